Source: an optimization exercise on an open RTL-to-GDS flow (aim: small area, a short achievable clock period and few clock cycles). Production flows keep margins and buffers that such runs may drop.
Function was checked by simulation only, so behaviour that the tests miss may differ from the original.
Order is by start time. A run may have started before the one above it ended, and the first run may already hold edits.
The series may have gaps, and a smaller design here may also do less where the tests do not look.

`flow/config.mk`:
```
export PLATFORM = sky130hd
export DESIGN_NAME = sha256_hasher
export DESIGN_NICKNAME = sha256_hasher
export VERILOG_FILES = /design/flow/design.v
export SDC_FILE = /design/flow/constraint.sdc
export NUM_CORES = 4
export LEC_CHECK = 0
export CAP_MARGIN = 20
export CORE_MARGIN = 2
export CORE_UTILIZATION = 40
export SLEW_MARGIN = 20
```
`flow/design.v`:
```
module sha256_feeder (
    input  logic         clk,
    input  logic         rst,
    input  logic         in_valid,
    output logic         in_ready,
    input  logic [31:0]  in_data,
    input  logic         in_last,
    input  logic [2:0]   in_bytes,
    output logic         core_rst_n,
    output logic         core_calcu_en,
    output logic [31:0]  core_word,
    input  logic         core_calcu_rdy,
    output logic         core_read_en,
    input  logic [31:0]  core_word_out,
    output logic [255:0] digest,
    output logic         digest_valid
);
    typedef enum logic [2:0] {CRST, FILL, PAD, SEND, WAIT, READ, DONE} state_t;
    state_t             state, state_nx;
    logic [15:0][31:0]  blk_buf;
    logic [15:0][31:0]  pad_blk;
    logic [15:0][31:0]  xtra_blk;
    logic [4:0]         idx;
    logic [3:0]         cnt;
    logic [31:0]        byte_cnt;
    logic               last_seen;
    logic               extra;
    logic               extra_80;
    logic [2:0]         last_bytes;
    logic [4:0]         last_idx;
    logic [4:0]         p_idx;
    logic [31:0]        tail_word;
    logic [63:0]        len_bits;
    logic [223:0]       dig_sr;
    logic               acc;
    assign in_ready      = (state == FILL) && !idx[4];
    assign acc           = in_ready && in_valid;
    assign core_rst_n    = (state != CRST);
    assign core_calcu_en = (state == SEND) && (cnt == 4'd0);
    assign core_word     = (state == SEND) ? blk_buf[cnt] : 32'h0;
    assign core_read_en  = (state == READ) && !cnt[3];
    assign digest_valid  = (state == DONE);
    assign len_bits = {29'b0, byte_cnt, 3'b0};
    assign p_idx = last_idx + (last_bytes[2] ? 5'd1 : 5'd0);
    always_comb begin
        tail_word = blk_buf[last_idx[3:0]];
        if (!last_bytes[2]) begin
            case (last_bytes[1:0])
                2'd0:    tail_word = 32'h8000_0000;
                2'd1:    tail_word = {tail_word[31:24], 24'h80_0000};
                2'd2:    tail_word = {tail_word[31:16], 16'h8000};
                default: tail_word = {tail_word[31:8], 8'h80};
            endcase
        end
    end
    always_comb begin
        pad_blk = '0;
        for (int j = 0; j < 16; j++) begin
            if (5'(j) < last_idx)       pad_blk[j] = blk_buf[j];
            else if (5'(j) == last_idx) pad_blk[j] = tail_word;
            else if (5'(j) == p_idx)    pad_blk[j] = 32'h8000_0000;
        end
        if (p_idx <= 5'd13) begin
            pad_blk[14] = len_bits[63:32];
            pad_blk[15] = len_bits[31:0];
        end
    end
    always_comb begin
        xtra_blk     = '0;
        xtra_blk[0]  = extra_80 ? 32'h8000_0000 : 32'h0;
        xtra_blk[14] = len_bits[63:32];
        xtra_blk[15] = len_bits[31:0];
    end
    always_comb begin
        state_nx = state;
        case (state)
            CRST: state_nx = FILL;
            FILL: begin
                if (acc) begin
                    if (in_last)           state_nx = PAD;
                    else if (idx == 5'd15) state_nx = SEND;
                end
            end
            PAD:  state_nx = SEND;
            SEND: if (cnt == 4'd15) state_nx = WAIT;
            WAIT: begin
                if (core_calcu_rdy) begin
                    if (!last_seen) state_nx = FILL;
                    else if (extra) state_nx = SEND;
                    else            state_nx = READ;
                end
            end
            READ: if (cnt == 4'd8) state_nx = DONE;
            DONE: state_nx = CRST;
            default: state_nx = CRST;
        endcase
    end
    always_ff @(posedge clk) begin
        if (rst) begin
            state      <= CRST;
            idx        <= '0;
            cnt        <= '0;
            byte_cnt   <= '0;
            last_seen  <= 1'b0;
            extra      <= 1'b0;
            extra_80   <= 1'b0;
            last_bytes <= '0;
            last_idx   <= '0;
            digest     <= '0;
        end else begin
            state <= state_nx;
            case (state)
                CRST: begin
                    idx       <= '0;
                    cnt       <= '0;
                    byte_cnt  <= '0;
                    last_seen <= 1'b0;
                    extra     <= 1'b0;
                    extra_80  <= 1'b0;
                end
                FILL: begin
                    cnt <= '0;
                    if (acc) begin
                        idx      <= idx + 5'd1;
                        byte_cnt <= byte_cnt + {29'b0, in_bytes};
                        if (in_last) begin
                            last_seen  <= 1'b1;
                            last_bytes <= in_bytes;
                            last_idx   <= idx;
                        end
                    end
                end
                PAD: begin
                    extra    <= (p_idx >= 5'd14);
                    extra_80 <= (p_idx == 5'd16);
                end
                SEND: cnt <= cnt + 4'd1;
                WAIT: begin
                    cnt <= '0;
                    if (core_calcu_rdy) begin
                        if (!last_seen) idx   <= '0;
                        else if (extra) extra <= 1'b0;
                    end
                end
                READ: begin
                    cnt <= cnt + 4'd1;
                    if (cnt == 4'd8) digest <= {dig_sr, core_word_out};
                end
                default: ;
            endcase
        end
    end
    always_ff @(posedge clk) begin
        if (acc)
            blk_buf[idx[3:0]] <= in_data;
        else if (state == PAD)
            blk_buf <= pad_blk;
        else if ((state == WAIT) && core_calcu_rdy && last_seen && extra)
            blk_buf <= xtra_blk;
        if ((state == READ) && (cnt != 4'd0))
            dig_sr <= {dig_sr[191:0], core_word_out};
    end
endmodule
module sha256_core (
    input  logic        clk,
    input  logic        rst_n,
    input  logic        calcu_en,
    input  logic [31:0] word,
    output logic        calcu_rdy,
    input  logic        read_en,
    output logic [31:0] word_out
);
    localparam logic [255:0] IV =
        256'h6a09e667bb67ae853c6ef372a54ff53a510e527f9b05688c1f83d9ab5be0cd19;
    typedef enum logic [1:0] {IDLE, COLL, RUN, FIN} cstate_t;
    cstate_t            state;
    logic [15:0][31:0]  w;           
    logic [31:0]        a, b, c, d, e, f, g, h;
    logic [255:0]       hv;
    logic [5:0]         rnd;
    logic [3:0]         wcnt;
    logic [2:0]         rptr;
    function automatic logic [31:0] kc(input logic [5:0] i);
        case (i)
            6'd0:  kc = 32'h428a2f98; 6'd1:  kc = 32'h71374491; 6'd2:  kc = 32'hb5c0fbcf; 6'd3:  kc = 32'he9b5dba5;
            6'd4:  kc = 32'h3956c25b; 6'd5:  kc = 32'h59f111f1; 6'd6:  kc = 32'h923f82a4; 6'd7:  kc = 32'hab1c5ed5;
            6'd8:  kc = 32'hd807aa98; 6'd9:  kc = 32'h12835b01; 6'd10: kc = 32'h243185be; 6'd11: kc = 32'h550c7dc3;
            6'd12: kc = 32'h72be5d74; 6'd13: kc = 32'h80deb1fe; 6'd14: kc = 32'h9bdc06a7; 6'd15: kc = 32'hc19bf174;
            6'd16: kc = 32'he49b69c1; 6'd17: kc = 32'hefbe4786; 6'd18: kc = 32'h0fc19dc6; 6'd19: kc = 32'h240ca1cc;
            6'd20: kc = 32'h2de92c6f; 6'd21: kc = 32'h4a7484aa; 6'd22: kc = 32'h5cb0a9dc; 6'd23: kc = 32'h76f988da;
            6'd24: kc = 32'h983e5152; 6'd25: kc = 32'ha831c66d; 6'd26: kc = 32'hb00327c8; 6'd27: kc = 32'hbf597fc7;
            6'd28: kc = 32'hc6e00bf3; 6'd29: kc = 32'hd5a79147; 6'd30: kc = 32'h06ca6351; 6'd31: kc = 32'h14292967;
            6'd32: kc = 32'h27b70a85; 6'd33: kc = 32'h2e1b2138; 6'd34: kc = 32'h4d2c6dfc; 6'd35: kc = 32'h53380d13;
            6'd36: kc = 32'h650a7354; 6'd37: kc = 32'h766a0abb; 6'd38: kc = 32'h81c2c92e; 6'd39: kc = 32'h92722c85;
            6'd40: kc = 32'ha2bfe8a1; 6'd41: kc = 32'ha81a664b; 6'd42: kc = 32'hc24b8b70; 6'd43: kc = 32'hc76c51a3;
            6'd44: kc = 32'hd192e819; 6'd45: kc = 32'hd6990624; 6'd46: kc = 32'hf40e3585; 6'd47: kc = 32'h106aa070;
            6'd48: kc = 32'h19a4c116; 6'd49: kc = 32'h1e376c08; 6'd50: kc = 32'h2748774c; 6'd51: kc = 32'h34b0bcb5;
            6'd52: kc = 32'h391c0cb3; 6'd53: kc = 32'h4ed8aa4a; 6'd54: kc = 32'h5b9cca4f; 6'd55: kc = 32'h682e6ff3;
            6'd56: kc = 32'h748f82ee; 6'd57: kc = 32'h78a5636f; 6'd58: kc = 32'h84c87814; 6'd59: kc = 32'h8cc70208;
            6'd60: kc = 32'h90befffa; 6'd61: kc = 32'ha4506ceb; 6'd62: kc = 32'hbef9a3f7; default: kc = 32'hc67178f2;
        endcase
    endfunction
    logic [31:0] s0, s1, ch, maj, t1, t2, ws0, ws1, wnew, kt;
    assign kt   = kc(rnd);
    assign s1   = {e[5:0], e[31:6]} ^ {e[10:0], e[31:11]} ^ {e[24:0], e[31:25]};
    assign ch   = (e & f) ^ (~e & g);
    assign t1   = h + s1 + ch + kt + w[0];
    assign s0   = {a[1:0], a[31:2]} ^ {a[12:0], a[31:13]} ^ {a[21:0], a[31:22]};
    assign maj  = (a & b) ^ (a & c) ^ (b & c);
    assign t2   = s0 + maj;
    assign ws0  = {w[1][6:0], w[1][31:7]} ^ {w[1][17:0], w[1][31:18]} ^ (w[1] >> 3);
    assign ws1  = {w[14][16:0], w[14][31:17]} ^ {w[14][18:0], w[14][31:19]} ^ (w[14] >> 10);
    assign wnew = ws1 + w[9] + ws0 + w[0];
    always_ff @(posedge clk) begin
        if (!rst_n) begin
            state     <= IDLE;
            hv        <= IV;
            calcu_rdy <= 1'b1;
            rptr      <= '0;
            wcnt      <= '0;
            rnd       <= '0;
        end else begin
            case (state)
                IDLE: begin
                    if (calcu_en) begin
                        w         <= {word, w[15:1]};
                        wcnt      <= 4'd1;
                        calcu_rdy <= 1'b0;
                        state     <= COLL;
                    end
                end
                COLL: begin
                    w    <= {word, w[15:1]};
                    wcnt <= wcnt + 4'd1;
                    if (wcnt == 4'd15) begin
                        {a, b, c, d, e, f, g, h} <= hv;
                        rnd   <= '0;
                        state <= RUN;
                    end
                end
                RUN: begin
                    w <= {wnew, w[15:1]};
                    h <= g; g <= f; f <= e; e <= d + t1;
                    d <= c; c <= b; b <= a; a <= t1 + t2;
                    rnd <= rnd + 6'd1;
                    if (rnd == 6'd63) state <= FIN;
                end
                FIN: begin
                    hv <= {hv[255:224] + a, hv[223:192] + b, hv[191:160] + c, hv[159:128] + d,
                           hv[127:96] + e, hv[95:64] + f, hv[63:32] + g, hv[31:0] + h};
                    calcu_rdy <= 1'b1;
                    state     <= IDLE;
                end
                default: state <= IDLE;
            endcase
            if (read_en) begin
                word_out <= hv[255 - 32*rptr -: 32];
                rptr     <= rptr + 3'd1;
            end
        end
    end
endmodule
module sha256_hasher (
    input  logic         clk,
    input  logic         rst,
    input  logic         in_valid,
    output logic         in_ready,
    input  logic [31:0]  in_data,
    input  logic         in_last,
    input  logic [2:0]   in_bytes,
    output logic [255:0] digest,
    output logic         digest_valid
);
    logic        core_rst_n;
    logic        core_calcu_en;
    logic [31:0] core_word;
    logic        core_calcu_rdy;
    logic        core_read_en;
    logic [31:0] core_word_out;
    sha256_feeder u_feeder (
        .clk(clk), .rst(rst),
        .in_valid(in_valid), .in_ready(in_ready), .in_data(in_data),
        .in_last(in_last), .in_bytes(in_bytes),
        .core_rst_n(core_rst_n), .core_calcu_en(core_calcu_en),
        .core_word(core_word), .core_calcu_rdy(core_calcu_rdy),
        .core_read_en(core_read_en), .core_word_out(core_word_out),
        .digest(digest), .digest_valid(digest_valid)
    );
    sha256_core u_core (
        .clk(clk), .rst_n(core_rst_n),
        .calcu_en(core_calcu_en), .word(core_word), .calcu_rdy(core_calcu_rdy),
        .read_en(core_read_en), .word_out(core_word_out)
    );
endmodule
```
`flow/constraint.sdc`:
```
create_clock -name core_clock -period 10.0 [get_ports {clk}]
set_input_delay 2.0000 -clock core_clock [delete_from_list [all_inputs] [get_ports {clk}]]
set_output_delay 2.0000 -clock core_clock [all_outputs]
set_load 0.01 [all_outputs]
```
`flow/run.sh`:
```
#!/bin/bash
# synth_recipe.tcl (not shown) runs the flow's synth.tcl, then flattens the netlist and writes it again
# the make line also repeats each setting of config.mk as NAME=value (left out here)
make -C /OpenROAD-flow-scripts/flow DESIGN_CONFIG=/design/flow/config.mk WORK_HOME=/design/flow/orfs CLKGATE_MAP_FILE= SYNTH_SCRIPT=/design/flow/synth_recipe.tcl finish
```
==> flow_summary_export.csv, run 1 <==
group,metric,value,unit
outcome,run_status,"finished clean",
critical_path,r2r.worst_path.cells,34,
critical_path,path_depth,34,
routing,finalWirelength,403000,um
clocking,h-tree-depth,4,
placed_design,post-dp-hpwl,267000,um
timing,period_minus_slack,8370,ps
critical_path,worst_path_max_delay_cell,"sky130_fd_sc_hd__edfxtp_1",
timing,hold_ws,372,ps
timing,layout_worst_path_cycle_share,83.7,%
timing,unrepaired_setup_endpoints_after_global_routing,"false",
logic_synthesis,ys.flop_type,"sky130_fd_sc_hd__edfxtp_1",
timing,report.final.hold_viol_count,0,
clocking,cts_num_sinks,2151,
logic_synthesis,synth.yosys.warnings,2,
die,fp.coreArea,296000,um2
layout,drive_above_1_share,12.3,%
die,starting_utilization_of_the_core_area,40.1,%
routing,drc,0,
clocking,holdBufCountCts,0,
logic_synthesis,synth.avg_cell_area,11.6,um2
critical_path,timing.critical_path.from_type,"register",
clocking,post_cts_setup_inserts,0,
critical_path,cp_num_buf_inv,3,
grt,grt_overflow_total,0,
logic_synthesis,synthDistinctLibCells,106,
die,dieWidth,549,um
logic_synthesis,yosys_register_bits,2151,
worst_hold_path,worstHoldPathCells,0,
logic_synthesis,netlist_area,119000,um2
clocking,path_clk_slew,60,ps
routing,initialDrtViolationCount,10900,
grt,initial_antenna_violation_count,28,
clocking,cts_tree,"built",
layout,leading_cell_types_in_the_layout_fill_and_taps_excluded,"sky130_fd_sc_hd__edfxtp_1, sky130_fd_sc_hd__nand2_1, sky130_fd_sc_hd__a21oi_1, sky130_fd_sc_hd__dfxtp_1, sky130_fd_sc_hd__mux2i_1",
clocking,number_of_buffers_created_by_cts,237,
layout,finalNetCount,10900,
timing,timing_max_transition_violations_final,0,
placed_design,numPortBuffers,296,
critical_path,worst_path_largest_cell_delay,570,ps
routing,route.antenna.remaining_nets,0,
timing,final.setup_skew,109,ps
die,std_cell_rows,200,
grt,grt_pass1_wl,584000,um
worst_hold_path,hold_path_startpoint,"u_feeder.dig_sr[156]$_DFFE_PP_",
timing,max_freq,120,MHz
critical_path,critical_path.reg2reg.endpoint,"u_core.a[31]$_DFFE_PP_",
layout,seq_area,58500,um2
critical_path,reg2reg_setup_slack,1630,ps
logic_synthesis,synth_edf_count,1536,
layout,postLayoutCoreUtil,45.1,%
routing,routed_vias,87800,
timing,report.final.setup_viol,0,
grt,grt_start_max_net_pins,228,
logic_synthesis,seq_area_frac_synth,49.2,%
placed_design,globalplace.congestion,0.947,
layout,multi_input_comb_area,56600,um2
grt,first_global_vias,84500,
worst_hold_path,min_delay_worst_endpoint,"u_feeder.dig_sr[188]$_DFFE_PP_",
routing,drt-wirelength-per-cell,27.9,um
routing,vias_per_cell,6.08,
critical_path,crit_type,"register to register",
critical_path,crit_arrival,9040,ps
critical_path,cpLargestDelayFamily,"compound AO/OA/AOI/OAI gates",
clocking,cts_max_path_bufs,4,
logic_synthesis,async_sr_flop_fraction,0,%
timing,max_slew.worst_pin.slew,1220,ps
layout,area_growth_syn_to_layout,12.5,%
timing,timing.slew.headroom,17.7,%
grt,global_route.usage.total,25.9,%
critical_path,critPathCaptureType,"register",
critical_path,reg2reg_from,"u_core.e[26]$_DFFE_PP_",
die,io_pins,297,
clocking,worst_skew_pair.late_latency,950,ps
layout,fillers,27000,
critical_path,timing.critical_path.required,10670,ps
die,fp.dieArea,302000,um2
critical_path,crit_fanout,6,
clocking,postCtsResizedCells,0,
job,max_capacitance_violation_total,0,
logic_synthesis,netlist_instances,10300,
die,die_h,549,um
routing,dr.pass1.iters,6,
critical_path,most_used_cell_along_the_critical_path,"sky130_fd_sc_hd__fa_1",
logic_synthesis,synth_fp_nets,10900,
layout,layout_commonest_cell,"sky130_fd_sc_hd__edfxtp_1",
clocking,cts_root_buf,"sky130_fd_sc_hd__clkbuf_16",
worst_hold_path,hold_class,"register to register",
[metrics by stage]
stage	cell area, um2	setup slack (ps)	std cells	TNS (ps)
after floorplan	119000	-307	10300	-157320
after global placement	126000	1620	14000	0
after detailed placement	126000	1680	14000	0
after CTS	134000	1730	14400	0
after global routing	134000	1070	14400	0
final	134000	1630	14400	0
[worst register-to-register path, delay by kind of cell (launching register included)]
kind | cells | cell delay (ps)
AO/OA/AOI/OAI | 15 | 3210
XOR/XNOR | 4 | 930
adder cells (fa/ha/maj) | 7 | 2700
buffers and inverters | 3 | 170
flip-flops | 1 | 570
AND/OR/NAND/NOR | 5 | 590
[per-layer routing]
layer	vias up	track usage [%]	routed length, um	share of wire (%)
li1	38300	-	-	-
met1	44100	35.7	167000	41
met2	4567	39.6	180000	45
met3	875	5.46	38800	9.6
met4	18	10.3	17700	4.4
met5	-	0	133	0.033
[cell usage after synthesis, types with 384 or more instances]
cell type / number / share of area, %
sky130_fd_sc_hd__xnor2_1: 410 / 3.0
sky130_fd_sc_hd__mux4_2: 384 / 7.3
sky130_fd_sc_hd__o21ai_0: 414 / 1.7
sky130_fd_sc_hd__nor2_1: 466 / 1.5
sky130_fd_sc_hd__ha_1: 406 / 4.3
sky130_fd_sc_hd__nand2_1: 1065 / 3.4
sky130_fd_sc_hd__clkbuf_1: 555 / 1.8
sky130_fd_sc_hd__inv_1: 453 / 1.4
sky130_fd_sc_hd__edfxtp_1: 1536 / 39
sky130_fd_sc_hd__o22ai_1: 506 / 2.7
sky130_fd_sc_hd__mux2i_1: 602 / 5.1
sky130_fd_sc_hd__a21oi_1: 719 / 3.0
sky130_fd_sc_hd__dfxtp_1: 615 / 10
[layout make-up]
class                           count  area share [%]
Clock buffer                      328            4.98
Antenna cell                       10          0.0187
Timing Repair Buffer              441            3.14
Inverter                          455            1.29
Multi-Input combinational cell   7002            42.3
Tap cell                         3939            3.69
Clock inverter                    120           0.865
Sequential cell                  2151            43.7
[sequential cells by signal (all words and copies together), names as in the netlist, 224 cells and up]
name and cells:
u_feeder.digest 256, u_core.w 512, u_feeder.dig_sr 224, u_feeder.blk_buf 512, u_core.hv 256
[worst max-delay path by stage]
stage,from,endpoint
detailed placement,u_core.e[26]$_DFFE_PP_,u_core.a[31]$_DFFE_PP_
global route,u_core.e[26]$_DFFE_PP_,u_core.a[31]$_DFFE_PP_
global placement,u_core.e[26]$_DFFE_PP_,u_core.a[31]$_DFFE_PP_
floorplan,u_feeder.cnt[1]$_SDFFE_PP0P_,u_core.w[0]$_DFFE_PP_
finish,u_core.e[26]$_DFFE_PP_,u_core.a[31]$_DFFE_PP_
CTS,u_core.e[26]$_DFFE_PP_,u_core.a[31]$_DFFE_PP_
[cell families after synthesis]
family	share of synthesized area [%]
flip-flops	49.2
adder cells (fa/ha/maj)	7.60
buffers and inverters	3.63
XOR/XNOR	4.41
multiplexers	14.9
AO/OA/AOI/OAI	12.6
AND/OR/NAND/NOR	7.69
Testbench counts, summed over its fixed seeds: cycles 99,297.
Power of run 1 is left out: the tool's default activity adds up to more than one toggle a clock period on the data nets, which glitch-free logic cannot reach.
==> inputs of run 2 (changes only) <==
==> flow/design.v (replaced) <==
module sha256_hasher (
    input  logic         clk,
    input  logic         rst,
    input  logic         in_valid,
    output logic         in_ready,
    input  logic [31:0]  in_data,
    input  logic         in_last,
    input  logic [2:0]   in_bytes,
    output logic [255:0] digest,
    output logic         digest_valid
);
    localparam logic [255:0] IV =
        256'h6a09e667bb67ae853c6ef372a54ff53a510e527f9b05688c1f83d9ab5be0cd19;
    function automatic logic [31:0] kc(input logic [5:0] i);
        case (i)
            6'd0:  kc = 32'h428a2f98; 6'd1:  kc = 32'h71374491; 6'd2:  kc = 32'hb5c0fbcf; 6'd3:  kc = 32'he9b5dba5;
            6'd4:  kc = 32'h3956c25b; 6'd5:  kc = 32'h59f111f1; 6'd6:  kc = 32'h923f82a4; 6'd7:  kc = 32'hab1c5ed5;
            6'd8:  kc = 32'hd807aa98; 6'd9:  kc = 32'h12835b01; 6'd10: kc = 32'h243185be; 6'd11: kc = 32'h550c7dc3;
            6'd12: kc = 32'h72be5d74; 6'd13: kc = 32'h80deb1fe; 6'd14: kc = 32'h9bdc06a7; 6'd15: kc = 32'hc19bf174;
            6'd16: kc = 32'he49b69c1; 6'd17: kc = 32'hefbe4786; 6'd18: kc = 32'h0fc19dc6; 6'd19: kc = 32'h240ca1cc;
            6'd20: kc = 32'h2de92c6f; 6'd21: kc = 32'h4a7484aa; 6'd22: kc = 32'h5cb0a9dc; 6'd23: kc = 32'h76f988da;
            6'd24: kc = 32'h983e5152; 6'd25: kc = 32'ha831c66d; 6'd26: kc = 32'hb00327c8; 6'd27: kc = 32'hbf597fc7;
            6'd28: kc = 32'hc6e00bf3; 6'd29: kc = 32'hd5a79147; 6'd30: kc = 32'h06ca6351; 6'd31: kc = 32'h14292967;
            6'd32: kc = 32'h27b70a85; 6'd33: kc = 32'h2e1b2138; 6'd34: kc = 32'h4d2c6dfc; 6'd35: kc = 32'h53380d13;
            6'd36: kc = 32'h650a7354; 6'd37: kc = 32'h766a0abb; 6'd38: kc = 32'h81c2c92e; 6'd39: kc = 32'h92722c85;
            6'd40: kc = 32'ha2bfe8a1; 6'd41: kc = 32'ha81a664b; 6'd42: kc = 32'hc24b8b70; 6'd43: kc = 32'hc76c51a3;
            6'd44: kc = 32'hd192e819; 6'd45: kc = 32'hd6990624; 6'd46: kc = 32'hf40e3585; 6'd47: kc = 32'h106aa070;
            6'd48: kc = 32'h19a4c116; 6'd49: kc = 32'h1e376c08; 6'd50: kc = 32'h2748774c; 6'd51: kc = 32'h34b0bcb5;
            6'd52: kc = 32'h391c0cb3; 6'd53: kc = 32'h4ed8aa4a; 6'd54: kc = 32'h5b9cca4f; 6'd55: kc = 32'h682e6ff3;
            6'd56: kc = 32'h748f82ee; 6'd57: kc = 32'h78a5636f; 6'd58: kc = 32'h84c87814; 6'd59: kc = 32'h8cc70208;
            6'd60: kc = 32'h90befffa; 6'd61: kc = 32'ha4506ceb; 6'd62: kc = 32'hbef9a3f7; default: kc = 32'hc67178f2;
        endcase
    endfunction
    logic        ir_v;
    logic [31:0] ir_d;
    logic        ir_last;
    logic [2:0]  ir_nb;
    localparam logic [1:0] P_MSG = 2'd0, P_ZERO = 2'd1, P_LHI = 2'd2, P_LLO = 2'd3;
    logic        run;         
    logic [5:0]  t;           
    logic [1:0]  k;           
    logic        blk_final;   
    logic [1:0]  ps;          
    logic        mpend;       
    logic [3:0]  pp;          
    logic [31:0] byte_cnt;    
    logic        dvalid;
    logic [15:0][31:0] w;     
    logic [31:0] a, b, c, e, f, g;
    logic [31:0] hkw, dhkw;   
    logic [31:0] kq;          
    logic [7:0][31:0] hv;     
    logic [255:0] dig;
    logic        want, src_in, avail, shift_src, take, adv;
    logic        t_in, t_tail;
    logic [31:0] src_word;
    logic [1:0]  ps_after_marker;
    assign t_in   = (t <= 6'd13);
    assign t_tail = (t >= 6'd62);
    assign want   = run ? (t_in | t_tail) : 1'b1;
    assign src_in = (ps == P_MSG) && !mpend;
    assign avail  = !src_in || ir_v;
    assign shift_src = want && avail;
    assign take   = shift_src && src_in;
    assign adv    = run && (!t_in || avail);
    assign in_ready = !ir_v || (want && src_in);
    assign ps_after_marker = (pp == 4'd13) ? P_LHI : P_ZERO;
    always_comb begin
        src_word = 32'h0;
        if (src_in) begin
            src_word = ir_d;
            if (ir_last && !ir_nb[2]) begin
                case (ir_nb[1:0])
                    2'd0:    src_word = 32'h8000_0000;
                    2'd1:    src_word = {ir_d[31:24], 24'h80_0000};
                    2'd2:    src_word = {ir_d[31:16], 16'h8000};
                    default: src_word = {ir_d[31:8], 8'h80};
                endcase
            end
        end else if (mpend) begin
            src_word = 32'h8000_0000;
        end else if (ps == P_LHI) begin
            src_word = {29'b0, byte_cnt[31:29]};
        end else if (ps == P_LLO) begin
            src_word = {byte_cnt[28:0], 3'b0};
        end
    end
    logic [31:0] s0, s1, ch, maj, a_new, e_new;
    logic [31:0] ws0, ws1, wnew, w_in;
    assign s1    = {e[5:0], e[31:6]} ^ {e[10:0], e[31:11]} ^ {e[24:0], e[31:25]};
    assign ch    = (e & f) ^ (~e & g);
    assign s0    = {a[1:0], a[31:2]} ^ {a[12:0], a[31:13]} ^ {a[21:0], a[31:22]};
    assign maj   = (a & b) | (c & (a | b));
    assign a_new = s1 + ch + hkw + s0 + maj;
    assign e_new = s1 + ch + dhkw;
    assign ws0  = {w[1][6:0], w[1][31:7]} ^ {w[1][17:0], w[1][31:18]} ^ (w[1] >> 3);
    assign ws1  = {w[14][16:0], w[14][31:17]} ^ {w[14][18:0], w[14][31:19]} ^ (w[14] >> 10);
    assign wnew = ws1 + w[9] + ws0 + w[0];
    logic sched;
    assign sched = run && !t_in && !t_tail;
    assign w_in  = sched ? wnew : src_word;
    logic        nxt0;        
    logic [31:0] p_op, r_op, qh_op, qd_op, hkw_d, dhkw_d;
    assign nxt0  = !run || (t == 6'd63);
    always_comb begin
        p_op  = g;
        r_op  = c;
        qh_op = 32'h0;
        qd_op = 32'h0;
        if (nxt0) begin
            if (run && blk_final) begin
                p_op = IV[31:0];
                r_op = IV[159:128];
            end else begin
                p_op = hv[7];
                r_op = hv[3];
            end
        end else if (t == 6'd62) begin
            qh_op = hv[0];
            qd_op = hv[4];
        end
    end
    assign hkw_d  = p_op + kq + w[15] + qh_op;
    assign dhkw_d = p_op + kq + w[15] + r_op + qd_op;
    logic [31:0] ffa_h, ffe_h, ffa, ffe;
    always_comb begin
        case (t[1:0])
            2'd1:    begin ffa_h = hv[3]; ffe_h = hv[7]; end
            2'd2:    begin ffa_h = hv[2]; ffe_h = hv[6]; end
            default: begin ffa_h = hv[1]; ffe_h = hv[5]; end
        endcase
    end
    assign ffa = ffa_h + a;
    assign ffe = ffe_h + e;
    logic        run_n;
    logic [5:0]  t_n;
    logic [1:0]  k_n, k_inc;
    logic        last_round, fin_round;
    assign last_round = adv && (t == 6'd63);
    assign fin_round  = last_round && blk_final;
    assign k_inc      = k + {1'b0, shift_src};
    always_comb begin
        run_n = run;
        t_n   = t;
        k_n   = k;
        if (rst) begin
            run_n = 1'b0;
            t_n   = '0;
            k_n   = '0;
        end else if (run) begin
            if (adv) begin
                t_n = t + 6'd1;
                if (t_tail) k_n = k_inc;
                if (t == 6'd63) begin
                    if (k_inc == 2'd2) begin
                        k_n = '0;
                    end else begin
                        run_n = 1'b0;
                    end
                end
            end
        end else begin
            if (shift_src) begin
                if (k == 2'd1) begin
                    run_n = 1'b1;
                    t_n   = '0;
                    k_n   = '0;
                end else begin
                    k_n = k_inc;
                end
            end
        end
    end
    always_ff @(posedge clk) begin
        run <= run_n;
        t   <= t_n;
        k   <= k_n;
        kq  <= kc(run_n ? t_n + 6'd1 : 6'd0);
        if (rst) begin
            ir_v      <= 1'b0;
            blk_final <= 1'b0;
            ps        <= P_MSG;
            mpend     <= 1'b0;
            pp        <= '0;
            byte_cnt  <= '0;
            dvalid    <= 1'b0;
            dig       <= '0;
        end else begin
            if (in_valid && in_ready) ir_v <= 1'b1;
            else if (take)            ir_v <= 1'b0;
            if (shift_src) begin
                pp <= pp + 4'd1;
                if (src_in) begin
                    byte_cnt <= byte_cnt + {29'b0, ir_nb};
                    if (ir_last) begin
                        if (ir_nb[2]) mpend <= 1'b1;
                        else          ps    <= ps_after_marker;
                    end
                end else if (mpend) begin
                    mpend <= 1'b0;
                    ps    <= ps_after_marker;
                end else if (ps == P_ZERO) begin
                    if (pp == 4'd13) ps <= P_LHI;
                end else if (ps == P_LHI) begin
                    ps <= P_LLO;
                end else begin
                    ps        <= P_MSG;
                    byte_cnt  <= '0;
                    blk_final <= 1'b1;
                end
            end
            if (last_round) blk_final <= 1'b0;
            dvalid <= fin_round;
            if (fin_round)
                dig <= {a_new, ffa, hv[2], hv[3], e_new, ffe, hv[6], hv[7]};
        end
    end
    always_ff @(posedge clk) begin
        if (in_valid && in_ready) begin
            ir_d    <= in_data;
            ir_last <= in_last;
            ir_nb   <= in_bytes;
        end
    end
    always_ff @(posedge clk) begin
        if (sched || shift_src)
            w <= {w_in, w[15:1]};
        if (adv || !run) begin
            hkw  <= hkw_d;
            dhkw <= dhkw_d;
        end
    end
    always_ff @(posedge clk) begin
        if (rst || fin_round) begin
            a <= IV[255:224];
            b <= IV[223:192];
            c <= IV[191:160];
            e <= IV[127:96];
            f <= IV[95:64];
            g <= IV[63:32];
        end else if (adv) begin
            a <= a_new;
            e <= e_new;
            if (t == 6'd63) begin
                b <= ffa;
                c <= hv[2];
                f <= ffe;
                g <= hv[6];
            end else begin
                b <= a;
                c <= b;
                f <= e;
                g <= f;
            end
        end
        if (rst || fin_round) begin
            hv <= {IV[31:0], IV[63:32], IV[95:64], IV[127:96],
                   IV[159:128], IV[191:160], IV[223:192], IV[255:224]};
        end else if (adv) begin
            if (t == 6'd61) begin
                hv[3] <= ffa;
                hv[7] <= ffe;
            end
            if (t == 6'd62) begin
                hv[2] <= ffa;
                hv[6] <= ffe;
            end
            if (t == 6'd63) begin
                hv[0] <= a_new;
                hv[1] <= ffa;
                hv[4] <= e_new;
                hv[5] <= ffe;
            end
        end
    end
    assign digest       = dig;
    assign digest_valid = dvalid;
endmodule
==> run 2 against run 1 <==
Against the previous run: wire length down 35%; area after synthesis down 39%; die area down 39%; global-route usage up 1.9 points; highest routed layer unchanged.
==> flow_summary_export.csv, run 2 <==
group,metric,value,unit
logic_synthesis,seq_area_frac_synth,47.2,%
critical_path,crit_arrival,8970,ps
timing,report.final.hold_viol_count,0,
routing,initialDrtViolationCount,6285,
routing,met2_length,121000,um
clocking,cts_tree,"built",
clocking,cts_num_sinks,1399,
clocking,holdBufCountCts,0,
layout,registers.top_by_ff_count,"w",
routing,dr.pass1.iters,8,
critical_path,critPathCaptureType,"register",
die,fp.coreArea,180000,um2
timing,period_minus_slack,8420,ps
logic_synthesis,yosys_register_bits,1399,
die,io_pins,297,
timing,layout_worst_path_cycle_share,84.2,%
job,max_capacitance_violation_total,0,
timing,max_freq,119,MHz
clocking,number_of_buffers_created_by_cts,155,
critical_path,timing.critical_path.from_type,"register",
grt,initial_antenna_violation_count,15,
logic_synthesis,yosysMostFrequentCell,"sky130_fd_sc_hd__dfxtp_1",
clocking,h-tree-depth,4,
routing,drc,0,
routing,route.antenna.remaining_nets,0,
die,starting_utilization_of_the_core_area,40.1,%
timing,timing.slew.headroom,11.0,%
timing,unrepaired_setup_endpoints_after_global_routing,"false",
logic_synthesis,synthDistinctLibCells,94,
placed_design,numPortBuffers,296,
clocking,cts_root_buf,"sky130_fd_sc_hd__clkbuf_16",
logic_synthesis,netlist_area,72300,um2
routing,routed_vias,56800,
logic_synthesis,netlist_instances,7248,
critical_path,most_used_cell_along_the_critical_path,"sky130_fd_sc_hd__a21oi_1",
grt,first_global_vias,54200,
logic_synthesis,synth_fp_nets,7789,
clocking,post_cts_setup_inserts,0,
layout,finalNetCount,7873,
routing,finalWirelength,262000,um
routing,routed.top_layer,"met5",
logic_synthesis,post_synth_main_area_contributors,"sky130_fd_sc_hd__edfxtp_1, sky130_fd_sc_hd__dfxtp_1, sky130_fd_sc_hd__fa_1",
routing,drt-met1-wl,111000,um
worst_hold_path,hold_class,"register to register",
routing,drt-wirelength-per-cell,26.6,um
critical_path,timing.critical_path.required,10550,ps
placed_design,globalplace.congestion,0.979,
timing,final.setup_skew,35.2,ps
grt,global_route.usage.total,27.8,%
clocking,path_clk_slew,60,ps
logic_synthesis,synth.avg_cell_area,9.98,um2
critical_path,crit_type,"register to register",
layout,leading_cell_types_in_the_layout_fill_and_taps_excluded,"sky130_fd_sc_hd__dfxtp_1, sky130_fd_sc_hd__nand2_1, sky130_fd_sc_hd__edfxtp_1, sky130_fd_sc_hd__a21oi_1, sky130_fd_sc_hd__nor2_1",
logic_synthesis,synth_edf_count,612,
die,die_h,429,um
logic_synthesis,synth_commonest_cells,"sky130_fd_sc_hd__dfxtp_1, sky130_fd_sc_hd__nand2_1, sky130_fd_sc_hd__edfxtp_1",
routing,route.met3.wl,17900,um
critical_path,worst_path_largest_cell_delay,760,ps
layout,fillers,17000,
critical_path,worst_path_max_delay_cell,"sky130_fd_sc_hd__a21oi_4",
outcome,run_status,"finished clean",
layout,drive_above_1_share,5.63,%
logic_synthesis,yosys.area.top_type,"sky130_fd_sc_hd__edfxtp_1",
clocking,cts_max_path_bufs,3,
grt,grt_start_max_net_pins,212,
critical_path,reg2reg_setup_slack,1580,ps
die,dieWidth,429,um
die,fp.dieArea,184000,um2
logic_synthesis,ys.flop_type,"sky130_fd_sc_hd__dfxtp_1",
logic_synthesis,synth_top_area_share,25.4,%
logic_synthesis,synth.yosys.warnings,1,
layout,largest_registers,"w (512), dig (256), hv (256)",
grt,grt_pass1_wl,380000,um
timing,max_slew.worst_pin.slew,1330,ps
critical_path,crit_fanout,30,
layout,area_growth_syn_to_layout,14.3,%
layout,largest_reg_flops,512,
layout,layout_commonest_cell,"sky130_fd_sc_hd__dfxtp_1",
timing,tns,0,ps
timing,timing_max_transition_violations_final,0,
clocking,postCtsResizedCells,0,
die,std_cell_rows,156,
clocking,worst_skew_pair.late_latency,830,ps
grt,grt_overflow_total,0,
routing,vias_per_cell,5.77,
timing,report.final.setup_viol,0,
placed_design,post-dp-hpwl,196000,um
logic_synthesis,async_sr_flop_fraction,0,%
==> run 2: cell type report <==
type,count,area (um2),area share [%]
Antenna cell,2,5.00,0.00605
Clock buffer,215,4420,5.34
Clock inverter,72,895,1.08
Inverter,419,1580,1.91
Multi-Input combinational cell,4984,35100,42.4
Sequential cell,1399,34100,41.3
Tap cell,2370,2970,3.59
Timing Repair Buffer,373,3600,4.36
==> run 2: through the flow <==
| step | std cells | hold slack [ps] | worst slack (ps) | area (um2) | utilization [%] |
|---|---|---|---|---|---|
| 4_1_cts | 9832 | 394 | 1540 | 82700 | 45.9 |
| 2_1_floorplan | 7248 | 400 | 1640 | 72300 | - |
| 3_3_place_gp | 9545 | 400 | 1570 | 77400 | 42.9 |
| 3_5_place_dp | 9545 | 405 | 1600 | 77400 | 43.0 |
| 5_1_grt | 9832 | 400 | 682 | 82700 | 45.9 |
| 6_report | 9834 | 403 | 1580 | 82700 | 45.9 |
==> run 2: path summary, 6_finish.rpt <==
| path | start | end | cells past startpoint |
|---|---|---|---|
| setup / recovery | t[2]$_DFF_P_ | dhkw[31]$_DFFE_PP_ | 31 |
| hold reg to reg | w[415]$_DFFE_PP_ | w[383]$_DFFE_PP_ | 0 |
| setup reg to reg | t[2]$_DFF_P_ | dhkw[31]$_DFFE_PP_ | 31 |
| hold / removal | w[415]$_DFFE_PP_ | w[383]$_DFFE_PP_ | 0 |
==> run 2: cells by family (layout without fill, tap and decap cells) <==
kind of cell / count (synthesis) / in the layout / share of synthesized area (%)
AO/OA/AOI/OAI: 2130 / 2130 / 19.4
AND/OR/NAND/NOR: 1756 / 1756 / 10.8
flip-flops: 1399 / 1399 / 47.2
buffers and inverters: 865 / 1079 / 4.57
XOR/XNOR: 549 / 549 / 6.67
adder cells (fa/ha/maj): 504 / 504 / 10.7
multiplexers: 45 / 45 / 0.685
other: 0 / 2 / 0
==> run 2: routing by layer <==
| metal | global-route usage (%) | vias up |
|---|---|---|
| met5 | 0 | - |
| met4 | 11.4 | 8 |
| met3 | 4.47 | 468 |
| met2 | 44.8 | 2153 |
| met1 | 37.2 | 28100 |
| li1 | - | 26100 |
==> run 2: worst max-delay path: cells and delay by family (launching register included) <==
kind	cells	cell delay (ps)
simple gates	3	660
buf+inv	3	620
fa+ha+maj	4	1670
flops	1	430
xor+xnor	2	240
compound gates	19	4510
Testbench counts for the RTL of run 2, summed over its fixed seeds: cycles 64,224.
Power of run 2 is left out for the same reason.
==> inputs of run 3 (changes only) <==
--- a/flow/design.v
+++ b/flow/design.v
@@ -55,9 +55,10 @@
     logic        t_in, t_tail;
     logic [31:0] src_word;
     logic [1:0]  ps_after_marker;
-    assign t_in   = (t <= 6'd13);
-    assign t_tail = (t >= 6'd62);
-    assign want   = run ? (t_in | t_tail) : 1'b1;
+    logic        f_in, f_tail, f_sched, f61, f62, f63;
+    assign t_in   = f_in;
+    assign t_tail = f_tail;
+    assign want   = !run || t_in || t_tail;
     assign src_in = (ps == P_MSG) && !mpend;
     assign avail  = !src_in || ir_v;
     assign shift_src = want && avail;
@@ -91,17 +92,31 @@
     assign ch    = (e & f) ^ (~e & g);
     assign s0    = {a[1:0], a[31:2]} ^ {a[12:0], a[31:13]} ^ {a[21:0], a[31:22]};
     assign maj   = (a & b) | (c & (a | b));
-    assign a_new = s1 + ch + hkw + s0 + maj;
-    assign e_new = s1 + ch + dhkw;
+    logic [31:0] xa_s, xa_c, ya_s, ya_c, za_s, za_c, xe_s, xe_c;
+    assign xa_s = hkw ^ ch ^ maj;
+    assign xa_c = {(hkw[30:0] & ch[30:0]) | (hkw[30:0] & maj[30:0]) | (ch[30:0] & maj[30:0]), 1'b0};
+    assign ya_s = xa_s ^ xa_c ^ s0;
+    assign ya_c = {(xa_s[30:0] & xa_c[30:0]) | (xa_s[30:0] & s0[30:0]) | (xa_c[30:0] & s0[30:0]), 1'b0};
+    assign za_s = ya_s ^ ya_c ^ s1;
+    assign za_c = {(ya_s[30:0] & ya_c[30:0]) | (ya_s[30:0] & s1[30:0]) | (ya_c[30:0] & s1[30:0]), 1'b0};
+    assign a_new = za_s + za_c;
+    assign xe_s = dhkw ^ ch ^ s1;
+    assign xe_c = {(dhkw[30:0] & ch[30:0]) | (dhkw[30:0] & s1[30:0]) | (ch[30:0] & s1[30:0]), 1'b0};
+    assign e_new = xe_s + xe_c;
     assign ws0  = {w[1][6:0], w[1][31:7]} ^ {w[1][17:0], w[1][31:18]} ^ (w[1] >> 3);
     assign ws1  = {w[14][16:0], w[14][31:17]} ^ {w[14][18:0], w[14][31:19]} ^ (w[14] >> 10);
-    assign wnew = ws1 + w[9] + ws0 + w[0];
+    logic [31:0] wx_s, wx_c, wy_s, wy_c;
+    assign wx_s = w[0] ^ w[9] ^ ws0;
+    assign wx_c = {(w[0][30:0] & w[9][30:0]) | (w[0][30:0] & ws0[30:0]) | (w[9][30:0] & ws0[30:0]), 1'b0};
+    assign wy_s = wx_s ^ wx_c ^ ws1;
+    assign wy_c = {(wx_s[30:0] & wx_c[30:0]) | (wx_s[30:0] & ws1[30:0]) | (wx_c[30:0] & ws1[30:0]), 1'b0};
+    assign wnew = wy_s + wy_c;
     logic sched;
-    assign sched = run && !t_in && !t_tail;
+    assign sched = run && f_sched;
     assign w_in  = sched ? wnew : src_word;
     logic        nxt0;        
     logic [31:0] p_op, r_op, qh_op, qd_op, hkw_d, dhkw_d;
-    assign nxt0  = !run || (t == 6'd63);
+    assign nxt0  = !run || f63;
     always_comb begin
         p_op  = g;
         r_op  = c;
@@ -115,13 +130,22 @@
                 p_op = hv[7];
                 r_op = hv[3];
             end
-        end else if (t == 6'd62) begin
+        end else if (f62) begin
             qh_op = hv[0];
             qd_op = hv[4];
         end
     end
-    assign hkw_d  = p_op + kq + w[15] + qh_op;
-    assign dhkw_d = p_op + kq + w[15] + r_op + qd_op;
+    logic [31:0] pk_s, pk_c, ph_s, ph_c, pd1_s, pd1_c, pd2_s, pd2_c;
+    assign pk_s  = p_op ^ kq ^ w[15];
+    assign pk_c  = {(p_op[30:0] & kq[30:0]) | (p_op[30:0] & w[15][30:0]) | (kq[30:0] & w[15][30:0]), 1'b0};
+    assign ph_s  = pk_s ^ pk_c ^ qh_op;
+    assign ph_c  = {(pk_s[30:0] & pk_c[30:0]) | (pk_s[30:0] & qh_op[30:0]) | (pk_c[30:0] & qh_op[30:0]), 1'b0};
+    assign pd1_s = pk_s ^ pk_c ^ r_op;
+    assign pd1_c = {(pk_s[30:0] & pk_c[30:0]) | (pk_s[30:0] & r_op[30:0]) | (pk_c[30:0] & r_op[30:0]), 1'b0};
+    assign pd2_s = pd1_s ^ pd1_c ^ qd_op;
+    assign pd2_c = {(pd1_s[30:0] & pd1_c[30:0]) | (pd1_s[30:0] & qd_op[30:0]) | (pd1_c[30:0] & qd_op[30:0]), 1'b0};
+    assign hkw_d  = ph_s + ph_c;
+    assign dhkw_d = pd2_s + pd2_c;
     logic [31:0] ffa_h, ffe_h, ffa, ffe;
     always_comb begin
         case (t[1:0])
@@ -136,22 +160,18 @@
     logic [5:0]  t_n;
     logic [1:0]  k_n, k_inc;
     logic        last_round, fin_round;
-    assign last_round = adv && (t == 6'd63);
+    assign last_round = adv && f63;
     assign fin_round  = last_round && blk_final;
     assign k_inc      = k + {1'b0, shift_src};
     always_comb begin
         run_n = run;
         t_n   = t;
         k_n   = k;
-        if (rst) begin
-            run_n = 1'b0;
-            t_n   = '0;
-            k_n   = '0;
-        end else if (run) begin
+        if (run) begin
             if (adv) begin
                 t_n = t + 6'd1;
                 if (t_tail) k_n = k_inc;
-                if (t == 6'd63) begin
+                if (f63) begin
                     if (k_inc == 2'd2) begin
                         k_n = '0;
                     end else begin
@@ -172,10 +192,16 @@
         end
     end
     always_ff @(posedge clk) begin
-        run <= run_n;
+        run <= run_n && !rst;
         t   <= t_n;
-        k   <= k_n;
+        k   <= rst ? 2'd0 : k_n;
         kq  <= kc(run_n ? t_n + 6'd1 : 6'd0);
+        f_in    <= run_n && (t_n <= 6'd13);
+        f_tail  <= run_n && (t_n >= 6'd62);
+        f_sched <= run_n && (t_n >= 6'd14) && (t_n <= 6'd61);
+        f61     <= run_n && (t_n == 6'd61);
+        f62     <= run_n && (t_n == 6'd62);
+        f63     <= run_n && (t_n == 6'd63);
         if (rst) begin
             ir_v      <= 1'b0;
             blk_final <= 1'b0;
@@ -230,18 +256,14 @@
             dhkw <= dhkw_d;
         end
     end
+    logic sel_rnd, ld_iv;
+    assign sel_rnd = adv && !fin_round && !rst;
+    assign ld_iv   = rst || fin_round;
     always_ff @(posedge clk) begin
-        if (rst || fin_round) begin
-            a <= IV[255:224];
-            b <= IV[223:192];
-            c <= IV[191:160];
-            e <= IV[127:96];
-            f <= IV[95:64];
-            g <= IV[63:32];
-        end else if (adv) begin
+        if (sel_rnd) begin
             a <= a_new;
             e <= e_new;
-            if (t == 6'd63) begin
+            if (f63) begin
                 b <= ffa;
                 c <= hv[2];
                 f <= ffe;
@@ -252,23 +274,39 @@
                 f <= e;
                 g <= f;
             end
-        end
-        if (rst || fin_round) begin
-            hv <= {IV[31:0], IV[63:32], IV[95:64], IV[127:96],
-                   IV[159:128], IV[191:160], IV[223:192], IV[255:224]};
+        end else if (ld_iv) begin
+            a <= IV[255:224];
+            b <= IV[223:192];
+            c <= IV[191:160];
+            e <= IV[127:96];
+            f <= IV[95:64];
+            g <= IV[63:32];
+        end
+        if (sel_rnd && f63) begin
+            hv[0] <= a_new;
+            hv[4] <= e_new;
+        end else if (ld_iv) begin
+            hv[0] <= IV[255:224];
+            hv[4] <= IV[127:96];
+        end
+        if (ld_iv) begin
+            hv[1] <= IV[223:192];
+            hv[2] <= IV[191:160];
+            hv[3] <= IV[159:128];
+            hv[5] <= IV[95:64];
+            hv[6] <= IV[63:32];
+            hv[7] <= IV[31:0];
         end else if (adv) begin
-            if (t == 6'd61) begin
+            if (f61) begin
                 hv[3] <= ffa;
                 hv[7] <= ffe;
             end
-            if (t == 6'd62) begin
+            if (f62) begin
                 hv[2] <= ffa;
                 hv[6] <= ffe;
             end
-            if (t == 6'd63) begin
-                hv[0] <= a_new;
+            if (f63) begin
                 hv[1] <= ffa;
-                hv[4] <= e_new;
                 hv[5] <= ffe;
             end
         end
--- a/flow/config.mk
+++ b/flow/config.mk
@@ -8,4 +8,5 @@
 export CAP_MARGIN = 20
 export CORE_MARGIN = 2
 export CORE_UTILIZATION = 40
+export SETUP_SLACK_MARGIN = 5
 export SLEW_MARGIN = 20
==> run 3 against run 2 <==
Against the previous run: still clean on timing, DRC and antenna; worst setup slack improved by 3200 ps; clock skew increased by 42 ps; core utilization up 1.9 points; critical path type unchanged; largest cell class is now flip-flops and latches.
==> flow_summary_export.csv, run 3 <==
group,metric,value,unit
outcome,run_status,"finished clean",
critical_path,crit_arrival,5800,ps
placed_design,globalplace.congestion,1.01,
logic_synthesis,netlist_instances,6772,
die,std_cell_rows,157,
logic_synthesis,synthDistinctLibCells,99,
placed_design,numPortBuffers,296,
routing,drc,0,
clocking,holdBufCountCts,0,
timing,max_freq,190,MHz
timing,final.setup_skew,76.8,ps
grt,grt_overflow_total,0,
routing,vias_per_cell,5.79,
layout,multi_input_comb_area,35000,um2
grt,grt_start_max_net_pins,171,
layout,largest_reg_flops,512,
die,fp.coreArea,183000,um2
logic_synthesis,seq_area_frac_synth,50.2,%
logic_synthesis,synth_top_area_share,35.5,%
layout,fillers,16600,
grt,initial_antenna_violation_count,21,
timing,report.final.hold_viol_count,0,
routing,finalWirelength,278000,um
logic_synthesis,synth.avg_cell_area,10.8,um2
logic_synthesis,synth_fp_nets,7374,
clocking,cts_num_sinks,1405,
layout,layout_commonest_cell,"sky130_fd_sc_hd__edfxtp_1",
die,starting_utilization_of_the_core_area,40.2,%
critical_path,timing.critical_path.required,10540,ps
routing,routed_vias,55900,
layout,postLayoutCoreUtil,47.8,%
timing,timing_max_transition_violations_final,0,
clocking,cts_tree,"built",
layout,registers.top_by_ff_count,"w",
grt,global_route.usage.total,28.9,%
routing,route.antenna.remaining_nets,0,
layout,largest_registers,"w (512), dig (256), hv (256)",
logic_synthesis,netlist_area,73400,um2
routing,drt-wirelength-per-cell,28.7,um
critical_path,crit_type,"register to register",
logic_synthesis,post_synth_main_area_contributors,"sky130_fd_sc_hd__edfxtp_1, sky130_fd_sc_hd__dfxtp_1, sky130_fd_sc_hd__fa_1",
routing,dr.pass1.iters,6,
logic_synthesis,ys.flop_type,"sky130_fd_sc_hd__edfxtp_1",
timing,tns,0,ps
die,io_pins,297,
routing,initialDrtViolationCount,6340,
die,fp.dieArea,187000,um2
critical_path,timing.critical_path.from_type,"register",
clocking,cts_root_buf,"sky130_fd_sc_hd__clkbuf_16",
die,dieWidth,432,um
layout,seq_area,36800,um2
die,die_h,432,um
timing,max_slew.worst_pin.slew,1210,ps
layout,finalNetCount,7740,
job,max_capacitance_violation_total,0,
timing,layout_worst_path_cycle_share,52.7,%
clocking,path_clk_slew,60,ps
timing,report.final.setup_viol,0,
timing,period_minus_slack,5270,ps
layout,leading_cell_types_in_the_layout_fill_and_taps_excluded,"sky130_fd_sc_hd__edfxtp_1, sky130_fd_sc_hd__nand2_1, sky130_fd_sc_hd__dfxtp_1, sky130_fd_sc_hd__inv_1, sky130_fd_sc_hd__nor2_1",
timing,timing.slew.headroom,18.5,%
layout,drive_above_1_share,11.9,%
logic_synthesis,async_sr_flop_fraction,0,%
logic_synthesis,synth_commonest_cells,"sky130_fd_sc_hd__edfxtp_1, sky130_fd_sc_hd__nand2_1, sky130_fd_sc_hd__dfxtp_1",
placed_design,post-dp-hpwl,205000,um
logic_synthesis,yosys.area.top_type,"sky130_fd_sc_hd__edfxtp_1",
clocking,h-tree-depth,4,
logic_synthesis,yosys_register_bits,1405,
clocking,number_of_buffers_created_by_cts,153,
clocking,cts_max_path_bufs,3,
logic_synthesis,synth_edf_count,868,
critical_path,crit_fanout,7,
grt,first_global_vias,52300,
logic_synthesis,yosysMostFrequentCell,"sky130_fd_sc_hd__edfxtp_1",
logic_synthesis,synth.yosys.warnings,1,
timing,unrepaired_setup_endpoints_after_global_routing,"true",
critical_path,critPathCaptureType,"register",
clocking,worst_skew_pair.late_latency,850,ps
grt,grt_pass1_wl,387000,um
layout,area_growth_syn_to_layout,19.1,%
worst_hold_path,hold_class,"register to register",
## run 3: cell types whose count changed after synthesis, sizes merged, moves of 57 or more
cell	delta
edfxtp	+256
xor2	-69
mux2i	+111
ha	-57
dfxtp	-250
clkbuf	-74
fa	+118
a21o	-110
a21oi	-191
inv	+117
## run 3: logic make-up after synthesis
group / after synthesis / share of synthesized area [%]
AO/OA/AOI/OAI: 1657 / 14.8
AND/OR/NAND/NOR: 1603 / 9.58
flip-flops: 1405 / 50.2
buffers and inverters: 910 / 4.80
adder cells (fa/ha/maj): 593 / 13.2
XOR/XNOR: 478 / 5.71
multiplexers: 126 / 1.75
## run 3: worst paths after layout
check / start / end / depth (start not counted) / slack [ps]
worst min register to register: w[209]$_DFFE_PP_ / w[177]$_DFFE_PP_ / 0 / 400
worst max-delay path: run$_DFF_P_ / dhkw[30]$_DFFE_PP_ / 19 / 4730
worst max register to register: run$_DFF_P_ / dhkw[30]$_DFFE_PP_ / 19 / 4730
worst min-delay path: w[209]$_DFFE_PP_ / w[177]$_DFFE_PP_ / 0 / 400
## run 3: area by class of cell
type | count | area share, %
antenna | 10 | 0.0286
clock buffer | 210 | 4.86
clock inverter | 72 | 0.849
inverter | 534 | 2.33
multi-input combinational | 4457 | 40.0
sequential | 1405 | 42.2
tap | 2385 | 3.42
timing repair buffer | 587 | 6.37
## run 3: per-layer routing
layer	GRT usage, %	share of wire (%)	up-vias
met5	0	0.041	-
met4	11.4	4.3	20
met3	5.64	8.8	522
met2	44.5	45	2631
met1	40.0	42	28100
li1	-	-	24600
## run 3: what timing repair did
item                                    in CTS  in global routing
setup buffers                               95                113
gates cloned                                 3                  1
endpoints found under the hold margin        0                  0
pin swaps                                   33                 74
endpoints found under the setup margin     363                189
gates resized for setup                    179                193
## run 3: stage by stage
step                worst slack [ps]  instance area, um2  instances  hold WS (ps)
floorplan                        424               73500       6772           400
CTS                             4750               85500       9534           404
finish                          4730               87400       9660           400
global route                    4670               87400       9652           399
global placement                3820               78700       9154           400
detailed placement              3750               78700       9154           405
## run 3: worst max-delay path, cell delays in order (launching register included)
cell and delay [ps]:
sky130_fd_sc_hd__dfxtp_4 380, sky130_fd_sc_hd__clkinvlp_4 220, sky130_fd_sc_hd__nor2_4 230, sky130_fd_sc_hd__buf_4 150, sky130_fd_sc_hd__buf_12 140, sky130_fd_sc_hd__a22o_4 220
sky130_fd_sc_hd__fa_1 420, sky130_fd_sc_hd__inv_1 130, sky130_fd_sc_hd__fa_1 450, sky130_fd_sc_hd__fa_1 490, sky130_fd_sc_hd__inv_1 40, sky130_fd_sc_hd__ha_1 330
sky130_fd_sc_hd__a21o_1 240, sky130_fd_sc_hd__a211oi_2 260, sky130_fd_sc_hd__o211ai_1 140, sky130_fd_sc_hd__buf_4 170, sky130_fd_sc_hd__a31o_4 240, sky130_fd_sc_hd__a41o_1 200
sky130_fd_sc_hd__o41a_1 390, sky130_fd_sc_hd__xor2_1 160
Testbench counts for the RTL of run 3, summed over its fixed seeds: cycles 64,224.
Power of run 3 is left out for the same reason.
==> inputs of run 4 (changes only) <==
--- a/flow/config.mk
+++ b/flow/config.mk
@@ -8,5 +8,5 @@
 export CAP_MARGIN = 20
 export CORE_MARGIN = 2
 export CORE_UTILIZATION = 40
-export SETUP_SLACK_MARGIN = 5
+export SETUP_SLACK_MARGIN = 3.5
 export SLEW_MARGIN = 20
==> run 4 against run 3 <==
Against the previous run: still clean on timing, DRC and antenna; synthesized cell count unchanged; cell count is 2.3% lower; worst setup slack got worse by 1000 ps; clock-buffer cell count decreased by 1; clock skew shrank 13 ps; critical path type unchanged; critical endpoint unchanged.
==> flow_summary_export.csv, run 4 <==
group,metric,value,unit
outcome,run_status,"finished clean",
layout,largest_registers,"w (512), dig (256), hv (256)",
clocking,h-tree-depth,4,
critical_path,timing.critical_path.required,10560,ps
grt,first_global_vias,51600,
routing,route.antenna.remaining_nets,0,
layout,finalNetCount,7523,
logic_synthesis,synth.avg_cell_area,10.8,um2
routing,vias_per_cell,5.81,
die,starting_utilization_of_the_core_area,40.2,%
logic_synthesis,synth_fp_nets,7374,
layout,layout_commonest_cell,"sky130_fd_sc_hd__edfxtp_1",
timing,final.setup_skew,63.8,ps
logic_synthesis,ys.flop_type,"sky130_fd_sc_hd__edfxtp_1",
critical_path,worst_path_largest_cell_delay,650,ps
timing,max_freq,160,MHz
die,fp.coreArea,183000,um2
clocking,cts_max_path_bufs,3,
die,std_cell_rows,157,
grt,grt_pass1_wl,379000,um
routing,drt-wirelength-per-cell,28.4,um
logic_synthesis,post_synth_main_area_contributors,"sky130_fd_sc_hd__edfxtp_1, sky130_fd_sc_hd__dfxtp_1, sky130_fd_sc_hd__fa_1",
timing,period_minus_slack,6270,ps
timing,report.final.setup_viol,0,
timing,layout_worst_path_cycle_share,62.7,%
critical_path,timing.critical_path.from_type,"register",
die,dieWidth,432,um
layout,largest_reg_flops,512,
clocking,worst_skew_pair.late_latency,860,ps
grt,grt_overflow_total,0,
logic_synthesis,netlist_instances,6772,
routing,drc,0,
timing,unrepaired_setup_endpoints_after_global_routing,"false",
die,die_h,432,um
grt,grt_start_max_net_pins,183,
die,io_pins,297,
clocking,cts_num_sinks,1405,
logic_synthesis,synth_commonest_cells,"sky130_fd_sc_hd__edfxtp_1, sky130_fd_sc_hd__nand2_1, sky130_fd_sc_hd__dfxtp_1",
logic_synthesis,async_sr_flop_fraction,0,%
clocking,number_of_buffers_created_by_cts,155,
critical_path,critPathCaptureType,"register",
grt,initial_antenna_violation_count,17,
job,max_capacitance_violation_total,0,
clocking,post_cts_setup_inserts,0,
clocking,cts_root_buf,"sky130_fd_sc_hd__clkbuf_16",
timing,timing_max_transition_violations_final,0,
logic_synthesis,synth_edf_count,868,
logic_synthesis,yosys.area.top_type,"sky130_fd_sc_hd__edfxtp_1",
placed_design,post-dp-hpwl,202000,um
logic_synthesis,synthDistinctLibCells,99,
logic_synthesis,synth_top_area_share,35.5,%
timing,timing.slew.headroom,15.8,%
routing,finalWirelength,268000,um
critical_path,crit_fanout,24,
worst_hold_path,hold_class,"register to register",
logic_synthesis,synth.yosys.warnings,1,
die,fp.dieArea,187000,um2
layout,registers.top_by_ff_count,"w",
critical_path,crit_arrival,6830,ps
routing,initialDrtViolationCount,6421,
timing,report.final.hold_viol_count,0,
critical_path,worst_path_max_delay_cell,"sky130_fd_sc_hd__nand2_1",
clocking,path_clk_slew,70,ps
routing,dr.pass1.iters,6,
logic_synthesis,netlist_area,73400,um2
logic_synthesis,yosys_register_bits,1405,
critical_path,critical_path_cell_by_cell,"buf_4 > nand2_1 > o22a_1 > fa_1 > inv_1 > fa_1 > fa_1 > inv_1 > ha_1 > a211oi_1 > o21ai_0 > a41oi_1 > nand2b_1 > o211ai_1 > a31o_2 > a41o_1 > o41a_1 > xor2_1",
layout,leading_cell_types_in_the_layout_fill_and_taps_excluded,"sky130_fd_sc_hd__edfxtp_1, sky130_fd_sc_hd__nand2_1, sky130_fd_sc_hd__dfxtp_1, sky130_fd_sc_hd__inv_1, sky130_fd_sc_hd__nor2_1",
critical_path,crit_type,"register to register",
layout,drive_above_1_share,5.93,%
timing,tns,0,ps
layout,area_growth_syn_to_layout,14.5,%
critical_path,most_used_cell_along_the_critical_path,"sky130_fd_sc_hd__fa_1",
placed_design,globalplace.congestion,1.02,
logic_synthesis,yosysMostFrequentCell,"sky130_fd_sc_hd__edfxtp_1",
timing,max_slew.worst_pin.slew,1250,ps
routing,routed_vias,54900,
placed_design,numPortBuffers,296,
grt,global_route.usage.total,28.2,%
clocking,cts_tree,"built",
logic_synthesis,seq_area_frac_synth,50.2,%
## run 4: cell counts after synthesis
No cell type changed its count.
## run 4: stage by stage
stage	utilization (%)	cells	cell area [um2]	setup WS, ps	hold WS [ps]
after detailed placement	43.0	9149	78600	3870	405
final	46.0	9442	84000	3730	395
after global placement	43.0	9149	78600	3820	401
after floorplan	-	6772	73400	424	400
after CTS	46.0	9436	84000	3830	392
after global routing	46.0	9436	84000	3520	394
## run 4: layout make-up
type | count | area, um2
fill | 16900 | 98700
sequential | 1405 | 36800
multi-input combinational | 4457 | 33300
clock buffer | 209 | 4340
timing repair buffer | 368 | 3530
tap | 2385 | 2980
inverter | 534 | 2010
clock inverter | 78 | 983
antenna | 6 | 15.0
## run 4: worst max-delay path, delay by kind of cell (launching register included)
kind	cells	cell delay [ps]
compound gates	8	2460
fa+ha+maj	4	1680
simple gates	2	920
buf+inv	3	390
flops	1	330
xor+xnor	1	150
## run 4: logic make-up after synthesis
| logic type | after synthesis | share of synthesized area, % |
|---|---|---|
| mux | 126 | 1.75 |
| simple gates | 1603 | 9.58 |
| compound gates | 1657 | 14.8 |
| buf+inv | 910 | 4.80 |
| flops | 1405 | 50.2 |
| fa+ha+maj | 593 | 13.2 |
| xor+xnor | 478 | 5.71 |
## run 4: timing repair
action / 4_1_cts / 5_1_grt
setup endpoints to repair: 0 / 2
hold buffers: 0 / 0
endpoints found under the hold margin: 0 / 0
gates resized for setup: 0 / 1
## run 4: path summary, 6_finish.rpt
path              slack, ps                  to  cells after the start        startpoint
setup / recovery       3730  dhkw[30]$_DFFE_PP_                     18       run$_DFF_P_
setup reg to reg       3730  dhkw[30]$_DFFE_PP_                     18       run$_DFF_P_
hold reg to reg         400    w[337]$_DFFE_PP_                      0  w[369]$_DFFE_PP_
hold / removal          400    w[337]$_DFFE_PP_                      0  w[369]$_DFFE_PP_
## run 4: routing by layer
layer / routed length, um / GRT usage [%] / vias to the layer above
met5: 69 / 0 / -
met4: 11200 / 10.9 / 10
met3: 24700 / 5.80 / 507
met2: 121000 / 43.4 / 2790
met1: 111000 / 38.9 / 27400
li1: - / - / 24200
Power of run 4 is left out for the same reason.
==> inputs of run 5 (changes only) <==
--- a/flow/design.v
+++ b/flow/design.v
@@ -31,10 +31,6 @@
             6'd60: kc = 32'h90befffa; 6'd61: kc = 32'ha4506ceb; 6'd62: kc = 32'hbef9a3f7; default: kc = 32'hc67178f2;
         endcase
     endfunction
-    logic        ir_v;
-    logic [31:0] ir_d;
-    logic        ir_last;
-    logic [2:0]  ir_nb;
     localparam logic [1:0] P_MSG = 2'd0, P_ZERO = 2'd1, P_LHI = 2'd2, P_LLO = 2'd3;
     logic        run;         
     logic [5:0]  t;           
@@ -51,7 +47,7 @@
     logic [31:0] kq;          
     logic [7:0][31:0] hv;     
     logic [255:0] dig;
-    logic        want, src_in, avail, shift_src, take, adv;
+    logic        want, src_in, avail, shift_src, adv;
     logic        t_in, t_tail;
     logic [31:0] src_word;
     logic [1:0]  ps_after_marker;
@@ -60,22 +56,21 @@
     assign t_tail = f_tail;
     assign want   = !run || t_in || t_tail;
     assign src_in = (ps == P_MSG) && !mpend;
-    assign avail  = !src_in || ir_v;
+    assign avail  = !src_in || in_valid;
     assign shift_src = want && avail;
-    assign take   = shift_src && src_in;
     assign adv    = run && (!t_in || avail);
-    assign in_ready = !ir_v || (want && src_in);
+    assign in_ready = want && src_in;
     assign ps_after_marker = (pp == 4'd13) ? P_LHI : P_ZERO;
     always_comb begin
         src_word = 32'h0;
         if (src_in) begin
-            src_word = ir_d;
-            if (ir_last && !ir_nb[2]) begin
-                case (ir_nb[1:0])
+            src_word = in_data;
+            if (in_last && !in_bytes[2]) begin
+                case (in_bytes[1:0])
                     2'd0:    src_word = 32'h8000_0000;
-                    2'd1:    src_word = {ir_d[31:24], 24'h80_0000};
-                    2'd2:    src_word = {ir_d[31:16], 16'h8000};
-                    default: src_word = {ir_d[31:8], 8'h80};
+                    2'd1:    src_word = {in_data[31:24], 24'h80_0000};
+                    2'd2:    src_word = {in_data[31:16], 16'h8000};
+                    default: src_word = {in_data[31:8], 8'h80};
                 endcase
             end
         end else if (mpend) begin
@@ -114,27 +109,12 @@
     logic sched;
     assign sched = run && f_sched;
     assign w_in  = sched ? wnew : src_word;
-    logic        nxt0;        
+    logic        sel_g, sel_hv, sel_iv, sel_q;
     logic [31:0] p_op, r_op, qh_op, qd_op, hkw_d, dhkw_d;
-    assign nxt0  = !run || f63;
-    always_comb begin
-        p_op  = g;
-        r_op  = c;
-        qh_op = 32'h0;
-        qd_op = 32'h0;
-        if (nxt0) begin
-            if (run && blk_final) begin
-                p_op = IV[31:0];
-                r_op = IV[159:128];
-            end else begin
-                p_op = hv[7];
-                r_op = hv[3];
-            end
-        end else if (f62) begin
-            qh_op = hv[0];
-            qd_op = hv[4];
-        end
-    end
+    assign p_op  = ({32{sel_g}} & g) | ({32{sel_hv}} & hv[7]) | ({32{sel_iv}} & IV[31:0]);
+    assign r_op  = ({32{sel_g}} & c) | ({32{sel_hv}} & hv[3]) | ({32{sel_iv}} & IV[159:128]);
+    assign qh_op = {32{sel_q}} & hv[0];
+    assign qd_op = {32{sel_q}} & hv[4];
     logic [31:0] pk_s, pk_c, ph_s, ph_c, pd1_s, pd1_c, pd2_s, pd2_c;
     assign pk_s  = p_op ^ kq ^ w[15];
     assign pk_c  = {(p_op[30:0] & kq[30:0]) | (p_op[30:0] & w[15][30:0]) | (kq[30:0] & w[15][30:0]), 1'b0};
@@ -196,6 +176,10 @@
         t   <= t_n;
         k   <= rst ? 2'd0 : k_n;
         kq  <= kc(run_n ? t_n + 6'd1 : 6'd0);
+        sel_iv <= run_n && (t_n == 6'd63) && blk_final;
+        sel_hv <= !run_n || ((t_n == 6'd63) && !blk_final);
+        sel_g  <= run_n && (t_n != 6'd63);
+        sel_q  <= run_n && (t_n == 6'd62);
         f_in    <= run_n && (t_n <= 6'd13);
         f_tail  <= run_n && (t_n >= 6'd62);
         f_sched <= run_n && (t_n >= 6'd14) && (t_n <= 6'd61);
@@ -203,7 +187,6 @@
         f62     <= run_n && (t_n == 6'd62);
         f63     <= run_n && (t_n == 6'd63);
         if (rst) begin
-            ir_v      <= 1'b0;
             blk_final <= 1'b0;
             ps        <= P_MSG;
             mpend     <= 1'b0;
@@ -212,14 +195,12 @@
             dvalid    <= 1'b0;
             dig       <= '0;
         end else begin
-            if (in_valid && in_ready) ir_v <= 1'b1;
-            else if (take)            ir_v <= 1'b0;
             if (shift_src) begin
                 pp <= pp + 4'd1;
                 if (src_in) begin
-                    byte_cnt <= byte_cnt + {29'b0, ir_nb};
-                    if (ir_last) begin
-                        if (ir_nb[2]) mpend <= 1'b1;
+                    byte_cnt <= byte_cnt + {29'b0, in_bytes};
+                    if (in_last) begin
+                        if (in_bytes[2]) mpend <= 1'b1;
                         else          ps    <= ps_after_marker;
                     end
                 end else if (mpend) begin
@@ -242,13 +223,6 @@
         end
     end
     always_ff @(posedge clk) begin
-        if (in_valid && in_ready) begin
-            ir_d    <= in_data;
-            ir_last <= in_last;
-            ir_nb   <= in_bytes;
-        end
-    end
-    always_ff @(posedge clk) begin
         if (sched || shift_src)
             w <= {w_in, w[15:1]};
         if (adv || !run) begin
--- a/flow/config.mk
+++ b/flow/config.mk
@@ -8,5 +8,6 @@
 export CAP_MARGIN = 20
 export CORE_MARGIN = 2
 export CORE_UTILIZATION = 40
-export SETUP_SLACK_MARGIN = 3.5
+export CTS_BUF_LIST = sky130_fd_sc_hd__clkbuf_8
+export SETUP_SLACK_MARGIN = 5
 export SLEW_MARGIN = 20
==> run 5 against run 4 <==
Against the previous run: area after synthesis fell by 2.1%; global-route usage grew 0.72 points; non-clock buffer count up 244; first-iteration DRC count shrank 5.7%; core utilization increased by 2.4 points; sequential share of layout area is 2.4 points lower; die area is 2.1% lower; register-to-register slack improved by 1100 ps; via count up 0.12%; cell count up 2.2%; clock-buffer cell count rose by 46; critical path depth grew 1; critical endpoint is now a[31]$_SDFFCE_PN0P_.
==> flow_summary_export.csv, run 5 <==
group,metric,value,unit
outcome,run_status,"finished clean",
routing,route.met3.wl,21900,um
clocking,cts_tree,"built",
layout,area_growth_syn_to_layout,20.2,%
grt,initial_antenna_violation_count,13,
routing,drc,0,
critical_path,reg2reg_from,"e[23]$_SDFFCE_PN0P_",
grt,grt_start_max_net_pins,214,
critical_path,r2r.worst_path.cells,19,
layout,postLayoutCoreUtil,48.4,%
logic_synthesis,yosys.area.top_type,"sky130_fd_sc_hd__edfxtp_1",
timing,max_freq,194,MHz
layout,finish.instance_area,86300,um2
layout,multi_input_comb_area,35100,um2
critical_path,crit_type,"register to register",
routing,drt-wirelength-per-cell,28.1,um
logic_synthesis,synth_top_area_share,34.8,%
die,dieWidth,428,um
routing,routed.top_layer,"met5",
layout,registers.top_by_ff_count,"w",
placed_design,numPortBuffers,296,
die,starting_utilization_of_the_core_area,40.3,%
placed_design,placedInstanceArea,77100,um2
die,die_h,428,um
clocking,worst_skew_pair.late_latency,1020,ps
grt,first_global_vias,52800,
timing,max_slew.worst_pin.slew,1210,ps
logic_synthesis,netlist_instances,6644,
critical_path,reg2reg_setup_slack,4840,ps
critical_path,critPathCaptureType,"register",
logic_synthesis,netlist_area,71800,um2
clocking,holdBufCountCts,0,
routing,met2_length,126000,um
clocking,number_of_buffers_created_by_cts,225,
timing,report.final.hold_viol_count,0,
grt,grt_pass1_wl,380000,um
grt,global_route.usage.total,28.9,%
worst_hold_path,hold_class,"register to register",
grt,grt_overflow_total,0,
critical_path,crit_fanout,5,
clocking,cts_max_path_bufs,3,
logic_synthesis,post_synth_main_area_contributors,"sky130_fd_sc_hd__edfxtp_1, sky130_fd_sc_hd__dfxtp_1, sky130_fd_sc_hd__fa_1",
clocking,h-tree-depth,4,
logic_synthesis,seq_area_frac_synth,49.8,%
logic_synthesis,ys.flop_type,"sky130_fd_sc_hd__edfxtp_1",
routing,drt-met1-wl,107000,um
timing,layout_worst_path_cycle_share,51.6,%
timing,final.setup_skew,72.3,ps
job,max_capacitance_violation_total,0,
logic_synthesis,synthDistinctLibCells,102,
die,io_pins,297,
layout,leading_cell_types_in_the_layout_fill_and_taps_excluded,"sky130_fd_sc_hd__edfxtp_1, sky130_fd_sc_hd__nand2_1, sky130_fd_sc_hd__inv_1, sky130_fd_sc_hd__dfxtp_1, sky130_fd_sc_hd__nor2_1",
placed_design,post-dp-hpwl,192000,um
timing,timing_max_transition_violations_final,0,
critical_path,timing.critical_path.from_type,"register",
logic_synthesis,synth_commonest_cells,"sky130_fd_sc_hd__edfxtp_1, sky130_fd_sc_hd__nand2_1, sky130_fd_sc_hd__dfxtp_1",
die,fp.dieArea,183000,um2
routing,routed_vias,55000,
logic_synthesis,async_sr_flop_fraction,0,%
die,std_cell_rows,155,
placed_design,globalplace.congestion,0.986,
timing,unrepaired_setup_endpoints_after_global_routing,"true",
critical_path,critical_path.reg2reg.endpoint,"a[31]$_SDFFCE_PN0P_",
critical_path,timing.critical_path.required,10700,ps
routing,initialDrtViolationCount,6055,
clocking,path_clk_slew,70,ps
routing,vias_per_cell,5.69,
layout,fillers,16200,
layout,layout_commonest_cell,"sky130_fd_sc_hd__edfxtp_1",
timing,timing.slew.headroom,19.5,%
logic_synthesis,yosys_register_bits,1371,
routing,route.antenna.remaining_nets,0,
logic_synthesis,synth_fp_nets,7246,
timing,period_minus_slack,5160,ps
layout,finalNetCount,7705,
logic_synthesis,synth_edf_count,832,
layout,seq_area,35800,um2
layout,drive_above_1_share,14.3,%
critical_path,crit_arrival,5860,ps
routing,finalWirelength,271000,um
layout,largest_registers,"w (512), dig (256), hv (256)",
timing,report.final.setup_viol,0,
layout,largest_reg_flops,512,
clocking,cts_num_sinks,1371,
clocking,cts_root_buf,"sky130_fd_sc_hd__clkbuf_8",
worst_hold_path,hold_path_startpoint,"w[402]$_DFFE_PP_",
logic_synthesis,yosysMostFrequentCell,"sky130_fd_sc_hd__edfxtp_1",
die,fp.coreArea,178000,um2
worst_hold_path,min_delay_worst_endpoint,"w[370]$_DFFE_PP_",
logic_synthesis,synth.yosys.warnings,1,
routing,dr.pass1.iters,6,
logic_synthesis,synth.avg_cell_area,10.8,um2
timing,tns,0,ps
worst_hold_path,worstHoldPathCells,0,
run 5: worst max path at each step:
stage,startpoint,endpoint,slack [ps],cells after the start
floorplan,in_valid,w[0]$_DFFE_PP_,-910,3
CTS,a[18]$_SDFFCE_PN0P_,hv[30]$_SDFFCE_PN1P_,4860,18
finish,e[23]$_SDFFCE_PN0P_,a[31]$_SDFFCE_PN0P_,4840,19
global placement,in_valid,kq[18]$_DFF_P_,2380,14
detailed placement,in_valid,kq[18]$_DFF_P_,2360,14
global route,e[1]$_SDFFCE_PN1P_,a[31]$_SDFFCE_PN0P_,4760,21
run 5: layer usage:
| metal | vias up | GRT usage, % |
|---|---|---|
| met4 | 14 | 14.9 |
| met1 | 27500 | 36.5 |
| li1 | 24300 | - |
| met5 | - | 0 |
| met3 | 639 | 6.60 |
| met2 | 2468 | 46.3 |
run 5: kinds of logic (layout without fill, tap and decap cells):
kind of cell / count (synthesis) / in the layout / share of synthesized area, %
DFF: 1371 / 1371 / 49.8
adders and majority gates: 593 / 593 / 13.5
buffers and inverters: 902 / 1547 / 4.80
and+or+nand+nor: 1578 / 1579 / 9.40
xor gates and xnor gates: 487 / 487 / 5.98
muxes: 126 / 128 / 1.77
other: 0 / 5 / 0
AOI/OAI and AO/OA: 1587 / 1587 / 14.8
run 5: repair_timing:
item,4_1_cts,5_1_grt
gates resized for setup,326,190
hold endpoints to repair,0,0
setup buffers,147,83
cloned,8,0
pin swaps,94,132
setup endpoints to repair,321,154
run 5: area by class of cell:
class                   count  share of cell area (%)
multi-input cells        4374                    40.6
repair buffers            612                    6.99
well taps                2355                    3.41
clock inverters           161                    1.13
clock buffers             255                    4.07
inverters                 519                    2.28
diodes                      5                  0.0145
flip-flops and latches   1371                    41.5
run 5: critical path, stage by stage, from the launching register on:
cell and delay (ps):
sky130_fd_sc_hd__edfxtp_1 320, sky130_fd_sc_hd__buf_4 210, sky130_fd_sc_hd__mux2i_4 470, sky130_fd_sc_hd__inv_1 270, sky130_fd_sc_hd__fa_1 540, sky130_fd_sc_hd__inv_1 50
sky130_fd_sc_hd__fa_1 480, sky130_fd_sc_hd__inv_1 50, sky130_fd_sc_hd__fa_1 430, sky130_fd_sc_hd__ha_1 400, sky130_fd_sc_hd__a21o_1 190, sky130_fd_sc_hd__a21o_1 190
sky130_fd_sc_hd__a21oi_2 270, sky130_fd_sc_hd__nor2b_1 250, sky130_fd_sc_hd__a211oi_2 110, sky130_fd_sc_hd__nor2_1 140, sky130_fd_sc_hd__a21oi_2 90, sky130_fd_sc_hd__xnor2_2 190
sky130_fd_sc_hd__buf_6 180, sky130_fd_sc_hd__nor2_1 50
run 5: stage by stage:
step	setup slack, ps	hold slack [ps]	cells
after floorplan	-910	400	6644
after global placement	2380	400	8992
after detailed placement	2360	405	8992
after CTS	4860	397	9563
after global routing	4760	402	9650
final	4840	400	9652
Testbench counts for the RTL of run 5, summed over its fixed seeds: cycles 64,216.
Power of run 5 is left out for the same reason.
==> inputs of run 6 (changes only) <==
--- a/flow/design.v
+++ b/flow/design.v
@@ -48,7 +48,10 @@
     logic [7:0][31:0] hv;     
     logic [255:0] dig;
     logic        want, src_in, avail, shift_src, adv;
+    logic        rot, rot_full, busy;
+    logic [3:0]  rc;          
     logic        t_in, t_tail;
+    assign busy = (rc != 4'd0);
     logic [31:0] src_word;
     logic [1:0]  ps_after_marker;
     logic        f_in, f_tail, f_sched, f61, f62, f63;
@@ -57,9 +60,12 @@
     assign want   = !run || t_in || t_tail;
     assign src_in = (ps == P_MSG) && !mpend;
     assign avail  = !src_in || in_valid;
-    assign shift_src = want && avail;
-    assign adv    = run && (!t_in || avail);
-    assign in_ready = want && src_in;
+    assign shift_src = !busy && want && avail;
+    assign adv    = !busy && run && (!t_in || avail);
+    assign rot      = busy || (want && !avail);
+    assign rot_full = !busy && want && !avail &&
+                      (run ? (t_in || k[0]) : k[0]);
+    assign in_ready = !busy && want && src_in;
     assign ps_after_marker = (pp == 4'd13) ? P_LHI : P_ZERO;
     always_comb begin
         src_word = 32'h0;
@@ -172,6 +178,9 @@
         end
     end
     always_ff @(posedge clk) begin
+        if (rst)           rc <= '0;
+        else if (busy)     rc <= rc - 4'd1;
+        else if (rot_full) rc <= 4'd15;
         run <= run_n && !rst;
         t   <= t_n;
         k   <= rst ? 2'd0 : k_n;
@@ -223,8 +232,7 @@
         end
     end
     always_ff @(posedge clk) begin
-        if (sched || shift_src)
-            w <= {w_in, w[15:1]};
+        w <= {rot ? w[0] : w_in, w[15:1]};
         if (adv || !run) begin
             hkw  <= hkw_d;
             dhkw <= dhkw_d;
--- a/flow/config.mk
+++ b/flow/config.mk
@@ -7,7 +7,9 @@
 export LEC_CHECK = 0
 export CAP_MARGIN = 20
 export CORE_MARGIN = 2
-export CORE_UTILIZATION = 40
-export CTS_BUF_LIST = sky130_fd_sc_hd__clkbuf_8
+export CORE_UTILIZATION = 55
+export CTS_BUF_LIST = sky130_fd_sc_hd__clkbuf_16
+export CTS_CLUSTER_DIAMETER = 80
+export CTS_CLUSTER_SIZE = 30
 export SETUP_SLACK_MARGIN = 5
 export SLEW_MARGIN = 20
==> run 6 against run 5 <==
Against the previous run: wire length decreased by 10%; sequential share of layout area decreased by 2.3 points; fmax decreased by 5.1%; worst setup slack got worse by 280 ps; largest cell class is now multi-input combinational cells; synthesized cell count increased by 0.92%; first-iteration DRC count increased by 13%.
==> flow_summary_export.csv, run 6 <==
group,metric,value,unit
die,io_pins,297,
timing,report.final.hold_viol_count,0,
worst_hold_path,min_delay_worst_endpoint,"w[390]$_DFF_P_",
logic_synthesis,yosysMostFrequentCell,"sky130_fd_sc_hd__dfxtp_1",
timing,timing_max_transition_violations_final,0,
critical_path,crit_type,"register to register",
layout,largest_registers,"w (512), dig (256), hv (256)",
timing,max_slew.worst_pin.slew,1190,ps
layout,fillers,9747,
timing,final.setup_skew,53.5,ps
routing,drc,0,
grt,grt_overflow_total,0,
layout,layout_commonest_cell,"sky130_fd_sc_hd__dfxtp_1",
placed_design,globalplace.congestion,1.04,
die,dieWidth,352,um
placed_design,numPortBuffers,296,
grt,global_route.usage.total,38.0,%
critical_path,reg2reg_setup_slack,4560,ps
timing,unrepaired_setup_endpoints_after_global_routing,"true",
logic_synthesis,async_sr_flop_fraction,0,%
worst_hold_path,worstHoldPathCells,0,
layout,finalNetCount,7610,
logic_synthesis,synth_fp_nets,7308,
logic_synthesis,post_synth_main_area_contributors,"sky130_fd_sc_hd__dfxtp_1, sky130_fd_sc_hd__edfxtp_1, sky130_fd_sc_hd__fa_1",
logic_synthesis,synth_commonest_cells,"sky130_fd_sc_hd__dfxtp_1, sky130_fd_sc_hd__nand2_1, sky130_fd_sc_hd__inv_1",
job,max_capacitance_violation_total,0,
critical_path,critPathCaptureType,"register",
critical_path,worst_path_largest_cell_delay,610,ps
die,std_cell_rows,127,
grt,grt_start_max_net_pins,159,
worst_hold_path,hold_class,"register to register",
logic_synthesis,yosys.area.top_type,"sky130_fd_sc_hd__dfxtp_1",
critical_path,r2r.worst_path.cells,19,
logic_synthesis,netlist_area,66800,um2
routing,routed_vias,52900,
logic_synthesis,synth_edf_count,320,
routing,drt-wirelength-per-cell,28.0,um
critical_path,crit_arrival,5910,ps
logic_synthesis,ys.flop_type,"sky130_fd_sc_hd__dfxtp_1",
critical_path,timing.critical_path.from_type,"register",
logic_synthesis,synth_top_area_share,31.6,%
grt,grt_pass1_wl,346000,um
timing,report.final.setup_viol,0,
critical_path,reg2reg_from,"e[2]$_SDFFCE_PN1P_",
timing,tns,0,ps
layout,drive_above_1_share,11.5,%
logic_synthesis,netlist_instances,6705,
routing,vias_per_cell,6.10,
logic_synthesis,synthDistinctLibCells,89,
timing,layout_worst_path_cycle_share,54.4,%
clocking,cts_num_sinks,1375,
critical_path,cpLargestDelayFamily,"adder cells",
critical_path,timing.critical_path.required,10470,ps
logic_synthesis,yosys_register_bits,1375,
routing,dr.pass1.iters,6,
layout,largest_reg_flops,512,
critical_path,worst_path_max_delay_cell,"sky130_fd_sc_hd__fa_2",
clocking,number_of_buffers_created_by_cts,73,
worst_hold_path,hold_path_startpoint,"w[422]$_DFF_P_",
critical_path,critical_path.reg2reg.endpoint,"a[30]$_SDFFCE_PN1P_",
outcome,run_status,"finished clean",
die,die_h,352,um
grt,initial_antenna_violation_count,18,
timing,timing.slew.headroom,21.0,%
layout,area_growth_syn_to_layout,17.6,%
routing,finalWirelength,243000,um
clocking,cts_max_path_bufs,3,
clocking,cts_root_buf,"sky130_fd_sc_hd__clkbuf_16",
die,fp.dieArea,124000,um2
critical_path,crit_fanout,3,
logic_synthesis,synth.avg_cell_area,9.96,um2
timing,period_minus_slack,5440,ps
clocking,worst_skew_pair.late_latency,740,ps
layout,registers.top_by_ff_count,"w",
die,starting_utilization_of_the_core_area,55.6,%
routing,route.antenna.remaining_nets,0,
clocking,path_clk_slew,120,ps
placed_design,post-dp-hpwl,176000,um
die,fp.coreArea,120000,um2
clocking,cts_tree,"built",
layout,leading_cell_types_in_the_layout_fill_and_taps_excluded,"sky130_fd_sc_hd__dfxtp_1, sky130_fd_sc_hd__nand2_1, sky130_fd_sc_hd__inv_1, sky130_fd_sc_hd__nor2_1, sky130_fd_sc_hd__a21oi_1",
logic_synthesis,seq_area_frac_synth,46.0,%
routing,initialDrtViolationCount,6815,
timing,max_freq,184,MHz
critical_path,critical_path_cell_by_cell,"mux2i_4 > inv_2 > fa_1 > inv_1 > fa_1 > fa_2 > inv_2 > ha_4 > a211oi_4 > o211ai_1 > nand3_1 > o211ai_1 > o22a_1 > a41oi_2 > a211o_4 > o21ai_2 > a21oi_2 > xnor2_2 > nand2b_4",
grt,first_global_vias,49600,
logic_synthesis,synth.yosys.warnings,1,
clocking,h-tree-depth,3,
critical_path,cp_num_buf_inv,3,
run 6: changes by cell type in the layout (fill, tap and decap cells not counted), moves of 20 or more:
cell	change
sky130_fd_sc_hd__dfxtp_1	+514
sky130_fd_sc_hd__edfxtp_1	-512
sky130_fd_sc_hd__clkbuf_8	-253
sky130_fd_sc_hd__clkbuf_16	+73
sky130_fd_sc_hd__inv_1	-53
sky130_fd_sc_hd__nor2_1	+40
sky130_fd_sc_hd__clkinv_1	-36
sky130_fd_sc_hd__a21oi_1	+32
sky130_fd_sc_hd__o21ai_0	+32
sky130_fd_sc_hd__nand2_1	-26
sky130_fd_sc_hd__a221oi_1	-25
sky130_fd_sc_hd__buf_4	-23
sky130_fd_sc_hd__xnor2_1	+22
sky130_fd_sc_hd__clkinv_2	-20
run 6: worst max-delay path by stage:
stage	from	endpoint	slack [ps]	depth (start not counted)
4_1_cts	sel_g$_DFF_P_	dhkw[31]$_DFFE_PP_	4620	21
5_1_grt	g[13]$_SDFFCE_PN0P_	hv[30]$_SDFFCE_PN1P_	4510	19
2_1_floorplan	in_valid	dhkw[0]$_DFFE_PP_	4600	2
6_report	e[2]$_SDFFCE_PN1P_	a[30]$_SDFFCE_PN1P_	4560	19
3_3_place_gp	in_valid	kq[22]$_DFF_P_	2690	15
3_5_place_dp	in_valid	kq[22]$_DFF_P_	2640	15
run 6: worst register-to-register path, delay by kind of cell (launching register included):
kind                     cells  cell delay (ps)
AO/OA/AOI/OAI                8             1730
XOR/XNOR                     1              170
adder cells (fa/ha/maj)      4             1830
buffers and inverters        3              190
flip-flops                   1              490
multiplexers                 1              470
AND/OR/NAND/NOR              2              290
run 6: layout make-up:
type / count / area, um2 / share of cell area (%)
timing repair buffer: 598 / 5970 / 7.60
tap: 1612 / 2020 / 2.57
multi-input combinational: 4418 / 35000 / 44.6
inverter: 541 / 2080 / 2.64
clock buffer: 73 / 1830 / 2.33
clock inverter: 52 / 848 / 1.08
sequential: 1375 / 30800 / 39.2
antenna: 2 / 5.00 / 0.00638
run 6: cells by family (layout without fill, tap and decap cells):
group                      count (synthesis)  after routing  share of synthesized area (%)
muxes                                    118            118                           1.77
buffers and inverters                    913           1264                           5.18
xor gates and xnor gates                 486            486                           6.39
and+or+nand+nor                         1623           1623                           10.4
AOI/OAI and AO/OA                       1596           1597                           15.7
adders and majority gates                594            594                           14.5
other                                      0              2                              0
DFF                                     1375           1375                           46.0
run 6: routing by layer:
| metal | share of wire [%] | vias up | global-route usage, % |
|---|---|---|---|
| met5 | 0.050 | - | 0 |
| met4 | 5.8 | 20 | 18.4 |
| met3 | 12 | 594 | 10.7 |
| met2 | 43 | 2897 | 56.7 |
| met1 | 39 | 25900 | 51.0 |
| li1 | - | 23500 | - |
run 6: through the flow:
step / area, um2 / hold slack (ps) / instances / setup WS, ps / utilization [%]
final: 78500 / 317 / 8671 / 4560 / 65.3
after global routing: 78500 / 334 / 8669 / 4510 / 65.3
after CTS: 76900 / 322 / 8599 / 4620 / 64.0
after detailed placement: 71100 / 312 / 8315 / 2640 / 59.2
after global placement: 71000 / 310 / 8312 / 2690 / 59.1
after floorplan: 66900 / 310 / 6705 / 4600 / -
run 6: what timing repair did:
action,in CTS,in global routing
pin swaps,100,150
hold buffers,0,0
gates resized for setup,337,211
hold endpoints to repair,0,0
setup buffers,153,69
gates cloned,6,0
setup endpoints to repair,476,164
Testbench counts for the RTL of run 6, summed over its fixed seeds: cycles 64,216.
Power of run 6 is left out for the same reason.
==> inputs of run 7 (changes only) <==
--- a/flow/config.mk
+++ b/flow/config.mk
@@ -8,8 +8,6 @@
 export CAP_MARGIN = 20
 export CORE_MARGIN = 2
 export CORE_UTILIZATION = 55
-export CTS_BUF_LIST = sky130_fd_sc_hd__clkbuf_16
-export CTS_CLUSTER_DIAMETER = 80
-export CTS_CLUSTER_SIZE = 30
+export CTS_BUF_LIST = sky130_fd_sc_hd__clkbuf_8
 export SETUP_SLACK_MARGIN = 5
 export SLEW_MARGIN = 20
==> run 7 against run 6 <==
Against the previous run: critical endpoint is now dhkw[29]$_DFFE_PP_; core utilization is 1.6 points higher; critical path depth is 3 higher; area after synthesis stayed put; via count is 1.5% higher; largest cell class unchanged; critical path type unchanged; die area stayed put; still clean.
==> flow_summary_export.csv, run 7 <==
group,metric,value,unit
outcome,run_status,"finished clean",
timing,max_freq,183,MHz
grt,grt_overflow_total,0,
critical_path,worst_path_largest_cell_delay,520,ps
die,fp.coreArea,120000,um2
logic_synthesis,async_sr_flop_fraction,0,%
logic_synthesis,synth_top_area_share,31.6,%
timing,unrepaired_setup_endpoints_after_global_routing,"true",
routing,vias_per_cell,6.01,
clocking,path_clk_slew,70,ps
layout,largest_reg_flops,512,
timing,report.final.hold_viol_count,0,
timing,timing.slew.headroom,12.0,%
routing,dr.pass1.iters,6,
logic_synthesis,yosysMostFrequentCell,"sky130_fd_sc_hd__dfxtp_1",
layout,finalNetCount,7738,
logic_synthesis,seq_area_frac_synth,46.0,%
layout,area_growth_syn_to_layout,20.4,%
critical_path,crit_arrival,6280,ps
grt,initial_antenna_violation_count,19,
job,max_capacitance_violation_total,0,
critical_path,critical_path_cell_by_cell,"buf_12 > buf_16 > a221o_1 > fa_2 > fa_1 > inv_1 > fa_1 > inv_1 > ha_2 > inv_2 > fa_2 > nor2b_2 > o31a_1 > o221a_2 > a41o_1 > o22ai_4 > or3_4 > a21oi_4 > a211oi_4 > inv_1 > a41o_1 > xor2_1",
routing,route.antenna.remaining_nets,0,
critical_path,most_used_cell_along_the_critical_path,"sky130_fd_sc_hd__inv_1",
logic_synthesis,synth_fp_nets,7308,
clocking,number_of_buffers_created_by_cts,218,
timing,max_slew.worst_pin.slew,1320,ps
timing,report.final.setup_viol,0,
die,die_h,352,um
critical_path,crit_type,"register to register",
placed_design,globalplace.congestion,1.04,
layout,leading_cell_types_in_the_layout_fill_and_taps_excluded,"sky130_fd_sc_hd__dfxtp_1, sky130_fd_sc_hd__nand2_1, sky130_fd_sc_hd__inv_1, sky130_fd_sc_hd__nor2_1, sky130_fd_sc_hd__a21oi_1",
logic_synthesis,synth.avg_cell_area,9.96,um2
grt,global_route.usage.total,38.5,%
routing,finalWirelength,246000,um
routing,initialDrtViolationCount,6298,
timing,tns,0,ps
critical_path,crit_fanout,7,
grt,grt_start_max_net_pins,159,
critical_path,critPathCaptureType,"register",
clocking,h-tree-depth,4,
logic_synthesis,ys.flop_type,"sky130_fd_sc_hd__dfxtp_1",
clocking,cts_root_buf,"sky130_fd_sc_hd__clkbuf_8",
die,fp.dieArea,124000,um2
clocking,cts_num_sinks,1375,
routing,drc,0,
logic_synthesis,post_synth_main_area_contributors,"sky130_fd_sc_hd__dfxtp_1, sky130_fd_sc_hd__edfxtp_1, sky130_fd_sc_hd__fa_1",
critical_path,timing.critical_path.required,10820,ps
critical_path,worst_path_max_delay_cell,"sky130_fd_sc_hd__fa_1",
layout,registers.top_by_ff_count,"w",
logic_synthesis,synth.yosys.warnings,1,
logic_synthesis,netlist_area,66800,um2
die,starting_utilization_of_the_core_area,55.6,%
logic_synthesis,yosys_register_bits,1375,
grt,grt_pass1_wl,350000,um
worst_hold_path,hold_class,"register to register",
grt,first_global_vias,50900,
logic_synthesis,synthDistinctLibCells,89,
die,io_pins,297,
critical_path,timing.critical_path.from_type,"register",
layout,layout_commonest_cell,"sky130_fd_sc_hd__dfxtp_1",
logic_synthesis,yosys.area.top_type,"sky130_fd_sc_hd__dfxtp_1",
logic_synthesis,netlist_instances,6705,
timing,final.setup_skew,95.7,ps
die,dieWidth,352,um
placed_design,numPortBuffers,296,
layout,drive_above_1_share,13.5,%
routing,routed_vias,53700,
layout,fillers,9595,
routing,drt-wirelength-per-cell,27.5,um
placed_design,post-dp-hpwl,176000,um
timing,period_minus_slack,5470,ps
layout,largest_registers,"w (512), dig (256), hv (256)",
logic_synthesis,synth_commonest_cells,"sky130_fd_sc_hd__dfxtp_1, sky130_fd_sc_hd__nand2_1, sky130_fd_sc_hd__inv_1",
timing,timing_max_transition_violations_final,0,
timing,layout_worst_path_cycle_share,54.7,%
clocking,cts_tree,"built",
die,std_cell_rows,127,
clocking,worst_skew_pair.late_latency,1010,ps
logic_synthesis,synth_edf_count,320,
clocking,cts_max_path_bufs,3,
run 7: cell count changes in the layout (fill, tap and decap cells not counted), sizes merged, moves of 2 or more:
cell	before	now
buf	295	280
bufinv	0	14
clkbuf	75	271
clkinv	21	55
clkinvlp	1	3
diode	2	14
inv	571	600
run 7: worst max-delay path: cells and delay by family (launching register included):
family / cells / cell delay [ps]
AOI/OAI and AO/OA: 8 / 1760
and+or+nand+nor: 2 / 500
DFF: 1 / 370
buffers and inverters: 6 / 600
adders and majority gates: 5 / 1930
xor gates and xnor gates: 1 / 170
run 7: path summary, 6_finish.rpt:
check                               startpoint  slack, ps            endpoint  cells past startpoint
worst min register to register  w[162]$_DFF_P_        310      w[130]$_DFF_P_                      0
worst min-delay path            w[162]$_DFF_P_        310      w[130]$_DFF_P_                      0
worst max-delay path             sel_g$_DFF_P_       4530  dhkw[29]$_DFFE_PP_                     22
worst max register to register   sel_g$_DFF_P_       4530  dhkw[29]$_DFFE_PP_                     22
run 7: cells by family after synthesis:
| group | count (synthesis) | synth area share [%] |
|---|---|---|
| DFF | 1375 | 46.0 |
| adders and majority gates | 594 | 14.5 |
| buffers and inverters | 913 | 5.18 |
| AOI/OAI and AO/OA | 1596 | 15.7 |
| xor gates and xnor gates | 486 | 6.39 |
| and+or+nand+nor | 1623 | 10.4 |
| muxes | 118 | 1.77 |
run 7: layout make-up:
class | instances | area, um2 | share of cell area, %
Multi-Input combinational cell | 4418 | 34800 | 43.3
Sequential cell | 1375 | 30800 | 38.3
Timing Repair Buffer | 581 | 5710 | 7.10
Clock buffer | 270 | 3720 | 4.62
Inverter | 541 | 2060 | 2.57
Tap cell | 1612 | 2020 | 2.51
Clock inverter | 131 | 1260 | 1.57
Antenna cell | 14 | 35.0 | 0.0436
run 7: metrics by stage:
| stage | hold slack, ps | utilization [%] | setup WS (ps) | std cells | instance area, um2 |
|---|---|---|---|---|---|
| after floorplan | 310 | - | 4600 | 6705 | 66900 |
| after global placement | 310 | 59.1 | 2690 | 8312 | 71000 |
| after detailed placement | 312 | 59.2 | 2640 | 8315 | 71100 |
| after CTS | 309 | 65.7 | 4620 | 8859 | 78900 |
| after global routing | 306 | 66.9 | 4470 | 8933 | 80400 |
| final | 310 | 66.9 | 4530 | 8942 | 80400 |
run 7: repair_timing:
item / 4_1_cts / 5_1_grt
hold buffers: 0 / 0
gates cloned: 5 / 1
pin swaps: 87 / 116
setup buffers: 138 / 67
setup endpoints to repair: 302 / 167
resized for setup: 314 / 178
run 7: per-layer routing:
metal  up-vias  global-route usage [%]  part of all wire, %
met2      2932                    57.1                   43
met5         -                       0                0.058
met4        19                    18.8                  5.6
met3       661                    12.3                   12
met1     26200                    50.8                   39
li1      23900                       -                    -
Power of run 7 is left out for the same reason.
==> inputs of run 8 (changes only) <==
==> flow/flow/run.sh (new file) <==
#!/bin/bash
# The standard layout (standard.sh: unchanged synthesis, floorplan, power
# grid, placement, CTS, routing), with the port buffers made from the
# smallest buffer cell instead of the delay buffer buffer_ports picks.
set -euo pipefail
bash standard.sh "BUFFER_PORTS_ARGS=-buffer_cell sky130_fd_sc_hd__buf_1" finish > orfs_finish.log 2>&1
==> flow/standard.sh (new file) <==
#!/bin/bash
# synth_recipe.tcl (not shown) runs the flow's synth.tcl, then flattens the netlist and writes it again
# the make line also repeats each setting of config.mk as NAME=value (left out here)
make -C /OpenROAD-flow-scripts/flow DESIGN_CONFIG=/design/flow/config.mk WORK_HOME=/design/flow/orfs CLKGATE_MAP_FILE= SYNTH_SCRIPT=/design/flow/synth_recipe.tcl "${@:-finish}"
--- a/flow/config.mk
+++ b/flow/config.mk
@@ -7,7 +7,7 @@
 export LEC_CHECK = 0
 export CAP_MARGIN = 20
 export CORE_MARGIN = 2
-export CORE_UTILIZATION = 55
+export CORE_UTILIZATION = 40
 export CTS_BUF_LIST = sky130_fd_sc_hd__clkbuf_8
 export SETUP_SLACK_MARGIN = 5
 export SLEW_MARGIN = 20
removed: flow/run.sh
==> run 8 against run 7 <==
Against the previous run: still clean; worst setup slack got worse by 96 ps; final area decreased by 0.93%; core utilization decreased by 19 points; via count decreased by 0.19%; fmax decreased by 1.7%; die area increased by 37%; sequential share of layout area increased by 0.37 points; critical endpoint unchanged.
==> flow_summary_export.csv, run 8 <==
group,metric,value,unit
timing,max_freq,180,MHz
outcome,run_status,"finished clean",
routing,dr.pass1.iters,5,
routing,initialDrtViolationCount,5735,
logic_synthesis,yosysMostFrequentCell,"sky130_fd_sc_hd__dfxtp_1",
timing,tns,0,ps
critical_path,critical_path_cell_by_cell,"buf_6 > buf_12 > buf_12 > buf_4 > a221o_4 > fa_2 > inv_1 > fa_1 > fa_1 > inv_1 > ha_1 > a21o_1 > a21oi_1 > o21ai_0 > nor3_1 > a21oi_4 > a211oi_4 > inv_2 > a41o_1 > xor2_1",
placed_design,placedInstanceArea,70100,um2
layout,area_growth_syn_to_layout,19.3,%
routing,routed_vias,53600,
die,io_pins,297,
grt,global_route.usage.total,29.3,%
clocking,worst_skew_pair.late_latency,1020,ps
timing,timing.slew.headroom,19.1,%
logic_synthesis,post_synth_main_area_contributors,"sky130_fd_sc_hd__dfxtp_1, sky130_fd_sc_hd__edfxtp_1, sky130_fd_sc_hd__fa_1",
routing,drt-wirelength-per-cell,26.8,um
critical_path,crit_fanout,7,
grt,grt_start_max_net_pins,122,
die,fp.dieArea,170000,um2
logic_synthesis,synth_edf_count,320,
die,dieWidth,413,um
logic_synthesis,synth_fp_nets,7308,
layout,drive_above_1_share,14.5,%
die,starting_utilization_of_the_core_area,40.4,%
logic_synthesis,synth_top_area_share,31.6,%
die,std_cell_rows,149,
layout,registers.top_by_ff_count,"w",
timing,report.final.hold_viol_count,0,
logic_synthesis,synth.yosys.warnings,1,
critical_path,reg2reg_from,"sel_g$_DFF_P_",
routing,vias_per_cell,5.62,
worst_hold_path,hold_class,"register to register",
logic_synthesis,netlist_area,66800,um2
placed_design,numPortBuffers,296,
logic_synthesis,synth.avg_cell_area,9.96,um2
timing,timing_max_transition_violations_final,0,
clocking,path_clk_slew,70,ps
routing,finalWirelength,256000,um
timing,report.final.setup_viol,0,
clocking,h-tree-depth,4,
layout,fillers,15300,
die,fp.coreArea,165000,um2
critical_path,worst_path_max_delay_cell,"sky130_fd_sc_hd__fa_2",
layout,largest_registers,"w (512), dig (256), hv (256)",
timing,max_slew.worst_pin.slew,1200,ps
layout,finish.instance_area,79600,um2
critical_path,cp-startpoint,"sel_g$_DFF_P_",
logic_synthesis,synthDistinctLibCells,89,
placed_design,post-dp-hpwl,186000,um
clocking,cts_root_buf,"sky130_fd_sc_hd__clkbuf_8",
grt,first_global_vias,51500,
critical_path,timing.critical_path.from_type,"register",
grt,grt_overflow_total,0,
clocking,number_of_buffers_created_by_cts,221,
logic_synthesis,seq_area_frac_synth,46.0,%
logic_synthesis,yosys_register_bits,1375,
worst_hold_path,hold_path_startpoint,"w[390]$_DFF_P_",
timing,final.setup_skew,101,ps
logic_synthesis,yosys.area.top_type,"sky130_fd_sc_hd__dfxtp_1",
critical_path,reg2reg_setup_slack,4440,ps
grt,grt_pass1_wl,362000,um
logic_synthesis,ys.flop_type,"sky130_fd_sc_hd__dfxtp_1",
clocking,cts_num_sinks,1375,
layout,layout_commonest_cell,"sky130_fd_sc_hd__dfxtp_1",
timing,layout_worst_path_cycle_share,55.6,%
critical_path,timing.critical_path.required,10700,ps
logic_synthesis,synth_commonest_cells,"sky130_fd_sc_hd__dfxtp_1, sky130_fd_sc_hd__nand2_1, sky130_fd_sc_hd__inv_1",
critical_path,crit_arrival,6260,ps
routing,route.antenna.remaining_nets,0,
logic_synthesis,netlist_instances,6705,
layout,largest_reg_flops,512,
critical_path,worst_path_largest_cell_delay,600,ps
layout,leading_cell_types_in_the_layout_fill_and_taps_excluded,"sky130_fd_sc_hd__dfxtp_1, sky130_fd_sc_hd__nand2_1, sky130_fd_sc_hd__inv_1, sky130_fd_sc_hd__nor2_1, sky130_fd_sc_hd__a21oi_1",
die,die_h,413,um
clocking,cts_tree,"built",
placed_design,globalplace.congestion,1.01,
timing,period_minus_slack,5560,ps
grt,initial_antenna_violation_count,11,
layout,finalNetCount,7786,
clocking,cts_max_path_bufs,3,
timing,unrepaired_setup_endpoints_after_global_routing,"true",
critical_path,critPathCaptureType,"register",
routing,drc,0,
logic_synthesis,async_sr_flop_fraction,0,%
job,max_capacitance_violation_total,0,
critical_path,crit_type,"register to register",
## run 8: changes by cell type in the layout (fill, tap and decap cells not counted), sizes merged, moves of 3 or more
cell	before	now
buf	280	623
bufinv	14	11
clkbuf	271	263
clkdlybuf4s50	295	0
clkinv	55	35
diode	14	5
inv	600	626
## run 8: critical path, delay by kind of cell, from the launching register on
family	cells	cell delay, ps
DFF	1	420
AOI/OAI and AO/OA	7	1810
and+or+nand+nor	1	330
adders and majority gates	4	1710
buffers and inverters	7	800
xor gates and xnor gates	1	140
## run 8: cells by family (layout without fill, tap and decap cells)
family,count (synthesis),in the layout,share of synthesized area [%]
XOR/XNOR,486,486,6.39
AND/OR/NAND/NOR,1623,1623,10.4
AO/OA/AOI/OAI,1596,1596,15.7
flip-flops,1375,1375,46.0
multiplexers,118,118,1.77
adder cells (fa/ha/maj),594,594,14.5
buffers and inverters,913,1564,5.18
other,0,5,0
## run 8: per-stage QoR
step	utilization, %	hold WS (ps)	cells	worst slack [ps]
global placement	42.4	310	8907	2940
CTS	47.1	258	9449	4500
finish	48.2	263	9550	4440
global route	48.2	287	9546	4320
detailed placement	42.4	312	8908	2760
floorplan	-	310	6705	4600
## run 8: path summary, 6_finish.rpt
path / to / cells past startpoint
max: dhkw[29]$_DFFE_PP_ / 20
min: w[358]$_DFF_P_ / 0
max reg2reg: dhkw[29]$_DFFE_PP_ / 20
min reg2reg: w[358]$_DFF_P_ / 0
## run 8: final cells by class
cell class,instances,area [um2],area share (%)
antenna,5,12.5,0.0157
sequential,1375,30800,38.6
inverter,541,2060,2.58
tap,2189,2740,3.44
multi-input combinational,4417,35100,44.0
timing repair buffer,627,4300,5.40
clock inverter,133,1080,1.36
clock buffer,263,3620,4.55
## run 8: what timing repair did
action                     CTS  global route
cloned                       4             0
hold buffers                 0             0
setup buffers              141            95
pin swaps                  119           153
hold endpoints to repair     0             0
gates resized for setup    341           236
setup endpoints to repair  386           366
## run 8: layer usage
metal	vias up	wire length (um)	global-route usage, %
met5	-	21	0
met1	26700	104000	38.8
li1	23900	-	-
met2	2460	116000	45.7
met4	4	13000	13.5
met3	514	22600	6.26
Power of run 8 is left out for the same reason.
==> inputs of run 9 (changes only) <==
--- a/flow/config.mk
+++ b/flow/config.mk
@@ -11,3 +11,4 @@
 export CTS_BUF_LIST = sky130_fd_sc_hd__clkbuf_8
 export SETUP_SLACK_MARGIN = 5
 export SLEW_MARGIN = 20
+export TNS_END_PERCENT = 0
==> run 9 against run 8 <==
Against the previous run: die area unchanged; worst setup slack better by 20 ps; synthesized cell count unchanged; wire length down 0.46%; via count down 1.8%; clock skew down 22 ps.
==> flow_summary_export.csv, run 9 <==
group,metric,value,unit
outcome,run_status,"finished clean",
job,max_capacitance_violation_total,0,
critical_path,timing.critical_path.from_type,"register",
critical_path,critPathCaptureType,"register",
timing,period_minus_slack,5540,ps
timing,final.setup_skew,79.3,ps
logic_synthesis,ys.flop_type,"sky130_fd_sc_hd__dfxtp_1",
critical_path,crit_arrival,6270,ps
clocking,path_clk_slew,70,ps
critical_path,reg2reg_setup_slack,4460,ps
logic_synthesis,netlist_area,66800,um2
logic_synthesis,synth.yosys.warnings,1,
logic_synthesis,synth_fp_nets,7308,
grt,grt_pass1_wl,363000,um
logic_synthesis,synth_edf_count,320,
die,dieWidth,413,um
routing,route.antenna.remaining_nets,0,
critical_path,reg2reg_from,"a[20]$_SDFFCE_PN0P_",
logic_synthesis,yosysMostFrequentCell,"sky130_fd_sc_hd__dfxtp_1",
layout,registers.top_by_ff_count,"w",
die,io_pins,297,
logic_synthesis,yosys.area.top_type,"sky130_fd_sc_hd__dfxtp_1",
routing,drc,0,
logic_synthesis,post_synth_main_area_contributors,"sky130_fd_sc_hd__dfxtp_1, sky130_fd_sc_hd__edfxtp_1, sky130_fd_sc_hd__fa_1",
layout,drive_above_1_share,10.1,%
critical_path,critical_path.reg2reg.endpoint,"a[31]$_SDFFCE_PN0P_",
clocking,cts_num_sinks,1375,
grt,grt_overflow_total,0,
timing,tns,0,ps
timing,report.final.setup_viol,0,
placed_design,placement_stage_worst_setup_slack,3180,ps
logic_synthesis,synth_commonest_cells,"sky130_fd_sc_hd__dfxtp_1, sky130_fd_sc_hd__nand2_1, sky130_fd_sc_hd__inv_1",
worst_hold_path,hold_class,"register to register",
die,std_cell_rows,149,
critical_path,r2r.worst_path.cells,16,
worst_hold_path,min_delay_worst_endpoint,"w[189]$_DFF_P_",
die,starting_utilization_of_the_core_area,40.4,%
routing,initialDrtViolationCount,5672,
critical_path,crit_fanout,6,
layout,largest_registers,"w (512), dig (256), hv (256)",
clocking,number_of_buffers_created_by_cts,224,
timing,timing_max_transition_violations_final,0,
layout,fillers,15500,
clocking,cts_max_path_bufs,3,
layout,layout_commonest_cell,"sky130_fd_sc_hd__dfxtp_1",
die,fp.dieArea,170000,um2
placed_design,post-dp-hpwl,189000,um
critical_path,crit_type,"register to register",
layout,largest_reg_flops,512,
routing,routed_vias,52700,
logic_synthesis,synthDistinctLibCells,89,
grt,grt_start_max_net_pins,206,
timing,unrepaired_setup_endpoints_after_global_routing,"true",
die,fp.coreArea,165000,um2
logic_synthesis,seq_area_frac_synth,46.0,%
placed_design,numPortBuffers,296,
clocking,cts_root_buf,"sky130_fd_sc_hd__clkbuf_8",
layout,leading_cell_types_in_the_layout_fill_and_taps_excluded,"sky130_fd_sc_hd__dfxtp_1, sky130_fd_sc_hd__nand2_1, sky130_fd_sc_hd__inv_1, sky130_fd_sc_hd__nor2_1, sky130_fd_sc_hd__a21oi_1",
routing,dr.pass1.iters,6,
layout,finalNetCount,7647,
clocking,cts_tree,"built",
timing,report.final.hold_viol_count,0,
timing,max_freq,180,MHz
clocking,worst_skew_pair.late_latency,1020,ps
timing,timing.slew.headroom,14.1,%
timing,setup_ws,4460,ps
logic_synthesis,synth_top_area_share,31.6,%
clocking,h-tree-depth,4,
worst_hold_path,worstHoldPathCells,0,
critical_path,timing.critical_path.required,10730,ps
layout,area_growth_syn_to_layout,15.7,%
placed_design,globalplace.congestion,1.01,
routing,drt-wirelength-per-cell,27.0,um
grt,initial_antenna_violation_count,16,
die,die_h,413,um
logic_synthesis,async_sr_flop_fraction,0,%
logic_synthesis,yosys_register_bits,1375,
routing,vias_per_cell,5.58,
clocking,holdBufCountCts,0,
grt,global_route.usage.total,29.5,%
timing,hold_ws,310,ps
logic_synthesis,netlist_instances,6705,
timing,layout_worst_path_cycle_share,55.4,%
routing,finalWirelength,255000,um
worst_hold_path,hold_path_startpoint,"w[221]$_DFF_P_",
timing,max_slew.worst_pin.slew,1280,ps
logic_synthesis,synth.avg_cell_area,9.96,um2
grt,first_global_vias,50900,
[run 9: cell counts after synthesis]
Identical to the previous run, type by type.
[run 9: area by class of cell]
cell class                      instances  area (um2)  area share (%)
Tap cell                             2189        2740            3.55
Sequential cell                      1375       30700            39.8
Multi-Input combinational cell       4417       33700            43.6
Clock inverter                        133        1180            1.52
Timing Repair Buffer                  485        2870            3.71
Antenna cell                            8        20.0          0.0259
Clock buffer                          290        3990            5.17
Inverter                              541        2040            2.64
[run 9: stage by stage]
step | instances | util [%] | area [um2]
2_1_floorplan | 6705 | - | 66800
3_3_place_gp | 8911 | 42.4 | 70000
3_5_place_dp | 8911 | 42.4 | 70100
4_1_cts | 9421 | 46.6 | 77000
5_1_grt | 9434 | 46.7 | 77200
6_report | 9438 | 46.7 | 77200
[run 9: worst max-delay path by stage]
stage               slack, ps  cells after the start                 from                  end
floorplan                4480                     16             in_valid       kq[10]$_DFF_P_
global placement         3140                     15             in_valid        kq[0]$_DFF_P_
detailed placement       3180                     14             in_valid       kq[11]$_DFF_P_
CTS                      4650                     20        sel_g$_DFF_P_    hkw[29]$_DFFE_PP_
global route             4390                     20  e[16]$_SDFFCE_PN0P_  a[31]$_SDFFCE_PN0P_
finish                   4460                     16  a[20]$_SDFFCE_PN0P_  a[31]$_SDFFCE_PN0P_
[run 9: repair_timing]
item                       4_1_cts  5_1_grt
pin swaps                       40       23
setup buffers                   83        9
gates resized for setup        178       32
cloned                           4        0
setup endpoints to repair      375      593
[run 9: critical path, cell delays in order, from the launching register on]
cell                       delay, ps
sky130_fd_sc_hd__edfxtp_1        570
sky130_fd_sc_hd__maj3_1          510
sky130_fd_sc_hd__fa_1            540
sky130_fd_sc_hd__inv_1            50
sky130_fd_sc_hd__fa_1            500
sky130_fd_sc_hd__inv_1            60
sky130_fd_sc_hd__fa_1            480
sky130_fd_sc_hd__ha_1            490
sky130_fd_sc_hd__a21oi_1         270
sky130_fd_sc_hd__a21oi_1         210
sky130_fd_sc_hd__nor2_1          280
sky130_fd_sc_hd__a21oi_4         120
sky130_fd_sc_hd__or3_1           410
sky130_fd_sc_hd__a31o_2          260
sky130_fd_sc_hd__a21oi_1         250
sky130_fd_sc_hd__xnor2_2         190
sky130_fd_sc_hd__nor2_1           70
[run 9: cells by family after synthesis]
family	synth area share, %
simple gates	10.4
fa+ha+maj	14.5
buf+inv	5.18
xor+xnor	6.39
flops	46.0
mux	1.77
compound gates	15.7
[run 9: per-layer routing]
metal	share of wire (%)	vias to the layer above	routed length, um	global-route usage (%)
li1	-	23700	-	-
met1	41	26000	105000	39.1
met2	45	2477	114000	45.5
met3	8.8	475	22400	6.32
met4	5.4	10	13800	14.4
met5	0.024	-	61	0
Power of run 9 is not shown: the default activity estimate is doubtful for this run.
==> inputs of run 10 (changes only) <==
--- a/flow/design.v
+++ b/flow/design.v
@@ -121,15 +121,17 @@
     assign r_op  = ({32{sel_g}} & c) | ({32{sel_hv}} & hv[3]) | ({32{sel_iv}} & IV[159:128]);
     assign qh_op = {32{sel_q}} & hv[0];
     assign qd_op = {32{sel_q}} & hv[4];
-    logic [31:0] pk_s, pk_c, ph_s, ph_c, pd1_s, pd1_c, pd2_s, pd2_c;
-    assign pk_s  = p_op ^ kq ^ w[15];
-    assign pk_c  = {(p_op[30:0] & kq[30:0]) | (p_op[30:0] & w[15][30:0]) | (kq[30:0] & w[15][30:0]), 1'b0};
-    assign ph_s  = pk_s ^ pk_c ^ qh_op;
-    assign ph_c  = {(pk_s[30:0] & pk_c[30:0]) | (pk_s[30:0] & qh_op[30:0]) | (pk_c[30:0] & qh_op[30:0]), 1'b0};
-    assign pd1_s = pk_s ^ pk_c ^ r_op;
-    assign pd1_c = {(pk_s[30:0] & pk_c[30:0]) | (pk_s[30:0] & r_op[30:0]) | (pk_c[30:0] & r_op[30:0]), 1'b0};
-    assign pd2_s = pd1_s ^ pd1_c ^ qd_op;
-    assign pd2_c = {(pd1_s[30:0] & pd1_c[30:0]) | (pd1_s[30:0] & qd_op[30:0]) | (pd1_c[30:0] & qd_op[30:0]), 1'b0};
+    logic [31:0] kh_s, kh_c, kd_s, kd_c, ph_s, ph_c, pd1_s, pd1_c, pd2_s, pd2_c;
+    assign kh_s  = kq ^ w[15] ^ qh_op;
+    assign kh_c  = {(kq[30:0] & w[15][30:0]) | (kq[30:0] & qh_op[30:0]) | (w[15][30:0] & qh_op[30:0]), 1'b0};
+    assign ph_s  = kh_s ^ kh_c ^ p_op;
+    assign ph_c  = {(kh_s[30:0] & kh_c[30:0]) | (kh_s[30:0] & p_op[30:0]) | (kh_c[30:0] & p_op[30:0]), 1'b0};
+    assign kd_s  = kq ^ w[15] ^ qd_op;
+    assign kd_c  = {(kq[30:0] & w[15][30:0]) | (kq[30:0] & qd_op[30:0]) | (w[15][30:0] & qd_op[30:0]), 1'b0};
+    assign pd1_s = kd_s ^ kd_c ^ p_op;
+    assign pd1_c = {(kd_s[30:0] & kd_c[30:0]) | (kd_s[30:0] & p_op[30:0]) | (kd_c[30:0] & p_op[30:0]), 1'b0};
+    assign pd2_s = pd1_s ^ pd1_c ^ r_op;
+    assign pd2_c = {(pd1_s[30:0] & pd1_c[30:0]) | (pd1_s[30:0] & r_op[30:0]) | (pd1_c[30:0] & r_op[30:0]), 1'b0};
     assign hkw_d  = ph_s + ph_c;
     assign dhkw_d = pd2_s + pd2_c;
     logic [31:0] ffa_h, ffe_h, ffa, ffe;
==> run 10 against run 9 <==
Against the previous run: cell count is 0.92% higher; critical path depth increased by 2; sequential share of layout area fell by 0.35 points; core utilization is 0.68 points lower; clock skew decreased by 5.9 ps; area after synthesis increased by 2.0%; largest cell class unchanged; highest routed layer unchanged.
==> flow_summary_export.csv, run 10 <==
group,metric,value,unit
logic_synthesis,synth_edf_count,320,
critical_path,reg2reg_from,"a[14]$_SDFFCE_PN1P_",
timing,report.final.setup_viol,0,
grt,grt_overflow_total,0,
timing,final.setup_skew,73.4,ps
routing,finalWirelength,254000,um
die,fp.dieArea,173000,um2
worst_hold_path,hold_class,"register to register",
critical_path,critical_path_cell_by_cell,"maj3_1 > fa_1 > inv_1 > fa_1 > inv_1 > fa_1 > ha_1 > a21o_1 > a21o_1 > a21o_1 > a21o_1 > a221oi_2 > nor2_1 > a21o_1 > a21oi_1 > xor2_2 > buf_4 > nor2_1",
layout,layout_commonest_cell,"sky130_fd_sc_hd__dfxtp_1",
grt,initial_antenna_violation_count,13,
clocking,cts_root_buf,"sky130_fd_sc_hd__clkbuf_8",
logic_synthesis,synth_fp_nets,7445,
layout,leading_cell_types_in_the_layout_fill_and_taps_excluded,"sky130_fd_sc_hd__dfxtp_1, sky130_fd_sc_hd__nand2_1, sky130_fd_sc_hd__inv_1, sky130_fd_sc_hd__a21oi_1, sky130_fd_sc_hd__nor2_1",
clocking,holdBufCountCts,0,
placed_design,numPortBuffers,296,
grt,grt_pass1_wl,365000,um
timing,layout_worst_path_cycle_share,53.3,%
logic_synthesis,async_sr_flop_fraction,0,%
die,die_h,417,um
logic_synthesis,yosys_register_bits,1375,
grt,first_global_vias,51700,
clocking,cts_num_sinks,1375,
routing,dr.pass1.iters,6,
critical_path,crit_fanout,5,
logic_synthesis,synth.avg_cell_area,9.99,um2
die,dieWidth,417,um
routing,drt-wirelength-per-cell,26.7,um
layout,fillers,16000,
timing,period_minus_slack,5330,ps
critical_path,critPathCaptureType,"register",
logic_synthesis,synth_top_area_share,31.0,%
routing,initialDrtViolationCount,5142,
layout,largest_registers,"w (512), dig (256), hv (256)",
critical_path,worst_path_max_delay_cell,"sky130_fd_sc_hd__fa_1",
logic_synthesis,ys.flop_type,"sky130_fd_sc_hd__dfxtp_1",
clocking,number_of_buffers_created_by_cts,226,
clocking,path_clk_slew,60,ps
routing,routed_vias,52900,
placed_design,post-dp-hpwl,189000,um
logic_synthesis,yosysMostFrequentCell,"sky130_fd_sc_hd__dfxtp_1",
timing,timing.slew.headroom,20.5,%
critical_path,critical_path.reg2reg.endpoint,"hv[23]$_SDFFCE_PN0P_",
logic_synthesis,netlist_instances,6811,
placed_design,globalplace.congestion,0.988,
outcome,run_status,"finished clean",
clocking,cts_tree,"built",
clocking,cts_max_path_bufs,3,
critical_path,worst_path_largest_cell_delay,590,ps
die,io_pins,297,
clocking,worst_skew_pair.late_latency,1040,ps
critical_path,cp_num_buf_inv,3,
logic_synthesis,synth_commonest_cells,"sky130_fd_sc_hd__dfxtp_1, sky130_fd_sc_hd__nand2_1, sky130_fd_sc_hd__inv_1",
layout,largest_reg_flops,512,
timing,max_slew.worst_pin.slew,1190,ps
critical_path,cpLargestDelayFamily,"adder cells",
critical_path,timing.critical_path.required,10720,ps
timing,tns,0,ps
logic_synthesis,post_synth_main_area_contributors,"sky130_fd_sc_hd__dfxtp_1, sky130_fd_sc_hd__edfxtp_1, sky130_fd_sc_hd__fa_1",
logic_synthesis,netlist_area,68100,um2
critical_path,reg2reg_setup_slack,4670,ps
timing,report.final.hold_viol_count,0,
layout,drive_above_1_share,9.49,%
grt,grt_start_max_net_pins,221,
logic_synthesis,yosys.area.top_type,"sky130_fd_sc_hd__dfxtp_1",
layout,finalNetCount,7747,
logic_synthesis,synth.yosys.warnings,1,
grt,global_route.usage.total,28.8,%
routing,drc,0,
critical_path,crit_arrival,6040,ps
routing,vias_per_cell,5.55,
die,fp.coreArea,169000,um2
job,max_capacitance_violation_total,0,
clocking,h-tree-depth,4,
die,std_cell_rows,151,
critical_path,path_depth,18,
logic_synthesis,seq_area_frac_synth,45.1,%
critical_path,crit_type,"register to register",
critical_path,most_used_cell_along_the_critical_path,"sky130_fd_sc_hd__a21o_1",
layout,area_growth_syn_to_layout,14.5,%
die,starting_utilization_of_the_core_area,40.2,%
critical_path,r2r.worst_path.cells,18,
critical_path,cp-startpoint,"a[14]$_SDFFCE_PN1P_",
layout,registers.top_by_ff_count,"w",
timing,timing_max_transition_violations_final,0,
critical_path,timing.critical_path.to,"hv[23]$_SDFFCE_PN0P_",
timing,unrepaired_setup_endpoints_after_global_routing,"true",
critical_path,timing.critical_path.from_type,"register",
routing,route.antenna.remaining_nets,0,
logic_synthesis,synthDistinctLibCells,89,
timing,max_freq,188,MHz
run 10: changes by cell type after synthesis, moves of 13 or more:
cell / before / now
sky130_fd_sc_hd__o21a_1: 37 / 24
sky130_fd_sc_hd__nor2_1: 436 / 403
sky130_fd_sc_hd__a21oi_1: 396 / 437
sky130_fd_sc_hd__a221oi_1: 36 / 21
sky130_fd_sc_hd__buf_2: 8 / 26
sky130_fd_sc_hd__o211ai_1: 83 / 66
sky130_fd_sc_hd__mux2i_1: 117 / 131
sky130_fd_sc_hd__fa_1: 312 / 343
sky130_fd_sc_hd__o21ai_1: 19 / 5
sky130_fd_sc_hd__and2_1: 30 / 53
sky130_fd_sc_hd__o21ai_0: 380 / 393
run 10: routing by layer:
metal	routed length [um]	part of all wire [%]	global-route usage [%]
met3	19600	7.7	6.34
met5	68	0.027	0
met4	13300	5.2	13.7
met1	104000	41	37.1
met2	117000	46	45.8
run 10: kinds of logic after synthesis:
logic type / after synthesis / share of synthesized area (%)
AOI/OAI and AO/OA: 1656 / 16.0
xor gates and xnor gates: 491 / 6.34
adders and majority gates: 625 / 15.2
buffers and inverters: 925 / 5.19
DFF: 1375 / 45.1
muxes: 132 / 1.94
and+or+nand+nor: 1607 / 10.2
run 10: how the worst min path moves through the flow:
stage,startpoint,end,slack [ps],depth (start not counted)
6_report,w[430]$_DFF_P_,w[398]$_DFF_P_,260,0
5_1_grt,w[358]$_DFF_P_,w[326]$_DFF_P_,270,0
4_1_cts,w[430]$_DFF_P_,w[398]$_DFF_P_,250,0
3_5_place_dp,w[136]$_DFF_P_,w[104]$_DFF_P_,310,0
3_3_place_gp,w[367]$_DFF_P_,w[335]$_DFF_P_,310,0
2_1_floorplan,w[132]$_DFF_P_,w[100]$_DFF_P_,310,0
run 10: final cells by class:
| type | instances | area (um2) | area share (%) |
|---|---|---|---|
| Multi-Input combinational cell | 4511 | 34800 | 44.6 |
| Timing Repair Buffer | 463 | 2600 | 3.34 |
| Clock inverter | 148 | 1300 | 1.66 |
| Inverter | 536 | 2030 | 2.61 |
| Tap cell | 2218 | 2780 | 3.56 |
| Sequential cell | 1375 | 30700 | 39.5 |
| Clock buffer | 268 | 3690 | 4.73 |
| Antenna cell | 6 | 15.0 | 0.0193 |
run 10: repair_timing:
action                                  4_1_cts  5_1_grt
setup buffers                                70       11
endpoints found under the setup margin      393      273
pin swaps                                    22       10
resized for setup                           147       13
cloned                                        0        0
run 10: per-stage QoR:
| stage | instance area [um2] | hold WS (ps) | std cells | utilization, % | setup WS [ps] |
|---|---|---|---|---|---|
| after floorplan | 68100 | 310 | 6811 | - | 4570 |
| after global placement | 71300 | 310 | 9020 | 42.1 | 2480 |
| after detailed placement | 71300 | 312 | 9020 | 42.1 | 2450 |
| after CTS | 77700 | 251 | 9506 | 45.9 | 4760 |
| after global routing | 77900 | 266 | 9524 | 46.0 | 4540 |
| final | 77900 | 265 | 9525 | 46.0 | 4670 |
Testbench counts for the RTL of run 10, summed over its fixed seeds: cycles 64,216.
Power of run 10 is not shown: default switching activity piles up to over one toggle a cycle in this logic, so the estimate is an artifact.
==> inputs of run 11 (changes only) <==
==> flow/flow/run.sh (replaced) <==
#!/bin/bash
set -euo pipefail
bash standard.sh "BUFFER_PORTS_ARGS=-buffer_cell sky130_fd_sc_hd__buf_1" SETUP_SLACK_MARGIN=5.6 finish > orfs_finish.log 2>&1
--- a/flow/config.mk
+++ b/flow/config.mk
@@ -9,6 +9,5 @@
 export CORE_MARGIN = 2
 export CORE_UTILIZATION = 40
 export CTS_BUF_LIST = sky130_fd_sc_hd__clkbuf_8
-export SETUP_SLACK_MARGIN = 5
 export SLEW_MARGIN = 20
 export TNS_END_PERCENT = 0
==> run 11 against run 10 <==
Against the previous run: core utilization increased by 0.13 points; fmax increased by 2.2%; cell count increased by 0.22%; critical path type is now input pin to register.
==> flow_summary_export.csv, run 11 <==
group,metric,value,unit
grt,initial_antenna_violation_count,12,
clocking,cts_root_buf,"sky130_fd_sc_hd__clkbuf_8",
critical_path,crit_fanout,19,
logic_synthesis,seq_area_frac_synth,45.1,%
grt,grt_start_max_net_pins,218,
die,std_cell_rows,151,
logic_synthesis,netlist_area,68100,um2
logic_synthesis,async_sr_flop_fraction,0,%
layout,finalNetCount,7763,
clocking,cts_num_sinks,1375,
placed_design,numPortBuffers,296,
die,fp.coreArea,169000,um2
timing,unrepaired_setup_endpoints_after_global_routing,"true",
clocking,number_of_buffers_created_by_cts,224,
logic_synthesis,synth_top_area_share,31.0,%
timing,final.setup_skew,90.9,ps
layout,registers.top_by_ff_count,"w",
routing,drt-wirelength-per-cell,26.8,um
timing,layout_worst_path_cycle_share,52.1,%
layout,seq_area,30800,um2
layout,drive_above_1_share,10.4,%
die,fp.dieArea,173000,um2
routing,initialDrtViolationCount,5666,
layout,layout_commonest_cell,"sky130_fd_sc_hd__dfxtp_1",
outcome,run_status,"finished clean",
critical_path,crit_arrival,6110,ps
routing,drc,0,
logic_synthesis,post_synth_main_area_contributors,"sky130_fd_sc_hd__dfxtp_1, sky130_fd_sc_hd__edfxtp_1, sky130_fd_sc_hd__fa_1",
clocking,h-tree-depth,4,
layout,leading_cell_types_in_the_layout_fill_and_taps_excluded,"sky130_fd_sc_hd__dfxtp_1, sky130_fd_sc_hd__nand2_1, sky130_fd_sc_hd__inv_1, sky130_fd_sc_hd__a21oi_1, sky130_fd_sc_hd__nor2_1",
timing,period_minus_slack,5210,ps
logic_synthesis,synth.avg_cell_area,9.99,um2
clocking,cts_tree,"built",
timing,report.final.hold_viol_count,0,
timing,max_slew.worst_pin.slew,1210,ps
timing,timing.slew.headroom,19.6,%
grt,first_global_vias,52000,
logic_synthesis,synth_commonest_cells,"sky130_fd_sc_hd__dfxtp_1, sky130_fd_sc_hd__nand2_1, sky130_fd_sc_hd__inv_1",
clocking,cts_max_path_bufs,3,
layout,largest_registers,"w (512), dig (256), hv (256)",
layout,fillers,16200,
routing,route.antenna.remaining_nets,0,
critical_path,timing.critical_path.from_type,"input pin",
layout,multi_input_comb_area,35000,um2
critical_path,critPathCaptureType,"register",
logic_synthesis,synth.yosys.warnings,1,
routing,vias_per_cell,5.58,
placed_design,post-dp-hpwl,189000,um
layout,largest_reg_flops,512,
clocking,holdBufCountCts,0,
routing,routed_vias,53200,
critical_path,reg2reg_setup_slack,4800,ps
timing,timing_max_transition_violations_final,0,
logic_synthesis,netlist_instances,6811,
timing,report.final.setup_viol,0,
critical_path,crit_type,"input pin to register",
placed_design,placed_cells_incl_taps,9020,
worst_hold_path,hold_class,"register to register",
grt,global_route.usage.total,28.9,%
grt,grt_pass1_wl,366000,um
routing,dr.pass1.iters,6,
logic_synthesis,yosys_register_bits,1375,
die,starting_utilization_of_the_core_area,40.2,%
logic_synthesis,synthDistinctLibCells,89,
timing,tns,0,ps
timing,max_freq,192,MHz
job,max_capacitance_violation_total,0,
logic_synthesis,synth_fp_nets,7445,
logic_synthesis,yosys.area.top_type,"sky130_fd_sc_hd__dfxtp_1",
critical_path,timing.critical_path.required,10890,ps
die,io_pins,297,
logic_synthesis,ys.flop_type,"sky130_fd_sc_hd__dfxtp_1",
placed_design,globalplace.congestion,0.982,
routing,finalWirelength,256000,um
layout,area_growth_syn_to_layout,14.8,%
clocking,path_clk_slew,70,ps
die,dieWidth,417,um
logic_synthesis,yosysMostFrequentCell,"sky130_fd_sc_hd__dfxtp_1",
logic_synthesis,synth_edf_count,320,
grt,grt_overflow_total,0,
die,die_h,417,um
clocking,worst_skew_pair.late_latency,1030,ps
layout,final_cells,9546,
-- run 11: cell counts after synthesis --
No cell type changed its count.
-- run 11: routing by layer --
metal / vias up / wire length [um] / global-route usage (%)
met5: - / 85 / 0
met1: 26400 / 104000 / 37.1
met3: 518 / 20600 / 6.38
li1: 24100 / - / -
met4: 12 / 13500 / 14.1
met2: 2214 / 118000 / 46.1
-- run 11: critical path: stages --
cell                        delay (ps)
sky130_fd_sc_hd__buf_1             400
sky130_fd_sc_hd__nand4bb_4         370
sky130_fd_sc_hd__nand2_8           180
sky130_fd_sc_hd__nor2_1            220
sky130_fd_sc_hd__a21oi_4            70
sky130_fd_sc_hd__buf_4             140
sky130_fd_sc_hd__ha_1              280
sky130_fd_sc_hd__buf_4             240
sky130_fd_sc_hd__nand2b_4          280
sky130_fd_sc_hd__inv_4             260
sky130_fd_sc_hd__ha_2              490
sky130_fd_sc_hd__nand2_1           430
sky130_fd_sc_hd__o21ai_0           220
sky130_fd_sc_hd__a21oi_1            90
sky130_fd_sc_hd__a211o_1           300
sky130_fd_sc_hd__o311ai_1           90
-- run 11: layout make-up --
class | instances | share of cell area [%]
Multi-Input combinational cell | 4512 | 44.8
Sequential cell | 1375 | 39.4
Clock buffer | 279 | 4.91
Tap cell | 2218 | 3.55
Timing Repair Buffer | 480 | 3.46
Inverter | 536 | 2.61
Clock inverter | 141 | 1.29
Antenna cell | 5 | 0.0160
-- run 11: path summary, 6_finish.rpt --
path | start | depth (start not counted) | to
hold / removal | w[380]$_DFF_P_ | 0 | w[348]$_DFF_P_
setup reg to reg | e[7]$_SDFFCE_PN0P_ | 20 | hv[149]$_SDFFCE_PN0P_
hold reg to reg | w[380]$_DFF_P_ | 0 | w[348]$_DFF_P_
setup / recovery | in_valid | 16 | kq[22]$_DFF_P_
-- run 11: cells by family (layout without fill, tap and decap cells) --
logic type                 Yosys count  in the layout  synth area share (%)
other                                0              5                     0
DFF                               1375           1375                  45.1
AOI/OAI and AO/OA                 1656           1656                  16.0
xor gates and xnor gates           491            491                  6.34
buffers and inverters              925           1436                  5.19
muxes                              132            133                  1.94
adders and majority gates          625            625                  15.2
and+or+nand+nor                   1607           1607                  10.2
-- run 11: timing repair --
action / CTS / global route
setup buffers: 69 / 28
endpoints found under the setup margin: 522 / 499
gates cloned: 2 / 1
resized for setup: 139 / 60
pin swaps: 18 / 17
-- run 11: through the flow --
stage	cell area [um2]	setup slack [ps]	util [%]	hold slack, ps
floorplan	68400	5010	-	310
global placement	71400	2620	42.2	310
detailed placement	71500	2650	42.2	312
CTS	77600	4800	45.9	299
global route	78100	4630	46.2	304
finish	78100	4790	46.2	300
Power of run 11 is left out for the same reason.
==> inputs of run 12 (changes only) <==
--- a/flow/config.mk
+++ b/flow/config.mk
@@ -9,5 +9,6 @@
 export CORE_MARGIN = 2
 export CORE_UTILIZATION = 40
 export CTS_BUF_LIST = sky130_fd_sc_hd__clkbuf_8
+export PLACE_DENSITY = 0.75
 export SLEW_MARGIN = 20
 export TNS_END_PERCENT = 0
==> run 12 against run 11 <==
Against the previous run: fmax down 1.6%; core utilization about the same; non-clock buffer count grew 7; global-route usage shrank 0.70 points; clock-buffer cell count down 16; cell count about the same; worst hold slack improved by 12 ps; wire length down 1.9%; critical endpoint is now a[26]$_SDFFCE_PN0P_; highest routed layer unchanged.
==> flow_summary_export.csv, run 12 <==
group,metric,value,unit
grt,first_global_vias,53100,
timing,unrepaired_setup_endpoints_after_global_routing,"true",
layout,registers.top_by_ff_count,"w",
grt,global_route.usage.total,28.2,%
outcome,run_status,"finished clean",
routing,routed_vias,54600,
logic_synthesis,post_synth_main_area_contributors,"sky130_fd_sc_hd__dfxtp_1, sky130_fd_sc_hd__edfxtp_1, sky130_fd_sc_hd__fa_1",
timing,report.final.hold_viol_count,0,
grt,grt_pass1_wl,361000,um
timing,final.setup_skew,77.3,ps
routing,initialDrtViolationCount,6515,
logic_synthesis,synthDistinctLibCells,89,
grt,initial_antenna_violation_count,12,
die,std_cell_rows,151,
critical_path,timing.critical_path.to,"a[26]$_SDFFCE_PN0P_",
die,dieWidth,417,um
logic_synthesis,ys.flop_type,"sky130_fd_sc_hd__dfxtp_1",
critical_path,timing.critical_path.required,10670,ps
critical_path,cp-startpoint,"e[18]$_SDFFCE_PN1P_",
routing,drt-wirelength-per-cell,26.3,um
layout,layout_commonest_cell,"sky130_fd_sc_hd__dfxtp_1",
timing,report.final.setup_viol,0,
critical_path,crit_type,"register to register",
job,max_capacitance_violation_total,0,
logic_synthesis,seq_area_frac_synth,45.1,%
layout,largest_registers,"w (512), dig (256), hv (256)",
timing,max_slew.worst_pin.slew,1310,ps
critical_path,reg2reg_from,"e[18]$_SDFFCE_PN1P_",
critical_path,reg2reg_setup_slack,4700,ps
timing,tns,0,ps
clocking,cts_num_sinks,1375,
placed_design,globalplace.congestion,1.05,
grt,grt_start_max_net_pins,160,
timing,layout_worst_path_cycle_share,53.0,%
routing,route.antenna.remaining_nets,0,
logic_synthesis,post_synth_fa_ha_maj_area_fraction,15.2,%
timing,timing.slew.headroom,12.8,%
logic_synthesis,multiplexer_share_of_the_synthesized_area,1.94,%
clocking,path_clk_slew,60,ps
logic_synthesis,synth_compound_area_share,16.0,%
logic_synthesis,async_sr_flop_fraction,0,%
logic_synthesis,synth_edf_count,320,
routing,finalWirelength,251000,um
layout,drive_above_1_share,10.3,%
clocking,cts_max_path_bufs,3,
clocking,cts_root_buf,"sky130_fd_sc_hd__clkbuf_8",
logic_synthesis,yosys_register_bits,1375,
timing,period_minus_slack,5300,ps
routing,vias_per_cell,5.72,
die,fp.coreArea,169000,um2
layout,finalNetCount,7767,
placed_design,post-dp-hpwl,183000,um
logic_synthesis,synth_comb_area_leader,"compound AO/OA/AOI/OAI gates",
clocking,cts_tree,"built",
die,starting_utilization_of_the_core_area,40.2,%
logic_synthesis,yosysMostFrequentCell,"sky130_fd_sc_hd__dfxtp_1",
logic_synthesis,netlist_instances,6811,
critical_path,r2r.worst_path.cells,15,
logic_synthesis,synth.avg_cell_area,9.99,um2
critical_path,critical_path.reg2reg.endpoint,"a[26]$_SDFFCE_PN0P_",
grt,grt_overflow_total,0,
logic_synthesis,synth-simple-area-share,10.2,%
layout,area_growth_syn_to_layout,14.8,%
logic_synthesis,netlist_area,68100,um2
logic_synthesis,synth_fp_nets,7445,
timing,max_freq,189,MHz
placed_design,numPortBuffers,296,
die,io_pins,297,
layout,leading_cell_types_in_the_layout_fill_and_taps_excluded,"sky130_fd_sc_hd__dfxtp_1, sky130_fd_sc_hd__nand2_1, sky130_fd_sc_hd__inv_1, sky130_fd_sc_hd__a21oi_1, sky130_fd_sc_hd__nor2_1",
logic_synthesis,synth.yosys.warnings,1,
critical_path,critPathCaptureType,"register",
routing,drc,0,
clocking,worst_skew_pair.late_latency,980,ps
die,die_h,417,um
logic_synthesis,synth_top_area_share,31.0,%
critical_path,timing.critical_path.from_type,"register",
timing,timing_max_transition_violations_final,0,
worst_hold_path,hold_class,"register to register",
logic_synthesis,yosys.area.top_type,"sky130_fd_sc_hd__dfxtp_1",
logic_synthesis,synth_commonest_cells,"sky130_fd_sc_hd__dfxtp_1, sky130_fd_sc_hd__nand2_1, sky130_fd_sc_hd__inv_1",
die,fp.dieArea,173000,um2
logic_synthesis,synthXorXnorAreaFrac,6.34,%
routing,dr.pass1.iters,6,
clocking,number_of_buffers_created_by_cts,220,
layout,largest_reg_flops,512,
critical_path,crit_fanout,6,
clocking,h-tree-depth,4,
critical_path,crit_arrival,5960,ps
==> run 12: changes by cell type in the layout (fill, tap and decap cells not counted), sizes merged <==
cell | before | now
buf | 478 | 482
a31oi | 31 | 32
bufinv | 11 | 14
clkinv | 42 | 47
clkinvlp | 5 | 6
or2 | 12 | 13
diode | 5 | 8
clkbuf | 280 | 267
mux2i | 132 | 131
inv | 619 | 617
==> run 12: cell families after synthesis <==
logic type	count (synthesis)
AO/OA/AOI/OAI	1656
AND/OR/NAND/NOR	1607
flip-flops	1375
buffers and inverters	925
adder cells (fa/ha/maj)	625
XOR/XNOR	491
multiplexers	132
==> run 12: final cells by class <==
type | instances | area [um2]
Fill cell | 15700 | 91100
Multi-Input combinational cell | 4513 | 35100
Sequential cell | 1375 | 30700
Clock buffer | 263 | 3620
Tap cell | 2218 | 2780
Timing Repair Buffer | 487 | 2750
Inverter | 536 | 2030
Clock inverter | 148 | 1130
Antenna cell | 8 | 20.0
==> run 12: timing repair <==
| action | 4_1_cts | 5_1_grt |
|---|---|---|
| setup buffers | 72 | 47 |
| resized for setup | 140 | 68 |
| pin swaps | 26 | 26 |
| cloned | 2 | 1 |
| hold buffers | 0 | 0 |
| setup endpoints to repair | 660 | 497 |
==> run 12: worst max-delay path: stages, from the launching register on <==
cell	delay (ps)
sky130_fd_sc_hd__edfxtp_1	660
sky130_fd_sc_hd__mux2i_2	540
sky130_fd_sc_hd__inv_1	110
sky130_fd_sc_hd__fa_1	510
sky130_fd_sc_hd__inv_1	50
sky130_fd_sc_hd__fa_1	480
sky130_fd_sc_hd__inv_1	50
sky130_fd_sc_hd__fa_1	440
sky130_fd_sc_hd__ha_1	440
sky130_fd_sc_hd__o21ai_0	160
sky130_fd_sc_hd__o21ai_0	340
sky130_fd_sc_hd__a21oi_2	120
sky130_fd_sc_hd__o221ai_2	230
sky130_fd_sc_hd__a21oi_1	120
sky130_fd_sc_hd__xor2_1	620
sky130_fd_sc_hd__nor2_1	150
==> run 12: per-layer routing <==
layer	GRT usage (%)	wire (um)	up-vias
met1	35.0	94900	26700
met4	19.4	20500	12
met3	7.03	25100	805
met5	0	80	-
met2	43.1	111000	3009
li1	-	-	24100
==> run 12: worst min path at each step <==
stage                              start             end  slack (ps)  depth (start not counted)
after global routing      w[216]$_DFF_P_  w[184]$_DFF_P_         320                          0
after CTS                 w[122]$_DFF_P_   w[90]$_DFF_P_         310                          0
final                     w[122]$_DFF_P_   w[90]$_DFF_P_         310                          0
after global placement    w[226]$_DFF_P_  w[194]$_DFF_P_         310                          0
after detailed placement  w[166]$_DFF_P_  w[134]$_DFF_P_         310                          0
after floorplan           w[132]$_DFF_P_  w[100]$_DFF_P_         310                          0
==> run 12: through the flow <==
stage / hold slack, ps / util [%] / instance area, um2 / setup slack [ps] / std cells
2_1_floorplan: 310 / - / 68400 / 5010 / 6811
3_3_place_gp: 310 / 42.1 / 71300 / 2860 / 9004
3_5_place_dp: 312 / 42.1 / 71300 / 2930 / 9005
4_1_cts: 308 / 45.7 / 77400 / 4770 / 9490
5_1_grt: 319 / 46.2 / 78200 / 4630 / 9547
6_report: 313 / 46.2 / 78200 / 4700 / 9548
Power of run 12 is left out for the same reason.
==> inputs of run 13 (changes only) <==
--- a/flow/config.mk
+++ b/flow/config.mk
@@ -8,7 +8,8 @@
 export CAP_MARGIN = 20
 export CORE_MARGIN = 2
 export CORE_UTILIZATION = 40
-export CTS_BUF_LIST = sky130_fd_sc_hd__clkbuf_8
-export PLACE_DENSITY = 0.75
+export CTS_BUF_LIST = sky130_fd_sc_hd__clkbuf_16
+export CTS_CLUSTER_DIAMETER = 60
+export CTS_CLUSTER_SIZE = 20
 export SLEW_MARGIN = 20
 export TNS_END_PERCENT = 0
==> run 13 against run 12 <==
Against the previous run: non-clock buffer count shrank 4; synthesized cell count is the same; fmax grew 0.84%; clock skew shrank 19 ps.
==> flow_summary_export.csv, run 13 <==
group,metric,value,unit
timing,final.setup_skew,58.4,ps
logic_synthesis,netlist_area,68100,um2
placed_design,numPortBuffers,296,
placed_design,placed_cells_incl_taps,9020,
critical_path,crit_fanout,6,
clocking,cts_root_buf,"sky130_fd_sc_hd__clkbuf_16",
clocking,cts_tree,"built",
grt,grt_overflow_total,0,
logic_synthesis,synth_commonest_cells,"sky130_fd_sc_hd__dfxtp_1, sky130_fd_sc_hd__nand2_1, sky130_fd_sc_hd__inv_1",
logic_synthesis,post_synth_main_area_contributors,"sky130_fd_sc_hd__dfxtp_1, sky130_fd_sc_hd__edfxtp_1, sky130_fd_sc_hd__fa_1",
timing,report.final.hold_viol_count,0,
layout,largest_reg_flops,512,
routing,routed_vias,52500,
timing,max_freq,190,MHz
clocking,number_of_buffers_created_by_cts,130,
timing,layout_worst_path_cycle_share,52.5,%
routing,drt-wirelength-per-cell,27.1,um
logic_synthesis,seq_area_frac_synth,45.1,%
logic_synthesis,async_sr_flop_fraction,0,%
routing,drc,0,
critical_path,r2r.worst_path.cells,17,
grt,global_route.usage.total,28.7,%
timing,period_minus_slack,5250,ps
routing,finalWirelength,254000,um
timing,timing_max_transition_violations_final,0,
die,starting_utilization_of_the_core_area,40.2,%
logic_synthesis,ys.flop_type,"sky130_fd_sc_hd__dfxtp_1",
worst_hold_path,hold_class,"register to register",
layout,layout_commonest_cell,"sky130_fd_sc_hd__dfxtp_1",
timing,hold_ws,310,ps
logic_synthesis,synth.yosys.warnings,1,
clocking,cts_max_path_bufs,3,
timing,max_slew.worst_pin.slew,1210,ps
grt,first_global_vias,51000,
die,io_pins,297,
critical_path,timing.critical_path.from_type,"register",
layout,registers.top_by_ff_count,"w",
layout,seq_area,30800,um2
layout,postLayoutCoreUtil,45.9,%
die,std_cell_rows,151,
layout,largest_registers,"w (512), dig (256), hv (256)",
outcome,run_status,"finished clean",
logic_synthesis,yosys.area.top_type,"sky130_fd_sc_hd__dfxtp_1",
placed_design,post-dp-hpwl,189000,um
layout,finalNetCount,7672,
timing,report.final.setup_viol,0,
layout,fillers,16100,
logic_synthesis,synth_top_area_share,31.0,%
die,dieWidth,417,um
logic_synthesis,netlist_instances,6811,
critical_path,critPathCaptureType,"register",
critical_path,timing.critical_path.required,10530,ps
logic_synthesis,synth_fp_nets,7445,
layout,drive_above_1_share,8.94,%
clocking,holdBufCountCts,0,
logic_synthesis,synth_edf_count,320,
layout,multi_input_comb_area,35000,um2
die,die_h,417,um
clocking,worst_skew_pair.late_latency,840,ps
logic_synthesis,synth.avg_cell_area,9.99,um2
logic_synthesis,synthDistinctLibCells,89,
timing,unrepaired_setup_endpoints_after_global_routing,"true",
die,fp.coreArea,169000,um2
grt,grt_start_max_net_pins,218,
clocking,h-tree-depth,4,
clocking,cts_num_sinks,1375,
worst_hold_path,worstHoldPathCells,0,
logic_synthesis,yosysMostFrequentCell,"sky130_fd_sc_hd__dfxtp_1",
placed_design,globalplace.congestion,0.982,
timing,timing.slew.headroom,19.4,%
logic_synthesis,yosys_register_bits,1375,
job,max_capacitance_violation_total,0,
routing,vias_per_cell,5.62,
layout,final_cells,9357,
layout,area_growth_syn_to_layout,14.2,%
grt,initial_antenna_violation_count,9,
critical_path,crit_arrival,5780,ps
timing,tns,0,ps
layout,leading_cell_types_in_the_layout_fill_and_taps_excluded,"sky130_fd_sc_hd__dfxtp_1, sky130_fd_sc_hd__nand2_1, sky130_fd_sc_hd__inv_1, sky130_fd_sc_hd__a21oi_1, sky130_fd_sc_hd__nor2_1",
die,fp.dieArea,173000,um2
grt,grt_pass1_wl,362000,um
clocking,path_clk_slew,90,ps
routing,dr.pass1.iters,8,
routing,initialDrtViolationCount,5398,
critical_path,crit_type,"register to register",
routing,route.antenna.remaining_nets,0,
run 13: cell counts after synthesis:
No cell type changed its count.
run 13: timing repair:
| action | in CTS | in global routing |
|---|---|---|
| resized for setup | 118 | 83 |
| gates cloned | 2 | 0 |
| setup buffers | 59 | 42 |
| setup endpoints to repair | 659 | 527 |
| pin swaps | 16 | 22 |
run 13: cell families (layout without fill, tap and decap cells):
logic type                 Yosys count  after routing  synth area share, %
AOI/OAI and AO/OA                 1656           1656                 16.0
and+or+nand+nor                   1607           1607                 10.2
DFF                               1375           1375                 45.1
buffers and inverters              925           1247                 5.19
adders and majority gates          625            625                 15.2
xor gates and xnor gates           491            491                 6.34
muxes                              132            133                 1.94
other                                0              5                    0
run 13: final timing paths:
kind                                          start                  end  slack [ps]
worst max-delay path            b[10]$_SDFFCE_PN1P_  a[23]$_SDFFCE_PN0P_        4750
worst min-delay path                 w[410]$_DFF_P_       w[378]$_DFF_P_         310
worst max register to register  b[10]$_SDFFCE_PN1P_  a[23]$_SDFFCE_PN0P_        4750
worst min register to register       w[410]$_DFF_P_       w[378]$_DFF_P_         310
run 13: layer usage:
layer  part of all wire [%]  track usage (%)  routed length (um)  vias up
met2                     46             45.3              116000     2153
met5                  0.026                0                  67        -
met1                     40             37.1              103000    26000
met3                    8.1             5.92               20600      499
met4                    5.9             14.8               14900       10
li1                       -                -                   -    23900
run 13: cell type report:
| cell class | count | share of cell area [%] |
|---|---|---|
| clock inverters | 97 | 1.51 |
| diodes | 5 | 0.0161 |
| well taps | 2218 | 3.57 |
| inverters | 536 | 2.62 |
| clock buffers | 131 | 4.22 |
| repair buffers | 483 | 3.44 |
| multi-input cells | 4512 | 45.0 |
| flip-flops and latches | 1375 | 39.6 |
run 13: critical path: stages (launching register included):
cell                        delay, ps
sky130_fd_sc_hd__edfxtp_1         430
sky130_fd_sc_hd__maj3_2           390
sky130_fd_sc_hd__fa_1             530
sky130_fd_sc_hd__inv_1             50
sky130_fd_sc_hd__fa_1             490
sky130_fd_sc_hd__inv_1             50
sky130_fd_sc_hd__fa_1             440
sky130_fd_sc_hd__ha_1             410
sky130_fd_sc_hd__a21o_1           260
sky130_fd_sc_hd__a2111oi_4        420
sky130_fd_sc_hd__a21oi_4          130
sky130_fd_sc_hd__a221oi_2         360
sky130_fd_sc_hd__nor2_1           160
sky130_fd_sc_hd__a21o_1           220
sky130_fd_sc_hd__a21oi_2          180
sky130_fd_sc_hd__xor2_2           170
sky130_fd_sc_hd__buf_4            190
sky130_fd_sc_hd__nor2_1            60
run 13: stage by stage:
stage | worst slack [ps] | cell area [um2]
after global placement | 2620 | 71400
after CTS | 4730 | 77000
after detailed placement | 2650 | 71500
after global routing | 4630 | 77700
final | 4750 | 77700
after floorplan | 5010 | 68400
Power of run 13 is left out for the same reason.

## static timing again, ports no longer ideal
How much do the figures lean on ideal ports? The routed layouts below were timed once more, with nothing changed but the port constraints.
Step 1 (the two cells are an assumption about what drives the block):
set clk [get_ports {clk}]
set_driving_cell -lib_cell sky130_fd_sc_hd__clkbuf_16 $clk
set_driving_cell -lib_cell sky130_fd_sc_hd__buf_2 [delete_from_list [all_inputs] $clk]
Step 2 times the ports against the registers' clock, not the clock port: input delays grow and output delays shrink by t, the midpoint of the rising clock arrivals with the driver on.
a / b / c = no drivers / after step 1 / after step 2; a / b = the first two.
| run | t (ns) | setup WS [ns] | clock arrival spread, ns |
|---|---|---|---|
| run 1 | 0.997 | 1.634 / 1.634 / 1.634 | 0.113 / 0.114 |
| run 2 | 0.908 | 1.585 / 1.585 / 1.585 | 0.036 / 0.036 |
| run 3 | 0.898 | 4.735 / 4.735 / 4.389 | 0.078 / 0.078 |
| run 4 | 0.910 | 3.733 / 3.733 / 3.733 | 0.065 / 0.064 |
| run 5 | 1.066 | 4.839 / 4.839 / 4.069 | 0.076 / 0.075 |
| run 6 | 0.795 | 4.560 / 4.560 / 4.399 | 0.057 / 0.057 |
| run 7 | 1.042 | 4.535 / 4.535 / 4.250 | 0.096 / 0.095 |
| run 8 | 1.052 | 4.438 / 4.438 / 4.093 | 0.105 / 0.105 |
| run 9 | 1.074 | 4.458 / 4.458 / 3.688 | 0.080 / 0.079 |
| run 10 | 1.086 | 4.673 / 4.673 / 3.656 | 0.074 / 0.074 |
| run 11 | 1.069 | 4.788 / 4.797 / 3.760 | 0.091 / 0.091 |
| run 12 | 1.026 | 4.704 / 4.704 / 3.728 | 0.081 / 0.081 |
| run 13 | 0.887 | 4.748 / 4.748 / 3.965 | 0.061 / 0.060 |
After both steps setup and hold are still met in every run listed. The setup slack of run 11, which loses most, moves by +0.009 ns with the drivers and by -1.028 ns with both steps.
